From an optimization exercise on the open Yosys and OpenROAD flow, aimed at small area; shortcuts taken in it are not production practice. Function was checked by simulation only, so behaviour that the tests miss may differ from the original. Runs are listed by start time; runs that overlapped did not see each other's results, and the first one shown may already differ from the original design. Not every run is shown, and edits may drop behaviour that the tests do not exercise. Power figures rest on the tool's default switching activity, not on a simulated workload. The flow treats the clock pin as an ideal source, which a real chip does not have.

$ cat flow/run.sh
#!/bin/bash
# synth_recipe.tcl (not shown) runs the flow's synth.tcl, then flattens the netlist and writes it again
# the make line also repeats each setting of config.mk as NAME=value (left out here)
make -C /OpenROAD-flow-scripts/flow DESIGN_CONFIG=/design/flow/config.mk WORK_HOME=/design/flow/orfs CLKGATE_MAP_FILE= SYNTH_SCRIPT=/design/flow/synth_recipe.tcl finish
$ cat flow/config.mk
export PLATFORM = sky130hd
export DESIGN_NAME = spike_array_top
export DESIGN_NICKNAME = spike_array_top
export VERILOG_FILES = /design/flow/design.v
export SDC_FILE = /design/flow/constraint.sdc
export NUM_CORES = 4
export LEC_CHECK = 0
export CAP_MARGIN = 20
export CORE_MARGIN = 2
export CORE_UTILIZATION = 40
export SLEW_MARGIN = 20
$ cat flow/constraint.sdc
create_clock -name core_clock -period 12.0 [get_ports {cpu_clk}]
set_input_delay 2.4000 -clock core_clock [delete_from_list [all_inputs] [get_ports {cpu_clk}]]
set_output_delay 2.4000 -clock core_clock [all_outputs]
set_load 0.01 [all_outputs]
$ cat flow/design.v
package neuron_pkg;
    typedef logic [15:0] potential_t;
    typedef logic [15:0] count_t;
    typedef logic [7:0] reg_addr_t;
    typedef logic [31:0] reg_data_t;
    typedef enum logic [2:0] {
        FIELD_POTENTIAL = 3'd0,   
        FIELD_THRESHOLD = 3'd1,
        FIELD_LEAK      = 3'd2,
        FIELD_STIMULUS  = 3'd3,
        FIELD_COUNT     = 3'd4    
    } field_e;
    localparam reg_addr_t STATUS_ADDR = 8'h80;
    localparam potential_t THRESHOLD_RESET = 16'h0100;
endpackage
package access_pkg;
    typedef enum logic [1:0] {
        OP_NONE  = 2'd0,
        OP_READ  = 2'd1,
        OP_WRITE = 2'd2
    } access_op_e;
    typedef enum logic [1:0] {
        ST_IDLE   = 2'd0,
        ST_ACCESS = 2'd1,   
        ST_DONE   = 2'd2    
    } access_state_e;
    typedef struct packed {
        access_op_e op;
        logic [7:0]  addr;    
        logic [31:0] wdata;   
    } bank_req_t;
    localparam int BANK_REQ_W = 2 + 8 + 32;
endpackage
`timescale 1ns/1ps
module access_fsm
#(
    parameter int NUM_NODES = 4
) (
    input  logic          cpu_clk,
    input  logic          rst_n,
    input  logic [7:0]    node_select,
    input  neuron_pkg::reg_addr_t     addr,
    input  logic          write_en,
    input  logic          read_en,
    input  neuron_pkg::reg_data_t     write_data,
    input  logic [NUM_NODES*32-1:0] bank_rdata,   
    output logic [NUM_NODES*access_pkg::BANK_REQ_W-1:0] bank_req,   
    output neuron_pkg::reg_data_t     read_data,
    output logic          ready
);
    access_pkg::access_state_e state;
    access_pkg::access_op_e    op_q;
    access_pkg::access_op_e    start_op;
    logic [7:0]    node_q;
    neuron_pkg::reg_addr_t     addr_q;
    neuron_pkg::reg_data_t     wdata_q;
    logic          node_valid;
    neuron_pkg::reg_data_t     sel_rdata;
    always_comb begin
        if (write_en) begin
            start_op = access_pkg::OP_WRITE;
        end else if (read_en) begin
            start_op = access_pkg::OP_READ;
        end else begin
            start_op = access_pkg::OP_NONE;
        end
    end
    always_ff @(posedge cpu_clk or negedge rst_n) begin
        if (!rst_n) begin
            state <= access_pkg::ST_IDLE;
            op_q  <= access_pkg::OP_NONE;
        end else begin
            case (state)
                access_pkg::ST_IDLE: begin
                    if (start_op != access_pkg::OP_NONE) begin
                        state <= access_pkg::ST_ACCESS;
                        op_q  <= start_op;
                    end
                end
                access_pkg::ST_ACCESS: begin
                    state <= access_pkg::ST_DONE;
                end
                default: begin   
                    state <= access_pkg::ST_IDLE;
                end
            endcase
        end
    end
    always_ff @(posedge cpu_clk) begin
        if (state == access_pkg::ST_IDLE) begin
            node_q  <= node_select;
            addr_q  <= addr;
            wdata_q <= write_data;
        end
    end
    assign node_valid = (node_q < 8'(NUM_NODES));   
    for (genvar i = 0; i < NUM_NODES; i++) begin : g_req
        access_pkg::bank_req_t req;
        assign req.op    = (state == access_pkg::ST_ACCESS && node_q == 8'(i)) ? op_q : access_pkg::OP_NONE;
        assign req.addr  = addr_q;
        assign req.wdata = wdata_q;
        assign bank_req[i*access_pkg::BANK_REQ_W +: access_pkg::BANK_REQ_W] = req;
    end
    always_comb begin
        sel_rdata = '0;
        for (int i = 0; i < NUM_NODES; i++) begin
            if (node_q == 8'(i)) begin
                sel_rdata = bank_rdata[i*32 +: 32];
            end
        end
    end
    assign ready     = (state == access_pkg::ST_DONE);
    assign read_data = (ready && op_q == access_pkg::OP_READ && node_valid) ? sel_rdata : '0;
endmodule
`timescale 1ns/1ps
module tick_timer #(
    parameter int TICK_PERIOD = 16
) (
    input  logic cpu_clk,
    input  logic rst_n,
    output logic tick
);
    localparam int CNT_W = (TICK_PERIOD > 1) ? $clog2(TICK_PERIOD) : 1;
    logic [CNT_W-1:0] cnt;
    logic             wrap;
    assign wrap = (cnt == CNT_W'(TICK_PERIOD - 1));
    always_ff @(posedge cpu_clk or negedge rst_n) begin
        if (!rst_n) begin
            cnt  <= '0;
            tick <= 1'b0;
        end else begin
            if (wrap) begin
                cnt <= '0;
            end else begin
                cnt <= cnt + 1'b1;
            end
            tick <= wrap;   
        end
    end
endmodule
`timescale 1ns/1ps
module neuron_unit
(
    input  logic       cpu_clk,
    input  logic       rst_n,
    input  logic       tick,
    input  logic       wr_en,
    input  neuron_pkg::field_e     field,
    input  neuron_pkg::potential_t wdata,
    output neuron_pkg::potential_t potential,
    output neuron_pkg::potential_t threshold,
    output neuron_pkg::potential_t leak,
    output neuron_pkg::potential_t stimulus,
    output neuron_pkg::count_t     spike_count,
    output logic       spike
);
    neuron_pkg::potential_t  leaked;
    logic [16:0] sum;
    neuron_pkg::potential_t  integrated;
    logic        fire;
    assign leaked = (potential > leak) ? potential - leak : '0;
    assign sum        = {1'b0, leaked} + {1'b0, stimulus};
    assign integrated = sum[16] ? 16'hFFFF : sum[15:0];
    assign fire       = (integrated >= threshold);
    always_ff @(posedge cpu_clk or negedge rst_n) begin
        if (!rst_n) begin
            potential   <= '0;
            spike_count <= '0;
            spike       <= 1'b0;
        end else begin
            spike <= tick && fire;
            if (tick) begin
                if (fire) begin
                    potential   <= '0;
                    spike_count <= spike_count + 1'b1;
                end else begin
                    potential <= integrated;
                end
            end
        end
    end
    always_ff @(posedge cpu_clk or negedge rst_n) begin
        if (!rst_n) begin
            threshold <= neuron_pkg::THRESHOLD_RESET;
            leak      <= '0;
            stimulus  <= '0;
        end else begin
            if (wr_en && field == neuron_pkg::FIELD_THRESHOLD) begin
                threshold <= wdata;
            end
            if (wr_en && field == neuron_pkg::FIELD_LEAK) begin
                leak <= wdata;
            end
            if (wr_en && field == neuron_pkg::FIELD_STIMULUS) begin
                stimulus <= wdata;
            end else if (tick) begin
                stimulus <= '0;   
            end
        end
    end
endmodule
`timescale 1ns/1ps
module neuron_bank
#(
    parameter int NUM_NEURONS = 4
) (
    input  logic      cpu_clk,
    input  logic      rst_n,
    input  logic      tick,
    input  access_pkg::bank_req_t req,
    output neuron_pkg::reg_data_t rdata,
    output logic      interrupt
);
    logic [4:0]             nrn_idx;
    neuron_pkg::field_e                 field;
    logic                   is_write;
    logic                   status_wr;
    logic [NUM_NEURONS-1:0] wr_en;
    logic [NUM_NEURONS-1:0] spikes;
    logic [NUM_NEURONS-1:0] status;
    logic [NUM_NEURONS-1:0] clr_mask;
    neuron_pkg::potential_t             potential [NUM_NEURONS];
    neuron_pkg::potential_t             threshold [NUM_NEURONS];
    neuron_pkg::potential_t             leak      [NUM_NEURONS];
    neuron_pkg::potential_t             stimulus  [NUM_NEURONS];
    neuron_pkg::count_t                 count     [NUM_NEURONS];
    neuron_pkg::reg_data_t              rd_word;
    assign nrn_idx   = req.addr[7:3];
    assign field     = neuron_pkg::field_e'(req.addr[2:0]);
    assign is_write  = (req.op == access_pkg::OP_WRITE);
    assign status_wr = is_write && (req.addr == neuron_pkg::STATUS_ADDR);
    for (genvar i = 0; i < NUM_NEURONS; i++) begin : g_neuron
        assign wr_en[i] = is_write && (nrn_idx == 5'(i));
        neuron_unit u_neuron (
            .cpu_clk     (cpu_clk),
            .rst_n       (rst_n),
            .tick        (tick),
            .wr_en       (wr_en[i]),
            .field       (field),
            .wdata       (req.wdata[15:0]),
            .potential   (potential[i]),
            .threshold   (threshold[i]),
            .leak        (leak[i]),
            .stimulus    (stimulus[i]),
            .spike_count (count[i]),
            .spike       (spikes[i])
        );
    end
    always_comb begin
        rd_word = '0;
        if (req.addr == neuron_pkg::STATUS_ADDR) begin
            rd_word[NUM_NEURONS-1:0] = status;
        end else begin
            for (int i = 0; i < NUM_NEURONS; i++) begin
                if (nrn_idx == 5'(i)) begin
                    case (field)
                        neuron_pkg::FIELD_POTENTIAL: rd_word[15:0] = potential[i];
                        neuron_pkg::FIELD_THRESHOLD: rd_word[15:0] = threshold[i];
                        neuron_pkg::FIELD_LEAK:      rd_word[15:0] = leak[i];
                        neuron_pkg::FIELD_STIMULUS:  rd_word[15:0] = stimulus[i];
                        neuron_pkg::FIELD_COUNT:     rd_word[15:0] = count[i];
                        default:         rd_word       = '0;
                    endcase
                end
            end
        end
    end
    always_ff @(posedge cpu_clk) begin
        if (req.op == access_pkg::OP_READ) begin
            rdata <= rd_word;   
        end
    end
    assign clr_mask = status_wr ? req.wdata[NUM_NEURONS-1:0] : '0;
    always_ff @(posedge cpu_clk or negedge rst_n) begin
        if (!rst_n) begin
            status <= '0;
        end else begin
            status <= (status & ~clr_mask) | spikes;
        end
    end
    assign interrupt = |status;
endmodule
`timescale 1ns/1ps
module spike_array_top
#(
    parameter int NUM_NODES   = 4,
    parameter int NUM_NEURONS = 4,    
    parameter int TICK_PERIOD = 16
) (
    input  logic                 cpu_clk,
    input  logic                 rst_n,
    input  logic [7:0]           ext_node_select,
    input  logic [7:0]           ext_addr,
    input  logic                 ext_write_en,
    input  logic                 ext_read_en,
    input  logic [31:0]          ext_write_data,
    output logic [31:0]          ext_read_data,
    output logic                 ext_ready,
    output logic [NUM_NODES-1:0] node_interrupts
);
    logic [NUM_NODES*access_pkg::BANK_REQ_W-1:0] bank_req;     
    logic [NUM_NODES*32-1:0]                      bank_rdata;   
    logic      tick;
    access_fsm #(
        .NUM_NODES (NUM_NODES)
    ) u_access (
        .cpu_clk     (cpu_clk),
        .rst_n       (rst_n),
        .node_select (ext_node_select),
        .addr        (ext_addr),
        .write_en    (ext_write_en),
        .read_en     (ext_read_en),
        .write_data  (ext_write_data),
        .bank_rdata  (bank_rdata),
        .bank_req    (bank_req),
        .read_data   (ext_read_data),
        .ready       (ext_ready)
    );
    tick_timer #(
        .TICK_PERIOD (TICK_PERIOD)
    ) u_timer (
        .cpu_clk (cpu_clk),
        .rst_n   (rst_n),
        .tick    (tick)
    );
    for (genvar n = 0; n < NUM_NODES; n++) begin : g_node
        neuron_bank #(
            .NUM_NEURONS (NUM_NEURONS)
        ) u_bank (
            .cpu_clk   (cpu_clk),
            .rst_n     (rst_n),
            .tick      (tick),
            .req       (bank_req[n*access_pkg::BANK_REQ_W +: access_pkg::BANK_REQ_W]),
            .rdata     (bank_rdata[n*32 +: 32]),
            .interrupt (node_interrupts[n])
        );
    end
endmodule
==> results.txt, run 1 <==
- The total setup violations reported at the end of the flow is 0.
- The later pin in the worst-skew pair is clocked with a latency of 0.86 ns.
- The clock transition at the register clock pins on the worst setup and hold paths after CTS is ~0.06 ns.
- The wire-length estimate of the detail-placed layout is between 200000 and 250000 um.
- The post-route antenna net violation count is 0.
- Timing analysis after detailed placement gives a worst setup slack of between 2 and 3 ns.
- Of all cell types, the one taking the most synthesized area is sky130_fd_sc_hd__dfrtp_1.
- The cell internal power dissipation is around 8500 uW.
- Summing the areas of all xor and xnor instances in the mapped netlist gives 5.37% of the synthesized area.
- The final setup skew is 0.0501 ns.
- After clock tree synthesis, the repair step resized 0 gates.
- IR analysis of the VDD net gives a maximum drop of about 0.16 mV.
- The number of cells on the worst reg-to-reg path is 30.
- The final worst setup slack is ~3 ns.
- Dividing the final minimum period by the clock period gives between 70% and 80%.
- STA classifies the critical path startpoint as a register.
- The total number of vias is 85508.
- Global routing consumed, over all layers together, between 20 and 30% of the routing resources.
- Data on the critical path is required at its endpoint by between 10 and 15 ns.
- The cell type group with the largest total delay on the critical path is compound AO/OA/AOI/OAI gates.
- The total wire length after detailed routing is around 360000 um.
- The die is just under 500 um wide.
- The number of top-level pins is 89.
- The origin of the worst min-delay path is g_node[3].u_bank.g_neuron[3].u_neuron.spike.
- Cells with a size suffix above 1 make up 6.96% of the layout.
- For this design the static power due to leakage is 0.0484 uW.
- The total of hold buffers inserted after clock tree synthesis is 0.
- The slowest cell on the critical path is sky130_fd_sc_hd__o21a_1.
- Clock tree synthesis inserted a total of 168 buffers.
- The share of synthesized flip-flops with an asynchronous set or reset is between 90% and 100%.
- The commonest non-fill, non-tap cell in the layout is sky130_fd_sc_hd__nand2_1.
- Counting flops with a built-in enable in the synthesized netlist gives 96.
- The number of max-capacitance violations reported is 0.
- The clock network is responsible for approximately two fifths of the overall power.
- Net switching is between 30% and 40% of the power.
- The mux cell area share after synthesis is roughly 4.2%.
- The total number of H-tree levels is 4.
- The filler cell count is about 23000.
- The number of synthesis warnings is 9.
- The combinational family with the most area after synthesis is compound AO/OA/AOI/OAI gates.
- The mean post-synth cell area is approximately 8.6 um2.
- Sorting the synthesized cells by area gives the leading types as sky130_fd_sc_hd__dfrtp_1 (34%), sky130_fd_sc_hd__ha_1 (10%), sky130_fd_sc_hd__o21ai_0 (5.9%).
- The path with the worst hold slack has its endpoint at g_node[3].u_bank.status[3].
- The number of global-route vias before repair is roughly 83000.
- The synthesized netlist devotes a little over a fifth of its cell area to compound gates.
- The first detailed-routing pass ran for 6 iterations.
- For this design the ratio of total power to cell area is 122 nW/um2.
- The sum of internal, switching and leakage power is between 10000 and 15000 uW.
- After synthesis, the largest area contributor takes up 33.6% of total cell area.
- The setup fix buffers added after clock tree synthesis is 0.
- The final weighted congestion in routability-driven placement is about 0.98.
- The synthesized-area fraction occupied by and/or/nand/nor cells is around 16%.
- After global routing the overflow that remains totals 0.
- At the pin with the least slew margin, the transition time is approximately 1.2 ns.
- The critical path is of the reg -> reg type.
- After routing, the total negative slack on setup checks comes to 0 ns.
- The vertical die dimension is 497 um.
- After detailed routing, the average wire length per cell comes to 25.0 um.
- The arrival time at the worst endpoint is around 9.7 ns.
- The maximum number of pins on one net before global-route repair is around 160.
- Hold timing on the final database bottoms out at a slack of roughly 0.43 ns.
- The number of antenna violations at the first check in global routing is 9.
- CTS saw approximately 1400 sinks.
- The dominant cell type by count on the critical path is sky130_fd_sc_hd__a21o_1.
- The element type at the critical path end is a register.
- For this run, the number of standard cells in the final layout without fillers is about 14000.
- Counting instances, the worst hold path has a depth of 1.
- The cell count after placement is between 10000 and 15000.
- The net count of the finished layout is between 10000 and 15000.
- In this run the power spent charging and discharging nets is approximately 4600 uW.
- The starting density of the core is 40.3%.
- The largest fanout on the critical path is 19.
- The count of final max-slew check failures came to 0.
- The flow ran to the end and the layout has no timing, DRC or antenna violations.
- For this run, the leading register cell type out of synthesis is sky130_fd_sc_hd__dfrtp_1.
- Static timing analysis puts the maximum clock frequency at 0.111 GHz.
- The area share of fa/ha/maj cells after synthesis is 10.8%.
- The delay contributed by the slowest stage of the critical path is approximately 0.74 ns.
- The floorplan has 180 rows.
- The share of the Yosys chip area taken by registers is between 30% and 40%.
- In this run the cell area of the synthesized design comes to 97100 um2.
- The clock tree buffer depth is 3.
- The final period demand of the worst path is between 9 and 10 ns.
- The floorplan core area is approximately 240000 um2.
- Leaving out fill and tap cells, the most frequent cells in the layout are sky130_fd_sc_hd__nand2_1 (1521), sky130_fd_sc_hd__dfrtp_1 (1304), sky130_fd_sc_hd__o21ai_0 (1143), sky130_fd_sc_hd__ha_1 (785), sky130_fd_sc_hd__inv_1 (784).
- The DRC violation count after routing is 0.
- The final hold violation count is 0.
- The die outline area is 247000 um2.
- The part of the total power dissipated in sequential elements is 37.9%.
- The distinct cell type count after synthesis is between 90 and 100.
- Port buffering added 56 buffers.
- The post-detailed-route via-to-cell ratio is 5.95.
- For this block, the initial DRC count from the detailed router was 8724.
- Synthesis inferred 1417 register bits.
- After technology mapping, the gate count stands at 11253.
- The cell chosen for the clock root is sky130_fd_sc_hd__clkbuf_16.
- The TritonCTS clock tree is built.
- The reg-to-reg setup timing slack is just under 3 ns.
- The buffering stage count on the worst path with inverters included is 3.
- Setup repair after global routing left no endpoint under its margin.
- The first global-routing pass estimated around 530000 um of wire.
- Of the total power, combinational logic draws 20.6%.
- The kind of path behind the tightest hold check is reg -> reg.
- The headroom to the max-slew limit is between 10% and 20%.
- The relative area change from synthesis to final layout is 9.85%.
## worst register-to-register path: cells and delay by family, from the launching register on
family,cells,cell delay (ns)
AOI/OAI and AO/OA,17,5.40
adders and majority gates,5,1.54
and+or+nand+nor,4,0.82
buffers and inverters,3,0.41
DFF,1,0.40
muxes,1,0.36
## per-layer routing
| metal | wire length (um) | global-route usage [%] |
|---|---|---|
| met1 | 153000 | 38.8 |
| met2 | 159000 | 44.5 |
| met5 | 13 | 0 |
| met3 | 29500 | 5.06 |
| met4 | 17500 | 12.3 |
## power by group through the flow
stage                     registers (uW)  clock network (uW)  logic (uW)
after floorplan                     5010                   0        1180
after global placement              5020                   0        2580
after detailed placement            5030                   0        2590
after CTS                           4940                5480        2600
after global routing                4940                5680        2680
final                               4940                5420        2680
## cell usage after synthesis, drive strengths merged, types with 96 or more instances
library cell	instances
a21o	314
a21oi	574
a22oi	213
and3	120
buf	233
clkbuf	409
dfrtp	1305
edfxtp	96
ha	785
inv	786
mux2i	231
nand2	1521
nand3	221
nand4	148
nor2	819
nor2b	126
nor3	154
o21ai	1173
o22ai	141
o2bb2ai	98
xnor2	362
xor2	234
## registers in the layout (all words and copies together) (netlist names), 64 cells and up
name	count
g_node.u_bank.g_neuron.u_neuron.leak	256
g_node.u_bank.g_neuron.u_neuron.potential	256
g_node.u_bank.g_neuron.u_neuron.spike_count	256
g_node.u_bank.g_neuron.u_neuron.stimulus	256
g_node.u_bank.g_neuron.u_neuron.threshold	256
g_node.u_bank.rdata	64
## final cells by class
cell class              count  area [um2]  area share, %
well taps                3185        3990           3.73
clock buffers             237        4750           4.45
flip-flops and latches   1417       36000           33.7
diodes                      4        10.0        0.00938
repair buffers            254        2180           2.04
clock inverters            77         970          0.909
multi-input cells        8423       55900           52.4
inverters                 786        2960           2.77
## through the flow
stage | instance area (um2) | utilization (%)
global route | 107000 | 44.3
floorplan | 97200 | -
detailed placement | 101000 | 41.9
global placement | 101000 | 41.9
CTS | 107000 | 44.3
finish | 107000 | 44.3
## cell families after synthesis
| logic type | after synthesis |
|---|---|
| AO/OA/AOI/OAI | 3225 |
| XOR/XNOR | 596 |
| adder cells (fa/ha/maj) | 817 |
| buffers and inverters | 1428 |
| flip-flops | 1417 |
| multiplexers | 334 |
| other | 1 |
| AND/OR/NAND/NOR | 3435 |
## worst max-delay path by stage
stage               slack [ns]  cells past startpoint  startpoint  endpoint
floorplan                 5.09                     31    register  register
detailed placement        3.00                     30    register  register
finish                    2.98                     30    register  register
global route              2.45                     30    register  register
global placement          3.08                     30    register  register
CTS                       3.00                     30    register  register
==> run 2, diff against run 1 <==
==> flow/design.v (replaced) <==
package neuron_pkg;
    typedef logic [15:0] potential_t;
    typedef logic [15:0] count_t;
    typedef logic [7:0] reg_addr_t;
    typedef logic [31:0] reg_data_t;
    typedef enum logic [2:0] {
        FIELD_POTENTIAL = 3'd0,   
        FIELD_THRESHOLD = 3'd1,
        FIELD_LEAK      = 3'd2,
        FIELD_STIMULUS  = 3'd3,
        FIELD_COUNT     = 3'd4    
    } field_e;
    localparam reg_addr_t STATUS_ADDR = 8'h80;
    localparam potential_t THRESHOLD_RESET = 16'h0100;
endpackage
package access_pkg;
    typedef enum logic [1:0] {
        OP_NONE  = 2'd0,
        OP_READ  = 2'd1,
        OP_WRITE = 2'd2
    } access_op_e;
    typedef enum logic [1:0] {
        ST_IDLE   = 2'd0,
        ST_ACCESS = 2'd1,   
        ST_DONE   = 2'd2    
    } access_state_e;
    typedef struct packed {
        access_op_e op;
        logic [7:0]  addr;    
        logic [31:0] wdata;   
    } bank_req_t;
    localparam int BANK_REQ_W = 2 + 8 + 32;
endpackage
`timescale 1ns/1ps
module access_fsm (
    input  logic        cpu_clk,
    input  logic        rst_n,
    input  logic [7:0]  node_select,
    input  logic [7:0]  addr,
    input  logic        write_en,
    input  logic        read_en,
    input  logic [15:0] write_data,
    input  logic [15:0] rd_word,      
    output logic        acc,          
    output logic        op_w,         
    output logic [1:0]  bank,
    output logic [1:0]  nrn,
    output logic [2:0]  code,
    output logic [15:0] dreg,
    output logic [31:0] read_data,
    output logic        ready
);
    logic done;
    logic idle;
    logic [2:0] code_in;
    assign idle = ~acc & ~done;
    always_ff @(posedge cpu_clk or negedge rst_n) begin
        if (!rst_n) begin
            acc  <= 1'b0;
            done <= 1'b0;
        end else begin
            acc  <= idle & (write_en | read_en);
            done <= acc;
        end
    end
    always_comb begin
        if (node_select[7:2] != 6'd0)             code_in = 3'd7;
        else if (addr == 8'h80)                   code_in = 3'd5;
        else if (addr[7:5] != 3'd0 || addr[2:0] > 3'd4) code_in = 3'd7;
        else                                      code_in = addr[2:0];
    end
    always_ff @(posedge cpu_clk) begin
        if (!acc) begin
            op_w <= write_en;
            bank <= node_select[1:0];
            nrn  <= addr[4:3];
            code <= code_in;
        end
        dreg <= acc ? rd_word : write_data;
    end
    assign ready     = done;
    assign read_data = {16'd0, dreg & {16{done & ~op_w}}};
endmodule
`timescale 1ns/1ps
module tick_timer #(
    parameter int TICK_PERIOD = 16
) (
    input  logic cpu_clk,
    input  logic rst_n,
    output logic tick
);
    localparam int CNT_W = (TICK_PERIOD > 1) ? $clog2(TICK_PERIOD) : 1;
    logic [CNT_W-1:0] cnt;
    logic             wrap;
    assign wrap = (cnt == CNT_W'(TICK_PERIOD - 1));
    always_ff @(posedge cpu_clk or negedge rst_n) begin
        if (!rst_n) begin
            cnt  <= '0;
            tick <= 1'b0;
        end else begin
            if (wrap) begin
                cnt <= '0;
            end else begin
                cnt <= cnt + 1'b1;
            end
            tick <= wrap;   
        end
    end
endmodule
`timescale 1ns/1ps
module neuron_unit (
    input  logic        cpu_clk,
    input  logic        rst_n,
    input  logic        tick,
    input  logic        we_th,
    input  logic        we_l,
    input  logic        we_s,
    input  logic [15:0] wd,
    output logic [15:0] potential,
    output logic [15:0] threshold,
    output logic [15:0] leak,
    output logic [15:0] stimulus,
    output logic [15:0] spike_count,
    output logic        spike
);
    logic [16:0] bw;       
    logic [15:0] d;
    logic [15:0] leaked;
    logic [16:0] cy;       
    logic [15:0] sm;
    logic [15:0] integ;
    logic [16:0] ge;       
    logic [16:0] ic;       
    logic        fire;
    assign bw[0] = 1'b0;
    assign cy[0] = 1'b0;
    assign ge[0] = 1'b1;
    assign ic[0] = tick & fire;
    for (genvar i = 0; i < 16; i++) begin : g_sub
        assign d[i]    = potential[i] ^ leak[i] ^ bw[i];
        assign bw[i+1] = (~potential[i] & leak[i]) | (~(potential[i] ^ leak[i]) & bw[i]);
    end
    for (genvar i = 0; i < 16; i++) begin : g_add
        assign leaked[i] = d[i] & ~bw[16];
        assign sm[i]     = leaked[i] ^ stimulus[i] ^ cy[i];
        assign cy[i+1]   = (leaked[i] & stimulus[i]) | ((leaked[i] ^ stimulus[i]) & cy[i]);
    end
    for (genvar i = 0; i < 16; i++) begin : g_cmp
        assign integ[i] = sm[i] | cy[16];
        assign ge[i+1]  = (integ[i] & ~threshold[i]) | ((integ[i] | ~threshold[i]) & ge[i]);
        assign ic[i+1]  = spike_count[i] & ic[i];
    end
    assign fire = ge[16];
    always_ff @(posedge cpu_clk or negedge rst_n) begin
        if (!rst_n) begin
            potential   <= '0;
            spike_count <= '0;
            spike       <= 1'b0;
            threshold   <= 16'h0100;
            leak        <= '0;
            stimulus    <= '0;
        end else begin
            spike       <= tick & fire;
            spike_count <= spike_count ^ ic[15:0];
            if (tick) potential <= fire ? 16'd0 : integ;
            if (we_th) threshold <= wd;
            if (we_l)  leak <= wd;
            if (we_s)  stimulus <= wd;
            else if (tick) stimulus <= '0;
        end
    end
endmodule
`timescale 1ns/1ps
module neuron_bank (
    input  logic        cpu_clk,
    input  logic        rst_n,
    input  logic        tick,
    input  logic        wr,           
    input  logic [1:0]  nrn,
    input  logic [2:0]  code,
    input  logic [15:0] wd,
    output logic [15:0] rd,
    output logic        interrupt
);
    logic [15:0] p [4];
    logic [15:0] th [4];
    logic [15:0] l [4];
    logic [15:0] s [4];
    logic [15:0] c [4];
    logic [3:0]  spikes;
    logic [3:0]  status;
    logic [3:0]  clr;
    for (genvar i = 0; i < 4; i++) begin : g_neuron
        logic sel;
        assign sel = wr && (nrn == 2'(i));
        neuron_unit u_neuron (
            .cpu_clk     (cpu_clk),
            .rst_n       (rst_n),
            .tick        (tick),
            .we_th       (sel && code == 3'd1),
            .we_l        (sel && code == 3'd2),
            .we_s        (sel && code == 3'd3),
            .wd          (wd),
            .potential   (p[i]),
            .threshold   (th[i]),
            .leak        (l[i]),
            .stimulus    (s[i]),
            .spike_count (c[i]),
            .spike       (spikes[i])
        );
    end
    always_comb begin
        case (code)
            3'd0:    rd = p[nrn];
            3'd1:    rd = th[nrn];
            3'd2:    rd = l[nrn];
            3'd3:    rd = s[nrn];
            3'd4:    rd = c[nrn];
            3'd5:    rd = {12'd0, status};
            default: rd = '0;
        endcase
    end
    assign clr = (wr && code == 3'd5) ? wd[3:0] : 4'd0;
    always_ff @(posedge cpu_clk or negedge rst_n) begin
        if (!rst_n) status <= '0;
        else        status <= (status & ~clr) | spikes;
    end
    assign interrupt = |status;
endmodule
`timescale 1ns/1ps
module spike_array_top (
    input  logic        cpu_clk,
    input  logic        rst_n,
    input  logic [7:0]  ext_node_select,
    input  logic [7:0]  ext_addr,
    input  logic        ext_write_en,
    input  logic        ext_read_en,
    input  logic [31:0] ext_write_data,
    output logic [31:0] ext_read_data,
    output logic        ext_ready,
    output logic [3:0]  node_interrupts
);
    logic        tick;
    logic        acc, op_w;
    logic [1:0]  bank, nrn;
    logic [2:0]  code;
    logic [15:0] dreg;
    logic [15:0] rd [4];
    access_fsm u_access (
        .cpu_clk     (cpu_clk),
        .rst_n       (rst_n),
        .node_select (ext_node_select),
        .addr        (ext_addr),
        .write_en    (ext_write_en),
        .read_en     (ext_read_en),
        .write_data  (ext_write_data[15:0]),
        .rd_word     (rd[bank]),
        .acc         (acc),
        .op_w        (op_w),
        .bank        (bank),
        .nrn         (nrn),
        .code        (code),
        .dreg        (dreg),
        .read_data   (ext_read_data),
        .ready       (ext_ready)
    );
    tick_timer #(.TICK_PERIOD(16)) u_timer (
        .cpu_clk (cpu_clk),
        .rst_n   (rst_n),
        .tick    (tick)
    );
    for (genvar n = 0; n < 4; n++) begin : g_node
        neuron_bank u_bank (
            .cpu_clk   (cpu_clk),
            .rst_n     (rst_n),
            .tick      (tick),
            .wr        (acc && op_w && bank == 2'(n)),
            .nrn       (nrn),
            .code      (code),
            .wd        (dreg),
            .rd        (rd[n]),
            .interrupt (node_interrupts[n])
        );
    end
endmodule
--- a/flow/config.mk
+++ b/flow/config.mk
@@ -5,6 +5,7 @@
 export SDC_FILE = /design/flow/constraint.sdc
 export NUM_CORES = 4
 export LEC_CHECK = 0
+export ABC_AREA = 1
 export CAP_MARGIN = 20
 export CORE_MARGIN = 2
 export CORE_UTILIZATION = 40
==> run 2 against run 1 <==
- now fails the layout checks on negative setup slack
- highest routed layer unchanged
- first-iteration DRC count shrank 13%
- clock power down 6.1%
- clock-buffer cell count shrank 12
- non-clock buffer count is 740 higher
- fmax down 43%
- die area fell by 20%
- routed wire length fell by 15%
- synthesized area shrank 20%
- critical path type unchanged
- synthesized cell count shrank 23%
- sequential cell count shrank 74
==> results.txt, run 2 <==
- The buffering stage count on the worst path with inverters included is 5.
- The cell that appears most often on the critical path is sky130_fd_sc_hd__fa_2.
- The total power per unit cell area is approximately 120 nW/um2.
- The count of final max-slew check failures is 0.
- After floorplanning, the core was divided into 161 placement rows.
- Leaving out fill and tap cells, the most frequent cell in the layout is sky130_fd_sc_hd__o21ai_0.
- In this run the tool buffered the top-level ports with 56 buffer cells.
- From bottom edge to top edge, the die measures about 450 um.
- At the end of routability-driven placement, the weighted congestion stood at around 0.98.
- The die covers approximately 200000 um2.
- The flow ran to the end, but the layout failed its checks.
- The maximum clock frequency is between 0.06 and 0.07 GHz.
- The number of cells on the worst reg-to-reg path is 70.
- The TritonCTS clock tree is built.
- The worst supply voltage drop on vdd is 0.123 mV.
- The total of flip-flops plus latches after synthesis is roughly 1300.
- The delay contributed by the slowest stage of the critical path is ~0.41 ns.
- The element type at the critical path start is a register.
- The post-detailed-route via-to-cell ratio is 5.76.
- Cells with a size suffix above 1 make up ~28% of the layout.
- The number of synthesis warnings is 11.
- The starting density of the core is between 40 and 50%.
- The number of global-route vias before repair came to around 69000.
- Yosys instantiated no cell more often than sky130_fd_sc_hd__nand2_1.
- The kind of path behind the tightest hold check is reg -> reg.
- In the layout the commonest cells are sky130_fd_sc_hd__o21ai_0 (1325), sky130_fd_sc_hd__nand2_1 (1313), sky130_fd_sc_hd__dfrtp_1 (1302), sky130_fd_sc_hd__inv_1 (944), sky130_fd_sc_hd__buf_4 (865).
- For this run, the total global-route usage over all layers was measured as around 31%.
- The cell type group with the largest total delay on the critical path is adder cells.
- The first-pass GRT wire length is approximately 460000 um.
- The clock tree buffer depth is 3.
- In this run the number of cells on the critical path is 70.
- The number of nets at the end of the flow is just over 10000.
- The clock transition at the register clock pins on the worst setup and hold paths after CTS is approximately 0.060 ns.
- The number of top-level pins is between 80 and 90.
- Counting flops with a built-in enable in the synthesized netlist gives 8.
- The number of optimization iterations in the first detailed-route pass is 7.
- Summed over all layers, the global routing overflow is 0.
- Setup repair after global routing could not meet its margin everywhere.
- The sum of internal, switching and leakage power is 11600 uW.
- Sorting the synthesized cells by area gives the leading types as sky130_fd_sc_hd__dfrtp_1 (42%), sky130_fd_sc_hd__fa_1 (12%), sky130_fd_sc_hd__o21ai_0 (8.7%).
- The number of antenna violations at the first check in global routing came to 10.
- The final hold violation count is 0.
- For this block, the routed nets add up to between 300000 and 400000 um of wire.
- The total number of H-tree levels is 4.
- The top flip-flop cell by instance count after synthesis is sky130_fd_sc_hd__dfrtp_1.
- The sequential fraction of the synthesis area is 43.1%.
- The number of cells on the worst hold path is 1.
- The biggest area contributor in the post-synthesis netlist is sky130_fd_sc_hd__dfrtp_1.
- The slowest stage of the critical path belongs to the cell sky130_fd_sc_hd__fa_2.
- The leakage power is approximately 0.041 uW.
- Counting the buffers created by CTS gives about 160.
- Setup slack on the critical path of the routed design comes to -3.72 ns.
- The clock reaches the later pin of the worst-skew pair after between 0.8 and 0.9 ns.
- The tree built by TritonCTS fans out to roughly 1300 sinks.
- The number of max-capacitance violations reported is 0.
- Fill cells in the final layout number 17607.
- The total area inside the core boundary comes to ~190000 um2.
- The synthesized netlist contains 53 unique library cells.
- After detailed routing, the average wire length per cell comes to ~26 um.
- Of all nets on the critical path, the largest fanout is 7.
- The element type at the critical path end is a register.
- After synthesis, the share of flip-flops with an asynchronous set or reset is between 90% and 100%.
- In this run the tightest slew margin relative to its limit is between 20% and 30%.
- Entering global routing, the biggest net connects around 160 pins.
- At the worst endpoint, the arrival time is 16.43 ns.
- The detailed router finished its first iteration with approximately 7600 violations.
- The cell chosen for the clock root is sky130_fd_sc_hd__clkbuf_16.
- Setup total negative slack on the finished layout was measured at -980.72 ns.
- The post-synthesis cell count is slightly below 9000.
- Setup violations remaining at the end of the flow were counted as between 500 and 600.
- The total number of vias is just under 70000.
- The final setup skew is about 0.031 ns.
- The required time at the endpoint of the critical path is between 10 and 15 ns.
- The worst path uses 131% of the clock period.
- The post-synthesis instance area is 77900 um2.
- The transition at the pin with the smallest max-transition slack is approximately 1.1 ns.
- In this run the horizontal extent of the chip is around 450 um.
- From synthesis to final layout, the design area changed by 26.2%.
- For this run, design rule violations remaining after detail routing come to 0.
- In the synthesized netlist, the cells that appear most often are sky130_fd_sc_hd__nand2_1 (1383), sky130_fd_sc_hd__o21ai_0 (1355), sky130_fd_sc_hd__dfrtp_1 (1303).
- Summed over its instances, the top area cell type makes up a little over two fifths of the synthesized netlist area.
- In this run the layout check failures are negative setup slack.
- Dividing the synthesized area by the synthesized cell count gives between 8 and 9 um2.
- The routed design could run at a clock period as short as roughly 16 ns.
- The HPWL reported at the end of detailed placement is between 200000 and 250000 um.
- Once detail routing completed, the nets flagged for antenna violations numbered 0.
- On the final layout, the worst hold slack is between 0.4 and 0.5 ns.
- The worst setup path is of the reg -> reg kind.
[run 2: per-stage QoR]
step | worst slack, ns | cells | area, um2 | util, %
2_1_floorplan | -2.97 | 8701 | 82500 | -
3_5_place_dp | -3.97 | 11465 | 89700 | 46.5
6_report | -3.72 | 11910 | 98200 | 50.9
3_3_place_gp | -3.89 | 11461 | 89600 | 46.4
4_1_cts | -3.79 | 11910 | 97600 | 50.6
5_1_grt | -4.12 | 11905 | 98200 | 50.9
[run 2: final timing paths]
| check | startpoint | to | slack, ns |
|---|---|---|---|
| max in group asynchronous | rst_n | async pin | 7.75 |
| worst min register to register | g_node[0].u_bank.g_neuron[2].u_neuron.spike | g_node[0].u_bank.status[2] | 0.43 |
| worst min-delay path | g_node[0].u_bank.g_neuron[2].u_neuron.spike | g_node[0].u_bank.status[2] | 0.43 |
| worst max register to register | register | register | -3.72 |
| worst max-delay path | register | register | -3.72 |
| min in group asynchronous | rst_n | async pin | 1.53 |
[run 2: layout make-up]
cell class	count	area, um2	share of cell area (%)
Clock inverter	66	818	0.833
Sequential cell	1343	33600	34.2
Inverter	1046	4000	4.07
Timing Repair Buffer	994	8200	8.34
Multi-Input combinational cell	5705	43900	44.7
Tap cell	2526	3160	3.22
Antenna cell	5	12.5	0.0127
Clock buffer	225	4600	4.68
[run 2: what timing repair did]
action / 4_1_cts / 5_1_grt
pin swaps: 119 / 63
setup endpoints to repair: 528 / 528
hold buffers: 0 / 0
gates cloned: 0 / 2
resized for setup: 303 / 143
setup buffers: 154 / 38
[run 2: power by group]
part	internal, uW	total (uW)	switching (uW)
combinational	280	1890	1610
clock	3000	5090	2090
sequential	4560	4590	25.6
[run 2: cell families after synthesis]
| group | count (synthesis) | share of synthesized area, % |
|---|---|---|
| and+or+nand+nor | 2463 | 13.2 |
| AOI/OAI and AO/OA | 2454 | 18.1 |
| buffers and inverters | 1654 | 8.65 |
| DFF | 1343 | 43.1 |
| adders and majority gates | 753 | 16.7 |
| xor gates and xnor gates | 18 | 0.202 |
| other | 1 | 0.00482 |
[run 2: layer usage]
metal  vias to the layer above  wire (um)  track usage, %
met2                      3369     134000            46.4
met4                         8      17700            15.1
met3                       694      29400            7.52
li1                      30177          -               -
met1                     34413     125000            41.8
met5                         -         49               0
==> run 3, diff against run 2 <==
==> flow/design.v (replaced) <==
package neuron_pkg;
    typedef logic [15:0] potential_t;
    typedef logic [15:0] count_t;
    typedef logic [7:0] reg_addr_t;
    typedef logic [31:0] reg_data_t;
    typedef enum logic [2:0] {
        FIELD_POTENTIAL = 3'd0,   
        FIELD_THRESHOLD = 3'd1,
        FIELD_LEAK      = 3'd2,
        FIELD_STIMULUS  = 3'd3,
        FIELD_COUNT     = 3'd4    
    } field_e;
    localparam reg_addr_t STATUS_ADDR = 8'h80;
    localparam potential_t THRESHOLD_RESET = 16'h0100;
endpackage
package access_pkg;
    typedef enum logic [1:0] {
        OP_NONE  = 2'd0,
        OP_READ  = 2'd1,
        OP_WRITE = 2'd2
    } access_op_e;
    typedef enum logic [1:0] {
        ST_IDLE   = 2'd0,
        ST_ACCESS = 2'd1,   
        ST_DONE   = 2'd2    
    } access_state_e;
    typedef struct packed {
        access_op_e op;
        logic [7:0]  addr;    
        logic [31:0] wdata;   
    } bank_req_t;
    localparam int BANK_REQ_W = 2 + 8 + 32;
endpackage
`timescale 1ns/1ps
module access_fsm (
    input  logic        cpu_clk,
    input  logic        rst_n,
    input  logic [7:0]  node_select,
    input  logic [7:0]  addr,
    input  logic        write_en,
    input  logic        read_en,
    input  logic [15:0] write_data,
    input  logic [15:0] rd_word,      
    output logic        acc,          
    output logic        done,         
    output logic        op_w,         
    output logic [1:0]  bank,
    output logic [1:0]  nrn,
    output logic [2:0]  code,
    output logic [15:0] dreg,
    output logic [31:0] read_data,
    output logic        ready,
    output logic        acc_next,     
    output logic [2:0]  code_in       
);
    logic idle;
    assign idle = ~acc & ~done;
    assign acc_next = idle & (write_en | read_en);
    always_ff @(posedge cpu_clk or negedge rst_n) begin
        if (!rst_n) begin
            acc  <= 1'b0;
            done <= 1'b0;
        end else begin
            acc  <= acc_next;
            done <= acc;
        end
    end
    always_comb begin
        if (node_select[7:2] != 6'd0)             code_in = 3'd7;
        else if (addr == 8'h80)                   code_in = 3'd5;
        else if (addr[7:5] != 3'd0 || addr[2:0] > 3'd4) code_in = 3'd7;
        else                                      code_in = addr[2:0];
    end
    always_ff @(posedge cpu_clk) begin
        if (!acc) begin
            op_w <= write_en;
            bank <= node_select[1:0];
            nrn  <= addr[4:3];
            code <= code_in;
        end
        dreg <= acc ? rd_word : write_data;
    end
    assign ready     = done;
    assign read_data = {16'd0, dreg & {16{done & ~op_w}}};
endmodule
`timescale 1ns/1ps
module tick_timer (
    input  logic cpu_clk,
    input  logic rst_n,
    output logic tick,
    output logic tick_d
);
    logic [3:0] cnt;
    always_ff @(posedge cpu_clk or negedge rst_n) begin
        if (!rst_n) begin
            cnt    <= '0;
            tick   <= 1'b0;
            tick_d <= 1'b0;
        end else begin
            cnt    <= cnt + 1'b1;
            tick   <= (cnt == 4'd15);
            tick_d <= tick;
        end
    end
endmodule
`timescale 1ns/1ps
module neuron_unit (
    input  logic        cpu_clk,
    input  logic        we_th,
    input  logic        we_l,
    input  logic        we_s,
    input  logic [15:0] th_d,
    input  logic [15:0] l_d,
    input  logic [15:0] s_d,
    input  logic        commit,       
    input  logic [15:0] p_new,
    input  logic [15:0] c_new,
    output logic [15:0] potential,
    output logic [15:0] threshold,
    output logic [15:0] leak,
    output logic [15:0] stimulus,
    output logic [15:0] spike_count
);
    always_ff @(posedge cpu_clk) begin
        if (commit) begin
            potential   <= p_new;
            spike_count <= c_new;
        end
        if (we_th) threshold <= th_d;
        if (we_l)  leak <= l_d;
        if (we_s)  stimulus <= s_d;
    end
endmodule
`timescale 1ns/1ps
module neuron_bank (
    input  logic        cpu_clk,
    input  logic        rst_n,
    input  logic        tick,
    input  logic        tick_d,
    input  logic        acc,
    input  logic        done,
    input  logic        op_w,
    input  logic        nxt_acc,      
    input  logic [2:0]  nxt_tgt,      
    input  logic        hit,          
    input  logic        bsel,         
    input  logic [1:0]  nrn,
    input  logic [2:0]  code,
    input  logic [15:0] wd,
    output logic [15:0] rd,
    output logic [1:0]  interrupt
);
    localparam int N = 8;
    logic [15:0] p [N];
    logic [15:0] th [N];
    logic [15:0] l [N];
    logic [15:0] s [N];
    logic [15:0] c [N];
    logic [N-1:0] pend;
    logic [N-1:0] fnext;
    logic [N-1:0] rst_f;
    logic [N-1:0] job;
    logic         upd_wr;    
    logic [3:0]  status [2];
    logic        tgt_acc, wr_nrn, tgt_done, eager, do_commit, pend_sel, rs_sel, job_sel, fwd;
    logic        wr_th, wr_l, wr_s;
    logic [15:0] th_d, l_d, s_d;
    logic [2:0]  tgt, rr_sel, sel_next;
    assign tgt      = {bsel, nrn};
    assign tgt_acc  = acc & hit & (code <= 3'd4);
    assign wr_nrn   = op_w & (code == 3'd1 || code == 3'd2 || code == 3'd3);
    assign tgt_done = done & hit & wr_nrn & upd_wr;
    assign eager    = tgt_acc & tick & wr_nrn;
    assign job = pend | rst_f;
    logic [N-1:0] soh, pend_nx, rst_f_nx, job_nx;
    logic         upd_nx;
    always_comb begin
        rr_sel = 3'd7;
        for (int i = N - 1; i >= 0; i--) begin
            if (job_nx[i]) rr_sel = 3'(i);
        end
    end
    assign job_nx   = pend_nx | rst_f_nx;
    assign upd_nx   = tgt_acc & wr_nrn & do_commit;
    assign sel_next = nxt_acc ? nxt_tgt : (upd_nx ? tgt : rr_sel);
    always_ff @(posedge cpu_clk or negedge rst_n) begin
        if (!rst_n) soh <= '0;
        else        soh <= N'(1) << sel_next;
    end
    assign pend_sel  = |(pend & soh);
    assign rs_sel    = |(rst_f & soh);
    assign job_sel   = pend_sel | rs_sel;
    assign do_commit = ~tgt_done & (job_sel | eager);
    assign fwd       = tgt_acc & wr_nrn & ~job_sel & ~tick;
    assign wr_th = acc & op_w & hit & (code == 3'd1);
    assign wr_l  = acc & op_w & hit & (code == 3'd2);
    assign wr_s  = acc & op_w & hit & (code == 3'd3);
    assign th_d  = wr_th ? wd : 16'h0100;
    assign l_d   = wr_l  ? wd : 16'd0;
    assign s_d   = wr_s  ? wd : 16'd0;
    logic [N-1:0] sohv;
    logic [15:0]  pm, lm, sm_in, thm, cm;
    logic         fwd_th, fwd_l, fwd_s;
    assign fwd_th = fwd & (code == 3'd1);
    assign fwd_l  = fwd & (code == 3'd2);
    assign fwd_s  = fwd & (code == 3'd3);
    for (genvar i = 0; i < N; i++) begin : g_soh
        assign sohv[i] = soh[i] & ~rst_f[i];    
    end
    always_comb begin
        pm    = '0;
        cm    = '0;
        lm    = wd & {16{fwd_l}};
        sm_in = wd & {16{fwd_s}};
        thm   = (wd & {16{fwd_th}}) | {7'd0, rs_sel, 8'd0};
        for (int i = 0; i < N; i++) begin
            pm    = pm    | (p[i]  & {16{sohv[i]}});
            cm    = cm    | (c[i]  & {16{sohv[i]}});
            lm    = lm    | (l[i]  & {16{sohv[i] & ~fwd_l}});
            sm_in = sm_in | (s[i]  & {16{sohv[i] & ~fwd_s}});
            thm   = thm   | (th[i] & {16{sohv[i] & ~fwd_th}});
        end
    end
    logic [16:0] diff, sum;
    logic [15:0] leaked, integ, p_new, c_new, c_inc;
    logic        fire, th0;
    assign diff   = {1'b0, pm} - {1'b0, lm};
    assign leaked = diff[16] ? 16'd0 : diff[15:0];     
    assign sum    = {1'b0, leaked} + {1'b0, sm_in};
    assign integ  = sum[16] ? 16'hFFFF : sum[15:0];   
    assign fire   = (integ >= thm);
    assign th0    = (thm == 16'd0);
    assign p_new  = fire ? 16'd0 : integ;
    assign c_inc  = cm + 16'd1;
    assign c_new  = fire ? c_inc : cm;
    for (genvar i = 0; i < N; i++) begin : g_neuron
        logic commit, me, sweep;
        assign commit = do_commit & soh[i];
        assign me     = (tgt == 3'(i));
        assign sweep  = commit & rst_f[i];
        assign rst_f_nx[i] = rst_f[i] & ~commit;
        assign pend_nx[i]  = tick ? ~(commit & ~pend[i]) : (pend[i] & ~commit);
        neuron_unit u_neuron (
            .cpu_clk     (cpu_clk),
            .we_th       ((wr_th & me) | sweep),
            .we_l        ((wr_l & me) | sweep),
            .we_s        ((wr_s & me) | commit),
            .th_d        (th_d),
            .l_d         (l_d),
            .s_d         (s_d),
            .commit      (commit),
            .p_new       (p_new),
            .c_new       (c_new),
            .potential   (p[i]),
            .threshold   (th[i]),
            .leak        (l[i]),
            .stimulus    (s[i]),
            .spike_count (c[i])
        );
        always_ff @(posedge cpu_clk or negedge rst_n) begin
            if (!rst_n) begin
                pend[i]  <= 1'b0;
                fnext[i] <= 1'b0;
                rst_f[i] <= 1'b1;
            end else begin
                rst_f[i] <= rst_f_nx[i];
                pend[i]  <= pend_nx[i];
                if (commit)                   fnext[i] <= fire & (eager | th0);
                else if (soh[i] & (tgt_done | fwd)) fnext[i] <= fire;
            end
        end
    end
    always_ff @(posedge cpu_clk) begin
        upd_wr <= upd_nx;
    end
    always_comb begin
        case (code)
            3'd0:    rd = pend_sel ? p_new : pm;    
            3'd1:    rd = thm;
            3'd2:    rd = lm;
            3'd3:    rd = pend_sel ? 16'd0 : sm_in;
            3'd4:    rd = pend_sel ? c_new : cm;
            3'd5:    rd = {12'd0, status[bsel]};
            default: rd = '0;
        endcase
    end
    for (genvar b = 0; b < 2; b++) begin : g_status
        logic [3:0] clr;
        assign clr = (acc && op_w && hit && bsel == 1'(b) && code == 3'd5) ? wd[3:0] : 4'd0;
        always_ff @(posedge cpu_clk or negedge rst_n) begin
            if (!rst_n) status[b] <= '0;
            else        status[b] <= (status[b] & ~clr) | (tick_d ? fnext[b*4 +: 4] : 4'd0);
        end
        assign interrupt[b] = |status[b];
    end
endmodule
`timescale 1ns/1ps
module spike_array_top (
    input  logic        cpu_clk,
    input  logic        rst_n,
    input  logic [7:0]  ext_node_select,
    input  logic [7:0]  ext_addr,
    input  logic        ext_write_en,
    input  logic        ext_read_en,
    input  logic [31:0] ext_write_data,
    output logic [31:0] ext_read_data,
    output logic        ext_ready,
    output logic [3:0]  node_interrupts
);
    logic        tick, tick_d;
    logic        acc, done, op_w, acc_next;
    logic [2:0]  code_in;
    logic [1:0]  bank, nrn;
    logic [2:0]  code;
    logic [15:0] dreg;
    logic [15:0] rd [2];
    access_fsm u_access (
        .cpu_clk     (cpu_clk),
        .rst_n       (rst_n),
        .node_select (ext_node_select),
        .addr        (ext_addr),
        .write_en    (ext_write_en),
        .read_en     (ext_read_en),
        .write_data  (ext_write_data[15:0]),
        .rd_word     (rd[bank[1]]),
        .acc         (acc),
        .done        (done),
        .op_w        (op_w),
        .bank        (bank),
        .nrn         (nrn),
        .code        (code),
        .dreg        (dreg),
        .read_data   (ext_read_data),
        .ready       (ext_ready),
        .acc_next    (acc_next),
        .code_in     (code_in)
    );
    tick_timer u_timer (
        .cpu_clk (cpu_clk),
        .rst_n   (rst_n),
        .tick    (tick),
        .tick_d  (tick_d)
    );
    for (genvar n = 0; n < 2; n++) begin : g_node
        neuron_bank u_bank (
            .cpu_clk   (cpu_clk),
            .rst_n     (rst_n),
            .tick      (tick),
            .tick_d    (tick_d),
            .acc       (acc),
            .done      (done),
            .op_w      (op_w),
            .nxt_acc   (acc_next && ext_node_select[1] == 1'(n) && code_in <= 3'd4),
            .nxt_tgt   ({ext_node_select[0], ext_addr[4:3]}),
            .hit       (bank[1] == 1'(n)),
            .bsel      (bank[0]),
            .nrn       (nrn),
            .code      (code),
            .wd        (dreg),
            .rd        (rd[n]),
            .interrupt (node_interrupts[2*n +: 2])
        );
    end
endmodule
--- a/flow/config.mk
+++ b/flow/config.mk
@@ -5,7 +5,6 @@
 export SDC_FILE = /design/flow/constraint.sdc
 export NUM_CORES = 4
 export LEC_CHECK = 0
-export ABC_AREA = 1
 export CAP_MARGIN = 20
 export CORE_MARGIN = 2
 export CORE_UTILIZATION = 40
==> run 3 against run 2 <==
- the run now finishes clean
- combinational power rose by 66%
- core utilization fell by 4.8 points
- die area fell by 23%
- clock-buffer cell count fell by 46
- worst setup slack improved by 4.5 ns
- sequential cell count rose by 51
==> results.txt, run 3 <==
- The HPWL reported at the end of detailed placement is 130000 um.
- In the global route stage, overall resource usage came out at roughly 26%.
- Adding up every negative setup slack in the final design gives 0 ns.
- The clock latency on the worst-skew pair is approximately 0.82 ns.
- The number of synthesis warnings is 13.
- The site row count is around 140.
- For the worst setup path, the data required time is 12.69 ns.
- The cell area that synthesis handed to floorplanning was 59900 um2.
- Of all flip-flops after synthesis, the portion carrying an async set or reset was under 10%.
- The final period demand of the worst path is around 11 ns.
- The number of top-level pins is between 80 and 90.
- Post-CTS timing repair inserted 0 buffers for setup.
- The maximum number of pins on one net before global-route repair is 57.
- Counting instances, the worst hold path has a depth of 1.
- After detailed placement, the design holds a cell count of 6110.
- The leakage power is approximately 0.022 uW.
- The vertical die dimension is about 400 um.
- Setup slack on the worst reg-to-reg path comes out at a little under 0.8 ns.
- The clock transition at the register clock pins on the worst setup and hold paths after CTS is roughly 0.060 ns.
- The cell chosen for the clock root is sky130_fd_sc_hd__clkbuf_16.
- In this run the tightest slew margin relative to its limit is between 10% and 20%.
- The die boundary width is about 390 um.
- The clock share of power is a little under a third.
- The endpoint of the worst register-to-register path is u_access.dreg[5].
- The mean post-synth cell area is about 14 um2.
- The die covers 153000 um2.
- At the worst endpoint, the arrival time is between 10 and 15 ns.
- The part of the total power dissipated in sequential elements is between 40% and 50%.
- The number of port buffers is 56.
- Ranked by total cell area, the synthesized netlist is headed by sky130_fd_sc_hd__edfxtp_1 (65%), sky130_fd_sc_hd__a22oi_1 (5.3%), sky130_fd_sc_hd__dfrtp_1 (3.0%).
- The top flip-flop cell by instance count after synthesis is sky130_fd_sc_hd__edfxtp_1.
- IR analysis of the VDD net gives a maximum drop of 0.133 mV.
- The number of max-capacitance violations reported is 0.
- The number of sinks driven by the clock tree is about 1400.
- The internal power of the cells totals just under 10000 uW.
- The first-pass GRT wire length is roughly 280000 um.
- The floorplan core area is approximately 150000 um2.
- The library cell used most frequently in the layout, excluding fill and tap cells, is sky130_fd_sc_hd__edfxtp_1.
- The total of hold buffers inserted after clock tree synthesis is 0.
- The count of final max-slew check failures is 0.
- Once detail routing completed, the nets flagged for antenna violations numbered 0.
- Cells with a size suffix above 1 make up 12.6% of the layout.
- The number of nets at the end of the flow is between 4000 and 5000.
- The number of synthesized flops with an enable pin is around 1300.
- The worst hold path belongs to the class reg -> reg.
- The count of cells in the finished layout, fillers not included, comes to approximately 6400.
- The beginning of the worst register-to-register path is g_node[0].u_bank.soh[4].
- Summing all flip-flop and latch instances after layout gives 41300 um2.
- In this run, CTS created clock tree buffers numbering 142.
- The switching part of the total power is a little under a third.
- The sequential fraction of the synthesis area is 68.9%.
- The number of global-route vias before repair was around 38000.
- Counting along the longest clock path gives a buffer depth of 3.
- The most frequent cell after synthesis is sky130_fd_sc_hd__edfxtp_1.
- For this run, the slowest stage of the critical path takes between 0.9 and 1 ns.
- The part of the cycle the worst path needs is between 90% and 100%.
- The slowest stage of the critical path is the sky130_fd_sc_hd__dfrtp_1 cell.
- From synthesis to final layout, the design area changed by 14.0%.
- TritonCTS built the clock tree.
- Setup repair after global routing left no endpoint under its margin.
- After detailed routing, the average wire length per cell comes to approximately 31 um.
- Summed over all nets, the switching power comes to between 4000 and 5000 uW.
- The worst setup path is of the reg -> reg kind.
- The residual overflow from global routing is 0.
- In this run the number of H-tree levels came out at 4.
- For hold timing, the worst endpoint is u_timer.cnt[0].
- Counting flops and latches in the post-synthesis netlist gives between 1000 and 1500.
- Measured in cells, the most critical reg-to-reg path has a length of 37.
- Gates resized during post-CTS repair numbered 0.
- Once the floorplan was initialized, standard cells occupied between 40% and 50% of the core.
- After detailed routing, the number of vias per cell comes to roughly 6.3.
- In this run the most critical hold path is launched from u_timer.cnt[0].
- The power share of the combinational group is 22.4%.
- Static timing analysis puts the maximum clock frequency at about 0.089 GHz.
- The share of synthesized area in the top cell type comes to 64.6%.
- Summed over all instances, the cell type with the most area after synthesis is sky130_fd_sc_hd__edfxtp_1.
- The element type at the critical path end is a register.
- The total number of vias is roughly 40000.
- The final weighted congestion in routability-driven placement is about 1.0.
- The transition at the pin with the smallest max-transition slack is roughly 1.3 ns.
- Synthesis produced ~4200 cells.
- The distinct cell type count after synthesis is 95.
- In this run the power density over the cells is ~210 nW/um2.
- The final hold violation count is 0.
- The DRC violation count after routing is 0.
- The largest fanout on the critical path is 28.
- The number of antenna violations at the first check in global routing was 10.
- The element type at the critical path start is a register.
- The run finished with no timing, DRC or antenna violations.
- The area of the multi-input gates is 17500 um2.
- The first-iteration detailed-routing DRC count is roughly 4600.
- For this run, the detailed router's first-pass iteration total came to 6.
- Setup violations remaining at the end of the flow were counted as 0.
- The top cell types in the final layout, fill and taps aside, are sky130_fd_sc_hd__edfxtp_1 (1288), sky130_fd_sc_hd__a22oi_1 (426), sky130_fd_sc_hd__nor2_1 (205), sky130_fd_sc_hd__buf_4 (194), sky130_fd_sc_hd__nand2_1 (191).
- After detailed routing, the total wire length is 198000 um.
- The final setup skew is roughly 0.054 ns.
- By count the netlist is led by sky130_fd_sc_hd__edfxtp_1 (1288), sky130_fd_sc_hd__a22oi_1 (426), sky130_fd_sc_hd__nor2_1 (206).
- Counting the fill cells in the layout gives between 10000 and 15000.
run 3: per-stage QoR:
step | hold slack [ns] | worst slack (ns) | util, % | total power (uW) | area, um2
finish | 0.462 | 0.790 | 46.1 | 14000 | 68300
global route | 0.472 | 0.122 | 46.0 | 14500 | 68200
CTS | 0.461 | 1.05 | 46.0 | 14000 | 68200
detailed placement | 0.453 | 1.12 | 42.9 | 9670 | 63600
global placement | 0.445 | 1.18 | 42.9 | 9610 | 63600
floorplan | 0.372 | 3.03 | - | 8300 | 59900
run 3: cell families after synthesis:
family                   after synthesis  share of synthesized area [%]
multiplexers                          46                          0.836
other                                  1                        0.00626
AND/OR/NAND/NOR                     1025                           9.58
buffers and inverters                358                           2.61
XOR/XNOR                              91                           1.33
flip-flops                          1394                           68.9
adder cells (fa/ha/maj)              112                           2.35
AO/OA/AOI/OAI                       1164                           14.4
run 3: power by group through the flow:
stage	logic [uW]	registers [uW]	clock network (uW)
floorplan	1770	6530	0
global placement	3010	6610	0
detailed placement	3040	6630	0
CTS	3050	6530	4410
global route	3320	6580	4600
finish	3140	6530	4360
run 3: worst max-delay path by stage:
stage | slack, ns | to | cells after the start | start
4_1_cts | 1.05 | u_access.dreg[5] | 37 | g_node[0].u_bank.soh[4]
3_5_place_dp | 1.12 | u_access.dreg[5] | 37 | g_node[0].u_bank.soh[4]
5_1_grt | 0.12 | u_access.dreg[5] | 35 | u_access.acc
2_1_floorplan | 3.03 | u_access.dreg[12] | 38 | g_node[0].u_bank.soh[0]
3_3_place_gp | 1.18 | u_access.dreg[5] | 37 | g_node[0].u_bank.soh[4]
6_report | 0.79 | u_access.dreg[5] | 37 | g_node[0].u_bank.soh[4]
run 3: per-layer routing:
layer,GRT usage [%],vias up,share of wire (%)
li1,-,17085,-
met1,35.5,20515,41
met2,39.1,2034,45
met3,5.80,388,9.5
met4,10.6,8,4.3
met5,0.191,-,0.095
run 3: layout make-up:
cell class	count	share of cell area, %
tap	1930	3.54
clock inverter	82	1.26
timing repair buffer	262	3.28
clock buffer	179	5.42
multi-input combinational	2454	25.6
sequential	1394	60.4
inverter	71	0.390
antenna	14	0.0513
run 3: worst max-delay path, delay by kind of cell, from the launching register on:
kind / cells / cell delay (ns)
fa+ha+maj: 5 / 1.55
compound gates: 18 / 5.01
xor+xnor: 1 / 0.60
buf+inv: 3 / 0.82
flops: 1 / 0.91
simple gates: 10 / 2.17
==> run 4, diff against run 3 <==
--- a/flow/config.mk
+++ b/flow/config.mk
@@ -7,5 +7,7 @@
 export LEC_CHECK = 0
 export CAP_MARGIN = 20
 export CORE_MARGIN = 2
-export CORE_UTILIZATION = 40
+export CORE_UTILIZATION = 55
+export CTS_CLUSTER_DIAMETER = 100
+export CTS_CLUSTER_SIZE = 30
 export SLEW_MARGIN = 20
==> run 4 against run 3 <==
- cell count is 11% lower
- critical endpoint unchanged
- highest routed layer unchanged
- first-iteration DRC count is 2.7% higher
- register-to-register slack better by 0.16 ns
- synthesized area stayed put
- combinational power hardly changed
- clock power is 45% lower
- power is 14% lower
==> results.txt, run 4 <==
- The power share of the combinational group is between 20% and 30%.
- The detailed router put a total of 78300 um of wire on met1.
- After layout, the worst path uses 92.1% of the clock period.
- The maximum clock frequency is between 0.09 and 0.1 GHz.
- The first global-routing pass estimated ~280000 um of wire.
- The die outline area is 112000 um2.
- The cell chosen for the clock root is sky130_fd_sc_hd__clkbuf_16.
- The floorplan core area is about 110000 um2.
- The total length of routed met2 wires is roughly 90000 um.
- The count of nets left with antenna violations once routing finished came out at 0.
- The total of cells resized after clock tree synthesis is 0.
- The delay contributed by the slowest stage of the critical path is roughly 1.1 ns.
- Summing all multi-input logic gate instances after layout gives 17400 um2.
- The part of the total power dissipated in sequential elements is between 50 and 60%.
- In the routed design, unresolved DRC markers number 0.
- The count of final max-slew check failures is 0.
- After global routing the overflow that remains totals 0.
- Averaged over all synthesized cells, the footprint is 14.3 um2.
- Setup slack closes at around 0.95 ns.
- The clock reaches the later pin of the worst-skew pair after 0.73 ns.
- For this design, the CTS-stage hold fixing added 0 buffers.
- The number of optimization iterations in the first detailed-route pass is 6.
- The die boundary width is ~330 um.
- Buffers placed on the I/O ports in this run total 56.
- 89 I/O pins were placed.
- Summing every instance area after synthesis gives around 60000 um2.
- For this block, the routed nets add up to around 200000 um of wire.
- In the synthesized netlist the async set-or-reset flop fraction comes to 6.31%.
- Yosys attributes the largest share of cell area to sky130_fd_sc_hd__edfxtp_1 (65%), sky130_fd_sc_hd__a22oi_1 (5.3%), sky130_fd_sc_hd__dfrtp_1 (3.0%).
- The total of flip-flops plus latches after synthesis is 1394.
- The worst setup path is captured at a register.
- The commonest non-fill, non-tap cell in the layout is sky130_fd_sc_hd__edfxtp_1.
- The global-route total usage across every layer is about a third.
- The number of clock buffers inserted by TritonCTS is 55.
- The distinct cell type count after synthesis is between 90 and 100.
- Of all cell types, the one taking the most synthesized area is sky130_fd_sc_hd__edfxtp_1.
- The number of sinks driven by the clock tree is 1394.
- Among the stages of the critical path, the cell type that occurs most often is sky130_fd_sc_hd__buf_4.
- After detailed routing, the average wire length per cell comes to roughly 34 um.
- The top metal layer carrying routed signals is met5.
- The H-tree was split into 2 levels.
- The clock arrives with approximately 0.046 ns of skew.
- Setup violations remaining at the end of the flow were counted as 0.
- The number of antenna violations at the first check in global routing came to 20.
- The flow ran to the end and the layout has no timing, DRC or antenna violations.
- The final period demand of the worst path is approximately 11 ns.
- The worst supply voltage drop on vdd is 0.154 mV.
- Net switching is between 30% and 40% of the power.
- Headroom to the max-slew limit came out at 14.5%.
- The internal power of the cells totals slightly above 8000 uW.
- The starting density of the core is a little under three fifths.
- In the synthesized netlist, the number of instances is approximately 4200.
- The switching power is 3950 uW.
- The clock share of power is between 10% and 20%.
- Summing all flip-flop and latch instances after layout gives ~41000 um2.
- The number of synthesized flops with an enable pin is roughly 1300.
- The maximum number of pins on one net before global-route repair is 65.
- The top cell types in the final layout, fill and taps aside, are sky130_fd_sc_hd__edfxtp_1 (1288), sky130_fd_sc_hd__a22oi_1 (426), sky130_fd_sc_hd__buf_4 (212), sky130_fd_sc_hd__nor2_1 (205), sky130_fd_sc_hd__nand2_1 (191).
- At the worst endpoint, the required time is 12.58 ns.
- The tightest min-delay check is of the reg -> reg type.
- The start-to-end type of the worst setup path is reg -> reg.
- During synthesis, Yosys emitted a total of 13 warnings.
- The clock transition at the register clock pins on the worst setup and hold paths after CTS is 0.12 ns.
- In the routed layout, each cell is associated on average with a via count of between 6 and 7.
- The clock tree buffer depth is 3.
- The slowest cell on the critical path is sky130_fd_sc_hd__a311oi_1.
- The TritonCTS clock tree is built.
- The first-iteration detailed-routing DRC count is approximately 4800.
- The total number of vias is 39299.
- In this run the worst path has a maximum fanout of 30.
- The element type at the critical path start is a register.
- The number of global-route vias before repair is between 30000 and 40000.
- The number of max-capacitance violations reported is 0.
- The commonest cells after synthesis are sky130_fd_sc_hd__edfxtp_1 (1288), sky130_fd_sc_hd__a22oi_1 (426), sky130_fd_sc_hd__nor2_1 (206).
- The filler cell count is 8523.
- The number of nets at the end of the flow is roughly 4400.
- Before CTS, the worst setup slack after placement is between 1 and 1.5 ns.
- The routed design uses roughly 17000 um of met3 wire.
- At the end of routability-driven placement, the weighted congestion stood at approximately 1.0.
- The leakage power is slightly above 0.02 uW.
- After synthesis, the largest area contributor takes up 64.6% of total cell area.
- The fraction of final layout cells sized beyond drive strength 1 is between 10% and 20%.
- The floorplan has 121 rows.
- Summed over all failing endpoints, the final setup total negative slack is 0 ns.
- The top flip-flop cell by instance count after synthesis is sky130_fd_sc_hd__edfxtp_1.
- The most frequent cell after synthesis is sky130_fd_sc_hd__edfxtp_1.
- The die is 334 um tall.
- For the pin with the worst max-slew slack, the measured transition is 1.27 ns.
- The HPWL reported at the end of detailed placement is about 130000 um.
- The final hold violation count is 0.
- Setup repair after global routing left no endpoint under its margin.
- Compared with the post-synthesis result, the final layout area differs by 8.04%.
- The total power per unit cell area is between 150 and 200 nW/um2.
- The sequential fraction of the synthesis area is between 60 and 70%.
- The arrival time at the worst endpoint is between 10 and 15 ns.
- Buffers added to address setup during post-CTS repair amount to 0.
run 4: through the flow:
step / area, um2 / power [uW] / cells / hold slack (ns) / utilization, %
after floorplan: 59900 / 8300 / 4206 / 0.372 / -
after global placement: 62900 / 9620 / 5605 / 0.449 / 58.1
after detailed placement: 62900 / 9670 / 5605 / 0.452 / 58.1
after CTS: 64600 / 12000 / 5699 / 0.469 / 59.6
after global routing: 64700 / 12400 / 5701 / 0.487 / 59.7
final: 64700 / 12100 / 5710 / 0.463 / 59.7
run 4: path summary, 6_finish.rpt:
kind / startpoint / endpoint / slack, ns / cells after the start
worst max-delay path: g_node[1].u_bank.soh[2] / u_access.dreg[5] / 0.95 / 38
worst min-delay path: u_timer.cnt[0] / u_timer.cnt[0] / 0.46 / 1
worst max register to register: g_node[1].u_bank.soh[2] / u_access.dreg[5] / 0.95 / 38
worst min register to register: u_timer.cnt[0] / u_timer.cnt[0] / 0.46 / 1
max in group asynchronous: rst_n / g_node[0].u_bank.fnext[3] / 9.27 / 2
min in group asynchronous: rst_n / u_timer.cnt[3] / 1.56 / 1
run 4: power groups by stage:
| stage | Combinational (uW) | Clock, uW | Sequential, uW |
|---|---|---|---|
| 2_1_floorplan | 1770 | 0 | 6530 |
| 3_3_place_gp | 3020 | 0 | 6600 |
| 3_5_place_dp | 3050 | 0 | 6620 |
| 4_1_cts | 3060 | 2430 | 6510 |
| 5_1_grt | 3310 | 2570 | 6570 |
| 6_report | 3150 | 2390 | 6520 |
run 4: final cells by class:
type	count	area share, %
Antenna cell	10	0.0387
Multi-Input combinational cell	2454	26.9
Clock buffer	82	2.33
Tap cell	1414	2.74
Timing Repair Buffer	273	3.48
Clock inverter	12	0.282
Inverter	71	0.412
Sequential cell	1394	63.8
run 4: cells by family (layout without fill, tap and decap cells):
family / Yosys count / count (layout) / synth area share [%]
adder cells (fa/ha/maj): 112 / 112 / 2.35
flip-flops: 1394 / 1394 / 68.9
AND/OR/NAND/NOR: 1025 / 1025 / 9.58
XOR/XNOR: 91 / 91 / 1.33
multiplexers: 46 / 46 / 0.836
other: 1 / 26 / 0.00626
buffers and inverters: 358 / 438 / 2.61
AO/OA/AOI/OAI: 1164 / 1164 / 14.4
run 4: worst max-delay path: cells and delay by family (launching register included):
kind / cells / cell delay, ns
compound gates: 17 / 5.12
xor+xnor: 2 / 0.58
fa+ha+maj: 4 / 1.20
buf+inv: 5 / 1.44
flops: 1 / 0.50
simple gates: 10 / 2.02
run 4: metal layers:
layer,vias up,track usage [%]
met5,-,0
met4,6,15.0
met3,444,6.58
met2,2041,54.5
met1,19982,47.9
li1,16826,-
==> run 5, diff against run 4 <==
--- a/flow/config.mk
+++ b/flow/config.mk
@@ -5,9 +5,9 @@
 export SDC_FILE = /design/flow/constraint.sdc
 export NUM_CORES = 4
 export LEC_CHECK = 0
-export CAP_MARGIN = 20
+export CAP_MARGIN = 0
 export CORE_MARGIN = 2
 export CORE_UTILIZATION = 55
 export CTS_CLUSTER_DIAMETER = 100
-export CTS_CLUSTER_SIZE = 30
-export SLEW_MARGIN = 20
+export CTS_CLUSTER_SIZE = 24
+export SLEW_MARGIN = 0
==> run 5 against run 4 <==
- cell count is 0.19% higher
- clock-buffer cell count increased by 20
- largest cell class unchanged
- critical path depth unchanged
- sequential cell count stayed put
- power grew 1.9%
- clock power grew about 10%
- register-to-register slack hardly changed
- combinational power is essentially flat
- synthesized cell count unchanged
- sequential power about the same
- final area is 0.44% higher
- synthesized area is the same
==> results.txt, run 5 <==
- The number of synthesized flops with an enable pin is between 1000 and 1500.
- The clock drives roughly 1400 sinks.
- sky130_fd_sc_hd__edfxtp_1 takes more of the synthesized area than any other cell.
- The final layout contains approximately 4400 nets.
- The final setup skew is roughly 0.037 ns.
- For this run, asynchronously set or reset flops after synthesis account for roughly 6.3%.
- The final weighted congestion in routability-driven placement is 1.03.
- The placed instances occupy a cell area of roughly 63000 um2.
- The number of max-capacitance violations reported is 0.
- By instance count, the leading cell after synthesis is sky130_fd_sc_hd__edfxtp_1.
- The maximum number of pins on one net before global-route repair is 65.
- The path class of the tightest hold or removal check is reg -> reg.
- The site row count is 121.
- Dividing the detail-routed wire length by the instance count gives approximately 34 um.
- The HPWL reported at the end of detailed placement is roughly 130000 um.
- The element type at the critical path start is a register.
- The number of top-level pins is between 80 and 90.
- For this run, the total global-route usage over all layers was measured as a little over a third.
- The total of hold buffers inserted after clock tree synthesis is 0.
- In this design, the stage delay of the slowest critical-path cell is between 1 and 1.5 ns.
- In the layout the commonest cells are sky130_fd_sc_hd__edfxtp_1 (1288), sky130_fd_sc_hd__a22oi_1 (426), sky130_fd_sc_hd__buf_4 (212), sky130_fd_sc_hd__nor2_1 (206), sky130_fd_sc_hd__nand2_1 (191).
- The post-detailed-route via-to-cell ratio is between 6 and 7.
- The worst setup path is captured at a register.
- The total of cells resized after clock tree synthesis is 0.
- The first-iteration detailed-routing DRC count is between 4000 and 5000.
- The area of the multi-input gates is about 17000 um2.
- The vertical die dimension is 334 um.
- Setup total negative slack on the finished layout was measured at 0 ns.
- TritonCTS created between 60 and 70 clock buffers.
- The post-route netlist has a little over a tenth of its cells at a drive strength greater than 1.
- The sequential fraction of the synthesis area is between 60 and 70%.
- The library cell used most frequently in the layout, excluding fill and tap cells, is sky130_fd_sc_hd__edfxtp_1.
- The run finished with no timing, DRC or antenna violations.
- Across the VDD grid, the largest voltage drop is 0.141 mV.
- The final hold violation count is 0.
- Port buffering added 56 buffers.
- Of all nets on the critical path, the largest fanout is 30.
- Setup violations remaining at the end of the flow were counted as 0.
- The number of global-route vias before repair is 37019.
- The number of cells on the worst reg-to-reg path is 38.
- The arrival time at the worst endpoint is about 12 ns.
- The mean post-synth cell area is between 10 and 15 um2.
- The distinct cell type count after synthesis is 95.
- In this run the remaining antenna-violating nets after routing total 0.
- The busiest layer in global routing is met2.
- The required time at the endpoint of the critical path is 12.54 ns.
- The residual overflow from global routing is 0.
- The number of antenna violations at the first check in global routing is 19.
- Setup repair after global routing left no endpoint under its margin.
- In the global route stage, met2 resource usage came out at approximately 55%.
- The synthesized design contains 1394 register bits.
- The filler cell count is around 8500.
- In the global route stage, met1 resource usage came out at a little under half.
- Summed over all cells, the static leakage comes to approximately 0.021 uW.
- The setup fix buffers added after clock tree synthesis is 0.
- The number of optimization iterations in the first detailed-route pass is 8.
- In this run the most critical hold path is launched from u_timer.cnt[0].
- The floorplan core area is roughly 110000 um2.
- The cell count after synthesis came out at 4191.
- Along the worst hold path, the cell count comes to 1.
- The commonest cells after synthesis are sky130_fd_sc_hd__edfxtp_1 (1288), sky130_fd_sc_hd__a22oi_1 (426), sky130_fd_sc_hd__nor2_1 (206).
- Summing all flip-flop and latch instances after layout gives between 40000 and 50000 um2.
- From left edge to right edge, the die measures between 300 and 400 um.
- Summing over every cut layer, the via total after detailed routing is 39631.
- The starting density of the core is between 50% and 60%.
- The final period demand of the worst path is about 11 ns.
- The part of the cycle the worst path needs is between 90% and 100%.
- Setup slack closes at around 0.96 ns.
- The post-placement worst setup slack is 1.37 ns.
- The endpoint of the worst register-to-register path is u_access.dreg[5].
- The cell chosen for the clock root is sky130_fd_sc_hd__clkbuf_16.
- In this design, the critical path's most frequently occurring cell is sky130_fd_sc_hd__buf_4.
- The setup path with the least slack is of type reg -> reg.
- The clock tree buffer depth is 3.
- At the later pin of the worst-skew pair, clock insertion delay measures around 0.70 ns.
- The reg-to-reg setup timing slack is 0.96 ns.
- The count of final max-slew check failures is 0.
- After clock tree synthesis, the clock-pin slew on the worst setup and hold paths is about 0.11 ns.
- The beginning of the worst register-to-register path is g_node[1].u_bank.soh[2].
- The TritonCTS clock tree is built.
- For hold timing, the worst endpoint is u_timer.cnt[0].
- The top flip-flop cell by instance count after synthesis is sky130_fd_sc_hd__edfxtp_1.
- In this run the tightest slew margin relative to its limit is between 10% and 20%.
- The origin of the worst setup path is g_node[1].u_bank.soh[2].
- The slowest cell on the critical path is sky130_fd_sc_hd__a311oi_1.
- Yosys printed 13 warnings.
- The first-pass GRT wire length is ~280000 um.
- The die outline area is roughly 110000 um2.
- The top cell type's share of synthesized area is about 65%.
- The total power per unit cell area is roughly 190 nW/um2.
- The total wire length after detailed routing is about 200000 um.
- In this run the number of H-tree levels came out at 3.
- The design area is around 65000 um2.
- Global routing used 6.42% of the available met3 tracks.
- The maximum clock frequency is slightly above 0.09 GHz.
- In the routed design, unresolved DRC markers number 0.
- The post-synthesis instance area is approximately 60000 um2.
- By area the synthesized netlist is led by sky130_fd_sc_hd__edfxtp_1 (65%), sky130_fd_sc_hd__a22oi_1 (5.3%), sky130_fd_sc_hd__dfrtp_1 (3.0%).
- The transition at the pin with the smallest max-transition slack is ~1.3 ns.
- Compared with the post-synthesis result, the final layout area differs by 8.51%.
run 5: cell counts after synthesis:
Identical to the previous run, type by type.
run 5: worst max-delay path by stage:
stage / to / slack, ns / depth (start not counted)
detailed placement: u_access.dreg[11] / 1.37 / 38
global placement: u_access.dreg[11] / 1.41 / 39
CTS: u_access.dreg[11] / 1.30 / 38
global route: register / 0.48 / 35
finish: u_access.dreg[5] / 0.96 / 38
floorplan: u_access.dreg[12] / 3.03 / 38
run 5: metrics by stage:
step           util (%)  hold WS [ns]  instances  total power, uW
2_1_floorplan         -         0.372       4206             8300
3_3_place_gp       58.1         0.449       5605             9620
3_5_place_dp       58.1         0.452       5605             9670
4_1_cts            59.9         0.466       5717            12200
5_1_grt            59.9         0.485       5718            12700
6_report           59.9         0.461       5721            12300
run 5: logic make-up (layout without fill, tap and decap cells):
kind of cell    count (synthesis)  in the layout  share of synthesized area (%)
compound gates               1164           1164                           14.4
xor+xnor                       91             91                           1.33
fa+ha+maj                     112            112                           2.35
buf+inv                       358            455                           2.61
flops                        1394           1394                           68.9
mux                            46             46                          0.836
other cells                     1             20                        0.00626
simple gates                 1025           1025                           9.58
run 5: area by class of cell:
type,count,area share [%]
flip-flops and latches,1394,63.5
multi-input cells,2454,26.8
repair buffers,272,3.45
clock buffers,102,2.93
well taps,1414,2.72
inverters,71,0.410
clock inverters,10,0.166
diodes,4,0.0154
run 5: where the power goes:
| group | internal [uW] | leakage [uW] | total (uW) | switching, uW |
|---|---|---|---|---|
| combinational | 893 | 0.00802 | 3150 | 2250 |
| clock | 1120 | 0.000969 | 2630 | 1500 |
| sequential | 6300 | 0.0119 | 6520 | 221 |
run 5: critical path: cells and delay by family, from the launching register on:
kind            cells  cell delay (ns)
fa+ha+maj           4             1.19
xor+xnor            2             0.58
flops               1             0.50
compound gates     16             4.92
buf+inv             5             1.44
simple gates       11             2.21
run 5: layer usage:
metal,part of all wire (%),routed length [um]
met1,39,77300
met2,46,90400
met3,9.3,18300
met4,5.1,9960
met5,0.027,52
==> run 6, diff against run 5 <==
--- a/flow/config.mk
+++ b/flow/config.mk
@@ -5,9 +5,10 @@
 export SDC_FILE = /design/flow/constraint.sdc
 export NUM_CORES = 4
 export LEC_CHECK = 0
-export CAP_MARGIN = 0
+export CAP_MARGIN = 20
 export CORE_MARGIN = 2
 export CORE_UTILIZATION = 55
 export CTS_CLUSTER_DIAMETER = 100
-export CTS_CLUSTER_SIZE = 24
-export SLEW_MARGIN = 0
+export CTS_CLUSTER_SIZE = 30
+export GPL_TIMING_DRIVEN = 0
+export SLEW_MARGIN = 20
==> run 6 against run 5 <==
- fmax decreased by 5.2%
- hold slack got worse by 0.032 ns
- cell count grew 1.9%
- global-route usage is 4.9 points higher
- sequential cell count unchanged
- clock skew rose by 0.0065 ns
- sequential power up 0.6%
- combinational power up 11%
- highest routed layer unchanged
- routed wire length grew 14%
- clock-buffer cell count decreased by 30
==> results.txt, run 6 <==
- Detailed placement finished with a half-perimeter wire length of 157000 um.
- The relative area change from synthesis to final layout is 10.4%.
- STA classifies the critical path startpoint as a register.
- The commonest non-fill, non-tap cell in the layout is sky130_fd_sc_hd__edfxtp_1.
- Once placement completed, the tool counted placed cells totaling about 5700.
- Of all nets on the critical path, the largest fanout is 10.
- The total wire length after detailed routing is 224000 um.
- Measured along the x axis, the die boundary spans 334 um.
- The post-detailed-route via-to-cell ratio is between 7 and 8.
- The TritonCTS clock tree is built.
- In this run the static leakage power is between 0.02 and 0.025 uW.
- The post-synthesis cell count is around 4200.
- The switching power is ~4300 uW.
- The most frequent cell after synthesis is sky130_fd_sc_hd__edfxtp_1.
- The floorplan has around 120 rows.
- Once layout is complete, the utilization of the core stands at 61.0%.
- The number of optimization iterations in the first detailed-route pass is 8.
- The dominant cell type by count on the critical path is sky130_fd_sc_hd__clkbuf_2.
- Counting distinct cell types in the post-synthesis netlist gives 95.
- The largest total area in the synthesized netlist belongs to sky130_fd_sc_hd__edfxtp_1.
- For this run, the register share of the synthesized area comes to between 60 and 70%.
- The share of synthesized flip-flops with an asynchronous set or reset is approximately 6.3%.
- IR analysis of the VDD net gives a maximum drop of between 0.1 and 0.15 mV.
- The final setup skew is roughly 0.043 ns.
- Data arrives at the worst endpoint at approximately 12 ns.
- The final weighted congestion in routability-driven placement is 1.05.
- The number of synthesis warnings is 13.
- The total number of vias is 41641.
- The final worst setup slack is 0.351 ns.
- After detailed placement, the total cell area comes to roughly 64000 um2.
- The number of nets at the end of the flow is between 4000 and 5000.
- The first global-routing pass estimated between 300000 and 400000 um of wire.
- After synthesis, the most frequently instantiated cells are sky130_fd_sc_hd__edfxtp_1 (1288), sky130_fd_sc_hd__a22oi_1 (426), sky130_fd_sc_hd__nor2_1 (206).
- The post-route antenna net violation count is 0.
- The clock reaches the later pin of the worst-skew pair after 0.74 ns.
- The start-to-end type of the worst setup path is reg -> reg.
- For this design, the slowest cell found on the critical path is sky130_fd_sc_hd__nor3_2.
- The post-placement worst setup slack is -2.29 ns.
- The switching part of the total power is around 35%.
- The number of hold buffers added after CTS was 0.
- Dividing the detail-routed wire length by the instance count gives a little under 40 um.
- Sorting the synthesized cells by area gives the leading types as sky130_fd_sc_hd__edfxtp_1 (65%), sky130_fd_sc_hd__a22oi_1 (5.3%), sky130_fd_sc_hd__dfrtp_1 (3.0%).
- The buffering stage count on the worst path with inverters included is 6.
- The first-iteration detailed-routing DRC count is roughly 6400.
- The flow ran to the end and the layout has no timing, DRC or antenna violations.
- Combinational logic is responsible for between 20% and 30% of the overall power.
- In the finished design, the share of the clock period the worst path needs comes to 97.1%.
- Entering global routing, the biggest net connects 63 pins.
- The headroom to the max-slew limit is about a fifth.
- The number of cells in the finished layout apart from fillers is around 6000.
- The part of the total power dissipated in sequential elements is 52.9%.
- Averaged over all synthesized cells, the footprint is between 10 and 15 um2.
- The count of buffers added on input and output ports is 56.
- The top flip-flop cell by instance count after synthesis is sky130_fd_sc_hd__edfxtp_1.
- The floorplan core area is about 110000 um2.
- The final hold violation count is 0.
- The number of top-level pins is 89.
- Counting flops and latches in the post-synthesis netlist gives roughly 1400.
- From bottom edge to top edge, the die measures roughly 330 um.
- For this design the ratio of total power to cell area is 188 nW/um2.
- The min-delay analysis places its worst path in the category reg -> reg.
- The total number of H-tree levels is 2.
- The final period demand of the worst path is 11.65 ns.
- The delay contributed by the slowest stage of the critical path is 0.59 ns.
- The total setup violations reported at the end of the flow is 0.
- Counting flops with a built-in enable in the synthesized netlist gives roughly 1300.
- Setup repair after global routing left no endpoint under its margin.
- The tree built by TritonCTS fans out to roughly 1400 sinks.
- The internal power of the cells totals 8120 uW.
- The maximum clock frequency is 0.0858 GHz.
- In this run, CTS created clock tree buffers numbering 55.
- The residual overflow from global routing is 0.
- The initial utilization of the core area, before any placement, comes to between 50% and 60%.
- Global routing used between 30% and 40% of the available tracks.
- The required time at the endpoint of the critical path is 12.46 ns.
- The cell chosen for the clock root is sky130_fd_sc_hd__clkbuf_16.
- Leaving out fill and tap cells, the most frequent cells in the layout are sky130_fd_sc_hd__edfxtp_1 (1288), sky130_fd_sc_hd__a22oi_1 (426), sky130_fd_sc_hd__nand2_1 (191), sky130_fd_sc_hd__nor2_1 (190), sky130_fd_sc_hd__a221oi_1 (120).
- The design area is 66100 um2.
- For the pin with the worst max-slew slack, the measured transition is between 1 and 1.5 ns.
- The number of antenna violations at the first check in global routing was 21.
- After synthesis, the largest area contributor takes up 64.6% of total cell area.
- The share of total power dissipated in the clock network is 18.9%.
- In this run the deepest clock path goes through 3 buffers.
- The number of global-route vias before repair was roughly 38000.
- The number of max-capacitance violations reported is 0.
- The cell type group with the largest total delay on the critical path is compound AO/OA/AOI/OAI gates.
- The clock transition at the register clock pins on the worst setup and hold paths after CTS is roughly 0.12 ns.
- After detailed routing, the number of remaining DRC violations is 0.
- The count of final max-slew check failures came to 0.
- The worst setup path is captured at a register.
- The floorplan step defined a die boundary enclosing roughly 110000 um2.
- Cells with a size suffix above 1 make up a little under an eighth of the layout.
- The post-synthesis instance area is 59900 um2.
[run 6: cell counts after synthesis]
No cell type changed its count.
[run 6: power by group through the flow]
stage	sequential, uW	combinational [uW]	clock, uW
finish	6560	3500	2340
global route	6590	3610	2490
CTS	6540	3310	2340
detailed placement	6650	3270	0
global placement	6640	3130	0
floorplan	6530	1770	0
[run 6: worst paths after layout]
check	startpoint	to	slack [ns]	cells after the start
max	g_node[0].u_bank.soh[4]	register	0.35	36
min	u_access.acc	u_access.done	0.43	0
max reg2reg	g_node[0].u_bank.soh[4]	register	0.35	36
min reg2reg	u_access.acc	u_access.done	0.43	0
max in group asynchronous	rst_n	g_node[0].u_bank.rst_f[4]	9.81	2
min in group asynchronous	rst_n	g_node[1].u_bank.pend[1]	1.51	1
[run 6: kinds of logic (layout without fill, tap and decap cells)]
group | after synthesis | in the layout | synth area share, %
other | 1 | 29 | 0.00626
and+or+nand+nor | 1025 | 1025 | 9.58
buffers and inverters | 358 | 555 | 2.61
xor gates and xnor gates | 91 | 91 | 1.33
muxes | 46 | 46 | 0.836
AOI/OAI and AO/OA | 1164 | 1164 | 14.4
DFF | 1394 | 1394 | 68.9
adders and majority gates | 112 | 112 | 2.35
[run 6: cell type report]
| type | count | area [um2] |
|---|---|---|
| antenna | 13 | 32.5 |
| buffer | 276 | 1410 |
| clock buffer | 72 | 1440 |
| clock inverter | 10 | 143 |
| fill | 8346 | 42300 |
| inverter | 71 | 299 |
| multi-input combinational | 2454 | 17800 |
| sequential | 1394 | 41300 |
| tap | 1414 | 1770 |
| timing repair buffer | 126 | 1930 |
[run 6: worst reg2reg max path: cells and delay by family (launching register included)]
kind | cells | cell delay [ns]
xor gates and xnor gates | 1 | 0.50
adders and majority gates | 4 | 1.65
AOI/OAI and AO/OA | 15 | 3.80
buffers and inverters | 6 | 2.18
DFF | 1 | 0.49
and+or+nand+nor | 10 | 2.77
[run 6: stage by stage]
stage | hold WS, ns | TNS (ns) | total power (uW)
after floorplan | 0.372 | 0 | 8300
after global placement | 0.402 | -839.28 | 9770
after detailed placement | 0.416 | -771.97 | 9910
after CTS | 0.424 | 0 | 12200
after global routing | 0.452 | 0 | 12700
final | 0.429 | 0 | 12400
[run 6: per-layer routing]
metal  global-route usage (%)  up-vias  routed length (um)
met1                     55.9    21083               85400
met4                     20.0       12               13300
met5                        0        -                  70
met3                     7.51      572               26200
li1                         -    17084                   -
met2                     59.9     2890               99100
[run 6: timing repair]
action / CTS / global route
gates cloned: 0 / 0
setup buffers: 6 / 3
setup endpoints to repair: 544 / 463
pin swaps: 3 / 3
gates resized for setup: 79 / 97
==> run 7, diff against run 6 <==
--- a/flow/design.v
+++ b/flow/design.v
@@ -183,10 +183,12 @@
     assign job_nx   = pend_nx | rst_f_nx;
     assign upd_nx   = tgt_acc & wr_nrn & do_commit;
     assign sel_next = nxt_acc ? nxt_tgt : (upd_nx ? tgt : rr_sel);
+    logic [2:0] sel_q;
     always_ff @(posedge cpu_clk or negedge rst_n) begin
-        if (!rst_n) soh <= '0;
-        else        soh <= N'(1) << sel_next;
+        if (!rst_n) sel_q <= '0;
+        else        sel_q <= sel_next;
     end
+    assign soh = N'(1) << sel_q;
     assign pend_sel  = |(pend & soh);
     assign rs_sel    = |(rst_f & soh);
     assign job_sel   = pend_sel | rs_sel;
==> flow/flow/run.sh (new file) <==
#!/bin/bash
set -euo pipefail
export CTS_ARGS="-sink_clustering_enable -repair_clock_nets -sink_clustering_size 30 -sink_clustering_max_diameter 100 -dont_use_dummy_load"
export BUFFER_PORTS_ARGS="-buffer_cell sky130_fd_sc_hd__buf_1"
bash standard.sh > standard.log 2>&1
==> flow/standard.sh (new file) <==
#!/bin/bash
# synth_recipe.tcl (not shown) runs the flow's synth.tcl, then flattens the netlist and writes it again
# the make line also repeats each setting of config.mk as NAME=value (left out here)
make -C /OpenROAD-flow-scripts/flow DESIGN_CONFIG=/design/flow/config.mk WORK_HOME=/design/flow/orfs CLKGATE_MAP_FILE= SYNTH_SCRIPT=/design/flow/synth_recipe.tcl "${@:-finish}"
--- a/flow/config.mk
+++ b/flow/config.mk
@@ -7,8 +7,5 @@
 export LEC_CHECK = 0
 export CAP_MARGIN = 20
 export CORE_MARGIN = 2
-export CORE_UTILIZATION = 55
-export CTS_CLUSTER_DIAMETER = 100
-export CTS_CLUSTER_SIZE = 30
-export GPL_TIMING_DRIVEN = 0
+export CORE_UTILIZATION = 65
 export SLEW_MARGIN = 20
removed: flow/run.sh
==> run 7 against run 6 <==
- core utilization increased by 8.5 points
- via count decreased by 3.9%
- synthesized area down 0.55%
- die area down 16%
- clock-buffer cell count fell by 19
- critical path depth up 1
==> results.txt, run 7 <==
- Final hold analysis gives a worst-case slack of 0.481 ns.
- The flow ran to the end and the layout has no timing, DRC or antenna violations.
- Cells with a size suffix above 1 make up about a tenth of the layout.
- Detailed placement ended at an HPWL of ~120000 um.
- The worst supply voltage drop on vdd is around 0.15 mV.
- The post-synthesis xor/xnor area fraction is under 10%.
- The top flip-flop cell by instance count after synthesis is sky130_fd_sc_hd__edfxtp_1.
- The synthesized netlist devotes about 8.7% of its cell area to simple gates.
- Cell internal power was estimated by the tool at 7680 uW.
- Grouping stages by cell kind, the critical path spends the most delay in compound AO/OA/AOI/OAI gates.
- During synthesis, Yosys emitted a total of 13 warnings.
- The post-synthesis cell count is between 4000 and 5000.
- The transition at the pin with the smallest max-transition slack is ~1.2 ns.
- Of the total synthesized cell area, the portion taken by full adders, half adders and majority gates is about 2.3%.
- CTS saw about 1400 sinks.
- The filler cell count is between 6000 and 7000.
- The cell chosen for the clock root is sky130_fd_sc_hd__clkbuf_16.
- Sorting the synthesized cells by area gives the leading types as sky130_fd_sc_hd__edfxtp_1 (65%), sky130_fd_sc_hd__a22oi_1 (4.2%), sky130_fd_sc_hd__a221oi_1 (2.6%).
- The final period demand of the worst path is roughly 12 ns.
- Setup repair after global routing left no endpoint under its margin.
- The clock latency on the worst-skew pair is between 0.6 and 0.7 ns.
- Summing all flip-flop and latch instances after layout gives 41000 um2.
- After floorplanning, the core was divided into 111 placement rows.
- The first-pass GRT wire length is roughly 260000 um.
- For this run, design rule violations remaining after detail routing come to 0.
- Of all cell types, the one taking the most synthesized area is sky130_fd_sc_hd__edfxtp_1.
- The part of the cycle the worst path needs is ~100%.
- After synthesis, the mean cell area works out to ~14 um2.
- Yosys instantiated no cell more often than sky130_fd_sc_hd__edfxtp_1.
- Dividing the detail-routed wire length by the instance count gives around 35 um.
- The number of global-route vias before repair is 37515.
- For this design the static power due to leakage is between 0.02 and 0.025 uW.
- Measured along the x axis, the die boundary spans ~310 um.
- 89 I/O pins were placed.
- The final setup skew is ~0.046 ns.
- In this design, the critical path's most frequently occurring cell is sky130_fd_sc_hd__nor3_1.
- The relative area change from synthesis to final layout is 6.41%.
- STA puts the critical path data required time at 12.49 ns.
- For this design the ratio of total power to cell area is roughly 170 nW/um2.
- The post-route antenna net violation count is 0.
- The TritonCTS clock tree is built.
- The die covers between 90000 and 100000 um2.
- The synthesized netlist devotes between 10% and 20% of its cell area to compound gates.
- The power share of the combinational group is approximately a fifth.
- The number of clock buffers inserted by TritonCTS is 53.
- The distinct cell type count after synthesis is 98.
- By count the netlist is led by sky130_fd_sc_hd__edfxtp_1 (1288), sky130_fd_sc_hd__a22oi_1 (334), sky130_fd_sc_hd__nor2_1 (215).
- The final hold violation count came to 0.
- The sequential fraction of the synthesis area is a little under 70%.
- The post-synthesis instance area is between 50000 and 60000 um2.
- The total wire length after detailed routing is roughly 190000 um.
- The clock passes through at most 3 buffers.
- The final worst setup slack is roughly 0.32 ns.
- The total number of H-tree levels is 2.
- The total of hold buffers inserted after clock tree synthesis is 0.
- Net switching is 29.3% of the power.
- The worst hold path belongs to the class reg -> reg.
- Timing analysis after detailed placement gives a worst setup slack of between 0.6 and 0.7 ns.
- Among all stages on the critical path, the largest delay is contributed by sky130_fd_sc_hd__dfrtp_1.
- Dividing the detail-routed via count by the number of cells gives roughly 7.4.
- The number of synthesized flops with an enable pin is about 1300.
- Headroom to the max-slew limit came out at 18.0%.
- The switching power is roughly 3200 uW.
- The starting density of the core is roughly 65%.
- After synthesis, the largest family of logic cells by area is compound AO/OA/AOI/OAI gates.
- At the worst endpoint, the arrival time is ~12 ns.
- The floorplan core area is ~90000 um2.
- The number of port buffers is 56.
- The total setup violations reported at the end of the flow is 0.
- The first detailed-routing pass ran for 6 iterations.
- The clock share of power is around a fifth.
- Synthesis inferred around 1400 register bits.
- The first-iteration detailed-routing DRC count is between 6000 and 7000.
- Routability-driven placement finished with a final weighted congestion of 1.01.
- Summed over its instances, the top area cell type makes up roughly 65% of the synthesized netlist area.
- Along the worst path, the maximum fanout reaches 31.
- Based on the critical path, the design can be clocked at up to around 0.086 GHz.
- Entering global routing, the biggest net connects 72 pins.
- In this design, the stage delay of the slowest critical-path cell is around 0.97 ns.
- The share of synthesized flip-flops with an asynchronous set or reset is ~5.6%.
- The clock transition at the register clock pins on the worst setup and hold paths after CTS is 0.11 ns.
- The element type at the critical path start is a register.
- The part of the total power dissipated in sequential elements is 60.0%.
- Summed over all layers, the global routing overflow is 0.
- In the final layout, the multi-input gates occupy roughly 17000 um2.
- In the layout the commonest cells are sky130_fd_sc_hd__edfxtp_1 (1288), sky130_fd_sc_hd__a22oi_1 (334), sky130_fd_sc_hd__nor2_1 (213), sky130_fd_sc_hd__buf_4 (189).
- Across the run, the number of max-cap violations was 0.
- The vertical die dimension is between 300 and 400 um.
- The global-route total usage across every layer is about 39%.
- The number of antenna violations at the first check in global routing is 4.
- The mux cell area share after synthesis is around 1.1%.
- The count of final max-slew check failures is 0.
- The buffering stage count on the worst path with inverters included is 3.
- The number of nets at the end of the flow is 4343.
- The setup total negative slack is 0 ns.
- For this block, the via count after detailed routing is around 40000.
- The commonest non-fill, non-tap cell in the layout is sky130_fd_sc_hd__edfxtp_1.
- The element type at the critical path end is a register.
- By startpoint and endpoint, the worst setup path is classified as reg -> reg.
## run 7: metal layers
layer	part of all wire [%]	GRT usage, %	wire length [um]	vias up
met1	39	57.9	72200	20043
met4	3.6	13.4	6650	2
met5	0.0070	0	13	-
met3	14	12.1	26800	366
met2	43	55.8	80600	3008
li1	-	-	-	16585
## run 7: power by group through the flow
stage | logic [uW] | registers (uW) | clock network [uW]
6_report | 2220 | 6520 | 2130
5_1_grt | 2340 | 6580 | 2280
4_1_cts | 2150 | 6510 | 2130
3_5_place_dp | 2130 | 6620 | 0
3_3_place_gp | 2080 | 6550 | 0
2_1_floorplan | 1260 | 6480 | 0
## run 7: worst reg2reg max path, delay by kind of cell (launching register included)
family | cells | cell delay [ns]
AOI/OAI and AO/OA | 16 | 4.17
xor gates and xnor gates | 1 | 0.24
adders and majority gates | 5 | 1.52
buffers and inverters | 3 | 0.66
DFF | 1 | 0.97
muxes | 1 | 0.43
and+or+nand+nor | 11 | 3.51
## run 7: kinds of logic (layout without fill, tap and decap cells)
logic type / Yosys count / after routing
simple gates: 969 / 969
mux: 52 / 52
compound gates: 1176 / 1176
flops: 1384 / 1384
xor+xnor: 96 / 96
fa+ha+maj: 111 / 111
buf+inv: 352 / 382
other cells: 1 / 26
## run 7: repair_timing
item / CTS / global route
setup endpoints to repair: 0 / 2
endpoints found under the hold margin: 0 / 0
gates resized for setup: 0 / 1
setup buffers: 0 / 0
## run 7: final timing paths
path,endpoint,cells after the start,start,slack (ns)
setup / recovery,u_access.dreg[8],37,g_node[0].u_bank.sel_q[2],0.32
hold / removal,u_timer.cnt[0],1,u_timer.cnt[0],0.48
setup reg to reg,u_access.dreg[8],37,g_node[0].u_bank.sel_q[2],0.32
hold reg to reg,u_timer.cnt[0],1,u_timer.cnt[0],0.48
max in group asynchronous,g_node[0].u_bank.sel_q[0],2,rst_n,9.22
min in group asynchronous,u_timer.cnt[0],1,rst_n,1.55
## run 7: metrics by stage
stage	instance area [um2]	util, %	total power, uW	cells
2_1_floorplan	59600	-	7730	4156
3_3_place_gp	61800	67.8	8640	5313
3_5_place_dp	61900	67.9	8750	5315
4_1_cts	63200	69.3	10800	5368
5_1_grt	63300	69.4	11200	5372
6_report	63400	69.4	10900	5382
## run 7: layout make-up
cell class                 instances  area share (%)
clock buffer                      53            2.09
multi-input combinational       2420            27.5
inverter                          73           0.432
antenna                           10          0.0395
timing repair buffer             256            2.85
tap                             1186            2.34
sequential                      1384            64.7
==> run 8, diff against run 7 <==
==> flow/run.sh (new file) <==
#!/bin/bash
# synth_recipe.tcl (not shown) runs the flow's synth.tcl, then flattens the netlist and writes it again
# the make line also repeats each setting of config.mk as NAME=value (left out here)
make -C /OpenROAD-flow-scripts/flow DESIGN_CONFIG=/design/flow/config.mk WORK_HOME=/design/flow/orfs CLKGATE_MAP_FILE= SYNTH_SCRIPT=/design/flow/synth_recipe.tcl finish
--- a/flow/config.mk
+++ b/flow/config.mk
@@ -8,4 +8,6 @@
 export CAP_MARGIN = 20
 export CORE_MARGIN = 2
 export CORE_UTILIZATION = 65
+export CTS_CLUSTER_DIAMETER = 100
+export CTS_CLUSTER_SIZE = 30
 export SLEW_MARGIN = 20
removed: flow/flow/run.sh
removed: flow/standard.sh
==> run 8 against run 7 <==
- routed wire length decreased by 1.7%
- largest cell class unchanged
- critical path depth unchanged
- clock power increased by about 10%
- fmax increased by 1.7%
- still clean on timing, DRC and antenna
- sequential power about the same
- hold slack got worse by 0.017 ns
==> results.txt, run 8 <==
- The average routed wire per standard cell is about 34 um.
- Ranked by total cell area, the synthesized netlist is headed by sky130_fd_sc_hd__edfxtp_1 (65%), sky130_fd_sc_hd__a22oi_1 (4.2%), sky130_fd_sc_hd__a221oi_1 (2.6%).
- The clock transition at the register clock pins on the worst setup and hold paths after CTS is approximately 0.12 ns.
- TritonCTS built the clock tree.
- The cell chosen for the clock root is sky130_fd_sc_hd__clkbuf_16.
- Summed over all cells, the static leakage comes to around 0.021 uW.
- The total wire length after detailed routing is approximately 180000 um.
- The number of antenna violations at the first check in global routing is 10.
- The first-pass GRT wire length is approximately 260000 um.
- In this run the critical register-to-register path is launched from g_node[0].u_bank.sel_q[1].
- The internal portion of the total power is approximately 7800 uW.
- The element type at the critical path start is a register.
- Counting flops with a built-in enable in the synthesized netlist gives 1288.
- The number of clock buffers inserted by TritonCTS is 55.
- The top cell types in the final layout, fill and taps aside, are sky130_fd_sc_hd__edfxtp_1 (1288), sky130_fd_sc_hd__a22oi_1 (334), sky130_fd_sc_hd__nor2_1 (212), sky130_fd_sc_hd__nand2_1 (179), sky130_fd_sc_hd__a221oi_1 (179).
- The dominant cell type by count on the critical path is sky130_fd_sc_hd__buf_4.
- The slowest cell on the critical path is sky130_fd_sc_hd__a221oi_1.
- The relative area change from synthesis to final layout is 7.34%.
- The flow ran to the end and the layout has no timing, DRC or antenna violations.
- After synthesis, the largest area contributor takes up between 60% and 70% of total cell area.
- In the global route stage, overall resource usage came out at 38.6%.
- The sequential fraction of the synthesis area is 68.9%.
- Power spread over the standard cell area amounts to between 150 and 200 nW/um2.
- Synthesis instantiated 98 different standard cells from the library.
- For this run, the post-layout net count is between 4000 and 5000.
- The share of synthesized flip-flops with an asynchronous set or reset is around 5.6%.
- The headroom to the max-slew limit is 20.0%.
- The critical path starts at g_node[0].u_bank.sel_q[1].
- The floorplan step defined a die boundary enclosing 94000 um2.
- The congestion estimate from routability-driven global placement came to between 0.9 and 1.
- The starting density of the core is between 60 and 70%.
- The clock latency on the worst-skew pair is between 0.7 and 0.8 ns.
- The kind of path behind the tightest hold check is reg -> reg.
- In this run the vertical extent of the chip is roughly 310 um.
- The clock net in this run drives a total of about 1400 sinks.
- The total of flip-flops plus latches after synthesis is between 1000 and 1500.
- The maximum number of pins on one net before global-route repair is 80.
- The HPWL reported at the end of detailed placement is ~120000 um.
- The final period demand of the worst path is around 11 ns.
- For the worst setup path, the data required time is 12.53 ns.
- The endpoint of the worst register-to-register path is u_access.dreg[7].
- After layout, the design draws a total of about 11000 uW.
- Along the worst path, the maximum fanout reaches 20.
- By count the netlist is led by sky130_fd_sc_hd__edfxtp_1 (1288), sky130_fd_sc_hd__a22oi_1 (334), sky130_fd_sc_hd__nor2_1 (215).
- The final hold violation count is 0.
- The clock network accounts for 21.2% of the total power.
- The library cell with the largest summed area after synthesis is sky130_fd_sc_hd__edfxtp_1.
- The floorplan core area is 91200 um2.
- The most used flip-flop cell after synthesis is sky130_fd_sc_hd__edfxtp_1.
- The fraction of final layout cells sized beyond drive strength 1 is about 9.6%.
- Setup repair after global routing left no endpoint under its margin.
- Counting cells, the worst reg-to-reg path comes to 37.
- The post-synthesis instance area is around 60000 um2.
- The average instance in the mapped netlist occupies 14.4 um2.
- In the finished design, the share of the clock period the worst path needs comes to between 90% and 100%.
- The clock tree buffer depth is 3.
- The switching power is between 3000 and 4000 uW.
- Using the TritonRoute via totals, the vias-per-cell ratio works out to 7.40.
- The count of final max-slew check failures is 0.
- The number of synthesis warnings is 13.
- The transition at the pin with the smallest max-transition slack is around 1.2 ns.
- Synthesis produced slightly above 4000 cells.
- For this design, the CTS-stage hold fixing added 0 buffers.
- The delay contributed by the slowest stage of the critical path is 0.97 ns.
- The element type at the critical path end is a register.
- Based on the critical path, the design can be clocked at up to 0.0871 GHz.
- The number of global-route vias before repair was 37583.
- In this run the register-to-register setup slack is around 0.5 ns.
- The share of total power dissipated in sequential elements is a little under 60%.
- The arrival time at the worst endpoint is approximately 12 ns.
- The number of max-capacitance violations reported is 0.
- In the routed design, unresolved DRC markers number 0.
- The commonest non-fill, non-tap cell in the layout is sky130_fd_sc_hd__edfxtp_1.
- Net switching is 29.5% of the power.
- By instance count, the leading cell after synthesis is sky130_fd_sc_hd__edfxtp_1.
- Buffers placed on the I/O ports in this run total 56.
- The post-route antenna net violation count is 0.
- The H-tree generated during clock tree synthesis spans 2 levels.
- For this run, the detailed router's first-pass iteration total came to 6.
- The site row count is between 100 and 150.
- The die boundary width is 307 um.
- The start-to-end type of the worst setup path is reg -> reg.
- Between clock sinks in the finished design, the worst skew comes to ~0.04 ns.
- The worst supply voltage drop on vdd is about 0.16 mV.
- roughly 90 I/O pins were placed.
- Summed over all failing endpoints, the final setup total negative slack is 0 ns.
- The residual overflow from global routing is 0.
- Post-CTS timing repair inserted 0 buffers for setup.
- The first-iteration detailed-routing DRC count is roughly 6300.
- The worst setup path endpoint is u_access.dreg[7].
- The power share of the combinational group is about a fifth.
- The total setup violations reported at the end of the flow is 0.
- Detailed routing inserted a total of 40000 vias.
==> run 8: power by group through the flow <==
stage	clock, uW	sequential [uW]	combinational, uW
floorplan	0	6480	1260
global placement	0	6550	2090
detailed placement	0	6610	2130
CTS	2350	6500	2140
global route	2510	6570	2340
finish	2350	6510	2220
==> run 8: critical path, delay by kind of cell, from the launching register on <==
kind                     cells  cell delay [ns]
flip-flops                   1             0.91
AO/OA/AOI/OAI               15             4.43
buffers and inverters        5             0.96
XOR/XNOR                     1             0.22
adder cells (fa/ha/maj)      4             1.22
AND/OR/NAND/NOR             12             3.52
==> run 8: how the worst min path moves through the flow <==
stage | slack, ns | to | depth (start not counted) | start
after floorplan | 0.35 | u_access.done | 0 | u_access.acc
after global placement | 0.44 | u_timer.cnt[0] | 1 | u_timer.cnt[0]
after detailed placement | 0.45 | u_timer.cnt[0] | 1 | u_timer.cnt[0]
after CTS | 0.47 | u_timer.cnt[0] | 1 | u_timer.cnt[0]
after global routing | 0.49 | u_timer.cnt[0] | 1 | u_timer.cnt[0]
final | 0.46 | u_timer.cnt[0] | 1 | u_timer.cnt[0]
==> run 8: area by class of cell <==
type,instances,area [um2]
fill,5999,27300
sequential,1384,41000
antenna,7,17.5
tap,1186,1480
timing repair buffer,235,2010
inverter,73,274
clock inverter,9,158
clock buffer,93,1520
multi-input combinational,2420,17400
==> run 8: cells by family (layout without fill, tap and decap cells) <==
kind of cell             Yosys count  count (layout)  share of synthesized area [%]
flip-flops                      1384            1384                           68.9
AO/OA/AOI/OAI                   1176            1176                           14.9
AND/OR/NAND/NOR                  969             969                           8.73
buffers and inverters            352             410                           2.62
adder cells (fa/ha/maj)          111             111                           2.35
XOR/XNOR                          96              96                           1.41
multiplexers                      52              52                           1.08
other                              1              23                        0.00630
==> run 8: repair_timing <==
action                                  4_1_cts  5_1_grt
gates resized for setup                       0        1
hold endpoints to repair                      0        0
endpoints found under the setup margin        0        8
==> run 8: layer usage <==
| layer | vias to the layer above | routed length (um) | track usage, % |
|---|---|---|---|
| li1 | 16625 | - | - |
| met3 | 396 | 26600 | 9.83 |
| met4 | 0 | 7810 | 15.2 |
| met5 | - | 0 | 0 |
| met1 | 19948 | 70400 | 57.9 |
| met2 | 3031 | 78400 | 54.8 |
==> run 8: metrics by stage <==
stage	hold WS [ns]	worst slack, ns	util (%)	std cells	area, um2
6_report	0.464	0.513	70.0	5407	63900
4_1_cts	0.465	0.656	70.0	5400	63800
5_1_grt	0.489	0.0624	70.0	5400	63900
2_1_floorplan	0.352	2.54	-	4156	59600
3_5_place_dp	0.455	0.733	68.1	5298	62200
3_3_place_gp	0.435	0.793	68.0	5296	62100
==> run 9, diff against run 8 <==
==> flow/flow/run.sh (new file) <==
#!/bin/bash
set -euo pipefail
export CTS_ARGS="-sink_clustering_enable -repair_clock_nets -sink_clustering_size 30 -sink_clustering_max_diameter 100 -dont_use_dummy_load"
export BUFFER_PORTS_ARGS="-buffer_cell sky130_fd_sc_hd__buf_1"
bash standard.sh > standard.log 2>&1
==> flow/standard.sh (new file) <==
#!/bin/bash
# synth_recipe.tcl (not shown) runs the flow's synth.tcl, then flattens the netlist and writes it again
# the make line also repeats each setting of config.mk as NAME=value (left out here)
make -C /OpenROAD-flow-scripts/flow DESIGN_CONFIG=/design/flow/config.mk WORK_HOME=/design/flow/orfs CLKGATE_MAP_FILE= SYNTH_SCRIPT=/design/flow/synth_recipe.tcl "${@:-finish}"
--- a/flow/config.mk
+++ b/flow/config.mk
@@ -7,7 +7,5 @@
 export LEC_CHECK = 0
 export CAP_MARGIN = 20
 export CORE_MARGIN = 2
-export CORE_UTILIZATION = 65
-export CTS_CLUSTER_DIAMETER = 100
-export CTS_CLUSTER_SIZE = 30
+export CORE_UTILIZATION = 72
 export SLEW_MARGIN = 20
removed: flow/run.sh
==> run 9 against run 8 <==
- final area shrank 1.1%
- die area decreased by 9.6%
- hold slack improved by 0.0028 ns
- worst setup slack worse by 0.15 ns
- synthesized cell count is the same
- clock skew rose by 0.033 ns
- clock power down about 10%
- first-iteration DRC count is 14% higher
- core utilization is 7.1 points higher
- critical path type unchanged
==> results.txt, run 9 <==
- The run finished with no timing, DRC or antenna violations.
- The sequential fraction of the synthesis area is ~70%.
- In this run the standard cell core region covers 82000 um2.
- The site row count is about 110.
- Buffers inserted during clock tree synthesis total 53.
- The first-iteration detailed-routing DRC count is ~7000.
- The commonest non-fill, non-tap cell in the layout is sky130_fd_sc_hd__edfxtp_1.
- The largest total area in the synthesized netlist belongs to sky130_fd_sc_hd__edfxtp_1.
- The fraction of final layout cells sized beyond drive strength 1 is ~9.9%.
- In this run, the clock network consumes 19.4% of the power.
- CTS saw 1384 sinks.
- The number of max-capacitance violations reported is 0.
- Counting flops with an async set or reset pin after synthesis yields a share of 5.64%.
- A synthesized cell averages around 14 um2.
- The final layout contains about 4300 nets.
- Once placement completed, the tool counted placed cells totaling around 5200.
- The internal power of the cells totals roughly 7700 uW.
- The clock transition at the register clock pins on the worst setup and hold paths after CTS is 0.11 ns.
- IR analysis of the VDD net gives a maximum drop of roughly 0.17 mV.
- The floorplan step set the die height to between 200 and 300 um.
- The element type at the critical path start is a register.
- The number of port buffers is 56.
- The global-route total usage across every layer is between 40% and 50%.
- Clock tree synthesis selected as its root buffer the cell sky130_fd_sc_hd__clkbuf_16.
- The switching part of the total power is between 20% and 30%.
- The distinct cell type count after synthesis is between 90 and 100.
- Summed over all cells, the static leakage comes to about 0.021 uW.
- The worst setup path is captured at a register.
- After layout, the design draws a total of 10900 uW.
- The clock tree synthesis step divided the H-tree into 2 levels.
- The wire length on met3 is ~32000 um.
- Dividing the detail-routed wire length by the instance count gives 35.0 um.
- Timing would allow up to 0.0860 GHz.
- Yosys mapped a number of flops with a built-in enable equal to 1288.
- The headroom to the max-slew limit is about 16%.
- For the pin with the worst max-slew slack, the measured transition is roughly 1.2 ns.
- The part of the cycle the worst path needs is a little over nine tenths.
- For this design the top-level I/O count stands at 89.
- The final weighted congestion in routability-driven placement is ~1.0.
- Of the total power, combinational logic draws about a fifth.
- Counting cells, the worst reg-to-reg path comes to 36.
- The largest single stage delay on the critical path is 0.90 ns.
- The start-to-end type of the worst setup path is reg -> reg.
- The clock latency on the worst-skew pair is between 0.6 and 0.7 ns.
- In the final timing run, aggregate negative setup slack is 0 ns.
- For this design, the slowest cell found on the critical path is sky130_fd_sc_hd__dfrtp_1.
- The clock tree buffer depth is 3.
- The die outline area is approximately 85000 um2.
- The TritonCTS clock tree is built.
- The final period demand of the worst path is 11.63 ns.
- For this configuration, the core starts out at a cell density of around 73%.
- The routed design has between 150000 and 200000 um of wire.
- The residual overflow from global routing is 0.
- During synthesis, Yosys emitted a total of 13 warnings.
- The largest fanout on the critical path is 31.
- The post-placement worst setup slack is between 0.6 and 0.7 ns.
- The filler cell count is approximately 4600.
- The number of cells in the finished layout apart from fillers is between 5000 and 6000.
- By area the synthesized netlist is led by sky130_fd_sc_hd__edfxtp_1 (65%), sky130_fd_sc_hd__a22oi_1 (4.2%), sky130_fd_sc_hd__a221oi_1 (2.6%).
- The count of nets left with antenna violations once routing finished came out at 0.
- The final hold violation count came to 0.
- The count of final max-slew check failures is 0.
- The final setup skew is between 0.07 and 0.08 ns.
- The final worst setup slack is about 0.37 ns.
- The number of optimization iterations in the first detailed-route pass is 6.
- For this block, wires on met1 add up to around 63000 um.
- The total number of vias is a little over 40000.
- The first global-routing pass estimated around 260000 um of wire.
- The DRC violation count after routing is 0.
- The top cell type's share of synthesized area is roughly 65%.
- The total setup violations reported at the end of the flow is 0.
- Detailed placement finished with a half-perimeter wire length of 122000 um.
- After synthesis the cells add up to ~60000 um2.
- At the worst endpoint, the required time is 12.56 ns.
- The most frequent cell after synthesis is sky130_fd_sc_hd__edfxtp_1.
- The total of hold buffers inserted after clock tree synthesis is 0.
- Synthesis produced a netlist whose cell count is about 4100.
- In the routed layout, each cell is associated on average with a via count of approximately 7.7.
- In the layout the commonest cells are sky130_fd_sc_hd__edfxtp_1 (1288), sky130_fd_sc_hd__a22oi_1 (334), sky130_fd_sc_hd__nor2_1 (214), sky130_fd_sc_hd__buf_4 (188).
- The total power per unit cell area is ~170 nW/um2.
- Setup repair after global routing left no endpoint under its margin.
- Counting flops and latches in the post-synthesis netlist gives between 1000 and 1500.
- The number of global-route vias before repair came to between 30000 and 40000.
- The routed design uses roughly 79000 um of met2 wire.
- Entering global routing, the biggest net connects 79 pins.
- For this design the total switching power over the nets is ~3200 uW.
- The arrival time at the worst endpoint is about 12 ns.
- The worst hold path belongs to the class reg -> reg.
- Counting instances, the worst hold path has a depth of 1.
- Routed signal wires occupy layers up through met5.
- The number of antenna violations at the first check in global routing came to 5.
- Ranked by instance count, the synthesized netlist is headed by sky130_fd_sc_hd__edfxtp_1 (1288), sky130_fd_sc_hd__a22oi_1 (334), sky130_fd_sc_hd__nor2_1 (215).
- The die boundary width is approximately 300 um.
- The dominant cell type by count on the critical path is sky130_fd_sc_hd__a21oi_1.
- The top flip-flop cell by instance count after synthesis is sky130_fd_sc_hd__edfxtp_1.
- The share of total power dissipated in sequential elements is roughly 60%.
- From synthesis to final layout, the design area changed by 6.18%.
-- run 9: cell counts after synthesis --
No cell type changed its count.
-- run 9: logic make-up after synthesis --
| logic type | after synthesis | share of synthesized area (%) |
|---|---|---|
| flip-flops | 1384 | 68.9 |
| adder cells (fa/ha/maj) | 111 | 2.35 |
| AO/OA/AOI/OAI | 1176 | 14.9 |
| XOR/XNOR | 96 | 1.41 |
| other | 1 | 0.00630 |
| multiplexers | 52 | 1.08 |
| AND/OR/NAND/NOR | 969 | 8.73 |
| buffers and inverters | 352 | 2.62 |
-- run 9: critical path: cells and delay by family (launching register included) --
family,cells,cell delay [ns]
AO/OA/AOI/OAI,18,5.53
AND/OR/NAND/NOR,8,1.70
adder cells (fa/ha/maj),4,1.50
buffers and inverters,5,1.21
flip-flops,1,0.90
XOR/XNOR,1,0.64
-- run 9: what timing repair did --
action / 4_1_cts / 5_1_grt
gates resized for setup: 0 / 3
setup endpoints to repair: 0 / 29
setup buffers: 0 / 0
-- run 9: final cells by class --
| class | instances | area [um2] | area share, % |
|---|---|---|---|
| inverter | 73 | 274 | 0.433 |
| multi-input combinational | 2420 | 17400 | 27.6 |
| timing repair buffer | 257 | 1840 | 2.91 |
| clock buffer | 53 | 1330 | 2.10 |
| antenna | 5 | 12.5 | 0.0198 |
| tap | 1070 | 1340 | 2.12 |
| sequential | 1384 | 41000 | 64.9 |
-- run 9: worst paths after layout --
kind,from,endpoint,slack [ns]
setup / recovery,g_node[1].u_bank.sel_q[2],u_access.dreg[12],0.37
hold / removal,u_timer.cnt[0],u_timer.cnt[0],0.47
setup reg to reg,g_node[1].u_bank.sel_q[2],u_access.dreg[12],0.37
hold reg to reg,u_timer.cnt[0],u_timer.cnt[0],0.47
max in group asynchronous,rst_n,g_node[0].u_bank.sel_q[1],9.53
min in group asynchronous,rst_n,g_node[1].u_bank.pend[5],1.89
-- run 9: routing by layer --
layer | vias to the layer above | track usage [%]
met2 | 3721 | 62.4
li1 | 16576 | -
met1 | 19851 | 60.9
met3 | 612 | 14.9
met4 | 4 | 18.4
met5 | - | 0
-- run 9: power by group through the flow --
stage / Clock (uW) / Combinational (uW) / Sequential, uW
2_1_floorplan: 0 / 1260 / 6480
3_3_place_gp: 0 / 2070 / 6550
3_5_place_dp: 0 / 2120 / 6630
4_1_cts: 2090 / 2140 / 6520
5_1_grt: 2240 / 2350 / 6600
6_report: 2110 / 2240 / 6530
-- run 9: per-stage QoR --
step / area (um2) / utilization, % / hold WS [ns]
2_1_floorplan: 59600 / - / 0.352
3_3_place_gp: 61700 / 75.3 / 0.434
3_5_place_dp: 61800 / 75.4 / 0.451
4_1_cts: 63100 / 77.0 / 0.467
5_1_grt: 63200 / 77.1 / 0.494
6_report: 63200 / 77.1 / 0.466
==> run 10, diff against run 9 <==
--- a/flow/design.v
+++ b/flow/design.v
@@ -233,7 +233,12 @@
     assign fire   = (integ >= thm);
     assign th0    = (thm == 16'd0);
     assign p_new  = fire ? 16'd0 : integ;
-    assign c_inc  = cm + 16'd1;
+    logic [16:0] ic;
+    assign ic[0] = 1'b1;
+    for (genvar i = 0; i < 16; i++) begin : g_inc
+        assign c_inc[i] = cm[i] ^ ic[i];
+        assign ic[i+1]  = cm[i] & ic[i];
+    end
     assign c_new  = fire ? c_inc : cm;
     for (genvar i = 0; i < N; i++) begin : g_neuron
         logic commit, me, sweep;
==> flow/run.sh (new file) <==
#!/bin/bash
# synth_recipe.tcl (not shown) runs the flow's synth.tcl, then flattens the netlist and writes it again
# the make line also repeats each setting of config.mk as NAME=value (left out here)
make -C /OpenROAD-flow-scripts/flow DESIGN_CONFIG=/design/flow/config.mk WORK_HOME=/design/flow/orfs CLKGATE_MAP_FILE= SYNTH_SCRIPT=/design/flow/synth_recipe.tcl finish
--- a/flow/config.mk
+++ b/flow/config.mk
@@ -7,5 +7,7 @@
 export LEC_CHECK = 0
 export CAP_MARGIN = 20
 export CORE_MARGIN = 2
-export CORE_UTILIZATION = 72
+export CORE_UTILIZATION = 65
+export CTS_CLUSTER_DIAMETER = 100
+export CTS_CLUSTER_SIZE = 30
 export SLEW_MARGIN = 20
removed: flow/flow/run.sh
removed: flow/standard.sh
==> run 10 against run 9 <==
- still clean
- synthesized area down 1.6%
- routed wire length shrank 1.7%
- die area rose by 8.9%
- register-to-register slack improved by 0.17 ns
- clock-buffer cell count grew 38
- critical path type unchanged
- highest routed layer unchanged
==> results.txt, run 10 <==
- The flow ran to the end and the layout has no timing, DRC or antenna violations.
- The part of the total power dissipated in sequential elements is a little under three fifths.
- Together, buffers and inverters on the worst path number 4.
- The total of flip-flops plus latches after synthesis is between 1000 and 1500.
- The switching part of the total power is a little over 30%.
- The beginning of the worst register-to-register path is g_node[1].u_bank.sel_q[0].
- Of the cells placed in the final design, the portion with a size suffix greater than 1 is a little under a tenth.
- The clock tree buffer depth is 3.
- The utilization of the core after routing is 70.3%.
- The delay contributed by the slowest stage of the critical path is approximately 0.93 ns.
- The count of final max-slew check failures is 0.
- The top flip-flop cell by instance count after synthesis is sky130_fd_sc_hd__edfxtp_1.
- The largest total area in the synthesized netlist belongs to sky130_fd_sc_hd__edfxtp_1.
- The leakage power is 0.0213 uW.
- The start-to-end type of the worst setup path is reg -> reg.
- The global-route total usage across every layer is around two fifths.
- The worst setup path is captured at a register.
- From bottom edge to top edge, the die measures a little over 300 um.
- The final hold violation count was 0.
- In this run the remaining antenna-violating nets after routing total 0.
- The maximum number of pins on one net before global-route repair is 77.
- Summed over all nets, the half-perimeter wirelength after detailed placement is around 120000 um.
- The cell chosen for the clock root is sky130_fd_sc_hd__clkbuf_16.
- The origin of the worst setup path is g_node[1].u_bank.sel_q[0].
- The worst setup path endpoint is u_access.dreg[4].
- The library cells used most frequently in the layout, excluding fill and tap cells, are sky130_fd_sc_hd__edfxtp_1 (1288), sky130_fd_sc_hd__a222oi_1 (272), sky130_fd_sc_hd__nor2_1 (224), sky130_fd_sc_hd__buf_4 (193), sky130_fd_sc_hd__nand2_1 (191).
- The number of clock buffers inserted by TritonCTS is 53.
- The die outline area is between 90000 and 100000 um2.
- The first-pass GRT wire length is ~260000 um.
- The final layout contains around 4200 nets.
- The total setup violations reported at the end of the flow is 0.
- Synthesis instantiated a little under 100 different standard cells from the library.
- The mean post-synth cell area is roughly 15 um2.
- The first detailed-routing pass ran for 10 iterations.
- The tree built by TritonCTS fans out to 1384 sinks.
- The cell internal power dissipation is around 8400 uW.
- The number of antenna violations at the first check in global routing was 11.
- Sorting the synthesized cells by area gives the leading types as sky130_fd_sc_hd__edfxtp_1 (66%), sky130_fd_sc_hd__a222oi_1 (4.6%), sky130_fd_sc_hd__ha_1 (2.7%).
- The maximum clock frequency is between 0.08 and 0.09 GHz.
- The starting density of the core is between 60% and 70%.
- The post-detailed-route via-to-cell ratio is 7.45.
- The power share of the combinational group is between 20% and 30%.
- After synthesis, the share of flip-flops with an asynchronous set or reset is under 10%.
- Setup repair after global routing left no endpoint under its margin.
- The critical path runs through a total of 38 cells.
- The area of the multi-input gates is 16600 um2.
- Setup total negative slack on the finished layout was measured at 0 ns.
- The cell type group with the largest total delay on the critical path is compound AO/OA/AOI/OAI gates.
- The relative area change from synthesis to final layout is 7.60%.
- The number of cells on the worst reg-to-reg path is 38.
- The TritonCTS clock tree is built.
- The number of synthesis warnings is 13.
- The setup fix buffers added after clock tree synthesis is 0.
- The number of top-level pins is 89.
- The H-tree generated during clock tree synthesis spans 2 levels.
- The DRC violation count after routing is 0.
- Across the run, the number of max-cap violations was 0.
- The arrival time at the worst endpoint is 12.05 ns.
- The total power per unit cell area is between 150 and 200 nW/um2.
- After layout, the minimum clock period comes to ~11 ns.
- The final setup skew is 0.0490 ns.
- The kind of path behind the tightest hold check is reg -> reg.
- The part of the cycle the worst path needs is roughly 96%.
- The clock share of power is 18.5%.
- Counting every instance in the synthesized netlist gives approximately 4000.
- Across all hold checks on the routed design, the worst slack comes to 0.477 ns.
- The sequential cell area in the final layout is around 40000 um2.
- The final weighted congestion in routability-driven placement is between 0.9 and 1.
- The average routed wire per standard cell is approximately 34 um.
- Of all nets on the critical path, the largest fanout is 19.
- Sequential elements use between 60% and 70% of the synthesized area.
- Measured against its own limit, the worst slew margin works out to a little under 20%.
- For the pin with the worst max-slew slack, the measured transition is 1.21 ns.
- Once placement finished, the instance area stood at about 61000 um2.
- The number of port buffers is 56.
- The final layout contains routed wiring with a total length of 181000 um.
- After clock tree synthesis, the clock-pin slew on the worst setup and hold paths is between 0.1 and 0.15 ns.
- The layout has 5861 filler cells.
- The commonest non-fill, non-tap cell in the layout is sky130_fd_sc_hd__edfxtp_1.
- Once layout is done, the placed cells without fillers occupy 63000 um2.
- The largest individual stage delay along the critical path comes from the cell sky130_fd_sc_hd__dfrtp_1.
- The first-iteration detailed-routing DRC count is ~6400.
- At the worst endpoint, the required time is roughly 13 ns.
- The clock latency on the worst-skew pair is approximately 0.72 ns.
- By count the netlist is led by sky130_fd_sc_hd__edfxtp_1 (1288), sky130_fd_sc_hd__a222oi_1 (272), sky130_fd_sc_hd__nor2_1 (225).
- The element type at the critical path start is a register.
- The mapped netlist covers around 60000 um2.
- Summed over its instances, the top area cell type makes up 66.0% of the synthesized netlist area.
- The site row count is 110.
- The die boundary width is 304 um.
- Power comes to 12200 uW.
- Hold repair after CTS inserted 0 buffers.
- The switching power is between 3000 and 4000 uW.
- The worst supply voltage drop on vdd is around 0.17 mV.
- The reg-to-reg setup timing slack is roughly 0.54 ns.
- For this block, the via count after detailed routing is 39260.
- The endpoint of the worst register-to-register path is u_access.dreg[4].
- The synthesized design contains between 1000 and 1500 enable-type register cells.
- The core region is about 90000 um2.
- The dominant cell type by count on the critical path is sky130_fd_sc_hd__nor2_1.
- The number of global-route vias before repair is around 38000.
- The residual overflow from global routing is 0.
- The most frequent cell after synthesis is sky130_fd_sc_hd__edfxtp_1.
[run 10: cell types whose count changed after synthesis, moves of 29 or more]
cell,before,now
sky130_fd_sc_hd__a221oi_1,179,41
sky130_fd_sc_hd__a222oi_1,0,272
sky130_fd_sc_hd__a22o_1,178,41
sky130_fd_sc_hd__a22oi_1,334,169
sky130_fd_sc_hd__buf_2,81,29
sky130_fd_sc_hd__clkbuf_1,135,200
sky130_fd_sc_hd__mux2i_1,14,54
sky130_fd_sc_hd__nand3_1,89,118
sky130_fd_sc_hd__o21ai_0,140,177
[run 10: worst min path at each step]
stage,to,from,slack [ns],cells past startpoint
after global routing,u_timer.cnt[0],u_timer.cnt[0],0.50,1
after global placement,u_timer.cnt[0],u_timer.cnt[0],0.44,1
after CTS,u_timer.cnt[0],u_timer.cnt[0],0.47,1
final,u_timer.cnt[0],u_timer.cnt[0],0.48,1
after floorplan,u_timer.tick_d,u_timer.tick,0.35,0
after detailed placement,u_timer.cnt[0],u_timer.cnt[0],0.46,1
[run 10: cell families (layout without fill, tap and decap cells)]
kind of cell / Yosys count / in the layout / share of synthesized area, %
flops: 1384 / 1384 / 70.0
mux: 81 / 81 / 1.56
fa+ha+maj: 133 / 133 / 2.87
xor+xnor: 52 / 52 / 0.777
simple gates: 946 / 946 / 8.32
other cells: 1 / 24 / 0.00640
buf+inv: 349 / 420 / 2.42
compound gates: 1057 / 1057 / 14.1
[run 10: layout make-up]
type	count	area share, %
tap	1176	2.33
antenna	8	0.0318
sequential	1384	65.1
inverter	68	0.405
clock inverter	8	0.183
clock buffer	91	2.33
multi-input combinational	2285	26.4
timing repair buffer	253	3.31
[run 10: layer usage]
metal | GRT usage (%) | up-vias | wire length, um
met5 | 0 | - | 24
met4 | 22.4 | 4 | 12400
met3 | 7.10 | 487 | 21300
met1 | 52.1 | 19473 | 64000
met2 | 59.6 | 2905 | 83500
li1 | - | 16391 | -
[run 10: stage by stage]
stage / instances / setup WS (ns)
floorplan: 4018 / 2.43
global placement: 5164 / 0.521
detailed placement: 5166 / 0.701
CTS: 5265 / 0.569
global route: 5265 / 0.0739
finish: 5273 / 0.536
[run 10: repair_timing]
action,in CTS,in global routing
endpoints found under the hold margin,0,0
resized for setup,0,4
setup endpoints to repair,0,15
[run 10: power groups by stage]
| stage | combinational (uW) | clock [uW] | sequential (uW) |
|---|---|---|---|
| 5_1_grt | 3150 | 2430 | 7030 |
| 2_1_floorplan | 1710 | 0 | 6910 |
| 3_3_place_gp | 2770 | 0 | 6970 |
| 6_report | 2970 | 2260 | 6950 |
| 3_5_place_dp | 2870 | 0 | 7050 |
| 4_1_cts | 2880 | 2270 | 6940 |
==> run 11, diff against run 10 <==
==> flow/flow/run.sh (new file) <==
#!/bin/bash
set -euo pipefail
export CTS_ARGS="-sink_clustering_enable -repair_clock_nets -sink_clustering_size 30 -sink_clustering_max_diameter 100 -dont_use_dummy_load"
export BUFFER_PORTS_ARGS="-buffer_cell sky130_fd_sc_hd__buf_1"
bash standard.sh > standard.log 2>&1
==> flow/standard.sh (new file) <==
#!/bin/bash
# synth_recipe.tcl (not shown) runs the flow's synth.tcl, then flattens the netlist and writes it again
# the make line also repeats each setting of config.mk as NAME=value (left out here)
make -C /OpenROAD-flow-scripts/flow DESIGN_CONFIG=/design/flow/config.mk WORK_HOME=/design/flow/orfs CLKGATE_MAP_FILE= SYNTH_SCRIPT=/design/flow/synth_recipe.tcl "${@:-finish}"
--- a/flow/config.mk
+++ b/flow/config.mk
@@ -8,6 +8,4 @@
 export CAP_MARGIN = 20
 export CORE_MARGIN = 2
 export CORE_UTILIZATION = 65
-export CTS_CLUSTER_DIAMETER = 100
-export CTS_CLUSTER_SIZE = 30
 export SLEW_MARGIN = 20
removed: flow/run.sh
==> run 11 against run 10 <==
- core utilization decreased by 0.49 points
- clock skew rose by 0.044 ns
- via count grew 0.39%
- synthesized area is the same
- hold slack worse by 0.0042 ns
- cell count down 0.44%
- synthesized cell count unchanged
- worst setup slack improved by 0.0014 ns
- first-iteration DRC count down 0.47%
- non-clock buffer count up 27
- sequential cell count is the same
==> results.txt, run 11 <==
- Setup repair after global routing left no endpoint under its margin.
- The critical path in this run is classified as reg -> reg.
- Entering global routing, the biggest net connects between 70 and 80 pins.
- The die boundary width is slightly above 300 um.
- The cell chosen for the clock root is sky130_fd_sc_hd__clkbuf_16.
- For this run, the number of Yosys warnings is 13.
- The number of antenna violations at the first check in global routing is 10.
- Cells with a size suffix above 1 make up between 10% and 20% of the layout.
- The total of hold buffers inserted after clock tree synthesis is 0.
- In this run the static leakage power is 0.0213 uW.
- The clock latency on the worst-skew pair is just under 0.7 ns.
- The area growth from synthesis to layout is 6.85%.
- At the worst endpoint, the required time is about 13 ns.
- The count of final max-slew check failures is 0.
- The number of global-route vias before repair is 37939.
- The top flip-flop cell by instance count after synthesis is sky130_fd_sc_hd__edfxtp_1.
- The clock tree buffer depth is 3.
- The number of synthesized flops with an enable pin is 1288.
- Buffers inserted during clock tree synthesis total 53.
- The clock net in this run drives a total of 1384 sinks.
- The first global-routing pass estimated ~260000 um of wire.
- The post-route antenna net violation count is 0.
- After global routing the overflow that remains totals 0.
- The slowest cell on the critical path is sky130_fd_sc_hd__dfrtp_1.
- In the global route stage, overall resource usage came out at between 30% and 40%.
- Ranked by instance count, the synthesized netlist is headed by sky130_fd_sc_hd__edfxtp_1 (1288), sky130_fd_sc_hd__a222oi_1 (272), sky130_fd_sc_hd__nor2_1 (225).
- Before antenna repair, the detailed router went through 10 iterations.
- Setup total negative slack on the finished layout was measured at 0 ns.
- The library cells used most frequently in the layout, excluding fill and tap cells, are sky130_fd_sc_hd__edfxtp_1 (1288), sky130_fd_sc_hd__a222oi_1 (272), sky130_fd_sc_hd__nor2_1 (224), sky130_fd_sc_hd__buf_4 (219), sky130_fd_sc_hd__nand2_1 (191).
- The final hold violation count came to 0.
- The worst slack on hold paths is around 0.47 ns.
- For the pin with the worst max-slew slack, the measured transition is approximately 1.3 ns.
- The final critical path takes up between 90% and 100% of the cycle.
- The clock transition at the register clock pins on the worst setup and hold paths after CTS is roughly 0.12 ns.
- Across the routed clock network, the largest skew measured is a little over 0.09 ns.
- The total number of vias is 39414.
- The H-tree was split into 2 levels.
- The library cell used most frequently in the layout, excluding fill and tap cells, is sky130_fd_sc_hd__edfxtp_1.
- The flow ran to the end and the layout has no timing, DRC or antenna violations.
- For the worst setup path, the data arrival time is around 12 ns.
- The TritonCTS clock tree is built.
- The maximum clock frequency is approximately 0.087 GHz.
- Dividing the synthesized area by the synthesized cell count gives around 15 um2.
- After the flow finishes, the layout carries non-filler instances totaling about 5300.
- The final weighted congestion in routability-driven placement is about 1.
- For this configuration, the core starts out at a cell density of approximately two thirds.
- The area of the multi-input gates is 16600 um2.
- The sequential cell area in the final layout is between 40000 and 50000 um2.
- The layout has between 5000 and 6000 filler cells.
- The cell count after placement is about 5200.
- In this design, the critical path's most frequently occurring cell is sky130_fd_sc_hd__nor2_1.
- roughly 90 I/O pins were placed.
- Dividing total power by cell area gives a power density of a little under 200 nW/um2.
- The share of synthesized flip-flops with an asynchronous set or reset is 5.64%.
- The post-detailed-route via-to-cell ratio is between 7 and 8.
- The utilization of the core after routing is 69.8%.
- By instance count, the leading cell after synthesis is sky130_fd_sc_hd__edfxtp_1.
- The number of port buffers is 56.
- The element type at the critical path start is a register.
- In this design, the stage delay of the slowest critical-path cell is 0.95 ns.
- The kind of path behind the tightest hold check is reg -> reg.
- Across the run, the number of max-cap violations was 0.
- The number of buffers and inverters on the critical path is 3.
- The floorplan core area is 89700 um2.
- From bottom edge to top edge, the die measures between 300 and 400 um.
- The synthesized netlist occupies a cell area of about 59000 um2.
- The average routed wire per standard cell is 34.7 um.
- The setup fix buffers added after clock tree synthesis is 0.
- Counting I/O delays and the setup requirement, the final critical path takes ~11 ns.
- The first-iteration detailed-routing DRC count is 6330.
- For met2 alone, demand over resource in global routing was about three fifths.
- In this design, the largest share of critical-path delay is due to compound AO/OA/AOI/OAI gates.
- Sorting the synthesized cells by area gives the leading types as sky130_fd_sc_hd__edfxtp_1 (66%), sky130_fd_sc_hd__a222oi_1 (4.6%), sky130_fd_sc_hd__ha_1 (2.7%).
- Synthesis inferred roughly 1400 register bits.
- Along the worst path, the maximum fanout reaches 19.
- The worst setup path is captured at a register.
- The sequential fraction of the synthesis area is roughly 70%.
- For this run, the post-layout net count is approximately 4300.
- The routed design has ~180000 um of wire.
- The total setup violations reported at the end of the flow is 0.
- The met3 layer usage reported by global route is ~7.6%.
- The HPWL reported at the end of detailed placement is roughly 120000 um.
- The distinct cell type count after synthesis is between 90 and 100.
- The worst supply voltage drop on vdd is roughly 0.2 mV.
- The post-synthesis cell count is ~4000.
- Of all cell types, the one taking the most synthesized area is sky130_fd_sc_hd__edfxtp_1.
- met2 is the most crowded layer.
- The die covers 92600 um2.
- The top cell type by area accounts for about two thirds of the synthesized area.
- In this run the core area contains 110 standard-cell rows.
- The headroom to the max-slew limit is 13.3%.
- Once the clock tree was built, the resizer swapped 0 gates to a different size.
- The met1 global-route usage is between 50% and 60%.
- For this run, design rule violations remaining after detail routing come to 0.
## run 11: cell counts after synthesis
Identical to the previous run, type by type.
## run 11: report_power, final
part | switching, uW | internal (uW)
Sequential | 353 | 6610
Clock | 1320 | 794
Combinational | 2060 | 903
## run 11: final cells by class
class                   count  area share, %
flip-flops and latches   1384           65.5
multi-input cells        2285           26.5
repair buffers            280           3.10
well taps                1176           2.35
clock buffers              53           2.12
inverters                  68          0.408
diodes                      4         0.0160
## run 11: per-stage QoR
stage	setup slack, ns	area [um2]	power, uW
after floorplan	2.43	58700	8620
after global placement	0.955	61200	9750
after detailed placement	0.903	61300	9930
after CTS	0.909	62600	12000
after global routing	0.0159	62600	12500
final	0.537	62600	12000
## run 11: worst paths after layout
path / from / end / slack, ns / cells past startpoint
hold / removal: u_timer.cnt[0] / u_timer.cnt[0] / 0.47 / 1
hold reg to reg: u_timer.cnt[0] / u_timer.cnt[0] / 0.47 / 1
setup reg to reg: g_node[1].u_bank.sel_q[2] / u_access.dreg[4] / 0.54 / 38
max in group asynchronous: rst_n / g_node[0].u_bank.sel_q[0] / 9.18 / 2
min in group asynchronous: rst_n / u_timer.cnt[3] / 1.56 / 1
setup / recovery: g_node[1].u_bank.sel_q[2] / u_access.dreg[4] / 0.54 / 38
## run 11: cell families (layout without fill, tap and decap cells)
kind of cell / Yosys count / after routing / share of synthesized area [%]
XOR/XNOR: 52 / 52 / 0.777
multiplexers: 81 / 81 / 1.56
AND/OR/NAND/NOR: 946 / 946 / 8.32
adder cells (fa/ha/maj): 133 / 133 / 2.87
other: 1 / 20 / 0.00640
AO/OA/AOI/OAI: 1057 / 1057 / 14.1
buffers and inverters: 349 / 401 / 2.42
flip-flops: 1384 / 1384 / 70.0
## run 11: worst register-to-register path: cells and delay by family (launching register included)
kind	cells	cell delay, ns
and+or+nand+nor	11	2.91
AOI/OAI and AO/OA	18	5.24
muxes	1	0.22
buffers and inverters	3	0.53
adders and majority gates	5	1.54
DFF	1	0.95
## run 11: routing by layer
| metal | wire length (um) | part of all wire (%) |
|---|---|---|
| met5 | 27 | 0.015 |
| met4 | 12200 | 6.7 |
| met3 | 22100 | 12 |
| met2 | 83300 | 46 |
| met1 | 64400 | 35 |
==> run 12, diff against run 11 <==
==> flow/flow/run.sh (replaced) <==
#!/bin/bash
set -euo pipefail
export CTS_ARGS="-sink_clustering_enable -repair_clock_nets -sink_clustering_size 26 -sink_clustering_max_diameter 90 -dont_use_dummy_load"
export BUFFER_PORTS_ARGS="-buffer_cell sky130_fd_sc_hd__buf_1"
bash standard.sh > standard.log 2>&1
--- a/flow/config.mk
+++ b/flow/config.mk
@@ -8,4 +8,5 @@
 export CAP_MARGIN = 20
 export CORE_MARGIN = 2
 export CORE_UTILIZATION = 65
+export PLACE_DENSITY = 0.75
 export SLEW_MARGIN = 20
==> run 12 against run 11 <==
- synthesized cell count is the same
- sequential cell count is the same
- clock power grew 6%
- worst setup slack lost 0.040 ns
- synthesized area is the same
- final area is essentially flat
- routed wire length shrank 5.7%
- register-to-register slack lost 0.04 ns
- sequential share of layout area is essentially flat
- hold slack lost 0.015 ns
- critical path type unchanged
==> results.txt, run 12 <==
- The number of antenna violations at the first check in global routing is 6.
- The part of the total power dissipated in sequential elements is between 50% and 60%.
- The cell chosen for the clock root is sky130_fd_sc_hd__clkbuf_16.
- Counting flops with an async set or reset pin after synthesis yields a share of about 5.6%.
- The number of gates resized after CTS was 0.
- The final hold violation count is 0.
- Once detail routing completed, the nets flagged for antenna violations numbered 0.
- The biggest area contributor in the post-synthesis netlist is sky130_fd_sc_hd__edfxtp_1.
- After routing the design area is between 60000 and 70000 um2.
- The worst supply voltage drop on vdd is 0.195 mV.
- Dividing the detail-routed wire length by the instance count gives 33.0 um.
- For this run, the detailed router's first-pass iteration total came to 10.
- The internal power of the cells totals approximately 8400 uW.
- The final weighted congestion in routability-driven placement is 1.03.
- The mean post-synth cell area is 14.6 um2.
- The most frequent cell after synthesis is sky130_fd_sc_hd__edfxtp_1.
- The origin of the worst min-delay path is u_timer.cnt[0].
- The endpoint of the worst register-to-register path is u_access.dreg[12].
- The HPWL reported at the end of detailed placement is approximately 110000 um.
- The later pin in the worst-skew pair is clocked with a latency of around 0.70 ns.
- Buffers placed on the I/O ports in this run total 56.
- Entering global routing, the biggest net connects 74 pins.
- For this configuration, the core starts out at a cell density of around 65%.
- For the pin with the worst max-slew slack, the measured transition is roughly 1.2 ns.
- The sequential fraction of the synthesis area is 70.0%.
- The count of final max-slew check failures is 0.
- The beginning of the worst register-to-register path is g_node[1].u_bank.sel_q[2].
- The number of synthesized flops with an enable pin is 1288.
- Sorting the synthesized cells by how often they occur yields sky130_fd_sc_hd__edfxtp_1 (1288), sky130_fd_sc_hd__a222oi_1 (272), sky130_fd_sc_hd__nor2_1 (225).
- The vertical die dimension is ~300 um.
- Measured against its own limit, the worst slew margin works out to a little under a fifth.
- Static timing analysis puts the maximum clock frequency at between 0.08 and 0.09 GHz.
- After detailed routing, the number of remaining DRC violations is 0.
- The clock share of power is 18.6%.
- The kind of path behind the tightest hold check is reg -> reg.
- The dominant cell type by count on the critical path is sky130_fd_sc_hd__buf_4.
- After the last flow step, the layout net total stands at around 4200.
- The library cells used most frequently in the layout, excluding fill and tap cells, are sky130_fd_sc_hd__edfxtp_1 (1288), sky130_fd_sc_hd__a222oi_1 (272), sky130_fd_sc_hd__nor2_1 (223), sky130_fd_sc_hd__nand2_1 (191), sky130_fd_sc_hd__a22oi_1 (169).
- The element type at the critical path start is a register.
- The clock tree buffer depth is 3.
- The total wire length after detailed routing is roughly 170000 um.
- The post-synthesis cell count is 4003.
- The switching power is approximately 3700 uW.
- The post-detailed-route via-to-cell ratio is roughly 7.4.
- Pin placement for this block handled between 80 and 90 I/O pins.
- Setup repair after global routing left no endpoint under its margin.
- Of the total power, the share spent switching nets is approximately 30%.
- The element type at the critical path end is a register.
- During synthesis, Yosys emitted a total of 13 warnings.
- The setup fix buffers added after clock tree synthesis is 0.
- The run finished with no timing, DRC or antenna violations.
- Prior to clock tree synthesis, the placed netlist has a worst setup slack of around 0.64 ns.
- The total of flip-flops plus latches after synthesis is roughly 1400.
- The global-route total usage across every layer is roughly 37%.
- The routed layout has about 39000 vias.
- The number of clock buffers inserted by TritonCTS is 60.
- Summing every instance area after synthesis gives slightly below 60000 um2.
- The slowest cell on the critical path is sky130_fd_sc_hd__dfrtp_1.
- Combinational logic burns between 20% and 30% of the power.
- In this run the worst setup path begins at g_node[1].u_bank.sel_q[2].
- The number of global-route vias before repair is ~37000.
- The distinct cell type count after synthesis is a little under 100.
- The final worst setup slack is 0.497 ns.
- The clock transition at the register clock pins on the worst setup and hold paths after CTS is approximately 0.10 ns.
- TritonCTS built the clock tree.
- At the worst endpoint, the arrival time is between 10 and 15 ns.
- The delay contributed by the slowest stage of the critical path is 0.99 ns.
- The number of cells on the worst reg-to-reg path is 38.
- The number of sinks driven by the clock tree is approximately 1400.
- The start-to-end type of the worst setup path is reg -> reg.
- Cells with a size suffix above 1 make up a little under a tenth of the layout.
- The relative area change from synthesis to final layout is 6.84%.
- The first global-routing pass estimated 248000 um of wire.
- The first-iteration detailed-routing DRC count is 6172.
- The die boundary width is just over 300 um.
- The largest fanout on the critical path is 24.
- Across the run, the number of max-cap violations was 0.
- The number of cells on the worst hold path is 1.
- Leaving out fill and tap cells, the most frequent cell in the layout is sky130_fd_sc_hd__edfxtp_1.
- The total power per unit cell area is 192 nW/um2.
- The residual overflow from global routing is 0.
- The part of the cycle the worst path needs is a little over nine tenths.
- The reg-to-reg setup timing slack is roughly 0.50 ns.
- The post-placement cell area is 60900 um2.
- The worst min-delay path endpoint is u_timer.cnt[0].
- The site row count is 110.
- The leakage power is between 0.02 and 0.025 uW.
- Hold repair after CTS inserted 0 buffers.
- The top flip-flop cell by instance count after synthesis is sky130_fd_sc_hd__edfxtp_1.
- The die covers approximately 93000 um2.
- In this run the number of H-tree levels came out at 2.
- The total area inside the core boundary comes to ~90000 um2.
- Setup violations remaining at the end of the flow were counted as 0.
- The required time at the endpoint of the critical path is between 10 and 15 ns.
- The routed design could run at a clock period as short as approximately 12 ns.
- Of the post-synthesis cell area, the dominant cell type holds between 60% and 70%.
- In the final timing run, aggregate negative setup slack is 0 ns.
- After synthesis, the cell types taking the most area are sky130_fd_sc_hd__edfxtp_1 (66%), sky130_fd_sc_hd__a222oi_1 (4.6%), sky130_fd_sc_hd__ha_1 (2.7%).
- Across the routed clock network, the largest skew measured is about 0.067 ns.
-- run 12: cell count changes in the layout (fill, tap and decap cells not counted), moves of 2 or more --
cell | previous run | this run
sky130_fd_sc_hd__buf_4 | 219 | 159
sky130_fd_sc_hd__o21ai_1 | 27 | 6
sky130_fd_sc_hd__o21ai_4 | 4 | 21
sky130_fd_sc_hd__clkinv_1 | 0 | 9
sky130_fd_sc_hd__inv_1 | 67 | 58
sky130_fd_sc_hd__clkbuf_16 | 53 | 60
sky130_fd_sc_hd__o21ai_2 | 29 | 32
sky130_fd_sc_hd__buf_12 | 4 | 6
sky130_fd_sc_hd__buf_8 | 0 | 2
sky130_fd_sc_hd__diode_2 | 4 | 2
-- run 12: cells by family (layout without fill, tap and decap cells) --
family | Yosys count | count (layout) | share of synthesized area [%]
flip-flops | 1384 | 1384 | 70.0
multiplexers | 81 | 81 | 1.56
AND/OR/NAND/NOR | 946 | 946 | 8.32
buffers and inverters | 349 | 352 | 2.42
XOR/XNOR | 52 | 52 | 0.777
AO/OA/AOI/OAI | 1057 | 1057 | 14.1
adder cells (fa/ha/maj) | 133 | 133 | 2.87
other | 1 | 18 | 0.00640
-- run 12: worst max path at each step --
stage                              to  depth (start not counted)
global placement    u_access.dreg[11]                         38
finish              u_access.dreg[12]                         38
global route         u_access.dreg[3]                         38
detailed placement  u_access.dreg[11]                         37
CTS                 u_access.dreg[11]                         37
floorplan                    register                         40
-- run 12: cell type report --
cell class                 instances  area, um2
antenna                            2       5.00
clock buffer                      60       1500
fill                            5992      27100
inverter                          68        255
multi-input combinational       2285      16800
sequential                      1384      41000
tap                             1176       1470
timing repair buffer             224       1570
-- run 12: layer usage --
layer / GRT usage [%] / share of wire [%]
met1: 48.8 / 35
met3: 7.42 / 12
met4: 20.3 / 6.8
met5: 0 / 0.024
met2: 57.2 / 46
-- run 12: stage by stage --
stage          hold slack [ns]  utilization, %  total power, uW  std cells
6_report                 0.457            69.8            12000       5199
5_1_grt                  0.496            69.8            12500       5197
4_1_cts                  0.464            69.5            11900       5195
3_5_place_dp             0.452            67.9             9790       5135
3_3_place_gp             0.446            67.9             9660       5134
2_1_floorplan            0.352               -             8620       4018
-- run 12: worst max-delay path: cells and delay by family, from the launching register on --
| family | cells | cell delay (ns) |
|---|---|---|
| compound gates | 17 | 4.84 |
| simple gates | 9 | 2.32 |
| fa+ha+maj | 4 | 1.36 |
| buf+inv | 6 | 1.20 |
| flops | 1 | 0.99 |
| mux | 2 | 0.65 |
-- run 12: power by group through the flow --
stage          logic (uW)  registers [uW]  clock network [uW]
6_report             2850            6940                2230
5_1_grt              3030            7020                2410
4_1_cts              2760            6940                2250
3_5_place_dp         2740            7050                   0
3_3_place_gp         2680            6980                   0
2_1_floorplan        1710            6910                   0

re-timing with driven ports:
The flow's constraints put no driver on any port. The routed layouts listed below were extracted and timed again, unchanged, in two steps.
Step 1, drivers: a clkbuf_16 drives cpu_clk and a buf_2 each remaining input, both assumed.
Step 2 times the ports against the registers' clock, not the clock port: input delays grow and output delays shrink by t, the midpoint of the rising clock arrivals with the driver on.
a / b / c = ideal ports / drivers / drivers and shift; a / b = the first two.
run	t (ns)	setup slack, ns	worst data-port slew with drivers (ns)
run 1	0.932	2.982 / 2.982 / 2.982	0.08
run 2	0.922	-3.725 / -3.725 / -3.725	0.09
run 3	0.865	0.790 / 0.790 / 0.790	0.18
run 4	0.789	0.946 / 0.946 / 0.946	0.20
run 5	0.756	0.957 / 0.957 / 0.957	0.22
run 6	0.799	0.351 / 0.351 / 0.351	0.24
run 7	0.737	0.320 / 0.320 / 0.320	0.05
run 8	0.764	0.513 / 0.513 / 0.513	0.06
run 9	0.732	0.367 / 0.367 / 0.367	0.06
run 10	0.764	0.536 / 0.536 / 0.536	0.14
run 11	0.725	0.537 / 0.537 / 0.537	0.15
run 12	0.736	0.497 / 0.497 / 0.497	0.05
